Source: an optimization exercise on an open RTL-to-GDS flow (aim: small area, a short achievable clock period and few clock cycles). Production flows keep margins and buffers that such runs may drop. RTL that was checked went through simulation tests only; none was proved equivalent to the original. Order is by start time. A run may have started before the one above it ended, and the first run may already hold edits. Some runs may be left out. An edit can pass the tests and still lose a function that they never use. No functional check of the RTL was part of runs 3 and 4. Power figures rest on the tool's default switching activity, not on a simulated workload.

==> design.v <==
`default_nettype none
package epa_pkg;
  localparam int SCALAR_W = 32;
  localparam int APB_DW   = 32;
  localparam int APB_AW   = 4;
  typedef enum logic [1:0] {
    ALU_ADD,
    ALU_SUB,
    ALU_MUL,
    ALU_INV
  } alu_op_t;
  typedef struct packed {
    logic    start;
    alu_op_t op;
  } alu_req_t;
endpackage
`default_nettype wire
`default_nettype none
module epa_alu #(
  parameter int W = 31
) (
  input  logic               clk,
  input  logic               rst,
  input  epa_pkg::alu_req_t  req,
  input  logic [W-1:0]       a,
  input  logic [W-1:0]       b,
  input  logic [W-1:0]       p,
  output logic               done,
  output logic [W-1:0]       res
);
  localparam int XW = W + 3;
  localparam int CW = $clog2(W + 1);
  typedef enum logic [2:0] {
    A_IDLE,
    A_MUL,
    A_CHK,
    A_DIV,
    A_UPD,
    A_FIX
  } alu_state_t;
  alu_state_t st;
  logic [W-1:0] acc_r, mplr, mcand;
  logic [CW-1:0] cnt;
  logic [W-1:0] aa, mm, rem, dvd;
  logic signed [XW-1:0] x, y, qy;
  logic deg;
  logic [W:0] pz, sum, sum_r, dif, dif_r;
  logic [W:0] t_dbl, t_dbl_r, t_add, t_add_r;
  logic [W:0] rt, rdiff;
  logic qb;
  logic [W-1:0] rem_next;
  logic signed [XW-1:0] qy_next, pext, xa, xf;
  logic done_next;
  always_comb begin
    deg = (p < W'(2));
    pz  = {1'b0, p};
    sum   = {1'b0, a} + {1'b0, b};
    sum_r = (sum >= pz) ? sum - pz : sum;
    dif   = {1'b0, a} + pz - {1'b0, b};
    dif_r = (dif >= pz) ? dif - pz : dif;
    t_dbl   = {acc_r, 1'b0};
    t_dbl_r = (t_dbl >= pz) ? t_dbl - pz : t_dbl;
    t_add   = t_dbl_r + (mplr[W-1] ? {1'b0, mcand} : '0);
    t_add_r = (t_add >= pz) ? t_add - pz : t_add;
    rt       = {rem, dvd[W-1]};
    qb       = (rt >= {1'b0, mm});
    rdiff    = rt - {1'b0, mm};
    rem_next = qb ? rdiff[W-1:0] : rt[W-1:0];
    qy_next  = (qy <<< 1) + (qb ? y : '0);
    pext = $signed({3'b000, p});
    xa   = x[XW-1] ? x + pext : x;
    xf   = (xa >= pext) ? xa - pext : xa;
    done_next = 1'b0;
    case (st)
      A_IDLE: begin
        done_next = req.start & (deg | (req.op == epa_pkg::ALU_ADD) |
                                 (req.op == epa_pkg::ALU_SUB));
      end
      A_MUL:   done_next = (cnt == CW'(1));
      A_FIX:   done_next = 1'b1;
      default: done_next = 1'b0;
    endcase
  end
  always_ff @(posedge clk) begin
    if (rst) begin
      st   <= A_IDLE;
      done <= 1'b0;
    end else begin
      done <= done_next;
      case (st)
        A_IDLE: begin
          if (req.start) begin
            if (deg) begin
              res <= '0;
            end else begin
              case (req.op)
                epa_pkg::ALU_ADD: begin
                  res <= sum_r[W-1:0];
                end
                epa_pkg::ALU_SUB: begin
                  res <= dif_r[W-1:0];
                end
                epa_pkg::ALU_MUL: begin
                  acc_r <= '0;
                  mplr  <= a;
                  mcand <= b;
                  cnt   <= CW'(W);
                  st    <= A_MUL;
                end
                default: begin
                  aa <= a;
                  mm <= p;
                  x  <= XW'(1);
                  y  <= '0;
                  st <= A_CHK;
                end
              endcase
            end
          end
        end
        A_MUL: begin
          acc_r <= t_add_r[W-1:0];
          mplr  <= mplr << 1;
          cnt   <= cnt - CW'(1);
          if (cnt == CW'(1)) begin
            res <= t_add_r[W-1:0];
            st  <= A_IDLE;
          end
        end
        A_CHK: begin
          if (aa > W'(1) && mm != '0) begin
            rem <= '0;
            dvd <= aa;
            qy  <= '0;
            cnt <= CW'(W);
            st  <= A_DIV;
          end else begin
            st <= A_FIX;
          end
        end
        A_DIV: begin
          rem <= rem_next;
          dvd <= dvd << 1;
          qy  <= qy_next;
          cnt <= cnt - CW'(1);
          if (cnt == CW'(1)) begin
            st <= A_UPD;
          end
        end
        A_UPD: begin
          mm <= rem;
          aa <= mm;
          y  <= x - qy;
          x  <= y;
          st <= A_CHK;
        end
        A_FIX: begin
          res <= xf[W-1:0];
          st  <= A_IDLE;
        end
        default: st <= A_IDLE;
      endcase
    end
  end
endmodule
`default_nettype wire
`default_nettype none
module ecc_point_arithmetic_gfp_top #(
  parameter int FIELD_BITS = 31
) (
  input  logic                           clk,
  input  logic                           rst,
  input  logic                           in_valid,
  output logic                           in_ready,
  input  logic [1:0]                     kind,
  input  logic [FIELD_BITS-1:0]          p_x,
  input  logic [FIELD_BITS-1:0]          p_y,
  input  logic                           p_inf,
  input  logic [FIELD_BITS-1:0]          q_x,
  input  logic [FIELD_BITS-1:0]          q_y,
  input  logic                           q_inf,
  input  logic signed [epa_pkg::SCALAR_W-1:0] scalar,
  output logic                           out_valid,
  input  logic                           out_ready,
  output logic [FIELD_BITS-1:0]          r_x,
  output logic [FIELD_BITS-1:0]          r_y,
  output logic                           r_inf,
  output logic                           on_curve,
  input  logic                           psel,
  input  logic                           penable,
  input  logic                           pwrite,
  input  logic [epa_pkg::APB_AW-1:0]     paddr,
  input  logic [epa_pkg::APB_DW-1:0]     pwdata,
  output logic [epa_pkg::APB_DW-1:0]     prdata,
  output logic                           pready
);
  localparam int W  = FIELD_BITS;
  localparam int KW = epa_pkg::SCALAR_W;
  localparam logic [1:0] KIND_ADD = 2'd0;
  localparam logic [1:0] KIND_DBL = 2'd1;
  localparam logic [1:0] KIND_MUL = 2'd2;
  localparam logic [1:0] KIND_CHK = 2'd3;
  localparam logic [1:0] REG_MODULUS = 2'd0;
  localparam logic [1:0] REG_CURVE_A = 2'd1;
  localparam logic [1:0] REG_CURVE_B = 2'd2;
  typedef enum logic [5:0] {
    S_IDLE,
    S_RED_PX, S_RED_PY, S_RED_QX, S_RED_QY, S_RED_A, S_RED_B,
    S_DISPATCH,
    S_ADD_CHK, S_ADD_SUMY, S_ADD_EQ,
    S_ADD_NUM, S_ADD_DEN, S_ADD_INV, S_ADD_LAM, S_ADD_LSQ,
    S_ADD_SX1, S_ADD_SX2, S_ADD_DX, S_ADD_MY, S_ADD_Y,
    S_DBL_CHK, S_DBL_XSQ, S_DBL_X3, S_DBL_NUM, S_DBL_DEN, S_DBL_INV,
    S_DBL_LAM, S_DBL_LSQ, S_DBL_X2, S_DBL_RX, S_DBL_DX, S_DBL_MY, S_DBL_Y,
    S_MUL_TEST, S_MUL_DBL, S_MUL_SHIFT, S_NEG,
    S_CRV_CHK, S_CRV_YSQ, S_CRV_XSQ, S_CRV_X3, S_CRV_AX, S_CRV_S1, S_CRV_S2,
    S_CRV_CMP,
    S_FINISH
  } state_t;
  state_t state, nxt;
  logic [W-1:0] modulus, curve_a, curve_b;
  logic [W-1:0] ax, ay, bx, by, t0, t1, lam, cx, ca, cb;
  logic ainf, binf, dsel, run, neg, onc;
  logic [1:0] op_kind;
  logic [KW-1:0] mag, kmag;
  epa_pkg::alu_req_t alu_req;
  epa_pkg::alu_op_t  alu_op;
  logic              op_en, alu_done;
  logic [W-1:0]      opa, opb, alu_res;
  logic [W-1:0] sx, sy;
  logic         sinf, cfg_wr;
  state_t       add_next, dbl_next;
  assign pready   = 1'b1;
  assign in_ready = (state == S_IDLE);
  assign cfg_wr   = psel & penable & pwrite & pready;
  always_comb begin
    prdata = '0;
    case (paddr[3:2])
      REG_MODULUS: prdata = epa_pkg::APB_DW'(modulus);
      REG_CURVE_A: prdata = epa_pkg::APB_DW'(curve_a);
      REG_CURVE_B: prdata = epa_pkg::APB_DW'(curve_b);
      default:     prdata = '0;
    endcase
  end
  always_ff @(posedge clk) begin
    if (rst) begin
      modulus <= W'(97);
      curve_a <= W'(2);
      curve_b <= W'(3);
    end else if (cfg_wr) begin
      case (paddr[3:2])
        REG_MODULUS: modulus <= pwdata[W-1:0];
        REG_CURVE_A: curve_a <= pwdata[W-1:0];
        REG_CURVE_B: curve_b <= pwdata[W-1:0];
        default: ;
      endcase
    end
  end
  always_comb begin
    sx       = dsel ? bx : ax;
    sy       = dsel ? by : ay;
    sinf     = dsel ? binf : ainf;
    add_next = (op_kind == KIND_MUL) ? S_MUL_DBL : S_FINISH;
    dbl_next = dsel ? S_MUL_SHIFT : add_next;
    kmag     = scalar[KW-1] ? ('0 - $unsigned(scalar)) : $unsigned(scalar);
  end
  always_comb begin
    op_en  = 1'b0;
    alu_op = epa_pkg::ALU_ADD;
    opa    = '0;
    opb    = '0;
    nxt    = state;
    case (state)
      S_RED_PX: begin op_en = 1'b1; alu_op = epa_pkg::ALU_MUL; opa = ax; opb = W'(1); nxt = S_RED_PY; end
      S_RED_PY: begin op_en = 1'b1; alu_op = epa_pkg::ALU_MUL; opa = ay; opb = W'(1); nxt = S_RED_QX; end
      S_RED_QX: begin op_en = 1'b1; alu_op = epa_pkg::ALU_MUL; opa = bx; opb = W'(1); nxt = S_RED_QY; end
      S_RED_QY: begin op_en = 1'b1; alu_op = epa_pkg::ALU_MUL; opa = by; opb = W'(1); nxt = S_RED_A; end
      S_RED_A: begin
        op_en = 1'b1; alu_op = epa_pkg::ALU_MUL; opa = curve_a; opb = W'(1); nxt = S_RED_B;
      end
      S_RED_B: begin
        op_en = 1'b1; alu_op = epa_pkg::ALU_MUL; opa = curve_b; opb = W'(1); nxt = S_DISPATCH;
      end
      S_ADD_SUMY: begin op_en = 1'b1; alu_op = epa_pkg::ALU_ADD; opa = ay; opb = by; nxt = S_ADD_EQ; end
      S_ADD_NUM: begin op_en = 1'b1; alu_op = epa_pkg::ALU_SUB; opa = by; opb = ay; nxt = S_ADD_DEN; end
      S_ADD_DEN: begin op_en = 1'b1; alu_op = epa_pkg::ALU_SUB; opa = bx; opb = ax; nxt = S_ADD_INV; end
      S_ADD_INV: begin op_en = 1'b1; alu_op = epa_pkg::ALU_INV; opa = t1; nxt = S_ADD_LAM; end
      S_ADD_LAM: begin op_en = 1'b1; alu_op = epa_pkg::ALU_MUL; opa = t0; opb = t1; nxt = S_ADD_LSQ; end
      S_ADD_LSQ: begin op_en = 1'b1; alu_op = epa_pkg::ALU_MUL; opa = lam; opb = lam; nxt = S_ADD_SX1; end
      S_ADD_SX1: begin op_en = 1'b1; alu_op = epa_pkg::ALU_SUB; opa = t0; opb = ax; nxt = S_ADD_SX2; end
      S_ADD_SX2: begin op_en = 1'b1; alu_op = epa_pkg::ALU_SUB; opa = t0; opb = bx; nxt = S_ADD_DX; end
      S_ADD_DX: begin op_en = 1'b1; alu_op = epa_pkg::ALU_SUB; opa = ax; opb = cx; nxt = S_ADD_MY; end
      S_ADD_MY: begin op_en = 1'b1; alu_op = epa_pkg::ALU_MUL; opa = lam; opb = t0; nxt = S_ADD_Y; end
      S_ADD_Y: begin op_en = 1'b1; alu_op = epa_pkg::ALU_SUB; opa = t0; opb = ay; nxt = add_next; end
      S_DBL_XSQ: begin op_en = 1'b1; alu_op = epa_pkg::ALU_MUL; opa = sx; opb = sx; nxt = S_DBL_X3; end
      S_DBL_X3: begin op_en = 1'b1; alu_op = epa_pkg::ALU_MUL; opa = W'(3); opb = t0; nxt = S_DBL_NUM; end
      S_DBL_NUM: begin op_en = 1'b1; alu_op = epa_pkg::ALU_ADD; opa = t0; opb = ca; nxt = S_DBL_DEN; end
      S_DBL_DEN: begin op_en = 1'b1; alu_op = epa_pkg::ALU_ADD; opa = sy; opb = sy; nxt = S_DBL_INV; end
      S_DBL_INV: begin op_en = 1'b1; alu_op = epa_pkg::ALU_INV; opa = t1; nxt = S_DBL_LAM; end
      S_DBL_LAM: begin op_en = 1'b1; alu_op = epa_pkg::ALU_MUL; opa = t0; opb = t1; nxt = S_DBL_LSQ; end
      S_DBL_LSQ: begin op_en = 1'b1; alu_op = epa_pkg::ALU_MUL; opa = lam; opb = lam; nxt = S_DBL_X2; end
      S_DBL_X2: begin op_en = 1'b1; alu_op = epa_pkg::ALU_ADD; opa = sx; opb = sx; nxt = S_DBL_RX; end
      S_DBL_RX: begin op_en = 1'b1; alu_op = epa_pkg::ALU_SUB; opa = t0; opb = t1; nxt = S_DBL_DX; end
      S_DBL_DX: begin op_en = 1'b1; alu_op = epa_pkg::ALU_SUB; opa = sx; opb = cx; nxt = S_DBL_MY; end
      S_DBL_MY: begin op_en = 1'b1; alu_op = epa_pkg::ALU_MUL; opa = lam; opb = t0; nxt = S_DBL_Y; end
      S_DBL_Y: begin op_en = 1'b1; alu_op = epa_pkg::ALU_SUB; opa = t0; opb = sy; nxt = dbl_next; end
      S_NEG: begin op_en = 1'b1; alu_op = epa_pkg::ALU_SUB; opa = '0; opb = ay; nxt = S_FINISH; end
      S_CRV_YSQ: begin op_en = 1'b1; alu_op = epa_pkg::ALU_MUL; opa = ay; opb = ay; nxt = S_CRV_XSQ; end
      S_CRV_XSQ: begin op_en = 1'b1; alu_op = epa_pkg::ALU_MUL; opa = ax; opb = ax; nxt = S_CRV_X3; end
      S_CRV_X3: begin op_en = 1'b1; alu_op = epa_pkg::ALU_MUL; opa = t1; opb = ax; nxt = S_CRV_AX; end
      S_CRV_AX: begin op_en = 1'b1; alu_op = epa_pkg::ALU_MUL; opa = ca; opb = ax; nxt = S_CRV_S1; end
      S_CRV_S1: begin op_en = 1'b1; alu_op = epa_pkg::ALU_ADD; opa = t1; opb = lam; nxt = S_CRV_S2; end
      S_CRV_S2: begin op_en = 1'b1; alu_op = epa_pkg::ALU_ADD; opa = t1; opb = cb; nxt = S_CRV_CMP; end
      default: ;
    endcase
    alu_req.start = op_en & ~run;
    alu_req.op    = alu_op;
  end
  epa_alu #(
    .W (W)
  ) u_alu (
    .clk  (clk),
    .rst  (rst),
    .req  (alu_req),
    .a    (opa),
    .b    (opb),
    .p    (modulus),
    .done (alu_done),
    .res  (alu_res)
  );
  always_ff @(posedge clk) begin
    if (rst) begin
      state     <= S_IDLE;
      run       <= 1'b0;
      dsel      <= 1'b0;
      out_valid <= 1'b0;
    end else begin
      if (out_valid && out_ready && state != S_FINISH) begin
        out_valid <= 1'b0;
      end
      if (op_en) begin
        if (!run) begin
          run <= 1'b1;
        end else if (alu_done) begin
          run   <= 1'b0;
          state <= nxt;
          case (state)
            S_RED_PX, S_RED_PY, S_RED_QX, S_RED_QY: begin
              if (state == S_RED_PX) ax <= alu_res;
              if (state == S_RED_PY) ay <= alu_res;
              if (state == S_RED_QX) bx <= alu_res;
              if (state == S_RED_QY) by <= alu_res;
            end
            S_RED_A: ca <= alu_res;
            S_RED_B: cb <= alu_res;
            S_ADD_LAM, S_DBL_LAM, S_CRV_AX: lam <= alu_res;
            S_ADD_SX2, S_DBL_RX: cx <= alu_res;
            S_ADD_DEN, S_ADD_INV, S_DBL_DEN, S_DBL_INV, S_DBL_X2,
            S_CRV_XSQ, S_CRV_X3, S_CRV_S1, S_CRV_S2: t1 <= alu_res;
            S_ADD_Y: begin
              ax   <= cx;
              ay   <= alu_res;
              ainf <= 1'b0;
            end
            S_DBL_Y: begin
              if (dsel) begin
                bx   <= cx;
                by   <= alu_res;
                binf <= 1'b0;
              end else begin
                ax   <= cx;
                ay   <= alu_res;
                ainf <= 1'b0;
              end
            end
            S_NEG: ay <= alu_res;
            default: t0 <= alu_res;
          endcase
        end
      end else begin
        case (state)
          S_IDLE: begin
            if (in_valid) begin
              ax      <= p_x;
              ay      <= p_y;
              ainf    <= p_inf;
              bx      <= q_x;
              by      <= q_y;
              binf    <= q_inf;
              op_kind <= kind;
              mag     <= kmag;
              neg     <= scalar[KW-1];
              onc     <= 1'b0;
              dsel    <= 1'b0;
              state   <= S_RED_PX;
            end
          end
          S_DISPATCH: begin
            case (op_kind)
              KIND_ADD: state <= S_ADD_CHK;
              KIND_DBL: state <= S_DBL_CHK;
              KIND_MUL: begin
                bx    <= ax;
                by    <= ay;
                binf  <= ainf;
                ainf  <= 1'b1;
                state <= S_MUL_TEST;
              end
              default: state <= S_CRV_CHK;
            endcase
          end
          S_ADD_CHK: begin
            dsel <= 1'b0;
            if (ainf) begin
              ax    <= bx;
              ay    <= by;
              ainf  <= binf;
              state <= add_next;
            end else if (binf) begin
              state <= add_next;
            end else if (ax == bx) begin
              state <= S_ADD_SUMY;
            end else begin
              state <= S_ADD_NUM;
            end
          end
          S_ADD_EQ: begin
            if (t0 == '0) begin
              ainf  <= 1'b1;
              state <= add_next;
            end else begin
              state <= S_DBL_CHK;
            end
          end
          S_DBL_CHK: begin
            if (sinf || sy == '0) begin
              if (dsel) binf <= 1'b1;
              else      ainf <= 1'b1;
              state <= dbl_next;
            end else begin
              state <= S_DBL_XSQ;
            end
          end
          S_MUL_TEST: begin
            if (mag == '0) begin
              state <= (neg && !ainf) ? S_NEG : S_FINISH;
            end else if (mag[0]) begin
              state <= S_ADD_CHK;
            end else begin
              state <= S_MUL_DBL;
            end
          end
          S_MUL_DBL: begin
            dsel  <= 1'b1;
            state <= S_DBL_CHK;
          end
          S_MUL_SHIFT: begin
            dsel  <= 1'b0;
            mag   <= mag >> 1;
            state <= S_MUL_TEST;
          end
          S_CRV_CHK: begin
            if (ainf) begin
              onc   <= 1'b1;
              state <= S_FINISH;
            end else begin
              state <= S_CRV_YSQ;
            end
          end
          S_CRV_CMP: begin
            onc   <= (t0 == t1);
            state <= S_FINISH;
          end
          S_FINISH: begin
            if (!out_valid || out_ready) begin
              r_x       <= (op_kind != KIND_CHK && !ainf) ? ax : '0;
              r_y       <= (op_kind != KIND_CHK && !ainf) ? ay : '0;
              r_inf     <= (op_kind != KIND_CHK) & ainf;
              on_curve  <= (op_kind == KIND_CHK) & onc;
              out_valid <= 1'b1;
              state     <= S_IDLE;
            end
          end
          default: state <= S_IDLE;
        endcase
      end
    end
  end
endmodule
`default_nettype wire
==> run.sh <==
#!/bin/bash
# synth_recipe.tcl (not shown) runs the flow's synth.tcl, then flattens the netlist and writes it again
# the make line also repeats each setting of config.mk as NAME=value (left out here)
make -C /OpenROAD-flow-scripts/flow DESIGN_CONFIG=/design/flow/config.mk WORK_HOME=/design/flow/orfs CLKGATE_MAP_FILE= SYNTH_SCRIPT=/design/flow/synth_recipe.tcl finish
==> config.mk <==
export PLATFORM = sky130hd
export DESIGN_NAME = ecc_point_arithmetic_gfp_top
export DESIGN_NICKNAME = ecc_point_arithmetic_gfp_top
export VERILOG_FILES = /design/flow/design.v
export SDC_FILE = /design/flow/constraint.sdc
export NUM_CORES = 4
export LEC_CHECK = 0
export CAP_MARGIN = 20
export CORE_MARGIN = 2
export CORE_UTILIZATION = 40
export SLEW_MARGIN = 20
==> constraint.sdc <==
create_clock -name core_clock -period 10.0 [get_ports {clk}]
set_input_delay 2.0000 -clock core_clock [delete_from_list [all_inputs] [get_ports {clk}]]
set_output_delay 2.0000 -clock core_clock [all_outputs]
set_load 0.01 [all_outputs]
==> out/qor.txt, run 1 <==
Adder-cell share of the synthesized area: 8.62%
Maximum clock path buffer count: 3
Clock latency (worst-skew pair): 0.76 ns
Seq/Total Area, Yosys: 38.8%
Register area: 0.0252 mm^2
Fin. max-slew vios: 0
Share of cells above drive strength 1: 8.02%
CTS buffer count: 105
Status: complete, no violations
Largest fanout of any net on the critical path: 26
Slew margin rel.: 7.79%
Critical Path End Type: register
YS warnings: 2
CTS resizes: 0
Final Hold Viols: 0
Root Driver: clkbuf_16
Cell taking the most area after synthesis: edfxtp_1
DP HPWL: 214 mm
CP peak stage delay: 0.78 ns
Post-synth EDFFs: 767
Max_cap viols: 0
H-tree depth: 3
Antenna-violating nets left: 0
Syn_area_per_cell: 8.89 um^2
Synth unique cells: 95
Die height: 406 um
Largest family of logic cells by synthesized area: compound AO/OA/AOI/OAI gates
CP most frequent cell: buf_4
Initial antenna violation count: 22
Post-synthesis register bit count: 873
Multiplexer share of the synthesized area: 3.01%
Synth top area share: 35.6%
Starting density of the core: 40.3%
CTS Sinks: 873
DRC Markers: 0
Die X: 406 um
Avg WL per Cell: 28.0 um
Ys async rst share: 0%
Vias in the first global route: 57500
Max Fclk: 106 MHz
Congestion Overflow GR: 0
Final non-filler cell total: 9814
PortBufs: 296
XOR/XNOR Fraction of Synth Area: 5.58%
Setup crit start kind: register
Worst hold start: curve_a[16]
Clk_skew: 0.0625 ns
Post-synth top flop: edfxtp_1
Largest net degree at the start of global routing: 89
Vias/cell: 6.24
Routed WL: 274 mm
Final Critical Period: 9.46 ns
Mapped Area: 0.0648 mm^2
First-pass GRT wire length: 394 mm
Postcts setup bufs: 0
Required time of the critical path: 10.42 ns
Synthesis-to-finish area growth: 15.7%
Post-Route Utilization: 46.6%
Hold buffers post-CTS: 0
Critical path class: register to register
Final setup violation count: 0
WP data arrival: 9.88 ns
Initial DRC Count: 7993
Least-Margin Pin Slew: 1.37 ns
Crit path from: state[4]
Fill cells: 15500
Drt pass-1 iters: 8
Die area: 0.165 mm^2
Nets: 8181
IO Pins: 302
Simple-gate share of the synthesized area: 18.4%
Placement Rows: 147
Multi-input gate area: 0.0373 mm^2
Crit path max-delay cell type: nor2_2
Vias: 61200
Final GP Congestion: 1.02
Compound-Gate Fraction of Synth Area: 21.5%
Placeable Area: 0.161 mm^2
Area contributors post-synth: edfxtp_1 (36%), ha_1 (7.3%), nand2_1 (6.4%)
Placed cells: 9610
CTS clock-pin slew for the worst setup and hold paths: 0.06 ns
Worst min path class: register to register
Setup TNS: 0 ns
Worst r2r src: state[4]
Cells after synthesis: 7285
Tcrit/Tclk final: 94.6%
CTS tree: built
RSZ-0062 raised after global routing: false
All-Layer GR Usage: 32.4%
area by class of cell:
class                   count  share of cell area (%)
multi-input cells        5728                    49.8
flip-flops and latches    873                    33.6
repair buffers            550                    6.58
clock buffers             138                    3.84
well taps                2160                    3.61
inverters                 299                    1.50
clock inverters            60                    1.05
diodes                      6                  0.0200
final timing paths:
| path | end | slack, ns | cells past startpoint |
|---|---|---|---|
| setup / recovery | u_alu.res[0] | 0.54 | 34 |
| hold / removal | curve_a[16] | 0.47 | 2 |
| setup reg to reg | u_alu.res[0] | 0.54 | 34 |
| hold reg to reg | curve_a[16] | 0.47 | 2 |
state kept, by name (all words and copies together) (netlist names), 32 cells and up:
name / flops
mag: 32
u_alu.qy: 34
u_alu.x: 34
u_alu.y: 34
layer usage:
| layer | track usage, % | up-vias | part of all wire [%] |
|---|---|---|---|
| li1 | - | 27600 | - |
| met1 | 44.1 | 29800 | 42 |
| met2 | 48.9 | 3250 | 43 |
| met3 | 7.89 | 604 | 10 |
| met4 | 14.0 | 18 | 5.1 |
| met5 | 0 | - | 0.046 |
worst max-delay path, delay by kind of cell (launching register included):
family	cells	cell delay, ns
flops	1	0.31
fa+ha+maj	3	1.13
compound gates	17	3.17
simple gates	7	2.93
xor+xnor	1	0.25
buf+inv	6	1.28
layout by cell type (no fill, tap or decap), drive strengths merged, types with 257 or more instances in the layout:
cell type         n
buf             257
ha              379
nand2          1110
edfxtp          767
clkdlybuf4s50   293
inv             303
xnor2           261
nor2            500
a21oi           591
o21ai           424
logic make-up after synthesis:
logic type | Yosys count
simple gates | 2583
compound gates | 2126
fa+ha+maj | 421
xor+xnor | 410
mux | 186
flops | 873
other cells | 2
buf+inv | 684
synthesized netlist by cell type, drive strengths merged, types with 70 or more instances:
cell and count:
o21ai 424, xnor2 261, a31oi 178, a211oi 92, dfxtp 106, inv 296
a22oi 70, and3 177, ha 379, xor2 148, a221oi 111, edfxtp 767
nand3 168, and2 129, nor3 105, mux2i 121, clkbuf 344, nand4 71
nor2b 94, a21o 134, nand2 1110, a21oi 591, nor2 500
stage by stage:
stage / hold WS (ns) / cell area (um^2) / setup WS [ns]
after floorplan: 0.449 / 64800 / 0.250
after global placement: 0.459 / 71200 / 0.710
after detailed placement: 0.460 / 71200 / 0.771
after CTS: 0.469 / 74900 / 0.658
after global routing: 0.494 / 74900 / 0.150
final: 0.475 / 74900 / 0.543
Testbench counts, summed over its fixed seeds: cycles 1,193,365.
Power of run 1 is left out: the tool's default activity adds up to more than one toggle a clock period on the data nets, which glitch-free logic cannot reach.
==> inputs of run 2 (changes only) <==
==> design.v (replaced) <==
`default_nettype none
package epa_pkg;
  localparam int SCALAR_W = 32;
  localparam int APB_DW   = 32;
  localparam int APB_AW   = 4;
  localparam int N_ITER = 33;
  localparam logic [3:0] OP_ADD = 4'd0, OP_SUB = 4'd1, OP_RED = 4'd2, OP_MUL = 4'd3,
                         OP_DBLR = 4'd4, OP_BR = 4'd5, OP_CALL = 4'd6, OP_RET = 4'd7,
                         OP_SKIPZ = 4'd8, OP_SHK = 4'd9, OP_LDK = 4'd10, OP_FIN = 4'd11,
                         OP_ABSK = 4'd12;
  localparam logic [3:0] C_ZA = 4'd0, C_KMSB = 4'd1, C_CNT0 = 4'd2, C_KADD = 4'd3,
                         C_KDBL = 4'd4, C_KMUL = 4'd5, C_KCHK = 4'd6, C_PINF = 4'd7,
                         C_QINF = 4'd8, C_NEG = 4'd9, C_ALW = 4'd10;
  localparam logic [6:0] PC_START = 7'd0;
  function automatic logic [28:0] epa_rom(input logic [6:0] addr);
    case (addr)
      7'd0: epa_rom = 29'h18000a00;   
      7'd1: epa_rom = 29'h01c20a00;   
      7'd2: epa_rom = 29'h09ddca41;   
      7'd3: epa_rom = 29'h06efca00;   
      7'd4: epa_rom = 29'h0711ca00;   
      7'd5: epa_rom = 29'h06c9ca00;   
      7'd6: epa_rom = 29'h0a000617;   
      7'd7: epa_rom = 29'h0a000526;   
      7'd8: epa_rom = 29'h0733ca00;   
      7'd9: epa_rom = 29'h0755ca00;   
      7'd10: epa_rom = 29'h01620a00;   
      7'd11: epa_rom = 29'h09776a20;   
      7'd12: epa_rom = 29'h0a000414;   
      7'd13: epa_rom = 29'h0a001710;   
      7'd14: epa_rom = 29'h0a000847;   
      7'd15: epa_rom = 29'h0a000a35;   
      7'd16: epa_rom = 29'h0a001812;   
      7'd17: epa_rom = 29'h01600a00;   
      7'd18: epa_rom = 29'h0c000a62;   
      7'd19: epa_rom = 29'h0a000a35;   
      7'd20: epa_rom = 29'h0a000747;   
      7'd21: epa_rom = 29'h0c000a4a;   
      7'd22: epa_rom = 29'h0a000a35;   
      7'd23: epa_rom = 29'h0a000723;   
      7'd24: epa_rom = 29'h07910a00;   
      7'd25: epa_rom = 29'h07aeea00;   
      7'd26: epa_rom = 29'h01baca00;   
      7'd27: epa_rom = 29'h07baea00;   
      7'd28: epa_rom = 29'h076bca00;   
      7'd29: epa_rom = 29'h01bb6a00;   
      7'd30: epa_rom = 29'h0399aa00;   
      7'd31: epa_rom = 29'h01200a00;   
      7'd32: epa_rom = 29'h01400a00;   
      7'd33: epa_rom = 29'h0a180023;   
      7'd34: epa_rom = 29'h16000a00;   
      7'd35: epa_rom = 29'h01200a00;   
      7'd36: epa_rom = 29'h01400a00;   
      7'd37: epa_rom = 29'h16000a02;   
      7'd38: epa_rom = 29'h0a000747;   
      7'd39: epa_rom = 29'h0a001929;   
      7'd40: epa_rom = 29'h03010a00;   
      7'd41: epa_rom = 29'h10000a00;   
      7'd42: epa_rom = 29'h0a000247;   
      7'd43: epa_rom = 29'h012e0a00;   
      7'd44: epa_rom = 29'h01500a00;   
      7'd45: epa_rom = 29'h01620a00;   
      7'd46: epa_rom = 29'h09776a20;   
      7'd47: epa_rom = 29'h12000a30;   
      7'd48: epa_rom = 29'h0a000235;   
      7'd49: epa_rom = 29'h0c000a4a;   
      7'd50: epa_rom = 29'h0a001134;   
      7'd51: epa_rom = 29'h0c000a62;   
      7'd52: epa_rom = 29'h12000a30;   
      7'd53: epa_rom = 29'h0a160047;   
      7'd54: epa_rom = 29'h15e64a00;   
      7'd55: epa_rom = 29'h10000a00;   
      7'd56: epa_rom = 29'h01960a00;   
      7'd57: epa_rom = 29'h12000a3a;   
      7'd58: epa_rom = 29'h0a00023f;   
      7'd59: epa_rom = 29'h07998a00;   
      7'd60: epa_rom = 29'h0a00113e;   
      7'd61: epa_rom = 29'h07996a00;   
      7'd62: epa_rom = 29'h12000a3a;   
      7'd63: epa_rom = 29'h07b98a00;   
      7'd64: epa_rom = 29'h07ba2a00;   
      7'd65: epa_rom = 29'h0733aa00;   
      7'd66: epa_rom = 29'h07bb8a00;   
      7'd67: epa_rom = 29'h0755aa00;   
      7'd68: epa_rom = 29'h05320a00;   
      7'd69: epa_rom = 29'h05540a00;   
      7'd70: epa_rom = 29'h16000a00;   
      7'd71: epa_rom = 29'h01200a00;   
      7'd72: epa_rom = 29'h01400a00;   
      7'd73: epa_rom = 29'h16000a01;   
      7'd74: epa_rom = 29'h07954a00;   
      7'd75: epa_rom = 29'h07b38a00;   
      7'd76: epa_rom = 29'h01bbaa00;   
      7'd77: epa_rom = 29'h01bbaa00;   
      7'd78: epa_rom = 29'h07998a00;   
      7'd79: epa_rom = 29'h07d76a00;   
      7'd80: epa_rom = 29'h07756a00;   
      7'd81: epa_rom = 29'h01776a00;   
      7'd82: epa_rom = 29'h07ddca00;   
      7'd83: epa_rom = 29'h07cdca00;   
      7'd84: epa_rom = 29'h07532a00;   
      7'd85: epa_rom = 29'h01dd4a00;   
      7'd86: epa_rom = 29'h01554a00;   
      7'd87: epa_rom = 29'h01dd4a00;   
      7'd88: epa_rom = 29'h073dca00;   
      7'd89: epa_rom = 29'h0333aa00;   
      7'd90: epa_rom = 29'h0333aa00;   
      7'd91: epa_rom = 29'h03bb2a00;   
      7'd92: epa_rom = 29'h075daa00;   
      7'd93: epa_rom = 29'h01998a00;   
      7'd94: epa_rom = 29'h01998a00;   
      7'd95: epa_rom = 29'h01998a00;   
      7'd96: epa_rom = 29'h03558a00;   
      7'd97: epa_rom = 29'h0e000a00;   
      7'd98: epa_rom = 29'h0a161068;   
      7'd99: epa_rom = 29'h012e0a00;   
      7'd100: epa_rom = 29'h01500a00;   
      7'd101: epa_rom = 29'h01620a00;   
      7'd102: epa_rom = 29'h09776a20;   
      7'd103: epa_rom = 29'h0e000a00;   
      7'd104: epa_rom = 29'h07976a00;   
      7'd105: epa_rom = 29'h07af8a00;   
      7'd106: epa_rom = 29'h07996a00;   
      7'd107: epa_rom = 29'h07918a00;   
      7'd108: epa_rom = 29'h03bb2a00;   
      7'd109: epa_rom = 29'h03994a00;   
      7'd110: epa_rom = 29'h0a1a1072;   
      7'd111: epa_rom = 29'h0a18004a;   
      7'd112: epa_rom = 29'h01600a00;   
      7'd113: epa_rom = 29'h0e000a00;   
      7'd114: epa_rom = 29'h0777aa00;   
      7'd115: epa_rom = 29'h07dbaa00;   
      7'd116: epa_rom = 29'h07bbca00;   
      7'd117: epa_rom = 29'h07d3ca00;   
      7'd118: epa_rom = 29'h07398a00;   
      7'd119: epa_rom = 29'h0333aa00;   
      7'd120: epa_rom = 29'h0333ca00;   
      7'd121: epa_rom = 29'h0333ca00;   
      7'd122: epa_rom = 29'h03dd2a00;   
      7'd123: epa_rom = 29'h07d9ca00;   
      7'd124: epa_rom = 29'h07b5aa00;   
      7'd125: epa_rom = 29'h035daa00;   
      7'd126: epa_rom = 29'h0e000a00;   
      default: epa_rom = '0;
    endcase
  endfunction
endpackage
`default_nettype wire
`default_nettype none
module epa_alu #(
  parameter int DG = 3
) (
  input  logic [32:0]   ss_i,
  input  logic [32:0]   sc_i,
  input  logic [31:0]   a,
  input  logic [32:0]   ap,
  input  logic [30:0]   p,
  input  logic [DG-1:0] bd,
  output logic [32:0]   ss_o,
  output logic [32:0]   sc_o
);
  logic [32:0] ss, sc, m, sm, cy;
  logic        q;
  always_comb begin
    ss = ss_i;
    sc = sc_i;
    for (int j = 0; j < DG; j++) begin
      q  = ss[0] ^ sc[0] ^ (bd[j] & a[0]);
      case ({bd[j], q})
        2'b00:   m = '0;
        2'b01:   m = {2'b00, p};
        2'b10:   m = {1'b0, a};
        default: m = ap;
      endcase
      sm = ss ^ sc ^ m;
      cy = (ss & sc) | (ss & m) | (sc & m);
      ss = {1'b0, sm[32:1]};
      sc = cy;
    end
    ss_o = ss;
    sc_o = sc;
  end
endmodule
`default_nettype wire
`default_nettype none
module ecc_point_arithmetic_gfp_top #(
  parameter int FIELD_BITS = 31
) (
  input  logic                           clk,
  input  logic                           rst,
  input  logic                           in_valid,
  output logic                           in_ready,
  input  logic [1:0]                     kind,
  input  logic [FIELD_BITS-1:0]          p_x,
  input  logic [FIELD_BITS-1:0]          p_y,
  input  logic                           p_inf,
  input  logic [FIELD_BITS-1:0]          q_x,
  input  logic [FIELD_BITS-1:0]          q_y,
  input  logic                           q_inf,
  input  logic signed [epa_pkg::SCALAR_W-1:0] scalar,
  output logic                           out_valid,
  input  logic                           out_ready,
  output logic [FIELD_BITS-1:0]          r_x,
  output logic [FIELD_BITS-1:0]          r_y,
  output logic                           r_inf,
  output logic                           on_curve,
  input  logic                           psel,
  input  logic                           penable,
  input  logic                           pwrite,
  input  logic [epa_pkg::APB_AW-1:0]     paddr,
  input  logic [epa_pkg::APB_DW-1:0]     pwdata,
  output logic [epa_pkg::APB_DW-1:0]     prdata,
  output logic                           pready
);
  localparam int W  = FIELD_BITS;
  localparam int DG = 3;                     
  localparam int NC = epa_pkg::N_ITER / DG;           
  localparam logic [1:0] KIND_ADD = 2'd0;
  localparam logic [1:0] KIND_DBL = 2'd1;
  localparam logic [1:0] KIND_MUL = 2'd2;
  localparam logic [1:0] KIND_CHK = 2'd3;
  localparam logic [1:0] REG_MODULUS = 2'd0;
  localparam logic [1:0] REG_CURVE_A = 2'd1;
  localparam logic [1:0] REG_CURVE_B = 2'd2;
  localparam logic [3:0] R_ZERO = 4'd0, R_ONE = 4'd1, R_TWO = 4'd2, R_CP = 4'd3,
                         R_CA = 4'd4, R_CB = 4'd5, R_AM = 4'd6, R_PX = 4'd7, R_PY = 4'd8,
                         R_X = 4'd9, R_Y = 4'd10, R_Z = 4'd11, R_T1 = 4'd12, R_T2 = 4'd13,
                         R_T3 = 4'd14, R_K = 4'd15;
  logic [W-1:0] modulus, curve_a, curve_b;
  logic         cfg_wr;
  logic [31:0] am, px, py, rx, ry, rz, t1, t2, t3;
  logic        busy;
  logic [6:0]  pc, pc_nx, ret;
  logic [28:0] ir;
  logic [3:0]  op, dst, sa, sb;
  logic [4:0]  cnd;
  logic [6:0]  tgt;
  logic [6:0]  mc;
  logic        cond;
  logic        mc_last, mc_first;
  logic [1:0]  op_kind;
  logic        pinf, qinf, neg;
  logic [31:0] kreg;
  logic [5:0]  cnt;
  logic [31:0] rda, rdb;
  logic [32:0] ss, sc, ss_n, sc_n, ap;
  logic [31:0] ma, mb;
  logic [33:0] xa, yb, kk, u, w;
  logic        cin;
  logic [31:0] res;
  logic        wen, za;
  logic [1:0]  aop;
  localparam logic [1:0] A_ADD = 2'd0, A_SUB = 2'd1, A_RED = 2'd2, A_CPA = 2'd3;
  assign pready   = 1'b1;
  assign in_ready = ~busy & ~out_valid;
  assign cfg_wr   = psel & penable & pwrite;
  assign r_x      = rx[W-1:0];
  assign r_y      = ry[W-1:0];
  always_comb begin
    prdata = '0;
    case (paddr[3:2])
      REG_MODULUS: prdata = epa_pkg::APB_DW'(modulus);
      REG_CURVE_A: prdata = epa_pkg::APB_DW'(curve_a);
      REG_CURVE_B: prdata = epa_pkg::APB_DW'(curve_b);
      default:     prdata = '0;
    endcase
  end
  always_ff @(posedge clk) begin
    if (rst) begin
      modulus <= W'(97);
      curve_a <= W'(2);
      curve_b <= W'(3);
    end else if (cfg_wr) begin
      case (paddr[3:2])
        REG_MODULUS: modulus <= pwdata[W-1:0];
        REG_CURVE_A: curve_a <= pwdata[W-1:0];
        REG_CURVE_B: curve_b <= pwdata[W-1:0];
        default: ;
      endcase
    end
  end
  always_comb begin
    op  = ir[28:25];
    dst = ir[24:21];
    sa  = ir[20:17];
    sb  = ir[16:13];
    cnd = ir[12:8];
    tgt = ir[6:0];
  end
  function automatic logic [31:0] rd(input logic [3:0] s, input logic [W-1:0] cp,
                                     input logic [W-1:0] ca, input logic [W-1:0] cb,
                                     input logic [31:0] am_, input logic [31:0] px_,
                                     input logic [31:0] py_, input logic [31:0] x_,
                                     input logic [31:0] y_, input logic [31:0] z_,
                                     input logic [31:0] t1_, input logic [31:0] t2_,
                                     input logic [31:0] t3_);
    case (s)
      R_ZERO:  rd = 32'd0;
      R_ONE:   rd = 32'd1;
      R_TWO:   rd = 32'd2;
      R_CP:    rd = {1'b0, cp};
      R_CA:    rd = {1'b0, ca};
      R_CB:    rd = {1'b0, cb};
      R_AM:    rd = am_;
      R_PX:    rd = px_;
      R_PY:    rd = py_;
      R_X:     rd = x_;
      R_Y:     rd = y_;
      R_Z:     rd = z_;
      R_T1:    rd = t1_;
      R_T2:    rd = t2_;
      R_T3:    rd = t3_;
      default: rd = 32'd0;
    endcase
  endfunction
  always_comb begin
    rda = rd(sa, modulus, curve_a, curve_b, am, px, py, rx, ry, rz, t1, t2, t3);
    rdb = rd(sb, modulus, curve_a, curve_b, am, px, py, rx, ry, rz, t1, t2, t3);
    za  = (rda == 32'd0) | (rda == {1'b0, modulus});
  end
  assign mc_first = (mc == 7'd0);
  assign mc_last  = (mc == 7'(NC + 1));
  epa_alu #(
    .DG (DG)
  ) u_alu (
    .ss_i (ss),
    .sc_i (sc),
    .a    (ma),
    .ap   (ap),
    .p    (modulus),
    .bd   (mb[DG-1:0]),
    .ss_o (ss_n),
    .sc_o (sc_n)
  );
  always_comb begin
    aop = A_ADD;
    case (op)
      epa_pkg::OP_SUB, epa_pkg::OP_LDK: aop = A_SUB;
      epa_pkg::OP_RED:         aop = A_RED;
      epa_pkg::OP_MUL:         aop = mc_last ? A_CPA : A_ADD;
      default:        aop = A_ADD;
    endcase
    xa  = {2'b00, rda};
    yb  = {2'b00, rdb};
    cin = 1'b0;
    kk  = '0;
    case (aop)
      A_ADD: begin
        if (op == epa_pkg::OP_MUL) yb = {3'b000, modulus};
        else kk = -{2'b00, modulus, 1'b0};
      end
      A_SUB: begin
        yb  = ~{2'b00, rdb};
        cin = 1'b1;
        kk  = {2'b00, modulus, 1'b0};
      end
      A_RED: begin
        yb  = ~{3'b000, modulus};
        cin = 1'b1;
        kk  = {3'b000, modulus};
      end
      default: begin
        xa = {1'b0, ss};
        yb = {1'b0, sc};
      end
    endcase
    u = xa + yb + 34'(cin);
    w = xa + yb + kk + 34'(cin);
    case (aop)
      A_ADD:   res = (op == epa_pkg::OP_ADD || op == epa_pkg::OP_DBLR) && !w[33] ? w[31:0] : u[31:0];
      A_SUB:   res = u[33] ? w[31:0] : u[31:0];
      A_RED:   res = u[33] ? w[31:0] : u[31:0];
      default: res = u[31:0];
    endcase
  end
  always_comb begin
    case (cnd[3:0])
      epa_pkg::C_ZA:    cond = za;
      epa_pkg::C_KMSB:  cond = kreg[31];
      epa_pkg::C_CNT0:  cond = (cnt == 6'd0);
      epa_pkg::C_KADD:  cond = (op_kind == KIND_ADD);
      epa_pkg::C_KDBL:  cond = (op_kind == KIND_DBL);
      epa_pkg::C_KMUL:  cond = (op_kind == KIND_MUL);
      epa_pkg::C_KCHK:  cond = (op_kind == KIND_CHK);
      epa_pkg::C_PINF:  cond = pinf;
      epa_pkg::C_QINF:  cond = qinf;
      epa_pkg::C_NEG:   cond = neg;
      default: cond = 1'b1;
    endcase
    cond = cond ^ cnd[4];
  end
  always_comb begin
    pc_nx = pc + 7'd1;
    wen   = 1'b0;
    case (op)
      epa_pkg::OP_ADD, epa_pkg::OP_SUB, epa_pkg::OP_RED: wen = 1'b1;
      epa_pkg::OP_DBLR: begin
        wen = 1'b1;
        if (mc != tgt) pc_nx = pc;
      end
      epa_pkg::OP_MUL: begin
        wen = mc_last;
        if (!mc_last) pc_nx = pc;
      end
      epa_pkg::OP_BR:   if (cond) pc_nx = tgt;
      epa_pkg::OP_CALL: pc_nx = tgt;
      epa_pkg::OP_RET:  pc_nx = ret;
      epa_pkg::OP_SKIPZ: if (!kreg[31] && cnt != 6'd0) pc_nx = pc;
      epa_pkg::OP_SHK:  pc_nx = tgt;
      default: ;
    endcase
    if (!busy) pc_nx = epa_pkg::PC_START;
  end
  always_ff @(posedge clk) begin
    if (rst) begin
      busy      <= 1'b0;
      out_valid <= 1'b0;
    end else begin
      if (out_valid && out_ready) out_valid <= 1'b0;
      if (!busy) begin
        if (in_valid && in_ready) busy <= 1'b1;
      end else if (op == epa_pkg::OP_FIN) begin
        busy      <= 1'b0;
        out_valid <= 1'b1;
      end
    end
  end
  always_ff @(posedge clk) begin
    pc <= pc_nx;
    ir <= epa_pkg::epa_rom(pc_nx);
    if (busy) begin
      if (op == epa_pkg::OP_MUL) mc <= mc_last ? 7'd0 : mc + 7'd1;
      else if (op == epa_pkg::OP_DBLR) mc <= (mc == tgt) ? 7'd0 : mc + 7'd1;
      else mc <= 7'd0;
      if (op == epa_pkg::OP_MUL) begin
        if (mc_first) begin
          ma <= rda;
          mb <= rdb;
          ap <= u[32:0];
          ss <= '0;
          sc <= '0;
        end else begin
          mb <= mb >> DG;
          ss <= ss_n;
          sc <= sc_n;
        end
      end
      if (op == epa_pkg::OP_CALL) ret <= pc + 7'd1;
      case (op)
        epa_pkg::OP_SKIPZ: if (!kreg[31] && cnt != 6'd0) begin
          kreg <= kreg << 1;
          cnt  <= cnt - 6'd1;
        end
        epa_pkg::OP_SHK: begin
          kreg <= kreg << 1;
          cnt  <= cnt - 6'd1;
        end
        epa_pkg::OP_LDK: begin
          kreg <= res;
          cnt  <= 6'd32;
        end
        epa_pkg::OP_ABSK: if (neg) kreg <= 32'd0 - kreg;
        epa_pkg::OP_FIN: begin
          r_inf    <= tgt[0];
          on_curve <= tgt[1];
        end
        default: ;
      endcase
    end else begin
      mc <= 7'd0;
    end
    if (!busy && !out_valid) begin
      px      <= {1'b0, p_x};
      py      <= {1'b0, p_y};
      rx      <= {1'b0, (kind == KIND_ADD) ? q_x : p_x};
      ry      <= {1'b0, (kind == KIND_ADD) ? q_y : p_y};
      kreg    <= scalar;
      neg     <= scalar[31];
      cnt     <= 6'd32;
      op_kind <= kind;
      pinf    <= p_inf;
      qinf    <= q_inf;
    end else if (busy && wen) begin
      case (dst)
        R_AM: am <= res;
        R_PX: px <= res;
        R_PY: py <= res;
        R_X:  rx <= res;
        R_Y:  ry <= res;
        R_Z:  rz <= res;
        R_T1: t1 <= res;
        R_T2: t2 <= res;
        R_T3: t3 <= res;
        default: ;
      endcase
    end
  end
endmodule
`default_nettype wire
==> out/qor.txt, run 2 <==
CTS Sinks: 639 (-27%)
CP peak stage delay: 0.98 ns (+0.20 ns)
Ys async rst share: 0% (unchanged)
Final setup violation count: 0 (unchanged)
Vias/cell: 6.64 (+6.4%)
Commonest non-fill, non-tap cells in the layout: nand2_1 (569), edfxtp_1 (492), nor2_1 (441)
Vias: 45600 (-26%)
Largest net degree at the start of global routing: 96 (+7.9%)
Least-Margin Pin Slew: 1.21 ns (-0.164 ns)
Largest regs: ap x33, sc x33
DRC Markers: 0 (unchanged)
CTS resizes: 0 (unchanged)
Largest fanout of any net on the critical path: 27 (+3.8%)
Clk_skew: 0.0409 ns (-0.0216 ns)
All-Layer GR Usage: 35.3% (+2.9 points)
Final Critical Period: 9.45 ns (-0.00519 ns)
CTS clock-pin slew for the worst setup and hold paths: 0.06 ns (about the same)
CTS buffer count: 77 (-27%)
IO Pins: 302 (unchanged)
Final Hold Viols: 0 (unchanged)
Mapped Area: 0.0468 mm^2 (-28%)
Die X: 346 um (-15%)
Initial antenna violation count: 5 (-77%)
Most common library cell in the layout ignoring fill and taps: nand2_1
Max_cap viols: 0 (unchanged)
Setup crit start kind: register
Initial DRC Count: 7414 (-7.2%)
Status: complete, no violations
Required time of the critical path: 10.39 ns (-0.03 ns)
Max Fclk: 106 MHz (about the same)
Worst min path class: register to register
Die height: 346 um (-15%)
Final GP Congestion: 1.04 (+2.0%)
WP data arrival: 9.85 ns (-0.03 ns)
Drt pass-1 iters: 10 (+2)
Tcrit/Tclk final: 94.5% (about the same)
Nets: 5677 (-31%)
Avg WL per Cell: 32.0 um (+14%)
CP most frequent cell: a21oi_1
Clock latency (worst-skew pair): 0.68 ns (-0.08 ns)
Antenna-violating nets left: 0 (unchanged)
Critical path class: register to register
Placeable Area: 0.116 mm^2 (-28%)
First-pass GRT wire length: 309 mm (-22%)
Routed WL: 220 mm (-20%)
Count leader, synth: nand2_1
Slew margin rel.: 19.6% (+12 points)
Cell taking the most area after synthesis: edfxtp_1
Critical Path End Type: register
Synthesis-to-finish area growth: 16.3%
Post-synthesis register bit count: 639 (-27%)
YS warnings: 2 (unchanged)
RSZ-0062 raised after global routing: false
Die area: 0.120 mm^2 (-28%)
Congestion Overflow GR: 0 (unchanged)
Seq/Total Area, Yosys: 37.9% (-0.96 points)
Postcts setup bufs: 0 (unchanged)
CTS tree: built
Synth unique cells: 118 (+24%)
Placement Rows: 125 (-15%)
Multi-input gate area: 0.0261 mm^2 (-30%)
Starting density of the core: 40.3% (about the same)
Crit path max-delay cell type: o221ai_1
Root Driver: clkbuf_16
Post-synth top flop: edfxtp_1
H-tree depth: 3 (unchanged)
Share of cells above drive strength 1: 12.5% (+4.5 points)
Post-synth EDFFs: 492 (-36%)
Fin. max-slew vios: 0 (unchanged)
Synth top area share: 31.6% (-4.0 points)
Cells after synthesis: 5100 (-30%)
Maximum clock path buffer count: 3 (unchanged)
DP HPWL: 162 mm (-24%)
Setup TNS: 0 ns (unchanged)
Vias in the first global route: 42500 (-26%)
Hold buffers post-CTS: 0 (unchanged)
Syn_area_per_cell: 9.17 um^2 (+3.2%)
Area contributors post-synth: edfxtp_1 (32%), dfxtp_1 (6.3%), nand2_1 (4.6%)
Synth cell count leaders: nand2_1 (571), edfxtp_1 (492), nor2_1 (458), a21oi_1 (351), clkbuf_1 (309)
Fill cells: 11100 (-29%)
PortBufs: 296 (unchanged)
Register area: 0.0177 mm^2 (-30%)
[run 2: changes by cell type in the layout (fill, tap and decap cells not counted), moves of 149 or more]
cell and delta:
nand2_1 -537, ha_1 -284, edfxtp_1 -275, a21oi_1 -240, o21ai_0 -232, a22o_1 +208
xnor2_1 -149
[run 2: layout make-up]
class,instances,share of cell area (%)
multi-input combinational,3752,48.1
timing repair buffer,566,9.54
sequential,639,32.6
clock buffer,102,3.89
antenna,3,0.0138
inverter,243,1.69
clock inverter,39,0.683
tap,1524,3.51
[run 2: kinds of logic (layout without fill, tap and decap cells)]
group / Yosys count / in the layout / synth area share (%)
other cells: 2 / 5 / 0.0161
mux: 254 / 254 / 5.86
fa+ha+maj: 198 / 198 / 6.82
compound gates: 1569 / 1569 / 23.9
flops: 639 / 639 / 37.9
buf+inv: 709 / 950 / 6.69
xor+xnor: 158 / 158 / 2.96
simple gates: 1571 / 1571 / 15.8
[run 2: routing by layer]
| metal | up-vias | global-route usage [%] | wire length [um] |
|---|---|---|---|
| met2 | 3306 | 48.2 | 86400 |
| met3 | 629 | 14.2 | 33400 |
| met5 | - | 0 | 17 |
| li1 | 19300 | - | - |
| met1 | 22300 | 48.4 | 87800 |
| met4 | 2 | 16.3 | 12100 |
[run 2: through the flow]
step / area, um^2 / cells / hold WS [ns] / util (%) / setup slack (ns)
finish: 54400 / 6868 / 0.506 / 46.9 / 0.548
global route: 54400 / 6865 / 0.534 / 46.9 / 0.0599
CTS: 54300 / 6864 / 0.507 / 46.8 / 0.325
detailed placement: 51800 / 6723 / 0.496 / 44.7 / 0.434
global placement: 51800 / 6723 / 0.487 / 44.7 / 0.582
floorplan: 46800 / 5100 / 0.406 / - / 1.51
[run 2: critical path, delay by kind of cell, from the launching register on]
kind	cells	cell delay, ns
buffers and inverters	3	0.65
AO/OA/AOI/OAI	19	5.22
flip-flops	1	0.84
multiplexers	1	0.32
adder cells (fa/ha/maj)	2	0.53
AND/OR/NAND/NOR	5	1.56
[run 2: final timing paths]
kind	cells after the start	slack [ns]	endpoint	start
hold reg to reg	2	0.51	cnt[1]	cnt[1]
hold / removal	2	0.51	cnt[1]	cnt[1]
setup reg to reg	30	0.55	kreg[12]	ir[19]
setup / recovery	30	0.55	kreg[12]	ir[19]
Testbench counts for the RTL of run 2, summed over its fixed seeds: cycles 277,190.
Power of run 2 is not shown: the default activity estimate is doubtful for this run.
==> inputs of run 3 (changes only) <==
--- a/design.v
+++ b/design.v
@@ -153,6 +153,7 @@
   input  logic [32:0]   ss_i,
   input  logic [32:0]   sc_i,
   input  logic [31:0]   a,
+  input  logic          a0,
   input  logic [32:0]   ap,
   input  logic [30:0]   p,
   input  logic [DG-1:0] bd,
@@ -165,7 +166,7 @@
     ss = ss_i;
     sc = sc_i;
     for (int j = 0; j < DG; j++) begin
-      q  = ss[0] ^ sc[0] ^ (bd[j] & a[0]);
+      q  = ss[0] ^ sc[0] ^ (bd[j] & a0);
       case ({bd[j], q})
         2'b00:   m = '0;
         2'b01:   m = {2'b00, p};
@@ -244,7 +245,9 @@
   logic [5:0]  cnt;
   logic [31:0] rda, rdb;
   logic [32:0] ss, sc, ss_n, sc_n, ap;
-  logic [31:0] ma, mb;
+  logic [31:0] mb;
+  logic        ma0;
+  logic [33:0] s3, c3, kneg;
   logic [33:0] xa, yb, kk, u, w;
   logic        cin;
   logic [31:0] res;
@@ -318,20 +321,32 @@
     rdb = rd(sb, modulus, curve_a, curve_b, am, px, py, rx, ry, rz, t1, t2, t3);
     za  = (rda == 32'd0) | (rda == {1'b0, modulus});
   end
-  assign mc_first = (mc == 7'd0);
-  assign mc_last  = (mc == 7'(NC + 1));
   epa_alu #(
     .DG (DG)
   ) u_alu (
     .ss_i (ss),
     .sc_i (sc),
-    .a    (ma),
+    .a    (rda),
+    .a0   (ma0),
     .ap   (ap),
     .p    (modulus),
     .bd   (mb[DG-1:0]),
     .ss_o (ss_n),
     .sc_o (sc_n)
   );
+  function automatic logic [33:0] padd(input logic [33:0] x, input logic [33:0] y,
+                                       input logic ci);
+    logic [34:0] g, pp;
+    g  = {x & y, ci};
+    pp = {x ^ y, 1'b0};
+    for (int d = 1; d < 35; d = d * 2) begin
+      for (int i = 34; i >= d; i--) begin
+        g[i]  = g[i] | (pp[i] & g[i-d]);
+        pp[i] = pp[i] & pp[i-d];
+      end
+    end
+    padd = (x ^ y) ^ g[33:0];
+  endfunction
   always_comb begin
     aop = A_ADD;
     case (op)
@@ -364,8 +379,11 @@
         yb = {1'b0, sc};
       end
     endcase
-    u = xa + yb + 34'(cin);
-    w = xa + yb + kk + 34'(cin);
+    u  = padd(xa, yb, cin);
+    s3 = xa ^ yb ^ kk;
+    c3 = {(xa[32:0] & yb[32:0]) | (xa[32:0] & kk[32:0]) | (yb[32:0] & kk[32:0]), 1'b0};
+    w  = padd(s3, c3, cin);
+    kneg = padd({2'b11, ~kreg}, 34'd0, 1'b1);
     case (aop)
       A_ADD:   res = (op == epa_pkg::OP_ADD || op == epa_pkg::OP_DBLR) && !w[33] ? w[31:0] : u[31:0];
       A_SUB:   res = u[33] ? w[31:0] : u[31:0];
@@ -432,9 +450,11 @@
       if (op == epa_pkg::OP_MUL) mc <= mc_last ? 7'd0 : mc + 7'd1;
       else if (op == epa_pkg::OP_DBLR) mc <= (mc == tgt) ? 7'd0 : mc + 7'd1;
       else mc <= 7'd0;
+      mc_first <= (op == epa_pkg::OP_MUL) ? mc_last : 1'b1;
+      mc_last  <= (op == epa_pkg::OP_MUL) && (mc == 7'(NC));
       if (op == epa_pkg::OP_MUL) begin
         if (mc_first) begin
-          ma <= rda;
+          ma0 <= rda[0];
           mb <= rdb;
           ap <= u[32:0];
           ss <= '0;
@@ -459,7 +479,7 @@
           kreg <= res;
           cnt  <= 6'd32;
         end
-        epa_pkg::OP_ABSK: if (neg) kreg <= 32'd0 - kreg;
+        epa_pkg::OP_ABSK: if (neg) kreg <= kneg[31:0];
         epa_pkg::OP_FIN: begin
           r_inf    <= tgt[0];
           on_curve <= tgt[1];
@@ -467,7 +487,9 @@
         default: ;
       endcase
     end else begin
-      mc <= 7'd0;
+      mc       <= 7'd0;
+      mc_first <= 1'b1;
+      mc_last  <= 1'b0;
     end
     if (!busy && !out_valid) begin
       px      <= {1'b0, p_x};
--- a/config.mk
+++ b/config.mk
@@ -8,4 +8,5 @@
 export CAP_MARGIN = 20
 export CORE_MARGIN = 2
 export CORE_UTILIZATION = 40
+export SETUP_SLACK_MARGIN = 5
 export SLEW_MARGIN = 20
==> out/qor.txt, run 3 <==
Least-Margin Pin Slew: 1.14 ns (-0.0689 ns)
Critical path class: register to register
Setup TNS: 0 ns (unchanged)
Most common library cell in the layout ignoring fill and taps: nand2_1
Share of cells above drive strength 1: 27.1% (+15 points)
Worst R2R End: kreg[19]
Syn_area_per_cell: 8.79 um^2 (-4.1%)
WHS Endpoint: mc[0]
Seq/Total Area, Yosys: 36.3% (-1.6 points)
Vias/cell: 6.63 (-0.14%)
Cells after synthesis: 5274 (+3.4%)
Final setup violation count: 0 (unchanged)
Setup crit start kind: register
Slew margin rel.: 23.5% (+3.9 points)
Flop-to-flop setup slack: 3.21 ns (+2.67 ns)
Starting density of the core: 40.4% (+0.14 points)
Register area: 0.0169 mm^2 (-4.8%)
Fin. max-slew vios: 0 (unchanged)
Max_cap viols: 0 (unchanged)
Drt pass-1 iters: 8 (-2)
DRC Markers: 0 (unchanged)
Final Critical Period: 6.79 ns (-2.67 ns)
Die height: 344 um (-0.42%)
Routed WL: 233 mm (+6.2%)
Initial antenna violation count: 9 (+4)
Maximum clock path buffer count: 3 (unchanged)
PortBufs: 296 (unchanged)
Area contributors post-synth: edfxtp_1 (30%), dfxtp_1 (6.4%), fa_1 (5.4%)
Vias in the first global route: 45100 (+6.2%)
All-Layer GR Usage: 37.7% (+2.4 points)
Synthesis-to-finish area growth: 34.6%
Tcrit/Tclk final: 67.9% (-27 points)
Placeable Area: 0.115 mm^2 (-1.2%)
Fill cells: 10100 (-8.7%)
Ys async rst share: 0% (unchanged)
Required time of the critical path: 10.38 ns (about the same)
IO Pins: 302 (unchanged)
Synth unique cells: 108 (-8.5%)
YS warnings: 2 (unchanged)
Vias: 48800 (+7.1%)
RSZ-0062 raised after global routing: true
Root Driver: clkbuf_16
Die X: 344 um (-0.42%)
Largest net degree at the start of global routing: 96 (unchanged)
Post-Route Utilization: 54.4% (+7.6 points)
Die area: 0.119 mm^2 (-0.84%)
Post-synth EDFFs: 461 (-6.3%)
CTS buffer count: 72 (-6.5%)
Critical Path End Type: register
First-pass GRT wire length: 324 mm (+4.7%)
Clk_skew: 0.0441 ns (+0.00313 ns)
Count leader, synth: nand2_1
CTS clock-pin slew for the worst setup and hold paths: 0.06 ns (about the same)
Post-synth top flop: edfxtp_1
Worst r2r src: ir[18]
Avg WL per Cell: 31.7 um (-0.92%)
FF-to-FF path depth: 24 (-20%)
Placement Rows: 124 (-0.80%)
Final Hold Viols: 0 (unchanged)
Final GP Congestion: 1.05 (+0.43%)
WP data arrival: 7.16 ns (-2.69 ns)
Post-synthesis register bit count: 610 (-4.5%)
Clock latency (worst-skew pair): 0.67 ns (about the same)
Largest regs: ap x33, sc x33
Max Fclk: 147 MHz (+39%)
Antenna-violating nets left: 0 (unchanged)
Final non-filler cell total: 7363 (+7.2%)
Largest fanout of any net on the critical path: 12 (-56%)
Congestion Overflow GR: 0 (unchanged)
Commonest non-fill, non-tap cells in the layout: nand2_1 (570), edfxtp_1 (461), nor2_1 (363)
CTS Sinks: 610 (-4.5%)
DP HPWL: 157 mm (-3.2%)
Cell taking the most area after synthesis: edfxtp_1
Worst hold start: mc[0]
Synth cell count leaders: nand2_1 (644), nor2_1 (470), edfxtp_1 (461), a21oi_1 (348), inv_1 (302)
CTS tree: built
Placed cells: 6787 (+0.95%)
Synth top area share: 29.9% (-1.7 points)
Multi-input gate area: 0.0307 mm^2 (+17%)
WHS Path Cells: 1 (-1)
Initial DRC Count: 7336 (-1.1%)
Status: complete, no violations
H-tree depth: 3 (unchanged)
Worst min path class: register to register
Nets: 6213 (+9.4%)
Mapped Area: 0.0464 mm^2 (-0.85%)
-- run 3: changes by cell type in the layout (fill, tap and decap cells not counted), sizes merged, moves of 43 or more --
cell,change
and2,-50
mux2,-54
nand2,+72
nor2b,+79
o21ai,+98
buf,+345
a22o,-43
inv,+65
-- run 3: through the flow --
step                setup WS, ns  hold slack [ns]  area [um^2]
floorplan                   4.09            0.437        47300
global placement            1.92            0.456        51100
detailed placement          1.97            0.466        51100
CTS                         3.47            0.480        59400
global route                3.13            0.515        62400
finish                      3.21            0.482        62400
-- run 3: how the worst max path moves through the flow --
stage          depth (start not counted)        from        to
5_1_grt                               31      ir[25]  kreg[19]
4_1_cts                               31      ir[14]  kreg[21]
3_3_place_gp                          29      ir[14]     py[3]
2_1_floorplan                         27  modulus[1]  kreg[19]
3_5_place_dp                          29      ir[14]     px[3]
6_report                              24      ir[18]  kreg[19]
-- run 3: layer usage --
metal | GRT usage, % | up-vias | part of all wire [%]
li1 | - | 20400 | -
met1 | 47.3 | 23700 | 36
met2 | 53.5 | 3840 | 40
met3 | 15.2 | 947 | 15
met4 | 23.9 | 8 | 8.0
met5 | 1.24 | - | 0.10
-- run 3: final cells by class --
type                            instances  area share, %
Timing Repair inverter                  3         0.0722
Sequential cell                       610           27.0
Antenna cell                            8         0.0321
Multi-Input combinational cell       3896           49.1
Clock buffer                           95           3.23
Inverter                              310           2.01
Timing Repair Buffer                  893           14.9
Tap cell                             1512           3.03
Clock inverter                         36          0.561
-- run 3: what timing repair did --
action / in CTS / in global routing
endpoints found under the setup margin: 478 / 466
hold buffers: 0 / 0
pin swaps: 190 / 194
gates cloned: 29 / 2
setup buffers: 277 / 128
resized for setup: 911 / 420
-- run 3: cell families (layout without fill, tap and decap cells) --
logic type      count (synthesis)  in the layout  synth area share, %
fa+ha+maj                     224            224                 8.08
mux                           206            206                 4.69
other cells                     2             10               0.0162
flops                         610            610                 36.3
compound gates               1607           1609                 23.8
xor+xnor                      128            128                 2.42
simple gates                 1724           1727                 17.3
buf+inv                       773           1337                 7.36
-- run 3: worst max-delay path, cell delays in order (launching register included) --
cell and delay, ns:
dfxtp_4 0.39, buf_12 0.15, buf_4 0.14, nor2b_4 0.54, a22oi_1 0.18, o221ai_1 0.49
nor2_1 0.28, a21oi_1 0.42, fa_1 0.49, ha_1 0.35, nor2b_1 0.16, o21ai_0 0.17
nand2b_1 0.08, a21oi_1 0.20, nor3b_2 0.22, o31a_1 0.35, o211ai_1 0.18, o211ai_1 0.31
buf_4 0.18, buf_6 0.09, a21o_4 0.14, o21ai_4 0.12, a22o_4 0.36, a222oi_1 0.39
a21oi_1 0.11
Power of run 3 is not shown: default switching activity piles up to over one toggle a cycle in this logic, so the estimate is an artifact.
==> inputs of run 4 (changes only) <==
==> design.v (replaced) <==
`default_nettype none
package epa_pkg;
  localparam int SCALAR_W = 32;
  localparam int APB_DW   = 32;
  localparam int APB_AW   = 4;
  localparam int N_ITER = 33;
  localparam logic [3:0] OP_ADD = 4'd0, OP_SUB = 4'd1, OP_RED = 4'd2, OP_MUL = 4'd3,
                         OP_DBLR = 4'd4, OP_BR = 4'd5, OP_CALL = 4'd6, OP_RET = 4'd7,
                         OP_SKIPZ = 4'd8, OP_SHK = 4'd9, OP_LDK = 4'd10, OP_FIN = 4'd11,
                         OP_ABSK = 4'd12, OP_LDH = 4'd13;
  localparam logic [3:0] C_ZA = 4'd0, C_KMSB = 4'd1, C_CNT0 = 4'd2, C_KADD = 4'd3,
                         C_KDBL = 4'd4, C_KMUL = 4'd5, C_KCHK = 4'd6, C_PINF = 4'd7,
                         C_QINF = 4'd8, C_NEG = 4'd9, C_ALW = 4'd10, C_DNEG = 4'd11;
  localparam logic [7:0] PC_START = 8'd0;
  function automatic logic [29:0] epa_rom(input logic [7:0] addr);
    case (addr)
      8'd0: epa_rom = 30'h30001400;   
      8'd1: epa_rom = 30'h34001400;   
      8'd2: epa_rom = 30'h03841400;   
      8'd3: epa_rom = 30'h13bb9441;   
      8'd4: epa_rom = 30'h0ddf9400;   
      8'd5: epa_rom = 30'h0e239400;   
      8'd6: epa_rom = 30'h0d939400;   
      8'd7: epa_rom = 30'h14000c18;   
      8'd8: epa_rom = 30'h14000a25;   
      8'd9: epa_rom = 30'h0e679400;   
      8'd10: epa_rom = 30'h0eab9400;   
      8'd11: epa_rom = 30'h02c41400;   
      8'd12: epa_rom = 30'h12eed420;   
      8'd13: epa_rom = 30'h14000815;   
      8'd14: epa_rom = 30'h14002e11;   
      8'd15: epa_rom = 30'h14001046;   
      8'd16: epa_rom = 30'h14001434;   
      8'd17: epa_rom = 30'h14003013;   
      8'd18: epa_rom = 30'h02c01400;   
      8'd19: epa_rom = 30'h18001461;   
      8'd20: epa_rom = 30'h14001434;   
      8'd21: epa_rom = 30'h14000e46;   
      8'd22: epa_rom = 30'h18001449;   
      8'd23: epa_rom = 30'h14001434;   
      8'd24: epa_rom = 30'h02401400;   
      8'd25: epa_rom = 30'h02801400;   
      8'd26: epa_rom = 30'h14000e24;   
      8'd27: epa_rom = 30'h0f221400;   
      8'd28: epa_rom = 30'h0f5dd400;   
      8'd29: epa_rom = 30'h03759400;   
      8'd30: epa_rom = 30'h0f75d400;   
      8'd31: epa_rom = 30'h0ed79400;   
      8'd32: epa_rom = 30'h0376d400;   
      8'd33: epa_rom = 30'h07335400;   
      8'd34: epa_rom = 30'h14300024;   
      8'd35: epa_rom = 30'h2c001400;   
      8'd36: epa_rom = 30'h2c001402;   
      8'd37: epa_rom = 30'h14000e46;   
      8'd38: epa_rom = 30'h14003228;   
      8'd39: epa_rom = 30'h06021400;   
      8'd40: epa_rom = 30'h20001400;   
      8'd41: epa_rom = 30'h14000446;   
      8'd42: epa_rom = 30'h025c1400;   
      8'd43: epa_rom = 30'h02a01400;   
      8'd44: epa_rom = 30'h02c41400;   
      8'd45: epa_rom = 30'h12eed420;   
      8'd46: epa_rom = 30'h2400142f;   
      8'd47: epa_rom = 30'h14000434;   
      8'd48: epa_rom = 30'h18001449;   
      8'd49: epa_rom = 30'h14002233;   
      8'd50: epa_rom = 30'h18001461;   
      8'd51: epa_rom = 30'h2400142f;   
      8'd52: epa_rom = 30'h142c0046;   
      8'd53: epa_rom = 30'h2bcc9400;   
      8'd54: epa_rom = 30'h20001400;   
      8'd55: epa_rom = 30'h032c1400;   
      8'd56: epa_rom = 30'h24001439;   
      8'd57: epa_rom = 30'h1400043e;   
      8'd58: epa_rom = 30'h0f331400;   
      8'd59: epa_rom = 30'h1400223d;   
      8'd60: epa_rom = 30'h0f32d400;   
      8'd61: epa_rom = 30'h24001439;   
      8'd62: epa_rom = 30'h0f731400;   
      8'd63: epa_rom = 30'h0f745400;   
      8'd64: epa_rom = 30'h0e675400;   
      8'd65: epa_rom = 30'h0f771400;   
      8'd66: epa_rom = 30'h0eab5400;   
      8'd67: epa_rom = 30'h0a641400;   
      8'd68: epa_rom = 30'h0aa81400;   
      8'd69: epa_rom = 30'h2c001400;   
      8'd70: epa_rom = 30'h02401400;   
      8'd71: epa_rom = 30'h02801400;   
      8'd72: epa_rom = 30'h2c001401;   
      8'd73: epa_rom = 30'h0f2a9400;   
      8'd74: epa_rom = 30'h0f671400;   
      8'd75: epa_rom = 30'h03775400;   
      8'd76: epa_rom = 30'h03775400;   
      8'd77: epa_rom = 30'h0f331400;   
      8'd78: epa_rom = 30'h0faed400;   
      8'd79: epa_rom = 30'h0eead400;   
      8'd80: epa_rom = 30'h02eed400;   
      8'd81: epa_rom = 30'h0fbb9400;   
      8'd82: epa_rom = 30'h0f9b9400;   
      8'd83: epa_rom = 30'h0ea65400;   
      8'd84: epa_rom = 30'h03ba9400;   
      8'd85: epa_rom = 30'h02aa9400;   
      8'd86: epa_rom = 30'h03ba9400;   
      8'd87: epa_rom = 30'h0e7b9400;   
      8'd88: epa_rom = 30'h06675400;   
      8'd89: epa_rom = 30'h06675400;   
      8'd90: epa_rom = 30'h07765400;   
      8'd91: epa_rom = 30'h0ebb5400;   
      8'd92: epa_rom = 30'h03331400;   
      8'd93: epa_rom = 30'h03331400;   
      8'd94: epa_rom = 30'h03331400;   
      8'd95: epa_rom = 30'h06ab1400;   
      8'd96: epa_rom = 30'h1c001400;   
      8'd97: epa_rom = 30'h142c2069;   
      8'd98: epa_rom = 30'h025c1400;   
      8'd99: epa_rom = 30'h02a01400;   
      8'd100: epa_rom = 30'h14003666;   
      8'd101: epa_rom = 30'h06829400;   
      8'd102: epa_rom = 30'h02c41400;   
      8'd103: epa_rom = 30'h12eed420;   
      8'd104: epa_rom = 30'h1c001400;   
      8'd105: epa_rom = 30'h0f2ed400;   
      8'd106: epa_rom = 30'h0f5f1400;   
      8'd107: epa_rom = 30'h0f32d400;   
      8'd108: epa_rom = 30'h0f231400;   
      8'd109: epa_rom = 30'h1400366f;   
      8'd110: epa_rom = 30'h07031400;   
      8'd111: epa_rom = 30'h07765400;   
      8'd112: epa_rom = 30'h07329400;   
      8'd113: epa_rom = 30'h14342075;   
      8'd114: epa_rom = 30'h14300049;   
      8'd115: epa_rom = 30'h02c01400;   
      8'd116: epa_rom = 30'h1c001400;   
      8'd117: epa_rom = 30'h0eef5400;   
      8'd118: epa_rom = 30'h0fb75400;   
      8'd119: epa_rom = 30'h0f779400;   
      8'd120: epa_rom = 30'h0fa79400;   
      8'd121: epa_rom = 30'h0e731400;   
      8'd122: epa_rom = 30'h06675400;   
      8'd123: epa_rom = 30'h06679400;   
      8'd124: epa_rom = 30'h06679400;   
      8'd125: epa_rom = 30'h07ba5400;   
      8'd126: epa_rom = 30'h0fb39400;   
      8'd127: epa_rom = 30'h0f6b5400;   
      8'd128: epa_rom = 30'h06bb5400;   
      8'd129: epa_rom = 30'h1c001400;   
      default: epa_rom = {22'd0, addr};   
    endcase
  endfunction
endpackage
`default_nettype wire
`default_nettype none
module epa_alu #(
  parameter int DG = 3
) (
  input  logic [32:0]   ss_i,
  input  logic [32:0]   sc_i,
  input  logic [31:0]   a,
  input  logic          a0,
  input  logic [32:0]   ap,
  input  logic [30:0]   p,
  input  logic [DG-1:0] bd,
  output logic [32:0]   ss_o,
  output logic [32:0]   sc_o
);
  logic [32:0] ss, sc, m, sm, cy;
  logic        q;
  always_comb begin
    ss = ss_i;
    sc = sc_i;
    for (int j = 0; j < DG; j++) begin
      q  = ss[0] ^ sc[0] ^ (bd[j] & a0);
      case ({bd[j], q})
        2'b00:   m = '0;
        2'b01:   m = {2'b00, p};
        2'b10:   m = {1'b0, a};
        default: m = ap;
      endcase
      sm = ss ^ sc ^ m;
      cy = (ss & sc) | (ss & m) | (sc & m);
      ss = {1'b0, sm[32:1]};
      sc = cy;
    end
    ss_o = ss;
    sc_o = sc;
  end
endmodule
`default_nettype wire
`default_nettype none
module ecc_point_arithmetic_gfp_top #(
  parameter int FIELD_BITS = 31
) (
  input  logic                           clk,
  input  logic                           rst,
  input  logic                           in_valid,
  output logic                           in_ready,
  input  logic [1:0]                     kind,
  input  logic [FIELD_BITS-1:0]          p_x,
  input  logic [FIELD_BITS-1:0]          p_y,
  input  logic                           p_inf,
  input  logic [FIELD_BITS-1:0]          q_x,
  input  logic [FIELD_BITS-1:0]          q_y,
  input  logic                           q_inf,
  input  logic signed [epa_pkg::SCALAR_W-1:0] scalar,
  output logic                           out_valid,
  input  logic                           out_ready,
  output logic [FIELD_BITS-1:0]          r_x,
  output logic [FIELD_BITS-1:0]          r_y,
  output logic                           r_inf,
  output logic                           on_curve,
  input  logic                           psel,
  input  logic                           penable,
  input  logic                           pwrite,
  input  logic [epa_pkg::APB_AW-1:0]     paddr,
  input  logic [epa_pkg::APB_DW-1:0]     pwdata,
  output logic [epa_pkg::APB_DW-1:0]     prdata,
  output logic                           pready
);
  localparam int W  = FIELD_BITS;
  localparam int DG = 3;                     
  localparam int NC = epa_pkg::N_ITER / DG;           
  localparam logic [1:0] KIND_ADD = 2'd0;
  localparam logic [1:0] KIND_DBL = 2'd1;
  localparam logic [1:0] KIND_MUL = 2'd2;
  localparam logic [1:0] KIND_CHK = 2'd3;
  localparam logic [1:0] REG_MODULUS = 2'd0;
  localparam logic [1:0] REG_CURVE_A = 2'd1;
  localparam logic [1:0] REG_CURVE_B = 2'd2;
  localparam logic [3:0] R_ZERO = 4'd0, R_ONE = 4'd1, R_TWO = 4'd2, R_CP = 4'd3,
                         R_CA = 4'd4, R_CB = 4'd5, R_AM = 4'd6, R_PX = 4'd7, R_PY = 4'd8,
                         R_X = 4'd9, R_Y = 4'd10, R_Z = 4'd11, R_T1 = 4'd12, R_T2 = 4'd13,
                         R_T3 = 4'd14, R_K = 4'd15;
  logic [W-1:0] modulus, curve_a, curve_b;
  logic         cfg_wr;
  logic [31:0] am, px, py, rx, ry, rz, t1, t2, t3;
  logic        busy;
  logic [7:0]  pc, pc_nx, ret;
  logic [29:0] ir;
  logic [3:0]  op, dst, sa, sb;
  logic [4:0]  cnd;
  logic [7:0]  tgt;
  logic [6:0]  mc;
  logic        cond;
  logic        mc_last, mc_first;
  logic [1:0]  op_kind;
  logic        pinf, qinf, neg;
  logic [33:0] kreg, hreg;    
  logic        knz;
  logic [5:0]  cnt;
  logic [31:0] rda, rdb;
  logic [32:0] ss, sc, ss_n, sc_n, ap;
  logic [31:0] ma, mb;
  logic [15:0] soa, sob;       
  logic [29:0] ir_nx;
  logic [33:0] s3, c3, kneg;
  logic [33:0] xa, yb, kk, u, w;
  logic        cin;
  logic [31:0] res;
  logic        wen, za;
  logic [1:0]  aop;
  localparam logic [1:0] A_ADD = 2'd0, A_SUB = 2'd1, A_RED = 2'd2, A_CPA = 2'd3;
  assign pready   = 1'b1;
  assign in_ready = ~busy & ~out_valid;
  assign cfg_wr   = psel & penable & pwrite;
  assign r_x      = rx[W-1:0];
  assign r_y      = ry[W-1:0];
  always_ff @(posedge clk) begin
    case (paddr[3:2])
      REG_MODULUS: prdata <= epa_pkg::APB_DW'(modulus);
      REG_CURVE_A: prdata <= epa_pkg::APB_DW'(curve_a);
      REG_CURVE_B: prdata <= epa_pkg::APB_DW'(curve_b);
      default:     prdata <= '0;
    endcase
  end
  always_ff @(posedge clk) begin
    if (rst) begin
      modulus <= W'(97);
      curve_a <= W'(2);
      curve_b <= W'(3);
    end else if (cfg_wr) begin
      case (paddr[3:2])
        REG_MODULUS: modulus <= pwdata[W-1:0];
        REG_CURVE_A: curve_a <= pwdata[W-1:0];
        REG_CURVE_B: curve_b <= pwdata[W-1:0];
        default: ;
      endcase
    end
  end
  always_comb begin
    op  = ir[29:26];
    dst = ir[25:22];
    sa  = ir[21:18];
    sb  = ir[17:14];
    cnd = ir[13:9];
    tgt = ir[7:0];
  end
  function automatic logic [31:0] rd(input logic [3:0] s, input logic [W-1:0] cp,
                                     input logic [W-1:0] ca, input logic [W-1:0] cb,
                                     input logic [31:0] am_, input logic [31:0] px_,
                                     input logic [31:0] py_, input logic [31:0] x_,
                                     input logic [31:0] y_, input logic [31:0] z_,
                                     input logic [31:0] t1_, input logic [31:0] t2_,
                                     input logic [31:0] t3_);
    case (s)
      R_ZERO:  rd = 32'd0;
      R_ONE:   rd = 32'd1;
      R_TWO:   rd = 32'd2;
      R_CP:    rd = {1'b0, cp};
      R_CA:    rd = {1'b0, ca};
      R_CB:    rd = {1'b0, cb};
      R_AM:    rd = am_;
      R_PX:    rd = px_;
      R_PY:    rd = py_;
      R_X:     rd = x_;
      R_Y:     rd = y_;
      R_Z:     rd = z_;
      R_T1:    rd = t1_;
      R_T2:    rd = t2_;
      R_T3:    rd = t3_;
      default: rd = 32'd0;
    endcase
  endfunction
  function automatic logic [31:0] rdoh(input logic [15:0] oh, input logic [W-1:0] cp,
                                       input logic [W-1:0] ca, input logic [W-1:0] cb,
                                       input logic [31:0] am_, input logic [31:0] px_,
                                       input logic [31:0] py_, input logic [31:0] x_,
                                       input logic [31:0] y_, input logic [31:0] z_,
                                       input logic [31:0] t1_, input logic [31:0] t2_,
                                       input logic [31:0] t3_);
    rdoh = ({31'd0, oh[R_ONE]}) | ({30'd0, oh[R_TWO], 1'b0}) |
           ({32{oh[R_CP]}} & {1'b0, cp}) | ({32{oh[R_CA]}} & {1'b0, ca}) |
           ({32{oh[R_CB]}} & {1'b0, cb}) | ({32{oh[R_AM]}} & am_) |
           ({32{oh[R_PX]}} & px_) | ({32{oh[R_PY]}} & py_) |
           ({32{oh[R_X]}} & x_) | ({32{oh[R_Y]}} & y_) | ({32{oh[R_Z]}} & z_) |
           ({32{oh[R_T1]}} & t1_) | ({32{oh[R_T2]}} & t2_) | ({32{oh[R_T3]}} & t3_);
  endfunction
  always_comb begin
    rda = rdoh(soa, modulus, curve_a, curve_b, am, px, py, rx, ry, rz, t1, t2, t3);
    rdb = rdoh(sob, modulus, curve_a, curve_b, am, px, py, rx, ry, rz, t1, t2, t3);
    za  = (rda == 32'd0) | (rda == {1'b0, modulus});
  end
  epa_alu #(
    .DG (DG)
  ) u_alu (
    .ss_i (ss),
    .sc_i (sc),
    .a    (ma),
    .a0   (ma[0]),
    .ap   (ap),
    .p    (modulus),
    .bd   (mb[DG-1:0]),
    .ss_o (ss_n),
    .sc_o (sc_n)
  );
  function automatic logic [33:0] padd(input logic [33:0] x, input logic [33:0] y,
                                       input logic ci);
    logic [34:0] g, pp;
    g  = {x & y, ci};
    pp = {x ^ y, 1'b0};
    for (int d = 1; d < 35; d = d * 2) begin
      for (int i = 34; i >= d; i--) begin
        g[i]  = g[i] | (pp[i] & g[i-d]);
        pp[i] = pp[i] & pp[i-d];
      end
    end
    padd = (x ^ y) ^ g[33:0];
  endfunction
  always_comb begin
    aop = A_ADD;
    case (op)
      epa_pkg::OP_SUB: aop = A_SUB;
      epa_pkg::OP_RED:         aop = A_RED;
      epa_pkg::OP_MUL:         aop = mc_last ? A_CPA : A_ADD;
      default:        aop = A_ADD;
    endcase
    xa  = {2'b00, rda};
    yb  = {2'b00, rdb};
    cin = 1'b0;
    kk  = '0;
    case (aop)
      A_ADD: begin
        if (op == epa_pkg::OP_MUL) yb = {3'b000, modulus};
        else kk = -{2'b00, modulus, 1'b0};
      end
      A_SUB: begin
        yb  = ~{2'b00, rdb};
        cin = 1'b1;
        kk  = {2'b00, modulus, 1'b0};
      end
      A_RED: begin
        yb  = ~{3'b000, modulus};
        cin = 1'b1;
        kk  = {3'b000, modulus};
      end
      default: begin
        xa = {1'b0, ss};
        yb = {1'b0, sc};
      end
    endcase
    u  = padd(xa, yb, cin);
    s3 = xa ^ yb ^ kk;
    c3 = {(xa[32:0] & yb[32:0]) | (xa[32:0] & kk[32:0]) | (yb[32:0] & kk[32:0]), 1'b0};
    w  = padd(s3, c3, cin);
    case (op)
      epa_pkg::OP_ABSK: kneg = padd(~kreg, 34'd0, 1'b1);
      epa_pkg::OP_LDK:  kneg = padd({3'b000, modulus}, {{33{1'b1}}, 1'b0}, 1'b0);
      default:          kneg = padd(kreg, {kreg[32:0], 1'b0}, 1'b0);
    endcase
    knz  = kreg[33] ^ hreg[33];
    case (aop)
      A_ADD:   res = (op == epa_pkg::OP_ADD || op == epa_pkg::OP_DBLR) && !w[33] ? w[31:0] : u[31:0];
      A_SUB:   res = u[33] ? w[31:0] : u[31:0];
      A_RED:   res = u[33] ? w[31:0] : u[31:0];
      default: res = u[31:0];
    endcase
  end
  always_comb begin
    case (cnd[3:0])
      epa_pkg::C_ZA:    cond = za;
      epa_pkg::C_KMSB:  cond = knz;
      epa_pkg::C_DNEG:  cond = (op_kind == KIND_MUL) & kreg[33] & ~hreg[33];
      epa_pkg::C_CNT0:  cond = (cnt == 6'd0);
      epa_pkg::C_KADD:  cond = (op_kind == KIND_ADD);
      epa_pkg::C_KDBL:  cond = (op_kind == KIND_DBL);
      epa_pkg::C_KMUL:  cond = (op_kind == KIND_MUL);
      epa_pkg::C_KCHK:  cond = (op_kind == KIND_CHK);
      epa_pkg::C_PINF:  cond = pinf;
      epa_pkg::C_QINF:  cond = qinf;
      epa_pkg::C_NEG:   cond = neg;
      default: cond = 1'b1;
    endcase
    cond = cond ^ cnd[4];
  end
  always_comb begin
    pc_nx = pc + 8'd1;
    wen   = 1'b0;
    case (op)
      epa_pkg::OP_ADD, epa_pkg::OP_SUB, epa_pkg::OP_RED: wen = 1'b1;
      epa_pkg::OP_DBLR: begin
        wen = 1'b1;
        if (mc != tgt[6:0]) pc_nx = pc;
      end
      epa_pkg::OP_MUL: begin
        wen = mc_last;
        if (!mc_last) pc_nx = pc;
      end
      epa_pkg::OP_BR:   if (cond) pc_nx = tgt;
      epa_pkg::OP_CALL: pc_nx = tgt;
      epa_pkg::OP_RET:  pc_nx = ret;
      epa_pkg::OP_SKIPZ: if (!knz && cnt != 6'd0) pc_nx = pc;
      epa_pkg::OP_SHK:  pc_nx = tgt;
      default: ;
    endcase
    if (!busy) pc_nx = epa_pkg::PC_START;
    ir_nx = epa_pkg::epa_rom(pc_nx);
  end
  always_ff @(posedge clk) begin
    if (rst) begin
      busy      <= 1'b0;
      out_valid <= 1'b0;
    end else begin
      if (out_valid && out_ready) out_valid <= 1'b0;
      if (!busy) begin
        if (in_valid && in_ready) busy <= 1'b1;
      end else if (op == epa_pkg::OP_FIN) begin
        busy      <= 1'b0;
        out_valid <= 1'b1;
      end
    end
  end
  always_ff @(posedge clk) begin
    pc  <= pc_nx;
    ir  <= ir_nx;
    soa <= 16'd1 << ir_nx[21:18];
    sob <= 16'd1 << ir_nx[17:14];
    if (busy) begin
      if (op == epa_pkg::OP_MUL) mc <= mc_last ? 7'd0 : mc + 7'd1;
      else if (op == epa_pkg::OP_DBLR) mc <= (mc == tgt[6:0]) ? 7'd0 : mc + 7'd1;
      else mc <= 7'd0;
      mc_first <= (op == epa_pkg::OP_MUL) ? mc_last : 1'b1;
      mc_last  <= (op == epa_pkg::OP_MUL) && (mc == 7'(NC));
      if (op == epa_pkg::OP_MUL) begin
        if (mc_first) begin
          ma  <= rda;
          mb <= rdb;
          ap <= u[32:0];
          ss <= '0;
          sc <= '0;
        end else begin
          mb <= mb >> DG;
          ss <= ss_n;
          sc <= sc_n;
        end
      end
      if (op == epa_pkg::OP_CALL) ret <= pc + 8'd1;
      case (op)
        epa_pkg::OP_SKIPZ: if (!knz && cnt != 6'd0) begin
          kreg <= kreg << 1;
          hreg <= hreg << 1;
          cnt  <= cnt - 6'd1;
        end
        epa_pkg::OP_SHK: begin
          kreg <= kreg << 1;
          hreg <= hreg << 1;
          cnt  <= cnt - 6'd1;
        end
        epa_pkg::OP_LDK: begin
          kreg <= {kneg[32:0], 1'b0};
          hreg <= '0;
          cnt  <= 6'd33;
        end
        epa_pkg::OP_ABSK: if (neg) kreg <= {2'b00, kneg[31:0]};
        epa_pkg::OP_LDH:  hreg <= kneg;
        epa_pkg::OP_FIN: begin
          r_inf    <= tgt[0];
          on_curve <= tgt[1];
        end
        default: ;
      endcase
    end else begin
      mc       <= 7'd0;
      mc_first <= 1'b1;
      mc_last  <= 1'b0;
    end
    if (!busy && !out_valid) begin
      px      <= {1'b0, p_x};
      py      <= {1'b0, p_y};
      rx      <= {1'b0, (kind == KIND_ADD) ? q_x : p_x};
      ry      <= {1'b0, (kind == KIND_ADD) ? q_y : p_y};
      kreg    <= {2'b00, scalar};
      neg     <= scalar[31];
      cnt     <= 6'd33;
      op_kind <= kind;
      pinf    <= p_inf;
      qinf    <= q_inf;
    end else if (busy && wen) begin
      case (dst)
        R_AM: am <= res;
        R_PX: px <= res;
        R_PY: py <= res;
        R_X:  rx <= res;
        R_Y:  ry <= res;
        R_Z:  rz <= res;
        R_T1: t1 <= res;
        R_T2: t2 <= res;
        R_T3: t3 <= res;
        default: ;
      endcase
    end
  end
endmodule
`default_nettype wire
==> out/qor.txt, run 4 <==
Area contributors post-synth: edfxtp_1 (32%), dfxtp_1 (8.1%), fa_1 (5.1%)
Largest family of logic cells by synthesized area: compound AO/OA/AOI/OAI gates
DP Area: 0.0550 mm^2 (+7.6%)
Starting density of the core: 40.4% (about the same)
Setup crit start kind: register
Cell taking the most area after synthesis: edfxtp_1
Synthesis-to-finish area growth: 29.1%
Slew margin rel.: 11.2% (-12 points)
Die height: 358 um (+4.0%)
Multiplexer share of the synthesized area: 4.63% (-0.067 points)
Max_cap viols: 0 (unchanged)
Synth unique cells: 99 (-8.3%)
Simple-gate share of the synthesized area: 16.5% (-0.83 points)
Crit path from: rx[0]
Crit path max-delay cell type: fa_2
Worst R2R End: rx[1]
DP HPWL: 150 mm (-4.4%)
Clk_skew: 0.0547 ns (+0.0106 ns)
CTS buffer count: 83 (+15%)
Max Fclk: 153 MHz (+3.8%)
M1 WL: 86.0 mm (+1.4%)
Final setup violation count: 0 (unchanged)
Synth cell count leaders: nand2_1 (660), edfxtp_1 (527), nor2_1 (450), inv_1 (352), a22oi_1 (317)
IO Pins: 302 (unchanged)
Antenna-violating nets left: 0 (unchanged)
Tcrit/Tclk final: 65.4% (-2.5 points)
Vias in the first global route: 45500 (+0.84%)
Routed WL: 223 mm (-4.6%)
Drt pass-1 iters: 6 (-2)
XOR/XNOR Fraction of Synth Area: 3.14% (+0.72 points)
Worst r2r src: rx[0]
Die area: 0.128 mm^2 (+8.1%)
Commonest non-fill, non-tap cells in the layout: nand2_1 (634), edfxtp_1 (527), nor2_1 (378)
Critical Path End Type: register
DRC Markers: 0 (unchanged)
Final Critical Period: 6.54 ns (-0.246 ns)
Least-Margin Pin Slew: 1.33 ns (+0.194 ns)
Adder-cell share of the synthesized area: 8.79% (+0.71 points)
Flop-to-flop setup slack: 3.46 ns (+0.25 ns)
Final WS setup: 3.46 ns (+0.246 ns)
Vias/cell: 6.35 (-4.2%)
Clock latency (worst-skew pair): 0.71 ns (+0.04 ns)
Post-Place Worst Slack: 1.73 ns (-0.245 ns)
Met2 wire len: 91.8 mm (-2.8%)
CP peak stage delay: 0.62 ns (+0.08 ns)
First-pass GRT wire length: 313 mm (-3.2%)
H-tree depth: 3 (unchanged)
Post-synthesis register bit count: 731 (+20%)
Seq/Total Area, Yosys: 39.7% (+3.4 points)
Avg WL per Cell: 29.4 um (-7.3%)
Congestion Overflow GR: 0 (unchanged)
Largest fanout of any net on the critical path: 6 (-6)
Required time of the critical path: 10.40 ns (+0.02 ns)
Top Metal Used: met5
RSZ-0062 raised after global routing: true
CTS Sinks: 731 (+20%)
Syn_area_per_cell: 9.20 um^2 (+4.6%)
Share of cells above drive strength 1: 22.4% (-4.6 points)
Ys async rst share: 0% (unchanged)
Nets: 6346 (+2.1%)
Post-synth EDFFs: 527 (+14%)
Root Driver: clkbuf_16
Final design instance area without fill: 0.0648 mm^2 (+3.7%)
Cells after synthesis: 5455 (+3.4%)
Count leader, synth: nand2_1
Worst min path class: register to register
Post-Route Utilization: 52.2% (-2.3 points)
Largest net degree at the start of global routing: 77 (-20%)
Hold buffers post-CTS: 0 (unchanged)
Maximum clock path buffer count: 3 (unchanged)
Final GP Congestion: 0.988 (-5.5%)
FF-to-FF path depth: 27 (+13%)
Die X: 358 um (+4.0%)
Placement Rows: 129 (+4.0%)
WP data arrival: 6.94 ns (-0.22 ns)
Final Hold Viols: 0 (unchanged)
Status: complete, no violations
Mapped Area: 0.0502 mm^2 (+8.2%)
Largest regs: hreg x34, kreg x34
Most common library cell in the layout ignoring fill and taps: nand2_1
CTS tree: built
Compound-Gate Fraction of Synth Area: 20.6% (-3.2 points)
Setup TNS: 0 ns (unchanged)
Critical Path End: rx[1]
Fin. max-slew vios: 0 (unchanged)
Critical path class: register to register
Synth top area share: 31.5% (+1.7 points)
All-Layer GR Usage: 33.2% (-4.5 points)
Post-synth top flop: edfxtp_1
WL met3: 31.9 mm (-9.4%)
Initial antenna violation count: 14 (+5)
CTS clock-pin slew for the worst setup and hold paths: 0.08 ns (+0.02 ns)
PortBufs: 296 (unchanged)
Placeable Area: 0.124 mm^2 (+8.3%)
Initial DRC Count: 6477 (-12%)
Vias: 48100 (-1.4%)
YS warnings: 2 (unchanged)
run 4: cell count changes after synthesis, sizes merged, moves of 45 or more:
cell / before / now
a22oi: 179 / 317
o21ai: 297 / 205
edfxtp: 461 / 527
dfxtp: 149 / 204
a21oi: 349 / 297
ha: 98 / 147
inv: 308 / 357
mux2: 81 / 130
nand4: 28 / 75
nand3: 73 / 118
xnor2: 86 / 131
run 4: worst max-delay path, delay by kind of cell, from the launching register on:
kind / cells / cell delay [ns]
flops: 1 / 0.49
simple gates: 6 / 1.11
mux: 2 / 0.49
fa+ha+maj: 2 / 0.78
buf+inv: 3 / 0.60
compound gates: 14 / 2.76
run 4: metal layers:
layer  vias up  track usage (%)
met5         -                0
met4        16             15.9
met3       733             11.7
met2      3447             47.7
met1     23200             44.3
li1      20700                -
run 4: layout make-up:
class	count	area, um^2
tap	1637	2050
inverter	358	1400
multi-input combinational	3941	30700
antenna	3	7.51
timing repair buffer	754	7730
sequential	731	20000
clock inverter	40	469
clock buffer	115	2400
fill	11000	59400
run 4: kinds of logic (layout without fill, tap and decap cells):
group / after synthesis / in the layout
buffers and inverters: 793 / 1267
other: 2 / 9
XOR/XNOR: 180 / 180
adder cells (fa/ha/maj): 277 / 277
AND/OR/NAND/NOR: 1778 / 1780
AO/OA/AOI/OAI: 1480 / 1483
multiplexers: 214 / 215
flip-flops: 731 / 731
run 4: worst min-delay path by stage:
| stage | startpoint | end | slack, ns | depth (start not counted) |
|---|---|---|---|---|
| floorplan | mc[0] | mc[0] | 0.44 | 1 |
| global route | mc[0] | mc[0] | 0.50 | 1 |
| CTS | mc[0] | mc[0] | 0.48 | 1 |
| detailed placement | mc[0] | mc[0] | 0.46 | 1 |
| finish | mc[0] | mc[0] | 0.48 | 1 |
| global placement | mc[0] | mc[0] | 0.46 | 1 |
run 4: through the flow:
stage	cells	hold WS, ns
finish	7579	0.480
global route	7577	0.504
floorplan	5459	0.437
CTS	7429	0.480
global placement	7098	0.459
detailed placement	7098	0.462
run 4: repair_timing:
item,4_1_cts,5_1_grt
setup buffers,162,141
endpoints found under the hold margin,0,0
cloned,14,6
setup endpoints to repair,423,408
resized for setup,547,321
pin swaps,184,154
Power of run 4 is not shown: the default activity estimate is doubtful for this run.
==> inputs of run 5 (changes only) <==
==> design.v (replaced) <==
`default_nettype none
package epa_pkg;
  localparam int SCALAR_W = 32;
  localparam int APB_DW   = 32;
  localparam int APB_AW   = 4;
  localparam int N_ITER = 32;
  localparam logic [3:0] OP_ADD = 4'd0, OP_SUB = 4'd1, OP_RED = 4'd2, OP_MUL = 4'd3,
                         OP_DBLR = 4'd4, OP_BR = 4'd5, OP_CALL = 4'd6, OP_RET = 4'd7,
                         OP_SKIPZ = 4'd8, OP_SHK = 4'd9, OP_LDK = 4'd10, OP_FIN = 4'd11,
                         OP_ABSK = 4'd12, OP_LDH = 4'd13, OP_GCD = 4'd14;
  localparam logic [3:0] C_ZA = 4'd0, C_KMSB = 4'd1, C_CNT0 = 4'd2, C_KADD = 4'd3,
                         C_KDBL = 4'd4, C_KMUL = 4'd5, C_KCHK = 4'd6, C_PINF = 4'd7,
                         C_QINF = 4'd8, C_NEG = 4'd9, C_ALW = 4'd10, C_DNEG = 4'd11;
  localparam logic [7:0] PC_START = 8'd0;
  function automatic logic [29:0] epa_rom(input logic [7:0] addr);
    case (addr)
      8'd0: epa_rom = 30'h30001400;   
      8'd1: epa_rom = 30'h34001400;   
      8'd2: epa_rom = 30'h03841400;   
      8'd3: epa_rom = 30'h13bb943f;   
      8'd4: epa_rom = 30'h0ddf9400;   
      8'd5: epa_rom = 30'h0e239400;   
      8'd6: epa_rom = 30'h0d939400;   
      8'd7: epa_rom = 30'h14000c17;   
      8'd8: epa_rom = 30'h14000a24;   
      8'd9: epa_rom = 30'h0e679400;   
      8'd10: epa_rom = 30'h0eab9400;   
      8'd11: epa_rom = 30'h0ef85400;   
      8'd12: epa_rom = 30'h14000814;   
      8'd13: epa_rom = 30'h14002e10;   
      8'd14: epa_rom = 30'h14001044;   
      8'd15: epa_rom = 30'h14001432;   
      8'd16: epa_rom = 30'h14003012;   
      8'd17: epa_rom = 30'h02c01400;   
      8'd18: epa_rom = 30'h1800145e;   
      8'd19: epa_rom = 30'h14001432;   
      8'd20: epa_rom = 30'h14000e44;   
      8'd21: epa_rom = 30'h18001447;   
      8'd22: epa_rom = 30'h14001432;   
      8'd23: epa_rom = 30'h02401400;   
      8'd24: epa_rom = 30'h02801400;   
      8'd25: epa_rom = 30'h14000e23;   
      8'd26: epa_rom = 30'h0f221400;   
      8'd27: epa_rom = 30'h0f5dd400;   
      8'd28: epa_rom = 30'h03759400;   
      8'd29: epa_rom = 30'h0f75d400;   
      8'd30: epa_rom = 30'h0ed79400;   
      8'd31: epa_rom = 30'h0376d400;   
      8'd32: epa_rom = 30'h07335400;   
      8'd33: epa_rom = 30'h14300023;   
      8'd34: epa_rom = 30'h2c001400;   
      8'd35: epa_rom = 30'h2c001402;   
      8'd36: epa_rom = 30'h14000e44;   
      8'd37: epa_rom = 30'h14003227;   
      8'd38: epa_rom = 30'h06021400;   
      8'd39: epa_rom = 30'h20001400;   
      8'd40: epa_rom = 30'h14000444;   
      8'd41: epa_rom = 30'h025c1400;   
      8'd42: epa_rom = 30'h02a01400;   
      8'd43: epa_rom = 30'h0ef85400;   
      8'd44: epa_rom = 30'h2400142d;   
      8'd45: epa_rom = 30'h14000432;   
      8'd46: epa_rom = 30'h18001447;   
      8'd47: epa_rom = 30'h14002231;   
      8'd48: epa_rom = 30'h1800145e;   
      8'd49: epa_rom = 30'h2400142d;   
      8'd50: epa_rom = 30'h142c0044;   
      8'd51: epa_rom = 30'h0b6c1400;   
      8'd52: epa_rom = 30'h070c1400;   
      8'd53: epa_rom = 30'h03801400;   
      8'd54: epa_rom = 30'h01841400;   
      8'd55: epa_rom = 30'h28001400;   
      8'd56: epa_rom = 30'h38335400;   
      8'd57: epa_rom = 30'h0bb81400;   
      8'd58: epa_rom = 30'h070f9400;   
      8'd59: epa_rom = 30'h13331480;   
      8'd60: epa_rom = 30'h0f731400;   
      8'd61: epa_rom = 30'h0f745400;   
      8'd62: epa_rom = 30'h0e675400;   
      8'd63: epa_rom = 30'h0f771400;   
      8'd64: epa_rom = 30'h0eab5400;   
      8'd65: epa_rom = 30'h0a641400;   
      8'd66: epa_rom = 30'h0aa81400;   
      8'd67: epa_rom = 30'h2c001400;   
      8'd68: epa_rom = 30'h02401400;   
      8'd69: epa_rom = 30'h02801400;   
      8'd70: epa_rom = 30'h2c001401;   
      8'd71: epa_rom = 30'h0f2a9400;   
      8'd72: epa_rom = 30'h0eead400;   
      8'd73: epa_rom = 30'h0fa65400;   
      8'd74: epa_rom = 30'h02eed400;   
      8'd75: epa_rom = 30'h0f671400;   
      8'd76: epa_rom = 30'h02bb9400;   
      8'd77: epa_rom = 30'h02ab9400;   
      8'd78: epa_rom = 30'h02a99400;   
      8'd79: epa_rom = 30'h0f331400;   
      8'd80: epa_rom = 30'h03775400;   
      8'd81: epa_rom = 30'h03775400;   
      8'd82: epa_rom = 30'h0e6a9400;   
      8'd83: epa_rom = 30'h03331400;   
      8'd84: epa_rom = 30'h03331400;   
      8'd85: epa_rom = 30'h03331400;   
      8'd86: epa_rom = 30'h0db19400;   
      8'd87: epa_rom = 30'h06675400;   
      8'd88: epa_rom = 30'h06675400;   
      8'd89: epa_rom = 30'h07765400;   
      8'd90: epa_rom = 30'h0f6b5400;   
      8'd91: epa_rom = 30'h01999400;   
      8'd92: epa_rom = 30'h06b71400;   
      8'd93: epa_rom = 30'h1c001400;   
      8'd94: epa_rom = 30'h142c2068;   
      8'd95: epa_rom = 30'h025c1400;   
      8'd96: epa_rom = 30'h02a01400;   
      8'd97: epa_rom = 30'h14003663;   
      8'd98: epa_rom = 30'h06829400;   
      8'd99: epa_rom = 30'h02c41400;   
      8'd100: epa_rom = 30'h12eed41f;   
      8'd101: epa_rom = 30'h01901400;   
      8'd102: epa_rom = 30'h1199941f;   
      8'd103: epa_rom = 30'h1c001400;   
      8'd104: epa_rom = 30'h0f2ed400;   
      8'd105: epa_rom = 30'h0f5f1400;   
      8'd106: epa_rom = 30'h0f32d400;   
      8'd107: epa_rom = 30'h0f231400;   
      8'd108: epa_rom = 30'h07765400;   
      8'd109: epa_rom = 30'h1400366f;   
      8'd110: epa_rom = 30'h07031400;   
      8'd111: epa_rom = 30'h07329400;   
      8'd112: epa_rom = 30'h14342074;   
      8'd113: epa_rom = 30'h14300047;   
      8'd114: epa_rom = 30'h02c01400;   
      8'd115: epa_rom = 30'h1c001400;   
      8'd116: epa_rom = 30'h0fb75400;   
      8'd117: epa_rom = 30'h0eef5400;   
      8'd118: epa_rom = 30'h0d9b9400;   
      8'd119: epa_rom = 30'h0f779400;   
      8'd120: epa_rom = 30'h0d9b9400;   
      8'd121: epa_rom = 30'h0fa79400;   
      8'd122: epa_rom = 30'h0eab5400;   
      8'd123: epa_rom = 30'h0e731400;   
      8'd124: epa_rom = 30'h03779400;   
      8'd125: epa_rom = 30'h03779400;   
      8'd126: epa_rom = 30'h06675400;   
      8'd127: epa_rom = 30'h07ba5400;   
      8'd128: epa_rom = 30'h0fb39400;   
      8'd129: epa_rom = 30'h06ba9400;   
      8'd130: epa_rom = 30'h1c001400;   
      default: epa_rom = {22'd0, addr};   
    endcase
  endfunction
endpackage
`default_nettype wire
`default_nettype none
module epa_alu #(
  parameter int DG = 4
) (
  input  logic [32:0]   ss_i,
  input  logic [32:0]   sc_i,
  input  logic [31:0]   a,
  input  logic [32:0]   ap,
  input  logic [30:0]   p,
  input  logic [DG-1:0] bd,
  output logic [32:0]   ss_o,
  output logic [32:0]   sc_o
);
  logic [32:0] ss, sc, m0, m1, s0, s1, c0, c1;
  logic        q;
  always_comb begin
    ss = ss_i;
    sc = sc_i;
    for (int j = 0; j < DG; j++) begin
      m0 = bd[j] ? {1'b0, a} : 33'd0;
      m1 = bd[j] ? ap : {2'b00, p};
      s0 = ss ^ sc ^ m0;
      c0 = (ss & sc) | (ss & m0) | (sc & m0);
      s1 = ss ^ sc ^ m1;
      c1 = (ss & sc) | (ss & m1) | (sc & m1);
      q  = ss[0] ^ sc[0] ^ m0[0];
      ss = q ? {1'b0, s1[32:1]} : {1'b0, s0[32:1]};
      sc = q ? c1 : c0;
    end
    ss_o = ss;
    sc_o = sc;
  end
endmodule
`default_nettype wire
`default_nettype none
module ecc_point_arithmetic_gfp_top #(
  parameter int FIELD_BITS = 31
) (
  input  logic                           clk,
  input  logic                           rst,
  input  logic                           in_valid,
  output logic                           in_ready,
  input  logic [1:0]                     kind,
  input  logic [FIELD_BITS-1:0]          p_x,
  input  logic [FIELD_BITS-1:0]          p_y,
  input  logic                           p_inf,
  input  logic [FIELD_BITS-1:0]          q_x,
  input  logic [FIELD_BITS-1:0]          q_y,
  input  logic                           q_inf,
  input  logic signed [epa_pkg::SCALAR_W-1:0] scalar,
  output logic                           out_valid,
  input  logic                           out_ready,
  output logic [FIELD_BITS-1:0]          r_x,
  output logic [FIELD_BITS-1:0]          r_y,
  output logic                           r_inf,
  output logic                           on_curve,
  input  logic                           psel,
  input  logic                           penable,
  input  logic                           pwrite,
  input  logic [epa_pkg::APB_AW-1:0]     paddr,
  input  logic [epa_pkg::APB_DW-1:0]     pwdata,
  output logic [epa_pkg::APB_DW-1:0]     prdata,
  output logic                           pready
);
  localparam int W  = FIELD_BITS;
  localparam int DG = 4;                           
  localparam int NC = epa_pkg::N_ITER / DG;        
  localparam logic [1:0] KIND_ADD = 2'd0;
  localparam logic [1:0] KIND_DBL = 2'd1;
  localparam logic [1:0] KIND_MUL = 2'd2;
  localparam logic [1:0] KIND_CHK = 2'd3;
  localparam logic [1:0] REG_MODULUS = 2'd0;
  localparam logic [1:0] REG_CURVE_A = 2'd1;
  localparam logic [1:0] REG_CURVE_B = 2'd2;
  localparam logic [3:0] R_ZERO = 4'd0, R_ONE = 4'd1, R_TWO = 4'd2, R_CP = 4'd3,
                         R_CA = 4'd4, R_CB = 4'd5, R_AM = 4'd6, R_PX = 4'd7, R_PY = 4'd8,
                         R_X = 4'd9, R_Y = 4'd10, R_Z = 4'd11, R_T1 = 4'd12, R_T2 = 4'd13,
                         R_T3 = 4'd14, R_K = 4'd15;
  localparam logic [2:0] A_ADD = 3'd0, A_SUB = 3'd1, A_RED = 3'd2, A_CPA = 3'd3,
                         A_RAW = 3'd4, A_GCD = 3'd5, A_AP = 3'd6;
  localparam logic [2:0] G_UV = 3'd0, G_VSUB = 3'd1, G_RADD = 3'd2, G_SADD = 3'd3,
                         G_S2 = 3'd4, G_R2 = 3'd5;
  logic [W-1:0] modulus, curve_a, curve_b;
  logic         cfg_wr;
  logic [31:0] am, px, py, rx, ry, rz, t1, t2, t3;
  logic        busy, busy_nx, ov_nx;
  logic [7:0]  pc, pc_nx, ret;
  logic [29:0] ir, ir_nx;
  logic [3:0]  op, dst, op_nx;
  logic [4:0]  cnd;
  logic [7:0]  tgt;
  logic [6:0]  mc;
  logic        cond, zf, zph;
  logic        mbusy, cpa, cpa_nx, stall, hz, sa_hz, sb_hz;
  logic [3:0]  mdst, sa, sb;
  logic [6:0]  rc;              
  logic [15:0] soa, sob;         
  logic [2:0]  gst, gst_nx;
  logic        g_ue, g_ve, g_gt, g_vz, g_stay;
  logic [3:0]  wdst, g_ra, g_rb;
  logic [1:0]  op_kind;
  logic        pinf, qinf, neg;
  logic [33:0] kreg, hreg;       
  logic        knz;
  logic [6:0]  cnt;
  logic [31:0] rda, rdb;
  logic [32:0] ss, sc, ss_n, sc_n, ap;
  logic [31:0] ma, mb;
  logic [33:0] s3, c3, kneg, apn;
  logic [33:0] xa, yb, kk, u, w;
  logic [31:0] res, res_r;      
  logic [3:0]  wd_r;
  logic        wv_r, fa_nx, fb_nx, vz_r;
  logic        wen, za;
  logic [2:0]  aop_nx;
  logic        c_xss, c_cin;
  logic [4:0]  c_yb;             
  logic [3:0]  c_kk;             
  logic        mul_go;
  logic [3:0]  c_res;            
  assign pready   = 1'b1;
  assign cfg_wr   = psel & penable & pwrite;
  assign r_x      = rx[W-1:0];
  assign r_y      = ry[W-1:0];
  always_ff @(posedge clk) begin
    case (paddr[3:2])
      REG_MODULUS: prdata <= epa_pkg::APB_DW'(modulus);
      REG_CURVE_A: prdata <= epa_pkg::APB_DW'(curve_a);
      REG_CURVE_B: prdata <= epa_pkg::APB_DW'(curve_b);
      default:     prdata <= '0;
    endcase
  end
  always_ff @(posedge clk) begin
    if (rst) begin
      modulus <= W'(97);
      curve_a <= W'(2);
      curve_b <= W'(3);
    end else if (cfg_wr) begin
      case (paddr[3:2])
        REG_MODULUS: modulus <= pwdata[W-1:0];
        REG_CURVE_A: curve_a <= pwdata[W-1:0];
        REG_CURVE_B: curve_b <= pwdata[W-1:0];
        default: ;
      endcase
    end
  end
  always_comb begin
    op  = ir[29:26];
    dst = ir[25:22];
    sa  = ir[21:18];
    sb  = ir[17:14];
    cnd = ir[13:9];
    tgt = ir[7:0];
  end
  function automatic logic [31:0] rdoh(input logic [15:0] oh, input logic [W-1:0] cp,
                                       input logic [W-1:0] ca, input logic [W-1:0] cb,
                                       input logic [31:0] am_, input logic [31:0] px_,
                                       input logic [31:0] py_, input logic [31:0] x_,
                                       input logic [31:0] y_, input logic [31:0] z_,
                                       input logic [31:0] t1_, input logic [31:0] t2_,
                                       input logic [31:0] t3_, input logic [31:0] fw_);
    rdoh = ({32{oh[R_K]}} & fw_) | ({31'd0, oh[R_ONE]}) | ({30'd0, oh[R_TWO], 1'b0}) |
           ({32{oh[R_CP]}} & {1'b0, cp}) | ({32{oh[R_CA]}} & {1'b0, ca}) |
           ({32{oh[R_CB]}} & {1'b0, cb}) | ({32{oh[R_AM]}} & am_) |
           ({32{oh[R_PX]}} & px_) | ({32{oh[R_PY]}} & py_) |
           ({32{oh[R_X]}} & x_) | ({32{oh[R_Y]}} & y_) | ({32{oh[R_Z]}} & z_) |
           ({32{oh[R_T1]}} & t1_) | ({32{oh[R_T2]}} & t2_) | ({32{oh[R_T3]}} & t3_);
  endfunction
  always_comb begin
    rda = rdoh(soa, modulus, curve_a, curve_b, am, px, py, rx, ry, rz, t1, t2, t3, res_r);
    rdb = rdoh(sob, modulus, curve_a, curve_b, am, px, py, rx, ry, rz, t1, t2, t3, res_r);
    za  = (rda == 32'd0);
  end
  epa_alu #(
    .DG (DG)
  ) u_alu (
    .ss_i (ss),
    .sc_i (sc),
    .a    (ma),
    .ap   (ap),
    .p    (modulus),
    .bd   (mb[DG-1:0]),
    .ss_o (ss_n),
    .sc_o (sc_n)
  );
  function automatic logic [33:0] padd(input logic [33:0] x, input logic [33:0] y,
                                       input logic ci);
    logic [34:0] g, pp;
    g  = {x & y, ci};
    pp = {x ^ y, 1'b0};
    for (int d = 1; d < 35; d = d * 2) begin
      for (int i = 34; i >= d; i--) begin
        g[i]  = g[i] | (pp[i] & g[i-d]);
        pp[i] = pp[i] & pp[i-d];
      end
    end
    padd = (x ^ y) ^ g[33:0];
  endfunction
  function automatic logic [2:0] aop_of(input logic [3:0] o, input logic [2:0] g,
                                        input logic mf);
    case (o)
      epa_pkg::OP_SUB: aop_of = A_SUB;
      epa_pkg::OP_RED: aop_of = A_RED;
      epa_pkg::OP_MUL: aop_of = A_AP;
      epa_pkg::OP_GCD: aop_of = (g == G_UV || g == G_VSUB) ? A_GCD : A_RAW;
      default:         aop_of = A_ADD;
    endcase
  endfunction
  always_comb begin
    xa = c_xss ? {1'b0, ss} : {2'b00, rda};
    yb = ({34{c_yb[0]}} & {2'b00, rdb}) | ({34{c_yb[1]}} & ~{2'b00, rdb}) |
         ({34{c_yb[2]}} & {3'b000, modulus}) | ({34{c_yb[3]}} & ~{3'b000, modulus}) |
         ({34{c_yb[4]}} & {1'b0, sc});
    kk = ({34{c_kk[0]}} & ~{3'b000, modulus}) | ({34{c_kk[1]}} & {3'b000, modulus}) |
         {34{c_kk[3]}};
    u  = padd(xa, yb, c_cin);
    s3 = xa ^ yb ^ kk;
    c3 = {(xa[32:0] & yb[32:0]) | (xa[32:0] & kk[32:0]) | (yb[32:0] & kk[32:0]), c_kk[0]};
    w  = padd(s3, c3, c_cin);
    apn = padd({2'b00, rda}, {3'b000, modulus}, 1'b0);
    res = u[31:0];
    if (c_res[0] && !w[33]) res = w[31:0];
    if (c_res[1] && u[33])  res = w[31:0];
    if (c_res[2]) res = !rda[0] ? {1'b0, rda[31:1]} : !rdb[0] ? {1'b0, rdb[31:1]} : u[32:1];
    if (op == epa_pkg::OP_ABSK) kneg = padd(~kreg, 34'd0, 1'b1);
    else kneg = padd(kreg, {kreg[32:0], 1'b0}, 1'b0);
    knz = kreg[33] ^ hreg[33];
  end
  always_comb begin
    case (cnd[3:0])
      epa_pkg::C_ZA:    cond = zf;
      epa_pkg::C_KMSB:  cond = knz;
      epa_pkg::C_DNEG:  cond = (op_kind == KIND_MUL) & kreg[33] & ~hreg[33];
      epa_pkg::C_CNT0:  cond = (cnt == 7'd0);
      epa_pkg::C_KADD:  cond = (op_kind == KIND_ADD);
      epa_pkg::C_KDBL:  cond = (op_kind == KIND_DBL);
      epa_pkg::C_KMUL:  cond = (op_kind == KIND_MUL);
      epa_pkg::C_KCHK:  cond = (op_kind == KIND_CHK);
      epa_pkg::C_PINF:  cond = pinf;
      epa_pkg::C_QINF:  cond = qinf;
      epa_pkg::C_NEG:   cond = neg;
      default: cond = 1'b1;
    endcase
    cond = cond ^ cnd[4];
  end
  always_comb begin
    pc_nx = pc + 8'd1;
    wen   = 1'b0;
    wdst  = dst;
    sa_hz = (sa == mdst);
    sb_hz = (sb == mdst);
    case (op)
      epa_pkg::OP_ADD, epa_pkg::OP_SUB: hz = sa_hz | sb_hz | (dst == mdst);
      epa_pkg::OP_RED:  hz = sa_hz | (dst == mdst);
      epa_pkg::OP_BR:   hz = (cnd[3:0] == epa_pkg::C_ZA) & sa_hz;
      epa_pkg::OP_MUL, epa_pkg::OP_DBLR, epa_pkg::OP_GCD, epa_pkg::OP_FIN: hz = 1'b1;
      default:          hz = 1'b0;
    endcase
    mul_go = !mbusy | (cpa & !sa_hz & !sb_hz);
    stall  = (op == epa_pkg::OP_MUL) ? !mul_go : (cpa | (mbusy & hz));
    g_ue   = ~rda[0];
    g_ve   = ~rdb[0];
    g_gt   = ~w[33];
    g_vz   = vz_r;
    g_stay = 1'b0;
    gst_nx = G_UV;
    g_ra   = R_T1;
    g_rb   = R_T2;
    if (op == epa_pkg::OP_GCD) begin
      case (gst)
        G_UV: begin
          wdst   = (g_ue || !g_ve) ? R_T1 : R_T2;
          g_stay = ~g_vz;
          gst_nx = g_vz ? G_UV : g_ue ? G_S2 : g_ve ? G_R2 : g_gt ? G_RADD : G_VSUB;
        end
        G_VSUB: begin wdst = R_T2; g_stay = 1'b1; gst_nx = G_SADD; end
        G_RADD: begin wdst = R_T3; g_stay = 1'b1; gst_nx = G_S2; end
        G_SADD: begin wdst = R_AM; g_stay = 1'b1; gst_nx = G_R2; end
        G_S2:   begin wdst = R_AM; g_stay = 1'b1; gst_nx = G_UV; end
        default: begin wdst = R_T3; g_stay = 1'b1; gst_nx = G_UV; end
      endcase
      case (gst_nx)
        G_UV:    begin g_ra = R_T1; g_rb = R_T2; end
        G_VSUB:  begin g_ra = R_T2; g_rb = R_T1; end
        G_S2:    begin g_ra = R_AM; g_rb = R_AM; end
        G_R2:    begin g_ra = R_T3; g_rb = R_T3; end
        default: begin g_ra = R_T3; g_rb = R_AM; end
      endcase
    end
    case (op)
      epa_pkg::OP_ADD, epa_pkg::OP_SUB, epa_pkg::OP_RED: wen = 1'b1;
      epa_pkg::OP_DBLR: begin
        if (tgt[7]) begin
          wen = (cnt != 7'(2 * epa_pkg::N_ITER));
          if (wen) pc_nx = pc;
        end else begin
          wen = 1'b1;
          if (rc != tgt[6:0]) pc_nx = pc;
        end
      end
      epa_pkg::OP_GCD: begin
        if (gst == G_UV) wen = ~g_vz & (g_ue | g_ve | g_gt);
        else wen = 1'b1;
        if (g_stay) pc_nx = pc;
      end
      epa_pkg::OP_BR: begin
        if (cnd[3:0] == epa_pkg::C_ZA && !zph) pc_nx = pc;
        else if (cond) pc_nx = tgt;
      end
      epa_pkg::OP_CALL: pc_nx = tgt;
      epa_pkg::OP_RET:  pc_nx = ret;
      epa_pkg::OP_SKIPZ: if (!knz && cnt != 7'd0) pc_nx = pc;
      epa_pkg::OP_SHK:  pc_nx = tgt;
      default: ;
    endcase
    if (stall) begin
      pc_nx = pc;
      wen   = 1'b0;
    end
    if (cpa) begin
      wen  = 1'b1;
      wdst = mdst;
    end
    if (!busy) pc_nx = epa_pkg::PC_START;
    ir_nx = epa_pkg::epa_rom(pc_nx);
    if (busy && op == epa_pkg::OP_GCD && g_stay && !stall) begin
      fa_nx = 1'b0;
      fb_nx = 1'b0;
    end else begin
      fa_nx = busy & wen & (wdst == ir_nx[21:18]);
      fb_nx = busy & wen & (wdst == ir_nx[17:14]);
    end
    op_nx = ir_nx[29:26];
    cpa_nx = mbusy && !cpa && (mc == 7'(NC - 1));
    aop_nx = cpa_nx ? A_CPA :
             aop_of(op_nx, (busy && op == epa_pkg::OP_GCD && g_stay && !stall) ? gst_nx : gst, 1'b1);
    busy_nx = busy ? !(op == epa_pkg::OP_FIN && !stall) : (in_valid & in_ready);
    ov_nx   = (busy && op == epa_pkg::OP_FIN && !stall) | (out_valid & ~out_ready);
    if (rst) begin
      busy_nx = 1'b0;
      ov_nx   = 1'b0;
    end
  end
  always_ff @(posedge clk) begin
    busy      <= busy_nx;
    out_valid <= ov_nx;
    in_ready  <= ~busy_nx & ~ov_nx;
  end
  always_ff @(posedge clk) begin
    pc  <= pc_nx;
    ir  <= ir_nx;
    if (busy && op == epa_pkg::OP_GCD && g_stay && !stall) begin
      soa <= fa_nx ? 16'h8000 : 16'd1 << g_ra;
      sob <= fb_nx ? 16'h8000 : 16'd1 << g_rb;
      gst <= gst_nx;
    end else begin
      soa <= fa_nx ? 16'h8000 : 16'd1 << ir_nx[21:18];
      sob <= fb_nx ? 16'h8000 : 16'd1 << ir_nx[17:14];
      if (!(busy && op == epa_pkg::OP_GCD && stall)) gst <= G_UV;
    end
    res_r <= res;
    wd_r  <= wdst;
    wv_r  <= busy & wen;
    vz_r  <= (((wv_r && wd_r == R_T2) ? res_r : t2) == 32'd0);
    c_xss <= (aop_nx == A_CPA);
    c_cin <= (aop_nx == A_SUB) | (aop_nx == A_RED) | (aop_nx == A_GCD);
    c_yb  <= {aop_nx == A_CPA, aop_nx == A_RED, 1'b0,
              (aop_nx == A_SUB) | (aop_nx == A_GCD),
              (aop_nx == A_ADD) | (aop_nx == A_RAW)};
    c_kk  <= {aop_nx == A_GCD, 1'b0, (aop_nx == A_SUB) | (aop_nx == A_RED),
              (aop_nx == A_ADD) | (aop_nx == A_CPA)};
    c_res <= {(aop_nx == A_RAW) | (aop_nx == A_AP), aop_nx == A_GCD,
              (aop_nx == A_SUB) | (aop_nx == A_RED), (aop_nx == A_ADD) | (aop_nx == A_CPA)};
    if (!stall) zph <= busy && op == epa_pkg::OP_BR && cnd[3:0] == epa_pkg::C_ZA && !zph;
    zf  <= za;
    cpa <= cpa_nx;
    if (!busy) begin
      mbusy <= 1'b0;
      mc    <= 7'd0;
    end else if (op == epa_pkg::OP_MUL && !stall) begin
      ma    <= rda;
      mb    <= rdb;
      ap    <= apn[32:0];
      ss    <= '0;
      sc    <= '0;
      mdst  <= dst;
      mbusy <= 1'b1;
      mc    <= 7'd0;
    end else if (mbusy) begin
      mb <= mb >> DG;
      ss <= ss_n;
      sc <= sc_n;
      mc <= mc + 7'd1;
      if (cpa) mbusy <= 1'b0;
    end
    if (busy && !stall) begin
      if (op == epa_pkg::OP_DBLR) rc <= (rc == tgt[6:0]) ? 7'd0 : rc + 7'd1;
      else rc <= 7'd0;
      if (op == epa_pkg::OP_CALL) ret <= pc + 8'd1;
      case (op)
        epa_pkg::OP_SKIPZ: if (!knz && cnt != 7'd0) begin
          kreg <= kreg << 1;
          hreg <= hreg << 1;
          cnt  <= cnt - 7'd1;
        end
        epa_pkg::OP_SHK: begin
          kreg <= kreg << 1;
          hreg <= hreg << 1;
          cnt  <= cnt - 7'd1;
        end
        epa_pkg::OP_LDK:  cnt <= 7'd0;
        epa_pkg::OP_GCD:  if (gst == G_UV && !g_vz) cnt <= cnt + 7'd1;
        epa_pkg::OP_DBLR: if (tgt[7] && cnt != 7'(2 * epa_pkg::N_ITER)) cnt <= cnt + 7'd1;
        epa_pkg::OP_ABSK: if (neg) kreg <= {2'b00, kneg[31:0]};
        epa_pkg::OP_LDH:  hreg <= kneg;
        epa_pkg::OP_FIN: begin
          r_inf    <= tgt[0];
          on_curve <= tgt[1];
        end
        default: ;
      endcase
    end else if (!busy) begin
      rc <= 7'd0;
    end
    if (in_ready) begin
      px      <= {1'b0, p_x};
      py      <= {1'b0, p_y};
      rx      <= {1'b0, (kind == KIND_ADD) ? q_x : p_x};
      ry      <= {1'b0, (kind == KIND_ADD) ? q_y : p_y};
      kreg    <= {2'b00, scalar};
      neg     <= scalar[31];
      cnt     <= 7'd33;
      op_kind <= kind;
      pinf    <= p_inf;
      qinf    <= q_inf;
    end else if (wv_r) begin
      case (wd_r)
        R_AM: am <= res_r;
        R_PX: px <= res_r;
        R_PY: py <= res_r;
        R_X:  rx <= res_r;
        R_Y:  ry <= res_r;
        R_Z:  rz <= res_r;
        R_T1: t1 <= res_r;
        R_T2: t2 <= res_r;
        R_T3: t3 <= res_r;
        default: ;
      endcase
    end
  end
endmodule
`default_nettype wire
--- a/config.mk
+++ b/config.mk
@@ -8,5 +8,5 @@
 export CAP_MARGIN = 20
 export CORE_MARGIN = 2
 export CORE_UTILIZATION = 40
-export SETUP_SLACK_MARGIN = 5
+export SETUP_SLACK_MARGIN = 4
 export SLEW_MARGIN = 20
==> out/qor.txt, run 5 <==
PortBufs: 296 (unchanged)
Die area: 0.153 mm^2 (+20%)
CTS clock-pin slew for the worst setup and hold paths: 0.07 ns (about the same)
IO Pins: 302 (unchanged)
Final setup violation count: 0 (unchanged)
Mapped Area: 0.0601 mm^2 (+20%)
Congestion Overflow GR: 0 (unchanged)
Fin. max-slew vios: 0 (unchanged)
Cells after synthesis: 6455 (+18%)
Required time of the critical path: 10.58 ns (+0.18 ns)
Drt pass-1 iters: 8 (+2)
Commonest non-fill, non-tap cells in the layout: nand2_1 (919), edfxtp_1 (542), nor2_1 (379)
Cell taking the most area after synthesis: edfxtp_1
DRC Markers: 0 (unchanged)
Max_cap viols: 0 (unchanged)
Initial DRC Count: 8123 (+25%)
Area contributors post-synth: edfxtp_1 (27%), fa_1 (9.6%), dfxtp_1 (8.8%)
Post-synthesis register bit count: 805 (+10%)
Post-synth top flop: edfxtp_1
Critical Path End Type: register
Maximum clock path buffer count: 3 (unchanged)
Synthesis-to-finish area growth: 18.2%
Root Driver: clkbuf_16
Seq/Total Area, Yosys: 35.8% (-3.9 points)
Status: complete, no violations
Hold slack: 0.508 ns (+0.0286 ns)
Vias in the first global route: 52900 (+16%)
Largest net degree at the start of global routing: 108 (+40%)
Final Critical Period: 6.14 ns (-0.399 ns)
DP HPWL: 173 mm (+15%)
Synth cell count leaders: nand2_1 (922), edfxtp_1 (542), nor2_1 (404), inv_1 (336), a21oi_1 (323)
WP data arrival: 6.72 ns (-0.22 ns)
Slew margin rel.: 17.9% (+6.6 points)
Synth unique cells: 117 (+18%)
Crit path max-delay cell type: edfxtp_1
Starting density of the core: 40.2% (-0.23 points)
Largest fanout of any net on the critical path: 8 (+2)
Setup TNS: 0 ns (unchanged)
Worst min path class: register to register
CTS Sinks: 805 (+10%)
PwrDens: 342 mW/mm^2
H-tree depth: 3 (unchanged)
Largest regs: hreg x34, kreg x34
CTS buffer count: 95 (+14%)
Hold buffers post-CTS: 0 (unchanged)
Most common library cell in the layout ignoring fill and taps: nand2_1
Vias: 55000 (+14%)
CP most frequent cell: buf_4
Maximum vdd drop: 0.000582 V
Least-Margin Pin Slew: 1.22 ns (-0.113 ns)
Setup crit start kind: register
Post-Place Worst Slack: 2.36 ns (+0.631 ns)
Critical path class: register to register
Final Hold Viols: 0 (unchanged)
RSZ-0062 raised after global routing: true
Vias/cell: 6.26 (-1.4%)
Avg WL per Cell: 28.2 um (-4.1%)
Routed WL: 247 mm (+11%)
Syn_area_per_cell: 9.32 um^2 (+1.3%)
Count leader, synth: nand2_1
Synth top area share: 27.1% (-4.5 points)
All-Layer GR Usage: 31.1% (-2.1 points)
Die height: 392 um (+9.4%)
Ys async rst share: 0% (unchanged)
Initial antenna violation count: 11 (-3)
Placement Rows: 142 (+10%)
Tcrit/Tclk final: 61.4% (-4.0 points)
YS warnings: 2 (unchanged)
Clk_skew: 0.0522 ns (-0.00247 ns)
Placeable Area: 0.150 mm^2 (+21%)
Nets: 7346 (+16%)
CP peak stage delay: 0.50 ns (-0.12 ns)
First-pass GRT wire length: 355 mm (+13%)
Antenna-violating nets left: 0 (unchanged)
Post-synth EDFFs: 542 (+2.8%)
Share of cells above drive strength 1: 13.4% (-9.0 points)
Clock latency (worst-skew pair): 0.75 ns (+0.04 ns)
Final WS setup: 3.86 ns (+0.399 ns)
CTS tree: built
Final GP Congestion: 0.982 (-0.55%)
Max Fclk: 163 MHz (+6.5%)
Die X: 392 um (+9.4%)
Leakage: 28.3 nW
==> run 5: cell count changes in the layout (fill, tap and decap cells not counted), sizes merged, moves of 121 or more <==
cell | previous run | this run
nand2 | 660 | 923
mux2i | 83 | 275
fa | 127 | 289
buf | 452 | 301
o21ai | 205 | 328
and2 | 31 | 152
==> run 5: metrics by stage <==
stage | power, mW | area (um^2) | std cells | utilization [%]
after detailed placement | 18.1 | 64800 | 8440 | 43.3
final | 24.3 | 71100 | 8785 | 47.5
after global routing | 25.5 | 71100 | 8783 | 47.5
after CTS | 23.2 | 69800 | 8720 | 46.7
after global placement | 17.9 | 64800 | 8440 | 43.3
after floorplan | 14.1 | 60200 | 6460 | -
==> run 5: worst paths after layout <==
kind               start  cells past startpoint     endpoint  slack, ns
max                ry[0]                     42    res_r[16]       3.86
min reg2reg  curve_a[28]                      2  curve_a[28]       0.51
max reg2reg        ry[0]                     42    res_r[16]       3.86
min          curve_a[28]                      2  curve_a[28]       0.51
==> run 5: critical path, delay by kind of cell, from the launching register on <==
| family | cells | cell delay [ns] |
|---|---|---|
| buffers and inverters | 35 | 4.34 |
| DFF | 1 | 0.50 |
| and+or+nand+nor | 4 | 0.78 |
| AOI/OAI and AO/OA | 2 | 0.29 |
| muxes | 1 | 0.10 |
==> run 5: layer usage <==
| layer | GRT usage (%) | wire, um | vias up |
|---|---|---|---|
| met5 | 0.351 | 69 | - |
| li1 | - | - | 23800 |
| met2 | 46.7 | 106000 | 3457 |
| met3 | 8.87 | 30400 | 761 |
| met4 | 14.6 | 14000 | 2 |
| met1 | 41.2 | 97000 | 27000 |
==> run 5: logic make-up (layout without fill, tap and decap cells) <==
group	Yosys count	in the layout	share of synthesized area, %
other	2	17	0.0125
flip-flops	805	805	35.8
buffers and inverters	832	1130	5.82
multiplexers	436	436	7.59
adder cells (fa/ha/maj)	466	466	13.3
AND/OR/NAND/NOR	2137	2137	16.6
AO/OA/AOI/OAI	1583	1584	18.0
XOR/XNOR	194	194	2.84
==> run 5: cell type report <==
class	count	area [um^2]
inverter	346	1320
antenna	10	25.0
clock buffer	128	2770
multi-input combinational	4824	36300
tap	2016	2520
fill	14100	78500
sequential	805	21600
clock inverter	51	606
timing repair buffer	605	5970
==> run 5: where the power goes <==
part | internal (mW) | switching, mW
Combinational | 6.41 | 9.00
Sequential | 4.30 | 0.806
Clock | 2.22 | 1.58
==> run 5: timing repair <==
action,4_1_cts,5_1_grt
hold endpoints to repair,0,0
cloned,4,5
resized for setup,165,164
setup buffers,97,49
pin swaps,36,66
endpoints found under the setup margin,164,146
Testbench counts for the RTL of run 5, summed over its fixed seeds: cycles 143,264.
==> inputs of run 6 (changes only) <==
--- a/design.v
+++ b/design.v
@@ -7,144 +7,175 @@
   localparam logic [3:0] OP_ADD = 4'd0, OP_SUB = 4'd1, OP_RED = 4'd2, OP_MUL = 4'd3,
                          OP_DBLR = 4'd4, OP_BR = 4'd5, OP_CALL = 4'd6, OP_RET = 4'd7,
                          OP_SKIPZ = 4'd8, OP_SHK = 4'd9, OP_LDK = 4'd10, OP_FIN = 4'd11,
-                         OP_ABSK = 4'd12, OP_LDH = 4'd13, OP_GCD = 4'd14;
+                         OP_ABSK = 4'd12, OP_LDH = 4'd13, OP_GCD = 4'd14, OP_CALLC = 4'd15;
   localparam logic [3:0] C_ZA = 4'd0, C_KMSB = 4'd1, C_CNT0 = 4'd2, C_KADD = 4'd3,
                          C_KDBL = 4'd4, C_KMUL = 4'd5, C_KCHK = 4'd6, C_PINF = 4'd7,
-                         C_QINF = 4'd8, C_NEG = 4'd9, C_ALW = 4'd10, C_DNEG = 4'd11;
+                         C_QINF = 4'd8, C_NEG = 4'd9, C_ALW = 4'd10, C_DNEG = 4'd11,
+                         C_R2V = 4'd12;
   localparam logic [7:0] PC_START = 8'd0;
   function automatic logic [29:0] epa_rom(input logic [7:0] addr);
     case (addr)
       8'd0: epa_rom = 30'h30001400;   
       8'd1: epa_rom = 30'h34001400;   
-      8'd2: epa_rom = 30'h03841400;   
-      8'd3: epa_rom = 30'h13bb943f;   
-      8'd4: epa_rom = 30'h0ddf9400;   
-      8'd5: epa_rom = 30'h0e239400;   
-      8'd6: epa_rom = 30'h0d939400;   
-      8'd7: epa_rom = 30'h14000c17;   
-      8'd8: epa_rom = 30'h14000a24;   
-      8'd9: epa_rom = 30'h0e679400;   
-      8'd10: epa_rom = 30'h0eab9400;   
-      8'd11: epa_rom = 30'h0ef85400;   
-      8'd12: epa_rom = 30'h14000814;   
-      8'd13: epa_rom = 30'h14002e10;   
-      8'd14: epa_rom = 30'h14001044;   
-      8'd15: epa_rom = 30'h14001432;   
-      8'd16: epa_rom = 30'h14003012;   
-      8'd17: epa_rom = 30'h02c01400;   
-      8'd18: epa_rom = 30'h1800145e;   
-      8'd19: epa_rom = 30'h14001432;   
-      8'd20: epa_rom = 30'h14000e44;   
-      8'd21: epa_rom = 30'h18001447;   
-      8'd22: epa_rom = 30'h14001432;   
-      8'd23: epa_rom = 30'h02401400;   
-      8'd24: epa_rom = 30'h02801400;   
-      8'd25: epa_rom = 30'h14000e23;   
-      8'd26: epa_rom = 30'h0f221400;   
-      8'd27: epa_rom = 30'h0f5dd400;   
-      8'd28: epa_rom = 30'h03759400;   
-      8'd29: epa_rom = 30'h0f75d400;   
-      8'd30: epa_rom = 30'h0ed79400;   
-      8'd31: epa_rom = 30'h0376d400;   
-      8'd32: epa_rom = 30'h07335400;   
-      8'd33: epa_rom = 30'h14300023;   
-      8'd34: epa_rom = 30'h2c001400;   
-      8'd35: epa_rom = 30'h2c001402;   
-      8'd36: epa_rom = 30'h14000e44;   
-      8'd37: epa_rom = 30'h14003227;   
-      8'd38: epa_rom = 30'h06021400;   
-      8'd39: epa_rom = 30'h20001400;   
-      8'd40: epa_rom = 30'h14000444;   
-      8'd41: epa_rom = 30'h025c1400;   
-      8'd42: epa_rom = 30'h02a01400;   
-      8'd43: epa_rom = 30'h0ef85400;   
-      8'd44: epa_rom = 30'h2400142d;   
-      8'd45: epa_rom = 30'h14000432;   
-      8'd46: epa_rom = 30'h18001447;   
-      8'd47: epa_rom = 30'h14002231;   
-      8'd48: epa_rom = 30'h1800145e;   
-      8'd49: epa_rom = 30'h2400142d;   
-      8'd50: epa_rom = 30'h142c0044;   
-      8'd51: epa_rom = 30'h0b6c1400;   
-      8'd52: epa_rom = 30'h070c1400;   
-      8'd53: epa_rom = 30'h03801400;   
-      8'd54: epa_rom = 30'h01841400;   
-      8'd55: epa_rom = 30'h28001400;   
-      8'd56: epa_rom = 30'h38335400;   
-      8'd57: epa_rom = 30'h0bb81400;   
-      8'd58: epa_rom = 30'h070f9400;   
-      8'd59: epa_rom = 30'h13331480;   
-      8'd60: epa_rom = 30'h0f731400;   
-      8'd61: epa_rom = 30'h0f745400;   
-      8'd62: epa_rom = 30'h0e675400;   
-      8'd63: epa_rom = 30'h0f771400;   
-      8'd64: epa_rom = 30'h0eab5400;   
-      8'd65: epa_rom = 30'h0a641400;   
-      8'd66: epa_rom = 30'h0aa81400;   
-      8'd67: epa_rom = 30'h2c001400;   
-      8'd68: epa_rom = 30'h02401400;   
-      8'd69: epa_rom = 30'h02801400;   
-      8'd70: epa_rom = 30'h2c001401;   
-      8'd71: epa_rom = 30'h0f2a9400;   
-      8'd72: epa_rom = 30'h0eead400;   
-      8'd73: epa_rom = 30'h0fa65400;   
-      8'd74: epa_rom = 30'h02eed400;   
-      8'd75: epa_rom = 30'h0f671400;   
-      8'd76: epa_rom = 30'h02bb9400;   
-      8'd77: epa_rom = 30'h02ab9400;   
-      8'd78: epa_rom = 30'h02a99400;   
-      8'd79: epa_rom = 30'h0f331400;   
-      8'd80: epa_rom = 30'h03775400;   
-      8'd81: epa_rom = 30'h03775400;   
-      8'd82: epa_rom = 30'h0e6a9400;   
-      8'd83: epa_rom = 30'h03331400;   
-      8'd84: epa_rom = 30'h03331400;   
-      8'd85: epa_rom = 30'h03331400;   
-      8'd86: epa_rom = 30'h0db19400;   
-      8'd87: epa_rom = 30'h06675400;   
-      8'd88: epa_rom = 30'h06675400;   
-      8'd89: epa_rom = 30'h07765400;   
-      8'd90: epa_rom = 30'h0f6b5400;   
-      8'd91: epa_rom = 30'h01999400;   
-      8'd92: epa_rom = 30'h06b71400;   
-      8'd93: epa_rom = 30'h1c001400;   
-      8'd94: epa_rom = 30'h142c2068;   
-      8'd95: epa_rom = 30'h025c1400;   
-      8'd96: epa_rom = 30'h02a01400;   
-      8'd97: epa_rom = 30'h14003663;   
-      8'd98: epa_rom = 30'h06829400;   
-      8'd99: epa_rom = 30'h02c41400;   
-      8'd100: epa_rom = 30'h12eed41f;   
-      8'd101: epa_rom = 30'h01901400;   
-      8'd102: epa_rom = 30'h1199941f;   
-      8'd103: epa_rom = 30'h1c001400;   
-      8'd104: epa_rom = 30'h0f2ed400;   
-      8'd105: epa_rom = 30'h0f5f1400;   
-      8'd106: epa_rom = 30'h0f32d400;   
-      8'd107: epa_rom = 30'h0f231400;   
-      8'd108: epa_rom = 30'h07765400;   
-      8'd109: epa_rom = 30'h1400366f;   
-      8'd110: epa_rom = 30'h07031400;   
-      8'd111: epa_rom = 30'h07329400;   
-      8'd112: epa_rom = 30'h14342074;   
-      8'd113: epa_rom = 30'h14300047;   
-      8'd114: epa_rom = 30'h02c01400;   
-      8'd115: epa_rom = 30'h1c001400;   
-      8'd116: epa_rom = 30'h0fb75400;   
-      8'd117: epa_rom = 30'h0eef5400;   
-      8'd118: epa_rom = 30'h0d9b9400;   
-      8'd119: epa_rom = 30'h0f779400;   
-      8'd120: epa_rom = 30'h0d9b9400;   
-      8'd121: epa_rom = 30'h0fa79400;   
-      8'd122: epa_rom = 30'h0eab5400;   
-      8'd123: epa_rom = 30'h0e731400;   
-      8'd124: epa_rom = 30'h03779400;   
-      8'd125: epa_rom = 30'h03779400;   
-      8'd126: epa_rom = 30'h06675400;   
-      8'd127: epa_rom = 30'h07ba5400;   
-      8'd128: epa_rom = 30'h0fb39400;   
-      8'd129: epa_rom = 30'h06ba9400;   
-      8'd130: epa_rom = 30'h1c001400;   
+      8'd2: epa_rom = 30'h14001805;   
+      8'd3: epa_rom = 30'h00841400;   
+      8'd4: epa_rom = 30'h1088943f;   
+      8'd5: epa_rom = 30'h0ddc9400;   
+      8'd6: epa_rom = 30'h0e209400;   
+      8'd7: epa_rom = 30'h0d909400;   
+      8'd8: epa_rom = 30'h14000c19;   
+      8'd9: epa_rom = 30'h14000a26;   
+      8'd10: epa_rom = 30'h0e649400;   
+      8'd11: epa_rom = 30'h0f689400;   
+      8'd12: epa_rom = 30'h03001400;   
+      8'd13: epa_rom = 30'h0ec85400;   
+      8'd14: epa_rom = 30'h14000816;   
+      8'd15: epa_rom = 30'h14002e12;   
+      8'd16: epa_rom = 30'h1400105c;   
+      8'd17: epa_rom = 30'h14001449;   
+      8'd18: epa_rom = 30'h14003014;   
+      8'd19: epa_rom = 30'h02c01400;   
+      8'd20: epa_rom = 30'h18001476;   
+      8'd21: epa_rom = 30'h14001449;   
+      8'd22: epa_rom = 30'h14000e5c;   
+      8'd23: epa_rom = 30'h1800145f;   
+      8'd24: epa_rom = 30'h14001449;   
+      8'd25: epa_rom = 30'h02401400;   
+      8'd26: epa_rom = 30'h02801400;   
+      8'd27: epa_rom = 30'h14000e25;   
+      8'd28: epa_rom = 30'h0f221400;   
+      8'd29: epa_rom = 30'h0f5dd400;   
+      8'd30: epa_rom = 30'h03759400;   
+      8'd31: epa_rom = 30'h0f75d400;   
+      8'd32: epa_rom = 30'h0ed49400;   
+      8'd33: epa_rom = 30'h0376d400;   
+      8'd34: epa_rom = 30'h07335400;   
+      8'd35: epa_rom = 30'h14300025;   
+      8'd36: epa_rom = 30'h2c001400;   
+      8'd37: epa_rom = 30'h2c001402;   
+      8'd38: epa_rom = 30'h14000e5c;   
+      8'd39: epa_rom = 30'h14003229;   
+      8'd40: epa_rom = 30'h06021400;   
+      8'd41: epa_rom = 30'h20001400;   
+      8'd42: epa_rom = 30'h1400045c;   
+      8'd43: epa_rom = 30'h025c1400;   
+      8'd44: epa_rom = 30'h03601400;   
+      8'd45: epa_rom = 30'h03001400;   
+      8'd46: epa_rom = 30'h0ec85400;   
+      8'd47: epa_rom = 30'h24001431;   
+      8'd48: epa_rom = 30'h14001449;   
+      8'd49: epa_rom = 30'h0fa65400;   
+      8'd50: epa_rom = 30'h06b71400;   
+      8'd51: epa_rom = 30'h0f2a9400;   
+      8'd52: epa_rom = 30'h0eead400;   
+      8'd53: epa_rom = 30'h02bb9400;   
+      8'd54: epa_rom = 30'h02ab9400;   
+      8'd55: epa_rom = 30'h02a99400;   
+      8'd56: epa_rom = 30'h0f671400;   
+      8'd57: epa_rom = 30'h0e6a9400;   
+      8'd58: epa_rom = 30'h0f331400;   
+      8'd59: epa_rom = 30'h02eed400;   
+      8'd60: epa_rom = 30'h03775400;   
+      8'd61: epa_rom = 30'h03775400;   
+      8'd62: epa_rom = 30'h03b75400;   
+      8'd63: epa_rom = 30'h06679400;   
+      8'd64: epa_rom = 30'h07765400;   
+      8'd65: epa_rom = 30'h0f6b5400;   
+      8'd66: epa_rom = 30'h03331400;   
+      8'd67: epa_rom = 30'h03331400;   
+      8'd68: epa_rom = 30'h03331400;   
+      8'd69: epa_rom = 30'h03b31400;   
+      8'd70: epa_rom = 30'h0db99400;   
+      8'd71: epa_rom = 30'h3c000276;   
+      8'd72: epa_rom = 30'h24001431;   
+      8'd73: epa_rom = 30'h06b71400;   
+      8'd74: epa_rom = 30'h142c005c;   
+      8'd75: epa_rom = 30'h0b6c1400;   
+      8'd76: epa_rom = 30'h070c1400;   
+      8'd77: epa_rom = 30'h03801400;   
+      8'd78: epa_rom = 30'h01841400;   
+      8'd79: epa_rom = 30'h28001400;   
+      8'd80: epa_rom = 30'h38335400;   
+      8'd81: epa_rom = 30'h0bb81400;   
+      8'd82: epa_rom = 30'h070f9400;   
+      8'd83: epa_rom = 30'h13331480;   
+      8'd84: epa_rom = 30'h0f731400;   
+      8'd85: epa_rom = 30'h0f745400;   
+      8'd86: epa_rom = 30'h0e675400;   
+      8'd87: epa_rom = 30'h0f771400;   
+      8'd88: epa_rom = 30'h0eab5400;   
+      8'd89: epa_rom = 30'h0a641400;   
+      8'd90: epa_rom = 30'h0aa81400;   
+      8'd91: epa_rom = 30'h2c001400;   
+      8'd92: epa_rom = 30'h02401400;   
+      8'd93: epa_rom = 30'h02801400;   
+      8'd94: epa_rom = 30'h2c001401;   
+      8'd95: epa_rom = 30'h0fa65400;   
+      8'd96: epa_rom = 30'h06b71400;   
+      8'd97: epa_rom = 30'h0f2a9400;   
+      8'd98: epa_rom = 30'h0eead400;   
+      8'd99: epa_rom = 30'h02bb9400;   
+      8'd100: epa_rom = 30'h02ab9400;   
+      8'd101: epa_rom = 30'h02a99400;   
+      8'd102: epa_rom = 30'h0f671400;   
+      8'd103: epa_rom = 30'h0e6a9400;   
+      8'd104: epa_rom = 30'h0f331400;   
+      8'd105: epa_rom = 30'h02eed400;   
+      8'd106: epa_rom = 30'h03775400;   
+      8'd107: epa_rom = 30'h03775400;   
+      8'd108: epa_rom = 30'h03b75400;   
+      8'd109: epa_rom = 30'h06679400;   
+      8'd110: epa_rom = 30'h07765400;   
+      8'd111: epa_rom = 30'h0f6b5400;   
+      8'd112: epa_rom = 30'h03331400;   
+      8'd113: epa_rom = 30'h03331400;   
+      8'd114: epa_rom = 30'h03331400;   
+      8'd115: epa_rom = 30'h03b31400;   
+      8'd116: epa_rom = 30'h0db99400;   
+      8'd117: epa_rom = 30'h1c001400;   
+      8'd118: epa_rom = 30'h142c2081;   
+      8'd119: epa_rom = 30'h025c1400;   
+      8'd120: epa_rom = 30'h03601400;   
+      8'd121: epa_rom = 30'h1400367b;   
+      8'd122: epa_rom = 30'h07435400;   
+      8'd123: epa_rom = 30'h03001400;   
+      8'd124: epa_rom = 30'h02c41400;   
+      8'd125: epa_rom = 30'h12eed41f;   
+      8'd126: epa_rom = 30'h01901400;   
+      8'd127: epa_rom = 30'h1199941f;   
+      8'd128: epa_rom = 30'h1c001400;   
+      8'd129: epa_rom = 30'h0faed400;   
+      8'd130: epa_rom = 30'h06b71400;   
+      8'd131: epa_rom = 30'h0f22d400;   
+      8'd132: epa_rom = 30'h0f5f9400;   
+      8'd133: epa_rom = 30'h0f339400;   
+      8'd134: epa_rom = 30'h07765400;   
+      8'd135: epa_rom = 30'h0fb75400;   
+      8'd136: epa_rom = 30'h1400368a;   
+      8'd137: epa_rom = 30'h07031400;   
+      8'd138: epa_rom = 30'h07329400;   
+      8'd139: epa_rom = 30'h14342092;   
+      8'd140: epa_rom = 30'h1430008f;   
+      8'd141: epa_rom = 30'h02c01400;   
+      8'd142: epa_rom = 30'h1c001400;   
+      8'd143: epa_rom = 30'h03681400;   
+      8'd144: epa_rom = 30'h03001400;   
+      8'd145: epa_rom = 30'h1400145f;   
+      8'd146: epa_rom = 30'h0eef5400;   
+      8'd147: epa_rom = 30'h0f779400;   
+      8'd148: epa_rom = 30'h0d9b9400;   
+      8'd149: epa_rom = 30'h0e679400;   
+      8'd150: epa_rom = 30'h0d9b9400;   
+      8'd151: epa_rom = 30'h0eab5400;   
+      8'd152: epa_rom = 30'h0fb31400;   
+      8'd153: epa_rom = 30'h03765400;   
+      8'd154: epa_rom = 30'h03765400;   
+      8'd155: epa_rom = 30'h07bb5400;   
+      8'd156: epa_rom = 30'h06679400;   
+      8'd157: epa_rom = 30'h0f725400;   
+      8'd158: epa_rom = 30'h02781400;   
+      8'd159: epa_rom = 30'h03281400;   
+      8'd160: epa_rom = 30'h1c001400;   
       default: epa_rom = {22'd0, addr};   
     endcase
   endfunction
@@ -224,7 +255,7 @@
   localparam logic [1:0] REG_MODULUS = 2'd0;
   localparam logic [1:0] REG_CURVE_A = 2'd1;
   localparam logic [1:0] REG_CURVE_B = 2'd2;
-  localparam logic [3:0] R_ZERO = 4'd0, R_ONE = 4'd1, R_TWO = 4'd2, R_CP = 4'd3,
+  localparam logic [3:0] R_ZERO = 4'd0, R_ONE = 4'd1, R_RC = 4'd2, R_CP = 4'd3,
                          R_CA = 4'd4, R_CB = 4'd5, R_AM = 4'd6, R_PX = 4'd7, R_PY = 4'd8,
                          R_X = 4'd9, R_Y = 4'd10, R_Z = 4'd11, R_T1 = 4'd12, R_T2 = 4'd13,
                          R_T3 = 4'd14, R_K = 4'd15;
@@ -235,16 +266,19 @@
   logic [W-1:0] modulus, curve_a, curve_b;
   logic         cfg_wr;
   logic [31:0] am, px, py, rx, ry, rz, t1, t2, t3;
+  logic [31:0] rc2;             
+  logic        r2v;
   logic        busy, busy_nx, ov_nx;
   logic [7:0]  pc, pc_nx, ret;
   logic [29:0] ir, ir_nx;
   logic [3:0]  op, dst, op_nx;
   logic [4:0]  cnd;
   logic [7:0]  tgt;
-  logic [6:0]  mc;
+  logic [6:0]  mc0, mc1;
   logic        cond, zf, zph;
-  logic        mbusy, cpa, cpa_nx, stall, hz, sa_hz, sb_hz;
-  logic [3:0]  mdst, sa, sb;
+  logic        mbz0, mbz1, cp0, cp1, cp0_nx, cp1_nx, cpa, stall, hz, sa_hz, sb_hz, d_hz;
+  logic        free0, free1, c_cu;
+  logic [3:0]  md0, md1, sa, sb;
   logic [6:0]  rc;              
   logic [15:0] soa, sob;         
   logic [2:0]  gst, gst_nx;
@@ -256,11 +290,12 @@
   logic        knz;
   logic [6:0]  cnt;
   logic [31:0] rda, rdb;
-  logic [32:0] ss, sc, ss_n, sc_n, ap;
-  logic [31:0] ma, mb;
+  logic [32:0] ss0, sc0, ssn0, scn0, ap0, ss1, sc1, ssn1, scn1, ap1;
+  logic [31:0] ma0, mb0, ma1, mb1;
   logic [33:0] s3, c3, kneg, apn;
   logic [33:0] xa, yb, kk, u, w;
-  logic [31:0] res, res_r;      
+  logic [31:0] res, res_r, r_gsh, r_base;
+  logic        r_selw, r_gpick;      
   logic [3:0]  wd_r;
   logic        wv_r, fa_nx, fb_nx, vz_r;
   logic        wen, za;
@@ -274,15 +309,20 @@
   assign cfg_wr   = psel & penable & pwrite;
   assign r_x      = rx[W-1:0];
   assign r_y      = ry[W-1:0];
-  always_ff @(posedge clk) begin
+  always_comb begin
+    prdata = '0;
     case (paddr[3:2])
-      REG_MODULUS: prdata <= epa_pkg::APB_DW'(modulus);
-      REG_CURVE_A: prdata <= epa_pkg::APB_DW'(curve_a);
-      REG_CURVE_B: prdata <= epa_pkg::APB_DW'(curve_b);
-      default:     prdata <= '0;
+      REG_MODULUS: prdata = epa_pkg::APB_DW'(modulus);
+      REG_CURVE_A: prdata = epa_pkg::APB_DW'(curve_a);
+      REG_CURVE_B: prdata = epa_pkg::APB_DW'(curve_b);
+      default:     prdata = '0;
     endcase
   end
   always_ff @(posedge clk) begin
+    if (rst || cfg_wr) r2v <= 1'b0;
+    else if (busy && wv_r && wd_r == R_RC) r2v <= 1'b1;
+  end
+  always_ff @(posedge clk) begin
     if (rst) begin
       modulus <= W'(97);
       curve_a <= W'(2);
@@ -310,8 +350,9 @@
                                        input logic [31:0] py_, input logic [31:0] x_,
                                        input logic [31:0] y_, input logic [31:0] z_,
                                        input logic [31:0] t1_, input logic [31:0] t2_,
-                                       input logic [31:0] t3_, input logic [31:0] fw_);
-    rdoh = ({32{oh[R_K]}} & fw_) | ({31'd0, oh[R_ONE]}) | ({30'd0, oh[R_TWO], 1'b0}) |
+                                       input logic [31:0] t3_, input logic [31:0] fw_,
+                                       input logic [31:0] rc_);
+    rdoh = ({32{oh[R_K]}} & fw_) | ({31'd0, oh[R_ONE]}) | ({32{oh[R_RC]}} & rc_) |
            ({32{oh[R_CP]}} & {1'b0, cp}) | ({32{oh[R_CA]}} & {1'b0, ca}) |
            ({32{oh[R_CB]}} & {1'b0, cb}) | ({32{oh[R_AM]}} & am_) |
            ({32{oh[R_PX]}} & px_) | ({32{oh[R_PY]}} & py_) |
@@ -319,21 +360,33 @@
            ({32{oh[R_T1]}} & t1_) | ({32{oh[R_T2]}} & t2_) | ({32{oh[R_T3]}} & t3_);
   endfunction
   always_comb begin
-    rda = rdoh(soa, modulus, curve_a, curve_b, am, px, py, rx, ry, rz, t1, t2, t3, res_r);
-    rdb = rdoh(sob, modulus, curve_a, curve_b, am, px, py, rx, ry, rz, t1, t2, t3, res_r);
+    rda = rdoh(soa, modulus, curve_a, curve_b, am, px, py, rx, ry, rz, t1, t2, t3, res_r, rc2);
+    rdb = rdoh(sob, modulus, curve_a, curve_b, am, px, py, rx, ry, rz, t1, t2, t3, res_r, rc2);
     za  = (rda == 32'd0);
   end
   epa_alu #(
     .DG (DG)
-  ) u_alu (
-    .ss_i (ss),
-    .sc_i (sc),
-    .a    (ma),
-    .ap   (ap),
+  ) u_mul0 (
+    .ss_i (ss0),
+    .sc_i (sc0),
+    .a    (ma0),
+    .ap   (ap0),
     .p    (modulus),
-    .bd   (mb[DG-1:0]),
-    .ss_o (ss_n),
-    .sc_o (sc_n)
+    .bd   (mb0[DG-1:0]),
+    .ss_o (ssn0),
+    .sc_o (scn0)
+  );
+  epa_alu #(
+    .DG (DG)
+  ) u_mul1 (
+    .ss_i (ss1),
+    .sc_i (sc1),
+    .a    (ma1),
+    .ap   (ap1),
+    .p    (modulus),
+    .bd   (mb1[DG-1:0]),
+    .ss_o (ssn1),
+    .sc_o (scn1)
   );
   function automatic logic [33:0] padd(input logic [33:0] x, input logic [33:0] y,
                                        input logic ci);
@@ -359,10 +412,10 @@
     endcase
   endfunction
   always_comb begin
-    xa = c_xss ? {1'b0, ss} : {2'b00, rda};
+    xa = c_xss ? {1'b0, c_cu ? ss1 : ss0} : {2'b00, rda};
     yb = ({34{c_yb[0]}} & {2'b00, rdb}) | ({34{c_yb[1]}} & ~{2'b00, rdb}) |
          ({34{c_yb[2]}} & {3'b000, modulus}) | ({34{c_yb[3]}} & ~{3'b000, modulus}) |
-         ({34{c_yb[4]}} & {1'b0, sc});
+         ({34{c_yb[4]}} & {1'b0, c_cu ? sc1 : sc0});
     kk = ({34{c_kk[0]}} & ~{3'b000, modulus}) | ({34{c_kk[1]}} & {3'b000, modulus}) |
          {34{c_kk[3]}};
     u  = padd(xa, yb, c_cin);
@@ -370,10 +423,11 @@
     c3 = {(xa[32:0] & yb[32:0]) | (xa[32:0] & kk[32:0]) | (yb[32:0] & kk[32:0]), c_kk[0]};
     w  = padd(s3, c3, c_cin);
     apn = padd({2'b00, rda}, {3'b000, modulus}, 1'b0);
-    res = u[31:0];
-    if (c_res[0] && !w[33]) res = w[31:0];
-    if (c_res[1] && u[33])  res = w[31:0];
-    if (c_res[2]) res = !rda[0] ? {1'b0, rda[31:1]} : !rdb[0] ? {1'b0, rdb[31:1]} : u[32:1];
+    r_selw  = (c_res[0] & ~w[33]) | (c_res[1] & u[33]);
+    r_gpick = c_res[2] & (~rda[0] | ~rdb[0]);
+    r_gsh   = !rda[0] ? {1'b0, rda[31:1]} : {1'b0, rdb[31:1]};
+    r_base  = c_res[2] ? u[32:1] : u[31:0];
+    res = r_selw ? w[31:0] : r_gpick ? r_gsh : r_base;
     if (op == epa_pkg::OP_ABSK) kneg = padd(~kreg, 34'd0, 1'b1);
     else kneg = padd(kreg, {kreg[32:0], 1'b0}, 1'b0);
     knz = kreg[33] ^ hreg[33];
@@ -391,6 +445,7 @@
       epa_pkg::C_PINF:  cond = pinf;
       epa_pkg::C_QINF:  cond = qinf;
       epa_pkg::C_NEG:   cond = neg;
+      epa_pkg::C_R2V:   cond = r2v;
       default: cond = 1'b1;
     endcase
     cond = cond ^ cnd[4];
@@ -399,17 +454,22 @@
     pc_nx = pc + 8'd1;
     wen   = 1'b0;
     wdst  = dst;
-    sa_hz = (sa == mdst);
-    sb_hz = (sb == mdst);
+    cpa   = cp0 | cp1;
+    sa_hz = (mbz0 && sa == md0) || (mbz1 && sa == md1);
+    sb_hz = (mbz0 && sb == md0) || (mbz1 && sb == md1);
+    d_hz  = (mbz0 && dst == md0) || (mbz1 && dst == md1);
     case (op)
-      epa_pkg::OP_ADD, epa_pkg::OP_SUB: hz = sa_hz | sb_hz | (dst == mdst);
-      epa_pkg::OP_RED:  hz = sa_hz | (dst == mdst);
+      epa_pkg::OP_ADD, epa_pkg::OP_SUB: hz = sa_hz | sb_hz | d_hz;
+      epa_pkg::OP_RED:  hz = sa_hz | d_hz;
       epa_pkg::OP_BR:   hz = (cnd[3:0] == epa_pkg::C_ZA) & sa_hz;
-      epa_pkg::OP_MUL, epa_pkg::OP_DBLR, epa_pkg::OP_GCD, epa_pkg::OP_FIN: hz = 1'b1;
+      epa_pkg::OP_MUL:  hz = sa_hz | sb_hz;
+      epa_pkg::OP_DBLR, epa_pkg::OP_GCD, epa_pkg::OP_FIN: hz = mbz0 | mbz1;
       default:          hz = 1'b0;
     endcase
-    mul_go = !mbusy | (cpa & !sa_hz & !sb_hz);
-    stall  = (op == epa_pkg::OP_MUL) ? !mul_go : (cpa | (mbusy & hz));
+    free0  = !mbz0 | cp0;
+    free1  = !mbz1 | cp1;
+    mul_go = !hz & (free0 | free1);
+    stall  = (op == epa_pkg::OP_MUL) ? !mul_go : (cpa | hz);
     g_ue   = ~rda[0];
     g_ve   = ~rdb[0];
     g_gt   = ~w[33];
@@ -460,9 +520,10 @@
         else if (cond) pc_nx = tgt;
       end
       epa_pkg::OP_CALL: pc_nx = tgt;
+      epa_pkg::OP_CALLC: if (cond) pc_nx = tgt;
       epa_pkg::OP_RET:  pc_nx = ret;
       epa_pkg::OP_SKIPZ: if (!knz && cnt != 7'd0) pc_nx = pc;
-      epa_pkg::OP_SHK:  pc_nx = tgt;
+      epa_pkg::OP_SHK:  if (cnt != 7'd1) pc_nx = tgt;
       default: ;
     endcase
     if (stall) begin
@@ -471,7 +532,7 @@
     end
     if (cpa) begin
       wen  = 1'b1;
-      wdst = mdst;
+      wdst = cp1 ? md1 : md0;
     end
     if (!busy) pc_nx = epa_pkg::PC_START;
     ir_nx = epa_pkg::epa_rom(pc_nx);
@@ -483,8 +544,9 @@
       fb_nx = busy & wen & (wdst == ir_nx[17:14]);
     end
     op_nx = ir_nx[29:26];
-    cpa_nx = mbusy && !cpa && (mc == 7'(NC - 1));
-    aop_nx = cpa_nx ? A_CPA :
+    cp0_nx = mbz0 && !cp0 && (mc0 == 7'(NC - 1));
+    cp1_nx = mbz1 && !cp1 && (mc1 == 7'(NC - 1));
+    aop_nx = (cp0_nx | cp1_nx) ? A_CPA :
              aop_of(op_nx, (busy && op == epa_pkg::OP_GCD && g_stay && !stall) ? gst_nx : gst, 1'b1);
     busy_nx = busy ? !(op == epa_pkg::OP_FIN && !stall) : (in_valid & in_ready);
     ov_nx   = (busy && op == epa_pkg::OP_FIN && !stall) | (out_valid & ~out_ready);
@@ -515,6 +577,7 @@
     wv_r  <= busy & wen;
     vz_r  <= (((wv_r && wd_r == R_T2) ? res_r : t2) == 32'd0);
     c_xss <= (aop_nx == A_CPA);
+    c_cu  <= cp1_nx;
     c_cin <= (aop_nx == A_SUB) | (aop_nx == A_RED) | (aop_nx == A_GCD);
     c_yb  <= {aop_nx == A_CPA, aop_nx == A_RED, 1'b0,
               (aop_nx == A_SUB) | (aop_nx == A_GCD),
@@ -525,30 +588,51 @@
               (aop_nx == A_SUB) | (aop_nx == A_RED), (aop_nx == A_ADD) | (aop_nx == A_CPA)};
     if (!stall) zph <= busy && op == epa_pkg::OP_BR && cnd[3:0] == epa_pkg::C_ZA && !zph;
     zf  <= za;
-    cpa <= cpa_nx;
+    cp0 <= cp0_nx;
+    cp1 <= cp1_nx;
     if (!busy) begin
-      mbusy <= 1'b0;
-      mc    <= 7'd0;
-    end else if (op == epa_pkg::OP_MUL && !stall) begin
-      ma    <= rda;
-      mb    <= rdb;
-      ap    <= apn[32:0];
-      ss    <= '0;
-      sc    <= '0;
-      mdst  <= dst;
-      mbusy <= 1'b1;
-      mc    <= 7'd0;
-    end else if (mbusy) begin
-      mb <= mb >> DG;
-      ss <= ss_n;
-      sc <= sc_n;
-      mc <= mc + 7'd1;
-      if (cpa) mbusy <= 1'b0;
+      mbz0 <= 1'b0;
+      mbz1 <= 1'b0;
+      mc0  <= 7'd0;
+      mc1  <= 7'd0;
+    end else begin
+      if (op == epa_pkg::OP_MUL && !stall && free0) begin
+        ma0  <= rda;
+        mb0  <= rdb;
+        ap0  <= apn[32:0];
+        ss0  <= '0;
+        sc0  <= '0;
+        md0  <= dst;
+        mbz0 <= 1'b1;
+        mc0  <= 7'd0;
+      end else if (mbz0) begin
+        mb0 <= mb0 >> DG;
+        ss0 <= ssn0;
+        sc0 <= scn0;
+        mc0 <= mc0 + 7'd1;
+        if (cp0) mbz0 <= 1'b0;
+      end
+      if (op == epa_pkg::OP_MUL && !stall && !free0) begin
+        ma1  <= rda;
+        mb1  <= rdb;
+        ap1  <= apn[32:0];
+        ss1  <= '0;
+        sc1  <= '0;
+        md1  <= dst;
+        mbz1 <= 1'b1;
+        mc1  <= 7'd0;
+      end else if (mbz1) begin
+        mb1 <= mb1 >> DG;
+        ss1 <= ssn1;
+        sc1 <= scn1;
+        mc1 <= mc1 + 7'd1;
+        if (cp1) mbz1 <= 1'b0;
+      end
     end
     if (busy && !stall) begin
       if (op == epa_pkg::OP_DBLR) rc <= (rc == tgt[6:0]) ? 7'd0 : rc + 7'd1;
       else rc <= 7'd0;
-      if (op == epa_pkg::OP_CALL) ret <= pc + 8'd1;
+      if (op == epa_pkg::OP_CALL || (op == epa_pkg::OP_CALLC && cond)) ret <= pc + 8'd1;
       case (op)
         epa_pkg::OP_SKIPZ: if (!knz && cnt != 7'd0) begin
           kreg <= kreg << 1;
@@ -588,6 +672,7 @@
     end else if (wv_r) begin
       case (wd_r)
         R_AM: am <= res_r;
+        R_RC: rc2 <= res_r;
         R_PX: px <= res_r;
         R_PY: py <= res_r;
         R_X:  rx <= res_r;
==> out/qor.txt, run 6 <==
Synth cell count leaders: nand2_1 (1017), edfxtp_1 (740), nor2_1 (560), fa_1 (540), inv_1 (473)
Syn_area_per_cell: 9.67 um^2 (+3.8%)
Routed WL: 309 mm (+25%)
Largest family of logic cells by synthesized area: adder cells
Critical Path End Type: register
Drt pass-1 iters: 7 (-1)
Nets: 9220 (+26%)
Commonest non-fill, non-tap cells in the layout: nand2_1 (1001), edfxtp_1 (740), fa_1 (529)
Synthesis-to-finish area growth: 16.4%
Post-Place Worst Slack: 1.60 ns (-0.759 ns)
Required time of the critical path: 10.66 ns (+0.08 ns)
Max_cap viols: 0 (unchanged)
Most common library cell in the layout ignoring fill and taps: nand2_1
Max Fclk: 162 MHz (-0.28%)
Initial DRC Count: 8589 (+5.7%)
Simple-gate share of the synthesized area: 15.2% (-1.4 points)
Final setup violation count: 0 (unchanged)
Ys async rst share: 0% (unchanged)
IO Pins: 302 (unchanged)
Area contributors post-synth: edfxtp_1 (28%), fa_1 (14%), dfxtp_1 (6.2%)
Vias in the first global route: 66700 (+26%)
CTS buffer count: 112 (+18%)
CTS tree: built
Largest net degree at the start of global routing: 234 (+120%)
Die height: 447 um (+14%)
RSZ-0062 raised after global routing: true
Setup crit start kind: register
Maximum clock path buffer count: 3 (unchanged)
Seq/Total Area, Yosys: 34.5% (-1.4 points)
Cells after synthesis: 8122 (+26%)
Final design instance area without fill: 0.0914 mm^2 (+29%)
Setup TNS: 0 ns (unchanged)
DP Area: 0.0839 mm^2 (+30%)
Final non-filler cell total: 11000 (+26%)
Synth top area share: 28.3% (+1.2 points)
First-pass GRT wire length: 448 mm (+26%)
All-Layer GR Usage: 30.1% (-1.0 points)
Placeable Area: 0.195 mm^2 (+30%)
Least-Margin Pin Slew: 1.19 ns (-0.0262 ns)
Final WS setup: 3.84 ns (-0.0171 ns)
Antenna-violating nets left: 0 (unchanged)
Initial antenna violation count: 23 (+12)
Vias: 68300 (+24%)
Avg WL per Cell: 28.0 um (-0.57%)
CTS clock-pin slew for the worst setup and hold paths: 0.07 ns (about the same)
Status: complete, no violations
Post-synthesis register bit count: 982 (+22%)
Congestion Overflow GR: 0 (unchanged)
Mapped Area: 0.0785 mm^2 (+31%)
Leakage: 35.9 nW (+27%)
Hold slack: 0.487 ns (-0.0209 ns)
Fin. max-slew vios: 0 (unchanged)
Multiplexer share of the synthesized area: 10.3% (+2.7 points)
Placement Rows: 162 (+14%)
WP data arrival: 6.81 ns (+0.09 ns)
DRC Markers: 0 (unchanged)
Critical path class: register to register
Root Driver: clkbuf_16
H-tree depth: 3 (unchanged)
Post-synth top flop: edfxtp_1
Post-Route Utilization: 46.9% (-0.62 points)
Maximum vdd drop: 0.000714 V (+23%)
PwrDens: 312 mW/mm^2 (-8.9%)
Tot Pwr: 28.5 mW (+17%)
YS warnings: 2 (unchanged)
Adder-cell share of the synthesized area: 16.7% (+3.4 points)
Vias/cell: 6.19 (-1.2%)
Worst min path class: register to register
Count leader, synth: nand2_1
Starting density of the core: 40.3% (+0.080 points)
Cell taking the most area after synthesis: edfxtp_1
Largest regs: hreg x34, kreg x34
Final GP Congestion: 1.02 (+4.2%)
Compound-Gate Fraction of Synth Area: 15.4% (-2.6 points)
Post-synth EDFFs: 740 (+37%)
XOR/XNOR Fraction of Synth Area: 2.28% (-0.56 points)
Tcrit/Tclk final: 61.6% (+0.17 points)
Share of cells above drive strength 1: 14.4% (+0.98 points)
Slew margin rel.: 19.7% (+1.9 points)
Final Critical Period: 6.16 ns (+0.0171 ns)
CTS Sinks: 982 (+22%)
Die area: 0.200 mm^2 (+30%)
Die X: 447 um (+14%)
PortBufs: 296 (unchanged)
Placed cells: 10600 (+26%)
DP HPWL: 215 mm (+25%)
Synth unique cells: 117 (unchanged)
Clock latency (worst-skew pair): 0.80 ns (+0.05 ns)
Clk_skew: 0.0689 ns (+0.0167 ns)
Largest fanout of any net on the critical path: 22 (+14)
Final Hold Viols: 0 (unchanged)
## run 6: cell count changes after synthesis, sizes merged, moves of 54 or more
cell    before   now
mux2       161   334
nand2      923  1020
mux2i      275   434
edfxtp     542   740
fa         289   540
a22oi      265   344
inv        343   479
clkbuf     315   432
o21ai      328   416
and2       152   277
nor2       408   561
a222oi      58     4
## run 6: final timing paths
kind	end	start	cells after the start	slack, ns
max	c_res[1]	soa[9]	26	3.84
min	mb0[20]	mb0[24]	2	0.49
max reg2reg	c_res[1]	soa[9]	26	3.84
min reg2reg	mb0[20]	mb0[24]	2	0.49
## run 6: cells by family (layout without fill, tap and decap cells)
| group | after synthesis | in the layout |
|---|---|---|
| buffers and inverters | 1072 | 1337 |
| other | 2 | 28 |
| and+or+nand+nor | 2564 | 2564 |
| adders and majority gates | 725 | 725 |
| muxes | 768 | 768 |
| AOI/OAI and AO/OA | 1805 | 1805 |
| DFF | 982 | 982 |
| xor gates and xnor gates | 204 | 204 |
## run 6: cell type report
| cell class | count | area [um^2] |
|---|---|---|
| Timing Repair inverter | 2 | 15.0 |
| Antenna cell | 23 | 57.6 |
| Tap cell | 2624 | 3280 |
| Sequential cell | 982 | 27100 |
| Inverter | 483 | 1830 |
| Timing Repair Buffer | 640 | 6630 |
| Fill cell | 18300 | 104000 |
| Clock inverter | 49 | 512 |
| Clock buffer | 163 | 3370 |
| Multi-Input combinational cell | 6071 | 48600 |
## run 6: metal layers
layer  up-vias  track usage (%)  part of all wire, %
met5         -                0                0.014
met4         6             13.6                  5.2
met3       836             6.73                   11
met2      4306             45.8                   44
met1     33800             40.7                   40
li1      29300                -                    -
## run 6: repair_timing
item	in CTS	in global routing
gates cloned	15	6
pin swaps	61	49
setup endpoints to repair	320	219
setup buffers	80	50
resized for setup	315	158
hold buffers	0	0
## run 6: power by group
part,switching [mW],leakage [nW],internal [mW]
logic,10.8,25.2,7.36
clock network,1.88,1.88,2.46
registers,0.764,8.84,5.19
## run 6: critical path, cell delays in order, from the launching register on
cell and delay [ns]:
dfxtp_2 0.53, buf_4 0.44, a22oi_1 0.16, nand3_1 0.13
nor2_2 0.05, buf_4 0.15, mux2i_1 0.22, fa_1 0.47
ha_1 0.31, o21a_1 0.25, a2111oi_4 0.47, o311ai_4 0.19
o31ai_4 0.25, a211oi_2 0.14, nor2_2 0.24, o31ai_4 0.10
a311oi_2 0.29, buf_4 0.19, o311ai_4 0.10, a21oi_4 0.22
xor2_4 0.18, buf_12 0.15, o41ai_4 0.07, a211o_1 0.29
o31ai_4 0.08, nand3_2 0.16, o21ai_1 0.20
Testbench counts for the RTL of run 6, summed over its fixed seeds: cycles 81,615.
==> inputs of run 7 (changes only) <==
--- a/design.v
+++ b/design.v
@@ -31,14 +31,14 @@
       8'd13: epa_rom = 30'h0ec85400;   
       8'd14: epa_rom = 30'h14000816;   
       8'd15: epa_rom = 30'h14002e12;   
-      8'd16: epa_rom = 30'h1400105c;   
+      8'd16: epa_rom = 30'h1400105b;   
       8'd17: epa_rom = 30'h14001449;   
       8'd18: epa_rom = 30'h14003014;   
       8'd19: epa_rom = 30'h02c01400;   
-      8'd20: epa_rom = 30'h18001476;   
+      8'd20: epa_rom = 30'h18001475;   
       8'd21: epa_rom = 30'h14001449;   
-      8'd22: epa_rom = 30'h14000e5c;   
-      8'd23: epa_rom = 30'h1800145f;   
+      8'd22: epa_rom = 30'h14000e5b;   
+      8'd23: epa_rom = 30'h1800145e;   
       8'd24: epa_rom = 30'h14001449;   
       8'd25: epa_rom = 30'h02401400;   
       8'd26: epa_rom = 30'h02801400;   
@@ -53,11 +53,11 @@
       8'd35: epa_rom = 30'h14300025;   
       8'd36: epa_rom = 30'h2c001400;   
       8'd37: epa_rom = 30'h2c001402;   
-      8'd38: epa_rom = 30'h14000e5c;   
+      8'd38: epa_rom = 30'h14000e5b;   
       8'd39: epa_rom = 30'h14003229;   
       8'd40: epa_rom = 30'h06021400;   
       8'd41: epa_rom = 30'h20001400;   
-      8'd42: epa_rom = 30'h1400045c;   
+      8'd42: epa_rom = 30'h1400045b;   
       8'd43: epa_rom = 30'h025c1400;   
       8'd44: epa_rom = 30'h03601400;   
       8'd45: epa_rom = 30'h03001400;   
@@ -86,10 +86,10 @@
       8'd68: epa_rom = 30'h03331400;   
       8'd69: epa_rom = 30'h03b31400;   
       8'd70: epa_rom = 30'h0db99400;   
-      8'd71: epa_rom = 30'h3c000276;   
+      8'd71: epa_rom = 30'h3c000275;   
       8'd72: epa_rom = 30'h24001431;   
       8'd73: epa_rom = 30'h06b71400;   
-      8'd74: epa_rom = 30'h142c005c;   
+      8'd74: epa_rom = 30'h142c005b;   
       8'd75: epa_rom = 30'h0b6c1400;   
       8'd76: epa_rom = 30'h070c1400;   
       8'd77: epa_rom = 30'h03801400;   
@@ -100,82 +100,81 @@
       8'd82: epa_rom = 30'h070f9400;   
       8'd83: epa_rom = 30'h13331480;   
       8'd84: epa_rom = 30'h0f731400;   
-      8'd85: epa_rom = 30'h0f745400;   
-      8'd86: epa_rom = 30'h0e675400;   
-      8'd87: epa_rom = 30'h0f771400;   
-      8'd88: epa_rom = 30'h0eab5400;   
-      8'd89: epa_rom = 30'h0a641400;   
-      8'd90: epa_rom = 30'h0aa81400;   
-      8'd91: epa_rom = 30'h2c001400;   
-      8'd92: epa_rom = 30'h02401400;   
-      8'd93: epa_rom = 30'h02801400;   
-      8'd94: epa_rom = 30'h2c001401;   
-      8'd95: epa_rom = 30'h0fa65400;   
-      8'd96: epa_rom = 30'h06b71400;   
-      8'd97: epa_rom = 30'h0f2a9400;   
-      8'd98: epa_rom = 30'h0eead400;   
-      8'd99: epa_rom = 30'h02bb9400;   
-      8'd100: epa_rom = 30'h02ab9400;   
-      8'd101: epa_rom = 30'h02a99400;   
-      8'd102: epa_rom = 30'h0f671400;   
-      8'd103: epa_rom = 30'h0e6a9400;   
-      8'd104: epa_rom = 30'h0f331400;   
-      8'd105: epa_rom = 30'h02eed400;   
+      8'd85: epa_rom = 30'h0fb05400;   
+      8'd86: epa_rom = 30'h0f339400;   
+      8'd87: epa_rom = 30'h0f779400;   
+      8'd88: epa_rom = 30'h0e671400;   
+      8'd89: epa_rom = 30'h0eab5400;   
+      8'd90: epa_rom = 30'h2c001400;   
+      8'd91: epa_rom = 30'h02401400;   
+      8'd92: epa_rom = 30'h02801400;   
+      8'd93: epa_rom = 30'h2c001401;   
+      8'd94: epa_rom = 30'h0fa65400;   
+      8'd95: epa_rom = 30'h06b71400;   
+      8'd96: epa_rom = 30'h0f2a9400;   
+      8'd97: epa_rom = 30'h0eead400;   
+      8'd98: epa_rom = 30'h02bb9400;   
+      8'd99: epa_rom = 30'h02ab9400;   
+      8'd100: epa_rom = 30'h02a99400;   
+      8'd101: epa_rom = 30'h0f671400;   
+      8'd102: epa_rom = 30'h0e6a9400;   
+      8'd103: epa_rom = 30'h0f331400;   
+      8'd104: epa_rom = 30'h02eed400;   
+      8'd105: epa_rom = 30'h03775400;   
       8'd106: epa_rom = 30'h03775400;   
-      8'd107: epa_rom = 30'h03775400;   
-      8'd108: epa_rom = 30'h03b75400;   
-      8'd109: epa_rom = 30'h06679400;   
-      8'd110: epa_rom = 30'h07765400;   
-      8'd111: epa_rom = 30'h0f6b5400;   
+      8'd107: epa_rom = 30'h03b75400;   
+      8'd108: epa_rom = 30'h06679400;   
+      8'd109: epa_rom = 30'h07765400;   
+      8'd110: epa_rom = 30'h0f6b5400;   
+      8'd111: epa_rom = 30'h03331400;   
       8'd112: epa_rom = 30'h03331400;   
       8'd113: epa_rom = 30'h03331400;   
-      8'd114: epa_rom = 30'h03331400;   
-      8'd115: epa_rom = 30'h03b31400;   
-      8'd116: epa_rom = 30'h0db99400;   
-      8'd117: epa_rom = 30'h1c001400;   
-      8'd118: epa_rom = 30'h142c2081;   
-      8'd119: epa_rom = 30'h025c1400;   
-      8'd120: epa_rom = 30'h03601400;   
-      8'd121: epa_rom = 30'h1400367b;   
-      8'd122: epa_rom = 30'h07435400;   
-      8'd123: epa_rom = 30'h03001400;   
-      8'd124: epa_rom = 30'h02c41400;   
-      8'd125: epa_rom = 30'h12eed41f;   
-      8'd126: epa_rom = 30'h01901400;   
-      8'd127: epa_rom = 30'h1199941f;   
-      8'd128: epa_rom = 30'h1c001400;   
-      8'd129: epa_rom = 30'h0faed400;   
-      8'd130: epa_rom = 30'h06b71400;   
-      8'd131: epa_rom = 30'h0f22d400;   
-      8'd132: epa_rom = 30'h0f5f9400;   
-      8'd133: epa_rom = 30'h0f339400;   
-      8'd134: epa_rom = 30'h07765400;   
-      8'd135: epa_rom = 30'h0fb75400;   
-      8'd136: epa_rom = 30'h1400368a;   
-      8'd137: epa_rom = 30'h07031400;   
-      8'd138: epa_rom = 30'h07329400;   
-      8'd139: epa_rom = 30'h14342092;   
-      8'd140: epa_rom = 30'h1430008f;   
-      8'd141: epa_rom = 30'h02c01400;   
-      8'd142: epa_rom = 30'h1c001400;   
-      8'd143: epa_rom = 30'h03681400;   
-      8'd144: epa_rom = 30'h03001400;   
-      8'd145: epa_rom = 30'h1400145f;   
-      8'd146: epa_rom = 30'h0eef5400;   
-      8'd147: epa_rom = 30'h0f779400;   
-      8'd148: epa_rom = 30'h0d9b9400;   
-      8'd149: epa_rom = 30'h0e679400;   
-      8'd150: epa_rom = 30'h0d9b9400;   
-      8'd151: epa_rom = 30'h0eab5400;   
-      8'd152: epa_rom = 30'h0fb31400;   
+      8'd114: epa_rom = 30'h03b31400;   
+      8'd115: epa_rom = 30'h0db99400;   
+      8'd116: epa_rom = 30'h1c001400;   
+      8'd117: epa_rom = 30'h142c2080;   
+      8'd118: epa_rom = 30'h025c1400;   
+      8'd119: epa_rom = 30'h03601400;   
+      8'd120: epa_rom = 30'h1400367a;   
+      8'd121: epa_rom = 30'h07435400;   
+      8'd122: epa_rom = 30'h03001400;   
+      8'd123: epa_rom = 30'h02c41400;   
+      8'd124: epa_rom = 30'h12eed41f;   
+      8'd125: epa_rom = 30'h01901400;   
+      8'd126: epa_rom = 30'h1199941f;   
+      8'd127: epa_rom = 30'h1c001400;   
+      8'd128: epa_rom = 30'h0faed400;   
+      8'd129: epa_rom = 30'h06b71400;   
+      8'd130: epa_rom = 30'h0f22d400;   
+      8'd131: epa_rom = 30'h0f5f9400;   
+      8'd132: epa_rom = 30'h0f339400;   
+      8'd133: epa_rom = 30'h07765400;   
+      8'd134: epa_rom = 30'h0fb75400;   
+      8'd135: epa_rom = 30'h14003689;   
+      8'd136: epa_rom = 30'h07031400;   
+      8'd137: epa_rom = 30'h07329400;   
+      8'd138: epa_rom = 30'h14342091;   
+      8'd139: epa_rom = 30'h1430008e;   
+      8'd140: epa_rom = 30'h02c01400;   
+      8'd141: epa_rom = 30'h1c001400;   
+      8'd142: epa_rom = 30'h03681400;   
+      8'd143: epa_rom = 30'h03001400;   
+      8'd144: epa_rom = 30'h1400145e;   
+      8'd145: epa_rom = 30'h0eef5400;   
+      8'd146: epa_rom = 30'h0f779400;   
+      8'd147: epa_rom = 30'h0d9b9400;   
+      8'd148: epa_rom = 30'h0e679400;   
+      8'd149: epa_rom = 30'h0d9b9400;   
+      8'd150: epa_rom = 30'h0eab5400;   
+      8'd151: epa_rom = 30'h0fb31400;   
+      8'd152: epa_rom = 30'h03765400;   
       8'd153: epa_rom = 30'h03765400;   
-      8'd154: epa_rom = 30'h03765400;   
-      8'd155: epa_rom = 30'h07bb5400;   
-      8'd156: epa_rom = 30'h06679400;   
-      8'd157: epa_rom = 30'h0f725400;   
-      8'd158: epa_rom = 30'h02781400;   
-      8'd159: epa_rom = 30'h03281400;   
-      8'd160: epa_rom = 30'h1c001400;   
+      8'd154: epa_rom = 30'h07bb5400;   
+      8'd155: epa_rom = 30'h06679400;   
+      8'd156: epa_rom = 30'h0f725400;   
+      8'd157: epa_rom = 30'h02781400;   
+      8'd158: epa_rom = 30'h03281400;   
+      8'd159: epa_rom = 30'h1c001400;   
       default: epa_rom = {22'd0, addr};   
     endcase
   endfunction
@@ -261,7 +260,7 @@
                          R_T3 = 4'd14, R_K = 4'd15;
   localparam logic [2:0] A_ADD = 3'd0, A_SUB = 3'd1, A_RED = 3'd2, A_CPA = 3'd3,
                          A_RAW = 3'd4, A_GCD = 3'd5, A_AP = 3'd6;
-  localparam logic [2:0] G_UV = 3'd0, G_VSUB = 3'd1, G_RADD = 3'd2, G_SADD = 3'd3,
+  localparam logic [2:0] G_UV = 3'd0, G_VSUB = 3'd1, G_ADDRS = 3'd2,
                          G_S2 = 3'd4, G_R2 = 3'd5;
   logic [W-1:0] modulus, curve_a, curve_b;
   logic         cfg_wr;
@@ -282,6 +281,7 @@
   logic [6:0]  rc;              
   logic [15:0] soa, sob;         
   logic [2:0]  gst, gst_nx;
+  logic        g_gtr;
   logic        g_ue, g_ve, g_gt, g_vz, g_stay;
   logic [3:0]  wdst, g_ra, g_rb;
   logic [1:0]  op_kind;
@@ -483,11 +483,14 @@
         G_UV: begin
           wdst   = (g_ue || !g_ve) ? R_T1 : R_T2;
           g_stay = ~g_vz;
-          gst_nx = g_vz ? G_UV : g_ue ? G_S2 : g_ve ? G_R2 : g_gt ? G_RADD : G_VSUB;
+          gst_nx = g_vz ? G_UV : g_ue ? G_S2 : g_ve ? G_R2 : G_ADDRS;
         end
-        G_VSUB: begin wdst = R_T2; g_stay = 1'b1; gst_nx = G_SADD; end
-        G_RADD: begin wdst = R_T3; g_stay = 1'b1; gst_nx = G_S2; end
-        G_SADD: begin wdst = R_AM; g_stay = 1'b1; gst_nx = G_R2; end
+        G_ADDRS: begin
+          wdst   = g_gtr ? R_T3 : R_AM;
+          g_stay = 1'b1;
+          gst_nx = g_gtr ? G_S2 : G_VSUB;
+        end
+        G_VSUB: begin wdst = R_T2; g_stay = 1'b1; gst_nx = G_R2; end
         G_S2:   begin wdst = R_AM; g_stay = 1'b1; gst_nx = G_UV; end
         default: begin wdst = R_T3; g_stay = 1'b1; gst_nx = G_UV; end
       endcase
@@ -567,6 +570,7 @@
       soa <= fa_nx ? 16'h8000 : 16'd1 << g_ra;
       sob <= fb_nx ? 16'h8000 : 16'd1 << g_rb;
       gst <= gst_nx;
+      if (gst == G_UV) g_gtr <= g_gt;
     end else begin
       soa <= fa_nx ? 16'h8000 : 16'd1 << ir_nx[21:18];
       sob <= fb_nx ? 16'h8000 : 16'd1 << ir_nx[17:14];
==> out/qor.txt, run 7 <==
Largest regs: hreg x34, kreg x34
Post-synth top flop: edfxtp_1
Tot Pwr: 27.2 mW (-4.6%)
Largest family of logic cells by synthesized area: adder cells
Final setup violation count: 0 (unchanged)
CP peak stage delay: 0.47 ns (-0.06 ns)
PwrDens: 298 mW/mm^2 (-4.5%)
RSZ-0062 raised after global routing: true
DRC Markers: 0 (unchanged)
Multiplexer share of the synthesized area: 10.3% (-0.040 points)
Clk pwr share: 16.6% (+1.3 points)
Setup crit start kind: register
Synthesis-to-finish area growth: 17.1%
Antenna-violating nets left: 0 (unchanged)
Fill cells: 18000 (-1.9%)
Fin. max-slew vios: 0 (unchanged)
Final Hold Viols: 0 (unchanged)
First-pass GRT wire length: 443 mm (-0.97%)
Mapped Area: 0.0780 mm^2 (-0.69%)
Slew margin rel.: 21.2% (+1.5 points)
WHS Path Cells: 2 (unchanged)
Net Sw Frac: 44.9% (-2.4 points)
Maximum clock path buffer count: 3 (unchanged)
Drt pass-1 iters: 9 (+2)
Syn_area_per_cell: 9.71 um^2 (+0.46%)
WP data arrival: 6.80 ns (about the same)
Clk_skew: 0.0661 ns (-0.00286 ns)
CTS clock-pin slew for the worst setup and hold paths: 0.07 ns (about the same)
Compound-Gate Fraction of Synth Area: 14.8% (-0.52 points)
Hold slack: 0.515 ns (+0.0273 ns)
Ys async rst share: 0% (unchanged)
Initial DRC Count: 8698 (+1.3%)
Synth unique cells: 121 (+3.4%)
Max_cap viols: 0 (unchanged)
Root Driver: clkbuf_16
Simple-gate share of the synthesized area: 15.8% (+0.57 points)
CTS buffer count: 115 (+2.7%)
Status: complete, no violations
Most common library cell in the layout ignoring fill and taps: nand2_1
Pint: 15.0 mW (-0.21%)
Cells after synthesis: 8029 (-1.1%)
Leakage: 36.0 nW (+0.25%)
Clock latency (worst-skew pair): 0.80 ns (about the same)
Starting density of the core: 40.1% (-0.15 points)
Maximum vdd drop: 0.000673 V (-5.7%)
Placeable Area: 0.194 mm^2 (-0.31%)
Final GP Congestion: 0.977 (-4.5%)
XOR/XNOR Fraction of Synth Area: 2.26% (-0.011 points)
CTS tree: built
Largest fanout of any net on the critical path: 7 (-68%)
Required time of the critical path: 10.62 ns (-0.04 ns)
PortBufs: 296 (unchanged)
Die area: 0.199 mm^2 (-0.69%)
Count leader, synth: nand2_1
Combinational fraction of design power: 61.6% (-2.2 points)
Initial antenna violation count: 6 (-74%)
Vias/cell: 6.18 (-0.13%)
Adder-cell share of the synthesized area: 16.8% (+0.10 points)
Placement Rows: 162 (unchanged)
Die height: 446 um (-0.34%)
Die X: 446 um (-0.34%)
Vias: 67400 (-1.3%)
Tcrit/Tclk final: 61.7% (+0.16 points)
Routed WL: 305 mm (-1.2%)
IO Pins: 302 (unchanged)
Least-Margin Pin Slew: 1.15 ns (-0.0413 ns)
Vias in the first global route: 66100 (-1.0%)
Avg WL per Cell: 28.0 um (about the same)
Post-synth EDFFs: 741 (+0.14%)
CTS Sinks: 983 (+0.10%)
Critical Path End Type: register
Commonest non-fill, non-tap cells in the layout: nand2_1 (1039), edfxtp_1 (741), fa_1 (529)
Share of cells above drive strength 1: 14.9% (+0.55 points)
NetSw: 12.2 mW (-9.5%)
Crit path max-delay cell type: fa_2
All-Layer GR Usage: 29.8% (-0.22 points)
Multi-input gate area: 0.0485 mm^2 (-0.36%)
Setup TNS: 0 ns (unchanged)
Final Critical Period: 6.17 ns (+0.0163 ns)
YS warnings: 2 (unchanged)
Largest net degree at the start of global routing: 104 (-56%)
Register area: 0.0272 mm^2 (+0.32%)
Crit path max-delay family: compound AO/OA/AOI/OAI gates
Synth top area share: 28.5% (+0.24 points)
Cell taking the most area after synthesis: edfxtp_1
Congestion Overflow GR: 0 (unchanged)
Worst min path class: register to register
Area contributors post-synth: edfxtp_1 (29%), fa_1 (14%), dfxtp_1 (6.2%)
DP HPWL: 214 mm (-0.87%)
Seq/Total Area, Yosys: 34.7% (+0.28 points)
H-tree depth: 3 (unchanged)
Critical path class: register to register
Post-synthesis register bit count: 983 (+0.10%)
FF-to-FF path depth: 26 (unchanged)
Max Fclk: 162 MHz (-0.26%)
Crit path depth: 26 (unchanged)
Synth cell count leaders: nand2_1 (1050), edfxtp_1 (741), fa_1 (540), nor2_1 (539), o21ai_0 (475)
Seq pwr share: 21.8% (+0.9 points)
Buf/Inv on CP: 5 (+1)
Nets: 9183 (-0.40%)
run 7: logic make-up after synthesis:
kind of cell | Yosys count
AO/OA/AOI/OAI | 1742
XOR/XNOR | 199
adder cells (fa/ha/maj) | 724
buffers and inverters | 997
flip-flops | 983
multiplexers | 759
other | 2
AND/OR/NAND/NOR | 2623
run 7: path summary, 6_finish.rpt:
path              slack [ns]       end  startpoint
setup reg to reg        3.83  res_r[0]     soa[13]
hold reg to reg         0.51   hreg[4]     hreg[3]
setup / recovery        3.83  res_r[0]     soa[13]
hold / removal          0.51   hreg[4]     hreg[3]
run 7: tightest hold or removal path, cell delays in order (launching register included):
cell and delay (ns):
edfxtp_1 0.32, nand2_1 0.04, o21ai_0 0.05
run 7: cell type report:
cell class,instances,area share (%)
Tap cell,2542,3.48
Antenna cell,4,0.0110
Inverter,421,1.76
Clock buffer,144,3.41
Multi-Input combinational cell,6053,53.0
Timing Repair inverter,1,0.00822
Sequential cell,983,29.8
Timing Repair Buffer,681,7.55
Clock inverter,74,0.962
run 7: repair_timing:
action	in CTS	in global routing
gates cloned	13	8
setup buffers	132	44
pin swaps	80	44
gates resized for setup	352	123
hold endpoints to repair	0	0
hold buffers	0	0
setup endpoints to repair	272	221
run 7: metrics by stage:
| stage | worst slack [ns] | instance area [um^2] | utilization (%) | std cells |
|---|---|---|---|---|
| global route | 3.66 | 91300 | 47.0 | 10900 |
| detailed placement | 1.69 | 83400 | 42.9 | 10500 |
| floorplan | 3.87 | 78100 | - | 8032 |
| finish | 3.83 | 91400 | 47.0 | 10900 |
| CTS | 3.88 | 90200 | 46.4 | 10800 |
| global placement | 1.86 | 83400 | 42.9 | 10500 |
run 7: power by group through the flow:
stage | Clock, mW | Combinational, mW | Sequential [mW]
after global placement | 0 | 12.6 | 5.94
after detailed placement | 0 | 12.7 | 5.94
after global routing | 4.71 | 17.7 | 5.92
final | 4.52 | 16.7 | 5.92
after floorplan | 0 | 9.32 | 5.50
after CTS | 4.57 | 15.2 | 5.85
run 7: per-layer routing:
metal	global-route usage, %	vias to the layer above	part of all wire [%]
met1	40.6	33400	41
li1	-	29000	-
met5	0.317	-	0.028
met4	12.6	2	5.2
met3	6.23	872	10
met2	46.0	4071	44
Testbench counts for the RTL of run 7, summed over its fixed seeds: cycles 80,975.
==> inputs of run 8 (changes only) <==
--- a/design.v
+++ b/design.v
@@ -288,13 +288,15 @@
   logic        pinf, qinf, neg;
   logic [33:0] kreg, hreg;       
   logic        knz;
-  logic [6:0]  cnt;
+  logic [6:0]  cnt, cnt_nx;
+  logic        f_c0, f_c1, f_c2n;    
   logic [31:0] rda, rdb;
   logic [32:0] ss0, sc0, ssn0, scn0, ap0, ss1, sc1, ssn1, scn1, ap1;
   logic [31:0] ma0, mb0, ma1, mb1;
   logic [33:0] s3, c3, kneg, apn;
   logic [33:0] xa, yb, kk, u, w;
-  logic [31:0] res, res_r, r_gsh, r_base;
+  logic [31:0] res, res_r, r_gsh, r_base, res_a_r, res_w_r;
+  logic        res_s_r;
   logic        r_selw, r_gpick;      
   logic [3:0]  wd_r;
   logic        wv_r, fa_nx, fb_nx, vz_r;
@@ -361,7 +363,7 @@
   endfunction
   always_comb begin
     rda = rdoh(soa, modulus, curve_a, curve_b, am, px, py, rx, ry, rz, t1, t2, t3, res_r, rc2);
-    rdb = rdoh(sob, modulus, curve_a, curve_b, am, px, py, rx, ry, rz, t1, t2, t3, res_r, rc2);
+    rdb = rdoh(sob, '0, '0, '0, am, px, py, rx, ry, rz, t1, t2, t3, res_r, rc2);
     za  = (rda == 32'd0);
   end
   epa_alu #(
@@ -428,6 +430,7 @@
     r_gsh   = !rda[0] ? {1'b0, rda[31:1]} : {1'b0, rdb[31:1]};
     r_base  = c_res[2] ? u[32:1] : u[31:0];
     res = r_selw ? w[31:0] : r_gpick ? r_gsh : r_base;
+    res_r = res_s_r ? res_w_r : res_a_r;
     if (op == epa_pkg::OP_ABSK) kneg = padd(~kreg, 34'd0, 1'b1);
     else kneg = padd(kreg, {kreg[32:0], 1'b0}, 1'b0);
     knz = kreg[33] ^ hreg[33];
@@ -437,7 +440,7 @@
       epa_pkg::C_ZA:    cond = zf;
       epa_pkg::C_KMSB:  cond = knz;
       epa_pkg::C_DNEG:  cond = (op_kind == KIND_MUL) & kreg[33] & ~hreg[33];
-      epa_pkg::C_CNT0:  cond = (cnt == 7'd0);
+      epa_pkg::C_CNT0:  cond = f_c0;
       epa_pkg::C_KADD:  cond = (op_kind == KIND_ADD);
       epa_pkg::C_KDBL:  cond = (op_kind == KIND_DBL);
       epa_pkg::C_KMUL:  cond = (op_kind == KIND_MUL);
@@ -506,7 +509,7 @@
       epa_pkg::OP_ADD, epa_pkg::OP_SUB, epa_pkg::OP_RED: wen = 1'b1;
       epa_pkg::OP_DBLR: begin
         if (tgt[7]) begin
-          wen = (cnt != 7'(2 * epa_pkg::N_ITER));
+          wen = !f_c2n;
           if (wen) pc_nx = pc;
         end else begin
           wen = 1'b1;
@@ -525,8 +528,8 @@
       epa_pkg::OP_CALL: pc_nx = tgt;
       epa_pkg::OP_CALLC: if (cond) pc_nx = tgt;
       epa_pkg::OP_RET:  pc_nx = ret;
-      epa_pkg::OP_SKIPZ: if (!knz && cnt != 7'd0) pc_nx = pc;
-      epa_pkg::OP_SHK:  if (cnt != 7'd1) pc_nx = tgt;
+      epa_pkg::OP_SKIPZ: if (!knz && !f_c0) pc_nx = pc;
+      epa_pkg::OP_SHK:  if (!f_c1) pc_nx = tgt;
       default: ;
     endcase
     if (stall) begin
@@ -558,6 +561,20 @@
       ov_nx   = 1'b0;
     end
   end
+  always_comb begin
+    cnt_nx = cnt;
+    if (busy && !stall) begin
+      case (op)
+        epa_pkg::OP_SKIPZ: if (!knz && !f_c0) cnt_nx = cnt - 7'd1;
+        epa_pkg::OP_SHK:   cnt_nx = cnt - 7'd1;
+        epa_pkg::OP_LDK:   cnt_nx = 7'd0;
+        epa_pkg::OP_GCD:   if (gst == G_UV && !g_vz) cnt_nx = cnt + 7'd1;
+        epa_pkg::OP_DBLR:  if (tgt[7] && !f_c2n) cnt_nx = cnt + 7'd1;
+        default: ;
+      endcase
+    end
+    if (in_ready) cnt_nx = 7'd33;
+  end
   always_ff @(posedge clk) begin
     busy      <= busy_nx;
     out_valid <= ov_nx;
@@ -576,7 +593,13 @@
       sob <= fb_nx ? 16'h8000 : 16'd1 << ir_nx[17:14];
       if (!(busy && op == epa_pkg::OP_GCD && stall)) gst <= G_UV;
     end
-    res_r <= res;
+    res_a_r <= r_gpick ? r_gsh : r_base;
+    res_w_r <= w[31:0];
+    res_s_r <= r_selw;
+    cnt   <= cnt_nx;
+    f_c0  <= (cnt_nx == 7'd0);
+    f_c1  <= (cnt_nx == 7'd1);
+    f_c2n <= (cnt_nx == 7'(2 * epa_pkg::N_ITER));
     wd_r  <= wdst;
     wv_r  <= busy & wen;
     vz_r  <= (((wv_r && wd_r == R_T2) ? res_r : t2) == 32'd0);
@@ -638,19 +661,14 @@
       else rc <= 7'd0;
       if (op == epa_pkg::OP_CALL || (op == epa_pkg::OP_CALLC && cond)) ret <= pc + 8'd1;
       case (op)
-        epa_pkg::OP_SKIPZ: if (!knz && cnt != 7'd0) begin
+        epa_pkg::OP_SKIPZ: if (!knz && !f_c0) begin
           kreg <= kreg << 1;
           hreg <= hreg << 1;
-          cnt  <= cnt - 7'd1;
         end
         epa_pkg::OP_SHK: begin
           kreg <= kreg << 1;
           hreg <= hreg << 1;
-          cnt  <= cnt - 7'd1;
         end
-        epa_pkg::OP_LDK:  cnt <= 7'd0;
-        epa_pkg::OP_GCD:  if (gst == G_UV && !g_vz) cnt <= cnt + 7'd1;
-        epa_pkg::OP_DBLR: if (tgt[7] && cnt != 7'(2 * epa_pkg::N_ITER)) cnt <= cnt + 7'd1;
         epa_pkg::OP_ABSK: if (neg) kreg <= {2'b00, kneg[31:0]};
         epa_pkg::OP_LDH:  hreg <= kneg;
         epa_pkg::OP_FIN: begin
@@ -669,7 +687,6 @@
       ry      <= {1'b0, (kind == KIND_ADD) ? q_y : p_y};
       kreg    <= {2'b00, scalar};
       neg     <= scalar[31];
-      cnt     <= 7'd33;
       op_kind <= kind;
       pinf    <= p_inf;
       qinf    <= q_inf;
--- a/config.mk
+++ b/config.mk
@@ -7,6 +7,6 @@
 export LEC_CHECK = 0
 export CAP_MARGIN = 20
 export CORE_MARGIN = 2
-export CORE_UTILIZATION = 40
+export CORE_UTILIZATION = 60
 export SETUP_SLACK_MARGIN = 4
 export SLEW_MARGIN = 20
==> out/qor.txt, run 8 <==
Placeable Area: 0.129 mm^2 (-33%)
Hold slack: 0.458 ns (-0.0564 ns)
Cells after synthesis: 7913 (-1.4%)
Critical path class: primary input to output pin
Congestion Overflow GR: 0 (unchanged)
Max Fclk: 165 MHz (+2.1%)
IO Pins: 302 (unchanged)
Final Hold Viols: 0 (unchanged)
Die area: 0.133 mm^2 (-33%)
Seq/Total Area, Yosys: 35.5% (+0.76 points)
Fill cells: 10000 (-44%)
Leakage: 35.7 nW (-0.90%)
CTS tree: built
Mapped Area: 0.0782 mm^2 (+0.24%)
Maximum vdd drop: 0.000309 V (-54%)
Nets: 8982 (-2.2%)
Post-synthesis register bit count: 1016 (+3.4%)
Clk_skew: 0.128 ns (+0.0621 ns)
Vias/cell: 6.74 (+9.1%)
Tcrit/Tclk final: 60.5% (-1.2 points)
Worst min path class: register to register
Ys async rst share: 0% (unchanged)
Synth unique cells: 102 (-16%)
Syn_area_per_cell: 9.88 um^2 (+1.7%)
YS warnings: 2 (unchanged)
PortBufs: 296 (unchanged)
RSZ-0062 raised after global routing: false
DRC Markers: 0 (unchanged)
DP HPWL: 189 mm (-11%)
Setup crit start kind: primary input
Largest net degree at the start of global routing: 85 (-18%)
Routed WL: 280 mm (-8.1%)
Slew margin rel.: 19.2% (-2.0 points)
Most common library cell in the layout ignoring fill and taps: nand2_1
Clock latency (worst-skew pair): 0.83 ns (+0.03 ns)
Synth top area share: 28.5% (-0.068 points)
Post-synth top flop: edfxtp_1
CTS Sinks: 1016 (+3.4%)
CTS buffer count: 114 (-0.87%)
Fin. max-slew vios: 0 (unchanged)
Commonest non-fill, non-tap cells in the layout: nand2_1 (870), edfxtp_1 (741), fa_1 (530)
Initial antenna violation count: 11 (+5)
Die X: 365 um (-18%)
PwrDens: 269 mW/mm^2 (-9.5%)
Hold buffers post-CTS: 0 (unchanged)
Starting density of the core: 60.4% (+20 points)
Post-synth EDFFs: 741 (unchanged)
Vias in the first global route: 65000 (-1.7%)
Final Critical Period: 6.05 ns (-0.124 ns)
Initial DRC Count: 9311 (+7.0%)
H-tree depth: 3 (unchanged)
Antenna-violating nets left: 0 (unchanged)
Root Driver: clkbuf_16
Maximum clock path buffer count: 3 (unchanged)
Critical Path End Type: output pin
Final GP Congestion: 1.01 (+3.5%)
Largest regs: hreg x34, kreg x34
Vias: 66800 (-0.91%)
First-pass GRT wire length: 410 mm (-7.5%)
All-Layer GR Usage: 41.2% (+11 points)
Least-Margin Pin Slew: 1.20 ns (+0.0527 ns)
Placement Rows: 132 (-19%)
Cell taking the most area after synthesis: edfxtp_1
Setup TNS: 0 ns (unchanged)
Max_cap viols: 0 (unchanged)
Synthesis-to-finish area growth: 14.3%
Synth cell count leaders: nand2_1 (880), edfxtp_1 (741), fa_1 (540), nor2_1 (509), inv_1 (502)
Area contributors post-synth: edfxtp_1 (28%), fa_1 (14%), dfxtp_1 (7.0%)
Largest fanout of any net on the critical path: 18 (+11)
Count leader, synth: nand2_1
Share of cells above drive strength 1: 14.0% (-0.94 points)
WP data arrival: 4.05 ns (-2.75 ns)
Avg WL per Cell: 28.3 um (+1.1%)
Required time of the critical path: 8.00 ns (-2.62 ns)
CTS clock-pin slew for the worst setup and hold paths: 0.06 ns (about the same)
Status: complete, no violations
Final setup violation count: 0 (unchanged)
Drt pass-1 iters: 11 (+2)
Die height: 365 um (-18%)
==> run 8: cell types whose count changed in the layout (fill, tap and decap cells not counted), sizes merged, moves of 25 or more <==
cell | previous run | this run
nor2 | 540 | 509
inv | 418 | 509
mux2i | 426 | 458
a22oi | 347 | 249
a222oi | 6 | 31
mux2 | 333 | 397
dfxtp | 242 | 275
nand2 | 1050 | 882
nand2b | 78 | 43
a21oi | 310 | 421
nand4 | 59 | 88
buf | 374 | 287
o21ai | 480 | 400
nand3 | 219 | 148
==> run 8: final timing paths <==
path / start / cells past startpoint / end / slack, ns
worst max-delay path: paddr[2] / 7 / prdata[20] / 3.95
worst min-delay path: mc0[6] / 1 / cp0 / 0.46
worst max register to register: res_s_r / 20 / res_s_r / 4.07
worst min register to register: mc0[6] / 1 / cp0 / 0.46
==> run 8: per-layer routing <==
metal / part of all wire (%) / track usage, % / vias to the layer above
met5: 0.0053 / 0 / -
met4: 5.3 / 18.7 / 2
met3: 13 / 11.7 / 915
met2: 42 / 60.2 / 4692
met1: 39 / 56.9 / 32700
li1: - / - / 28500
==> run 8: cell type report <==
type	instances	area (um^2)	area share, %
clock buffer	162	3410	3.82
timing repair buffer	591	5980	6.69
multi-input combinational	5823	47300	53.0
sequential	1016	27800	31.1
inverter	510	1930	2.16
antenna	6	15.0	0.0168
tap	1742	2180	2.44
clock inverter	54	713	0.798
==> run 8: repair_timing <==
| action | CTS | global route |
|---|---|---|
| pin swaps | 32 | 55 |
| setup endpoints to repair | 266 | 198 |
| cloned | 6 | 5 |
| setup buffers | 63 | 63 |
| gates resized for setup | 193 | 180 |
==> run 8: cell families after synthesis <==
family / after synthesis / share of synthesized area, %
compound gates: 1715 / 14.3
xor+xnor: 206 / 2.33
fa+ha+maj: 723 / 16.8
buf+inv: 1076 / 5.54
flops: 1016 / 35.5
mux: 855 / 11.6
other cells: 2 / 0.00961
simple gates: 2320 / 13.9
==> run 8: worst max-delay path: stages <==
cell,delay [ns]
clkdlybuf4s15_2,0.30
buf_12,0.25
nor2b_4,0.29
buf_12,0.26
nand2_1,0.08
o21ai_0,0.20
clkdlybuf4s50_1,0.65
==> run 8: report_power, final <==
group | switching (mW) | internal [mW] | leakage [nW]
clock network | 1.92 | 2.63 | 2.01
registers | 0.449 | 5.44 | 9.19
logic | 8.41 | 5.23 | 24.5
total | 10.8 | 13.3 | 35.7
==> run 8: through the flow <==
step / setup WS, ns / std cells / instance area, um^2 / utilization (%) / power, mW
floorplan: 4.00 / 7913 / 78200 / - / 14.0
global placement: 2.35 / 9545 / 82400 / 63.6 / 17.6
detailed placement: 2.25 / 9545 / 82400 / 63.6 / 17.7
CTS: 3.98 / 9830 / 88000 / 68.0 / 23.0
global route: 3.95 / 9904 / 89400 / 69.0 / 25.1
finish: 3.95 / 9904 / 89400 / 69.0 / 24.1
Testbench counts for the RTL of run 8, summed over its fixed seeds: cycles 80,975.
==> inputs of run 9 (changes only) <==
--- a/config.mk
+++ b/config.mk
@@ -7,6 +7,6 @@
 export LEC_CHECK = 0
 export CAP_MARGIN = 20
 export CORE_MARGIN = 2
-export CORE_UTILIZATION = 60
+export CORE_UTILIZATION = 40
 export SETUP_SLACK_MARGIN = 4
 export SLEW_MARGIN = 20
==> out/qor.txt, run 9 <==
Routed WL: 292 mm (+4.3%)
Worst hold start: mc0[6]
Clock latency (worst-skew pair): 0.80 ns (-0.03 ns)
Synth cell count leaders: nand2_1 (880), edfxtp_1 (741), fa_1 (540), nor2_1 (509), inv_1 (502)
Vias in the first global route: 64600 (-0.59%)
Synth unique cells: 102 (unchanged)
WHS Path Cells: 1 (unchanged)
WP data arrival: 4.04 ns (about the same)
Max Fclk: 165 MHz (+0.11%)
Multi-input gate area: 0.0473 mm^2 (about the same)
Die X: 446 um (+22%)
DP HPWL: 202 mm (+6.6%)
Final design instance area without fill: 0.0902 mm^2 (+0.87%)
Hold buffers post-CTS: 0 (unchanged)
Post-synth top flop: edfxtp_1
Flop-to-flop setup slack: 4.06 ns (about the same)
Least-Margin Pin Slew: 1.07 ns (-0.131 ns)
Tot Pwr: 23.9 mW (-0.65%)
Final WS setup: 3.96 ns (+0.00673 ns)
Placeable Area: 0.195 mm^2 (+50%)
Post-synth EDFFs: 741 (unchanged)
PortBufs: 296 (unchanged)
Die height: 446 um (+22%)
Tcrit/Tclk final: 60.4% (-0.067 points)
Adder-cell share of the synthesized area: 16.8% (unchanged)
H-tree depth: 3 (unchanged)
Critical Path End Type: output pin
Post-Place Worst Slack: 2.40 ns (+0.146 ns)
Commonest non-fill, non-tap cells in the layout: nand2_1 (873), edfxtp_1 (741), fa_1 (531)
Max_cap viols: 0 (unchanged)
XOR/XNOR Fraction of Synth Area: 2.33% (unchanged)
Status: complete, no violations
Count leader, synth: nand2_1
IO Pins: 302 (unchanged)
Final Critical Period: 6.04 ns (-0.00673 ns)
Final Hold Viols: 0 (unchanged)
Hold slack: 0.459 ns (+0.000227 ns)
Congestion Overflow GR: 0 (unchanged)
Synthesis-to-finish area growth: 15.3%
CTS Sinks: 1016 (unchanged)
Cell taking the most area after synthesis: edfxtp_1
Avg WL per Cell: 27.3 um (-3.7%)
Vias/cell: 6.11 (-9.4%)
Required time of the critical path: 8.00 ns (about the same)
CTS buffer count: 109 (-4.4%)
Initial DRC Count: 7699 (-17%)
FF-to-FF path depth: 14 (-30%)
Most common library cell in the layout ignoring fill and taps: nand2_1
Cells after synthesis: 7913 (unchanged)
Critical path class: primary input to output pin
PwrDens: 265 mW/mm^2 (-1.5%)
Crit path from: paddr[2]
Placement Rows: 162 (+23%)
Mapped Area: 0.0782 mm^2 (unchanged)
Area contributors post-synth: edfxtp_1 (28%), fa_1 (14%), dfxtp_1 (7.0%)
Starting density of the core: 40.2% (-20 points)
CTS clock-pin slew for the worst setup and hold paths: 0.07 ns (about the same)
DP Area: 0.0834 mm^2 (+1.3%)
Final non-filler cell total: 10700 (+8.3%)
First-pass GRT wire length: 425 mm (+3.7%)
Post-synthesis register bit count: 1016 (unchanged)
All-Layer GR Usage: 28.4% (-13 points)
Setup TNS: 0 ns (unchanged)
Vias: 65500 (-1.9%)
Clk_skew: 0.0939 ns (-0.0343 ns)
Maximum clock path buffer count: 3 (unchanged)
Largest fanout of any net on the critical path: 18 (unchanged)
Largest family of logic cells by synthesized area: adder cells
Die area: 0.199 mm^2 (+49%)
Final setup violation count: 0 (unchanged)
WHS Endpoint: cp0
Compound-Gate Fraction of Synth Area: 14.3% (unchanged)
Post-Route Utilization: 46.3% (-23 points)
Fill cells: 18100 (+81%)
Largest regs: hreg x34, kreg x34
DRC Markers: 0 (unchanged)
Nets: 9003 (+0.23%)
Share of cells above drive strength 1: 14.0% (+0.018 points)
Slew margin rel.: 28.0% (+8.8 points)
Final GP Congestion: 0.952 (-5.8%)
Syn_area_per_cell: 9.88 um^2 (unchanged)
Leakage: 35.6 nW (-0.19%)
Synth top area share: 28.5% (unchanged)
Worst min path class: register to register
Placed cells: 10400 (+8.5%)
YS warnings: 2 (unchanged)
Largest net degree at the start of global routing: 84 (-1.2%)
Register area: 0.0278 mm^2 (about the same)
Ys async rst share: 0% (unchanged)
Antenna-violating nets left: 0 (unchanged)
Initial antenna violation count: 10 (-1)
Root Driver: clkbuf_16
Multiplexer share of the synthesized area: 11.6% (unchanged)
Fin. max-slew vios: 0 (unchanged)
CTS tree: built
Simple-gate share of the synthesized area: 13.9% (unchanged)
Setup crit start kind: primary input
Maximum vdd drop: 0.000413 V (+34%)
Worst R2R End: ss0[9]
Seq/Total Area, Yosys: 35.5% (unchanged)
Worst r2r src: mb0[0]
RSZ-0062 raised after global routing: true
Drt pass-1 iters: 9 (-2)
-- run 9: cell counts after synthesis --
Identical to the previous run, type by type.
-- run 9: logic make-up after synthesis --
family | after synthesis
AO/OA/AOI/OAI | 1715
XOR/XNOR | 206
adder cells (fa/ha/maj) | 723
buffers and inverters | 1076
flip-flops | 1016
multiplexers | 855
other | 2
AND/OR/NAND/NOR | 2320
-- run 9: power by group --
group          internal (mW)  switching [mW]
sequential              5.43           0.459
clock                   2.33            1.88
combinational           5.43            8.39
total                   13.2            10.7
-- run 9: cell type report --
type,count,share of cell area [%]
diodes,8,0.0222
multi-input cells,5821,52.5
inverters,510,2.14
well taps,2542,3.53
flip-flops and latches,1016,30.9
clock inverters,58,0.698
repair buffers,619,6.90
clock buffers,150,3.34
-- run 9: routing by layer --
| metal | track usage [%] | up-vias | routed length (um) |
|---|---|---|---|
| li1 | - | 28500 | - |
| met1 | 39.0 | 32600 | 121000 |
| met2 | 43.1 | 3614 | 127000 |
| met3 | 5.86 | 760 | 29600 |
| met4 | 13.0 | 6 | 15000 |
| met5 | 0 | - | 28 |
-- run 9: worst max-delay path by stage --
| stage | end | slack (ns) | depth (start not counted) |
|---|---|---|---|
| final | prdata[12] | 3.96 | 7 |
| after detailed placement | ap0[31] | 2.40 | 21 |
| after floorplan | res_a_r[30] | 4.00 | 23 |
| after CTS | ss1[18] | 3.98 | 15 |
| after global routing | ap0[31] | 3.91 | 24 |
| after global placement | ap0[31] | 2.53 | 21 |
-- run 9: repair_timing --
| item | in CTS | in global routing |
|---|---|---|
| gates resized for setup | 231 | 153 |
| pin swaps | 36 | 64 |
| setup endpoints to repair | 315 | 198 |
| cloned | 7 | 7 |
| setup buffers | 60 | 77 |
-- run 9: critical path, cell delays in order --
cell and delay, ns:
clkdlybuf4s15_2 0.32, buf_12 0.23, nor2b_4 0.31, buf_12 0.22, nand2_1 0.07, o21ai_1 0.24
clkdlybuf4s50_1 0.62
==> inputs of run 10 (changes only) <==
--- a/config.mk
+++ b/config.mk
@@ -8,5 +8,5 @@
 export CAP_MARGIN = 20
 export CORE_MARGIN = 2
 export CORE_UTILIZATION = 40
-export SETUP_SLACK_MARGIN = 4
+export SETUP_SLACK_MARGIN = 4.5
 export SLEW_MARGIN = 20
==> out/qor.txt, run 10 <==
Status: complete, no violations
Seq/Total Area, Yosys: 35.5% (unchanged)
Pint: 14.0 mW (+5.8%)
Critical path class: register to register
Final design instance area without fill: 0.0945 mm^2 (+4.8%)
Share of cells above drive strength 1: 18.5% (+4.5 points)
Synthesis-to-finish area growth: 20.9%
NetSw: 11.3 mW (+5.3%)
Post-Route Utilization: 48.6% (+2.2 points)
Synth top area share: 28.5% (unchanged)
CTS Sinks: 1016 (unchanged)
Post-synth EDFFs: 741 (unchanged)
Synth cell count leaders: nand2_1 (880), edfxtp_1 (741), fa_1 (540), nor2_1 (509), inv_1 (502)
Maximum vdd drop: 0.000291 V (-30%)
H-tree depth: 3 (unchanged)
Final Hold Viols: 0 (unchanged)
Clk pwr share: 17.4% (-0.2 points)
DRC Markers: 0 (unchanged)
Vias in the first global route: 65700 (+1.8%)
Largest family of logic cells by synthesized area: adder cells
CTS clock-pin slew for the worst setup and hold paths: 0.06 ns (about the same)
Synth unique cells: 102 (unchanged)
Slew margin rel.: 22.5% (-5.5 points)
Seq pwr share: 23.3% (-1.3 points)
First-pass GRT wire length: 441 mm (+3.7%)
XOR/XNOR Fraction of Synth Area: 2.33% (unchanged)
Die X: 446 um (unchanged)
Met3 usage: 6.48% (+0.62 points)
IO Pins: 302 (unchanged)
CTS buffer count: 113 (+3.7%)
Vias: 67600 (+3.3%)
GR Util met1: 39.8% (+0.82 points)
WP data arrival: 6.35 ns (+2.31 ns)
Die height: 446 um (unchanged)
Largest net degree at the start of global routing: 98 (+17%)
Least-Margin Pin Slew: 1.15 ns (+0.0816 ns)
Avg WL per Cell: 28.1 um (+3.1%)
Maximum clock path buffer count: 3 (unchanged)
Post-synth top flop: edfxtp_1
All-Layer GR Usage: 29.7% (+1.2 points)
Setup crit start kind: register
RSZ-0062 raised after global routing: true
Antenna-violating nets left: 0 (unchanged)
Post-synthesis register bit count: 1016 (unchanged)
Largest regs: hreg x34, kreg x34
Nets: 9240 (+2.6%)
Most common library cell in the layout ignoring fill and taps: nand2_1
Initial antenna violation count: 11 (+1)
Worst min path class: register to register
Compound-Gate Fraction of Synth Area: 14.3% (unchanged)
CTS tree: built
Final non-filler cell total: 11000 (+2.2%)
Simple-gate share of the synthesized area: 13.9% (unchanged)
Clock latency (worst-skew pair): 0.79 ns (about the same)
Leakage: 37.6 nW (+5.5%)
Placed cells: 10400 (-0.039%)
Placement Rows: 162 (unchanged)
Drt pass-1 iters: 8 (-1)
Tcrit/Tclk final: 58.7% (-1.7 points)
Routed WL: 308 mm (+5.3%)
PwrDens: 267 mW/mm^2 (+0.73%)
Starting density of the core: 40.2% (unchanged)
Clk_skew: 0.0739 ns (-0.0200 ns)
Ys async rst share: 0% (unchanged)
Syn_area_per_cell: 9.88 um^2 (unchanged)
Fin. max-slew vios: 0 (unchanged)
Congestion Overflow GR: 0 (unchanged)
Placeable Area: 0.195 mm^2 (unchanged)
Max_cap viols: 0 (unchanged)
Final setup violation count: 0 (unchanged)
Cells after synthesis: 7913 (unchanged)
Met2 GRT Util: 44.9% (+1.9 points)
YS warnings: 2 (unchanged)
Final GP Congestion: 0.963 (+1.2%)
Mapped Area: 0.0782 mm^2 (unchanged)
DP HPWL: 205 mm (+1.4%)
Final Critical Period: 5.87 ns (-0.174 ns)
Count leader, synth: nand2_1
Commonest non-fill, non-tap cells in the layout: nand2_1 (864), edfxtp_1 (741), fa_1 (527)
Critical Path End Type: register
Gr busiest metal: met2
Combinational fraction of design power: 59.4% (+1.6 points)
Die area: 0.199 mm^2 (unchanged)
Initial DRC Count: 8155 (+5.9%)
Vias/cell: 6.17 (+1.0%)
Setup TNS: 0 ns (unchanged)
Root Driver: clkbuf_16
Largest fanout of any net on the critical path: 6 (-12)
DP Area: 0.0835 mm^2 (about the same)
PortBufs: 296 (unchanged)
Fill cells: 17700 (-2.0%)
Max Fclk: 170 MHz (+3.0%)
Area contributors post-synth: edfxtp_1 (28%), fa_1 (14%), dfxtp_1 (7.0%)
Cell taking the most area after synthesis: edfxtp_1
Net Sw Frac: 44.7% (-0.13 points)
Adder-cell share of the synthesized area: 16.8% (unchanged)
Hold slack: 0.455 ns (-0.00345 ns)
Required time of the critical path: 10.48 ns (+2.48 ns)
Multiplexer share of the synthesized area: 11.6% (unchanged)
-- run 10: cell counts after synthesis --
Identical to the previous run, type by type.
-- run 10: final timing paths --
check,startpoint,endpoint,slack [ns],cells past startpoint
worst min register to register,mc0[6],cp0,0.46,1
worst max-delay path,ma1[0],sc1[28],4.13,18
worst max register to register,ma1[0],sc1[28],4.13,18
worst min-delay path,mc0[6],cp0,0.46,1
-- run 10: metal layers --
layer	routed length (um)	part of all wire (%)
met4	19000	6.2
met2	133000	43
met3	32600	11
met5	0	0
met1	123000	40
-- run 10: logic make-up (layout without fill, tap and decap cells) --
logic type,after synthesis,count (layout)
flops,1016,1016
mux,855,855
buf+inv,1076,1575
fa+ha+maj,723,723
simple gates,2320,2320
xor+xnor,206,206
compound gates,1715,1716
other cells,2,6
-- run 10: power groups by stage --
stage               Combinational (mW)  Sequential, mW  Clock, mW
finish                            15.0            5.88       4.39
global route                      16.0            5.90       4.57
CTS                               13.6            5.85       4.42
detailed placement                12.0            5.93          0
global placement                  11.9            5.92          0
floorplan                         8.43            5.68          0
-- run 10: per-stage QoR --
step	worst slack, ns	total power, mW
floorplan	4.51	14.1
global placement	1.96	17.9
detailed placement	1.89	17.9
CTS	4.20	23.9
global route	4.04	26.4
finish	4.13	25.3
-- run 10: final cells by class --
| class | instances | area [um^2] | area share (%) |
|---|---|---|---|
| Sequential cell | 1016 | 27900 | 29.5 |
| Antenna cell | 4 | 10.0 | 0.0106 |
| Timing Repair Buffer | 848 | 9000 | 9.52 |
| Tap cell | 2542 | 3180 | 3.37 |
| Multi-Input combinational cell | 5822 | 48600 | 51.4 |
| Inverter | 510 | 1980 | 2.10 |
| Clock inverter | 72 | 779 | 0.825 |
| Clock buffer | 142 | 3070 | 3.25 |
| Timing Repair inverter | 3 | 26.3 | 0.0278 |
-- run 10: worst max-delay path, cell delays in order (launching register included) --
cell       delay [ns]
edfxtp_1         0.41
and2_4           0.18
fa_4             0.69
buf_12           0.18
buf_16           0.12
nor2_4           0.12
a31oi_4          0.05
fa_4             0.89
nor2_4           0.04
a31oi_2          0.18
inv_1            0.09
fa_4             0.89
mux2i_4          0.32
fa_4             0.73
buf_12           0.19
buf_12           0.14
clkbuf_16        0.17
mux2i_1          0.14
nor2_1           0.05
-- run 10: what timing repair did --
item / 4_1_cts / 5_1_grt
setup buffers: 204 / 139
pin swaps: 108 / 149
endpoints found under the setup margin: 352 / 256
resized for setup: 491 / 288
gates cloned: 30 / 14
hold buffers: 0 / 0
==> inputs of run 11 (changes only) <==
--- a/config.mk
+++ b/config.mk
@@ -7,6 +7,6 @@
 export LEC_CHECK = 0
 export CAP_MARGIN = 20
 export CORE_MARGIN = 2
-export CORE_UTILIZATION = 40
-export SETUP_SLACK_MARGIN = 4.5
+export CORE_UTILIZATION = 50
+export SETUP_SLACK_MARGIN = 4.25
 export SLEW_MARGIN = 20
==> out/qor.txt, run 11 <==
Post-synth top flop: edfxtp_1
Nets: 9060 (-1.9%)
Die area: 0.160 mm^2 (-20%)
CTS Sinks: 1016 (unchanged)
Synth top area share: 28.5% (unchanged)
Vias: 66300 (-1.9%)
Critical path class: primary input to output pin
Vias/cell: 6.44 (+4.3%)
Register area: 0.0278 mm^2 (-0.15%)
Fin. max-slew vios: 0 (unchanged)
Final Hold Viols: 0 (unchanged)
Largest net degree at the start of global routing: 84 (-14%)
Post-synth EDFFs: 741 (unchanged)
Max_cap viols: 0 (unchanged)
IO Pins: 302 (unchanged)
PortBufs: 296 (unchanged)
Required time of the critical path: 8.00 ns (-2.48 ns)
Routed WL: 291 mm (-5.4%)
Initial DRC Count: 8409 (+3.1%)
Placeable Area: 0.156 mm^2 (-20%)
Multi-input gate area: 0.0478 mm^2 (-1.7%)
Synth cell count leaders: nand2_1 (880), edfxtp_1 (741), fa_1 (540), nor2_1 (509), inv_1 (502)
DP HPWL: 196 mm (-4.4%)
Share of cells above drive strength 1: 15.2% (-3.3 points)
Critical Path End Type: output pin
Congestion Overflow GR: 0 (unchanged)
WP data arrival: 3.78 ns (-2.57 ns)
Worst min path class: register to register
Vias in the first global route: 64400 (-2.1%)
Setup crit start kind: primary input
Die height: 399 um (-10%)
Clock latency (worst-skew pair): 0.81 ns (+0.02 ns)
DRC Markers: 0 (unchanged)
PwrDens: 273 mW/mm^2 (+2.1%)
Max Fclk: 173 MHz (+1.6%)
Least-Margin Pin Slew: 1.15 ns (-0.00862 ns)
Mapped Area: 0.0782 mm^2 (unchanged)
RSZ-0062 raised after global routing: true
Die X: 399 um (-10%)
Area contributors post-synth: edfxtp_1 (28%), fa_1 (14%), dfxtp_1 (7.0%)
Post-synthesis register bit count: 1016 (unchanged)
Synthesis-to-finish area growth: 16.3%
Seq/Total Area, Yosys: 35.5% (unchanged)
Slew margin rel.: 23.4% (+0.86 points)
CTS buffer count: 117 (+3.5%)
Commonest non-fill, non-tap cells in the layout: nand2_1 (872), edfxtp_1 (741), fa_1 (529)
Final Critical Period: 5.78 ns (-0.0907 ns)
Leakage: 36.2 nW (-3.8%)
Count leader, synth: nand2_1
Largest regs: hreg x34, kreg x34
Cell taking the most area after synthesis: edfxtp_1
Root Driver: clkbuf_16
Initial antenna violation count: 18 (+7)
Final setup violation count: 0 (unchanged)
Cells after synthesis: 7913 (unchanged)
Setup TNS: 0 ns (unchanged)
Final GP Congestion: 1.01 (+4.8%)
Synth unique cells: 102 (unchanged)
H-tree depth: 3 (unchanged)
Status: complete, no violations
CTS tree: built
YS warnings: 2 (unchanged)
Antenna-violating nets left: 0 (unchanged)
Fill cells: 13300 (-25%)
First-pass GRT wire length: 423 mm (-4.1%)
Avg WL per Cell: 28.3 um (+0.63%)
Drt pass-1 iters: 9 (+1)
Largest fanout of any net on the critical path: 24 (+18)
Starting density of the core: 50.2% (+10 points)
Syn_area_per_cell: 9.88 um^2 (unchanged)
Tcrit/Tclk final: 57.8% (-0.91 points)
Maximum vdd drop: 0.000289 V (-0.57%)
DP Area: 0.0828 mm^2 (-0.76%)
Maximum clock path buffer count: 3 (unchanged)
Ys async rst share: 0% (unchanged)
Final design instance area without fill: 0.0909 mm^2 (-3.8%)
Placement Rows: 145 (-10%)
CTS clock-pin slew for the worst setup and hold paths: 0.06 ns (about the same)
Tot Pwr: 24.8 mW (-1.8%)
All-Layer GR Usage: 35.5% (+5.8 points)
Post-Route Utilization: 58.4% (+9.8 points)
Clk_skew: 0.0933 ns (+0.0194 ns)
Most common library cell in the layout ignoring fill and taps: nand2_1
## run 11: cell counts after synthesis
Identical to the previous run, type by type.
## run 11: what timing repair did
action                     CTS  global route
cloned                      14             6
pin swaps                   57            77
setup endpoints to repair  271           197
setup buffers              118            70
resized for setup          275           187
hold buffers                 0             0
## run 11: through the flow
stage	std cells	hold WS [ns]	worst slack [ns]
3_3_place_gp	9865	0.435	2.11
3_5_place_dp	9865	0.441	2.05
2_1_floorplan	7913	0.422	4.26
5_1_grt	10300	0.485	4.09
6_report	10300	0.449	4.22
4_1_cts	10200	0.449	4.21
## run 11: cells by family after synthesis
family / Yosys count / share of synthesized area (%)
fa+ha+maj: 723 / 16.8
compound gates: 1715 / 14.3
mux: 855 / 11.6
other cells: 2 / 0.00961
buf+inv: 1076 / 5.54
flops: 1016 / 35.5
simple gates: 2320 / 13.9
xor+xnor: 206 / 2.33
## run 11: worst paths after layout
path | endpoint | cells after the start | from | slack, ns
max reg2reg | res_a_r[30] | 22 | soa[8] | 4.24
max | prdata[4] | 7 | paddr[2] | 4.22
min | cp0 | 1 | mc0[6] | 0.45
min reg2reg | cp0 | 1 | mc0[6] | 0.45
## run 11: where the power goes
group          switching, mW  internal, mW
Clock                   1.97          2.57
Combinational           8.65          5.77
Sequential             0.411          5.43
## run 11: final cells by class
type | count | area share (%)
inverter | 510 | 2.16
multi-input combinational | 5821 | 52.5
clock buffer | 158 | 3.55
timing repair buffer | 668 | 7.42
sequential | 1016 | 30.6
clock inverter | 66 | 0.886
tap | 2058 | 2.83
antenna | 10 | 0.0275
## run 11: critical path, cell delays in order
cell	delay (ns)
clkdlybuf4s18_2	0.36
buf_12	0.22
nor2b_4	0.20
buf_12	0.24
nand2_1	0.07
o21ai_0	0.19
dlygate4sd2_1	0.44
## run 11: routing by layer
metal,GRT usage (%),part of all wire (%)
met1,51.1,42
met2,52.6,43
met3,6.61,10
met4,14.6,4.6
met5,0,0.015
==> inputs of run 12 (changes only) <==
--- a/config.mk
+++ b/config.mk
@@ -8,5 +8,5 @@
 export CAP_MARGIN = 20
 export CORE_MARGIN = 2
 export CORE_UTILIZATION = 50
-export SETUP_SLACK_MARGIN = 4.25
+export SETUP_SLACK_MARGIN = 4
 export SLEW_MARGIN = 20
==> out/qor.txt, run 12 <==
Synth unique cells: 102 (unchanged)
Cell taking the most area after synthesis: edfxtp_1
Placeable Area: 0.156 mm^2 (unchanged)
CTS buffer count: 116 (-0.85%)
Clock latency (worst-skew pair): 0.81 ns (about the same)
YS warnings: 2 (unchanged)
Die height: 399 um (unchanged)
Share of cells above drive strength 1: 14.7% (-0.45 points)
Critical Path End Type: output pin
Final Critical Period: 5.98 ns (+0.201 ns)
CTS Sinks: 1016 (unchanged)
First-pass GRT wire length: 424 mm (+0.32%)
Synth cell count leaders: nand2_1 (880), edfxtp_1 (741), fa_1 (540), nor2_1 (509), inv_1 (502)
Seq/Total Area, Yosys: 35.5% (unchanged)
All-Layer GR Usage: 35.7% (+0.17 points)
IO Pins: 302 (unchanged)
Largest fanout of any net on the critical path: 32 (+33%)
DP HPWL: 198 mm (+1.3%)
Post-Route Utilization: 58.2% (-0.19 points)
Status: complete, no violations
Area contributors post-synth: edfxtp_1 (28%), fa_1 (14%), dfxtp_1 (7.0%)
Slew margin rel.: 19.6% (-3.8 points)
Max_cap viols: 0 (unchanged)
Ys async rst share: 0% (unchanged)
Buf/Inv on CP: 3 (-1)
Commonest non-fill, non-tap cells in the layout: nand2_1 (870), edfxtp_1 (741), fa_1 (531)
CP peak stage delay: 0.73 ns (+0.29 ns)
Most common library cell in the layout ignoring fill and taps: nand2_1
Routed WL: 293 mm (+0.52%)
Count leader, synth: nand2_1
Final Hold Viols: 0 (unchanged)
Tcrit/Tclk final: 59.8% (+2.0 points)
Starting density of the core: 50.2% (unchanged)
Final setup violation count: 0 (unchanged)
Crit path max-delay cell type: clkdlybuf4s50_1
PortBufs: 296 (unchanged)
Final GP Congestion: 1.00 (-0.94%)
Critical path class: primary input to output pin
H-tree depth: 3 (unchanged)
Avg WL per Cell: 28.5 um (+0.69%)
Initial antenna violation count: 19 (+1)
Cells after synthesis: 7913 (unchanged)
Congestion Overflow GR: 0 (unchanged)
Die X: 399 um (unchanged)
PwrDens: 273 mW/mm^2 (about the same)
Max Fclk: 167 MHz (-3.4%)
Synthesis-to-finish area growth: 15.9%
Clk_skew: 0.0994 ns (+0.00612 ns)
Post-synth top flop: edfxtp_1
Mapped Area: 0.0782 mm^2 (unchanged)
Largest net degree at the start of global routing: 84 (unchanged)
Crit path max-delay family: buffers and inverters
Least-Margin Pin Slew: 1.20 ns (+0.0507 ns)
Nets: 9039 (-0.23%)
Syn_area_per_cell: 9.88 um^2 (unchanged)
Final WS setup: 4.02 ns (-0.201 ns)
Largest regs: hreg x34, kreg x34
Post-synth EDFFs: 741 (unchanged)
Post-Place Worst Slack: 1.98 ns (-0.0681 ns)
Synth top area share: 28.5% (unchanged)
Worst min path class: register to register
Placement Rows: 145 (unchanged)
Setup TNS: 0 ns (unchanged)
WP data arrival: 3.98 ns (+0.20 ns)
Worst path cell trace: clkdlybuf4s50_1 > nor2b_4 > buf_12 > nand2_1 > o21ai_0 > clkdlybuf4s50_1
Maximum clock path buffer count: 3 (unchanged)
CP most frequent cell: clkdlybuf4s50_1
CTS tree: built
Initial DRC Count: 7836 (-6.8%)
Root Driver: clkbuf_16
Vias in the first global route: 64200 (-0.32%)
Drt pass-1 iters: 8 (-1)
Post-synthesis register bit count: 1016 (unchanged)
Fin. max-slew vios: 0 (unchanged)
Die area: 0.160 mm^2 (unchanged)
DRC Markers: 0 (unchanged)
Leakage: 36.0 nW (-0.36%)
Maximum vdd drop: 0.000411 V (+42%)
Antenna-violating nets left: 0 (unchanged)
Setup crit start kind: primary input
RSZ-0062 raised after global routing: false
CTS clock-pin slew for the worst setup and hold paths: 0.06 ns (about the same)
Vias: 65800 (-0.75%)
Vias/cell: 6.40 (-0.58%)
Required time of the critical path: 8.00 ns (about the same)
[run 12: per-stage QoR]
stage / hold slack, ns / power, mW / cell area, um^2 / std cells
CTS: 0.416 / 23.3 / 88700 / 10200
floorplan: 0.422 / 14.0 / 78200 / 7913
detailed placement: 0.450 / 17.9 / 82900 / 9879
finish: 0.438 / 24.7 / 90600 / 10300
global route: 0.456 / 26.0 / 90600 / 10300
global placement: 0.434 / 17.8 / 82900 / 9879
[run 12: power breakdown]
group | switching [mW] | leakage [nW] | internal [mW]
Sequential | 0.451 | 9.19 | 5.44
Clock | 1.96 | 2.02 | 2.70
Combinational | 8.59 | 24.8 | 5.57
Total | 11.0 | 36.0 | 13.7
[run 12: timing repair]
item,CTS,global route
setup endpoints to repair,272,202
cloned,4,10
resized for setup,201,206
setup buffers,67,92
hold buffers,0,0
pin swaps,31,78
[run 12: cell families after synthesis]
kind of cell | share of synthesized area (%)
compound gates | 14.3
buf+inv | 5.54
mux | 11.6
xor+xnor | 2.33
other cells | 0.00961
simple gates | 13.9
flops | 35.5
fa+ha+maj | 16.8
[run 12: cell type report]
class                      instances  area [um^2]
multi-input combinational       5821        47500
clock buffer                     155         3270
timing repair buffer             648         6610
inverter                         510         1940
antenna                           15         37.5
clock inverter                    67          880
fill                           13400        65000
sequential                      1016        27800
tap                             2058         2570
[run 12: path summary, 6_finish.rpt]
check | from | cells past startpoint | slack (ns) | endpoint
worst max-delay path | paddr[2] | 6 | 4.02 | prdata[7]
worst min-delay path | mc0[6] | 1 | 0.44 | cp0
worst max register to register | mb0[0] | 17 | 4.08 | ss0[17]
worst min register to register | mc0[6] | 1 | 0.44 | cp0
[run 12: layer usage]
layer,wire (um),part of all wire [%],vias to the layer above,GRT usage [%]
li1,-,-,28600,-
met1,121000,41,32700,50.0
met2,126000,43,3802,53.0
met3,32900,11,725,8.61
met4,12900,4.4,6,14.1
met5,36,0.012,-,0.333

[afterwards: timing with drivers on the ports]
In the flow no input, the clock included, has a driving cell. The finished layouts below were timed again as built, in two steps.
Step 1 assumes that a clkbuf_16 drives the clock port and a buf_2 every other input.
Step 2 moves the port delays by t, midway between the first and last clock arrival at a register: inputs arrive t later, outputs are due t later. That takes back most of the time a late clock gives input paths.
a / b / c = ideal ports / drivers / drivers and shift; a / b = the first two.
run	t (ns)	slack for setup (ns)	worst hold slack (ns)	latest minus earliest clock arrival (ns)	worst register clock-pin slew, ns
run 1	0.804	0.543 / 0.543 / 0.543	0.475 / 0.475 / 0.475	0.067 / 0.067	0.07 / 0.07
run 2	0.738	0.548 / 0.548 / 0.548	0.506 / 0.506 / 0.506	0.041 / 0.041	0.07 / 0.07
run 3	0.725	3.215 / 3.215 / 3.215	0.482 / 0.482 / 0.482	0.044 / 0.044	0.08 / 0.08
run 4	0.752	3.461 / 3.461 / 3.461	0.480 / 0.480 / 0.480	0.056 / 0.055	0.08 / 0.08
run 5	0.799	3.859 / 3.859 / 3.859	0.508 / 0.508 / 0.508	0.052 / 0.052	0.07 / 0.07
run 6	0.853	3.842 / 3.842 / 3.842	0.487 / 0.487 / 0.487	0.070 / 0.071	0.08 / 0.08
run 7	0.861	3.826 / 3.826 / 3.826	0.515 / 0.515 / 0.515	0.069 / 0.070	0.07 / 0.07
run 8	0.859	3.950 / 3.926 / 3.926	0.458 / 0.458 / 0.458	0.129 / 0.130	0.07 / 0.07
run 9	0.839	3.957 / 3.928 / 3.928	0.459 / 0.459 / 0.459	0.094 / 0.094	0.07 / 0.07
run 10	0.848	4.131 / 4.131 / 4.131	0.455 / 0.455 / 0.455	0.077 / 0.077	0.07 / 0.07
run 11	0.861	4.222 / 4.194 / 4.194	0.449 / 0.449 / 0.449	0.095 / 0.096	0.07 / 0.07
run 12	0.857	4.021 / 3.975 / 3.975	0.438 / 0.438 / 0.438	0.099 / 0.100	0.08 / 0.08
After both steps setup and hold are still met in every run listed. The setup slack of run 12, which loses most, moves by -0.046 ns with the drivers and by -0.046 ns with both steps.
